What follows belongs to an exercise in optimizing a design on an open flow for small area, a short achievable clock period and few clock cycles per item; a production flow would make more cautious choices.
Function was checked by simulation only, so behaviour that the tests miss may differ from the original.
Order is by start time. A run may have started before the one above it ended, and the first run may already hold edits.
Some runs may be left out. An edit can pass the tests and still lose a function that they never use.

==> design/flow/run.sh <==
#!/bin/bash
# synth_recipe.tcl (not shown) runs the flow's synth.tcl, then flattens the netlist and writes it again
# the make line also repeats each setting of config.mk as NAME=value (left out here)
make -C /OpenROAD-flow-scripts/flow DESIGN_CONFIG=/design/flow/config.mk WORK_HOME=/design/flow/orfs CLKGATE_MAP_FILE= SYNTH_SCRIPT=/design/flow/synth_recipe.tcl finish
==> design/flow/config.mk <==
export PLATFORM = sky130hd
export DESIGN_NAME = nonpreemptive_process_scheduler
export DESIGN_NICKNAME = nonpreemptive_process_scheduler
export VERILOG_FILES = /design/flow/design.v
export SDC_FILE = /design/flow/constraint.sdc
export NUM_CORES = 4
export LEC_CHECK = 0
export CAP_MARGIN = 20
export CORE_MARGIN = 2
export CORE_UTILIZATION = 40
export SLEW_MARGIN = 20
==> design/flow/constraint.sdc <==
create_clock -name core_clock -period 5.5 [get_ports {i_clk}]
set_input_delay 1.1000 -clock core_clock [delete_from_list [all_inputs] [get_ports {i_clk}]]
set_output_delay 1.1000 -clock core_clock [all_outputs]
set_load 0.01 [all_outputs]
==> design/flow/design.v <==
`default_nettype none
package nps_pkg;
    localparam int NUM_PROCESSES_DEF = 8;
    localparam int ARR_W      = 16;
    localparam int BUR_W      = 16;
    localparam int PRI_W      = 8;
    localparam int KEY_W      = 16;
    localparam int TIME_W     = 24;
    localparam int PROC_W     = 3;
    localparam int MODE_W     = 2;
    localparam int CTX_W      = 8;
    localparam int CFG_IDX_W  = 1;
    localparam int CFG_DATA_W = 8;
    localparam logic [MODE_W-1:0] MODE_FCFS = 2'd0;
    localparam logic [MODE_W-1:0] MODE_SJF  = 2'd1;
    localparam logic [MODE_W-1:0] MODE_PRIO = 2'd2;
    localparam logic [CFG_IDX_W-1:0] REG_MODE   = 1'b0;
    localparam logic [CFG_IDX_W-1:0] REG_CTX_SW = 1'b1;
    typedef struct packed {
        logic [ARR_W-1:0] arrival;
        logic [BUR_W-1:0] burst;
        logic [PRI_W-1:0] prio;
    } t_rec;
    localparam int REC_W = ARR_W + BUR_W + PRI_W;
    function automatic logic [KEY_W-1:0] key_of(input logic [MODE_W-1:0] mode,
                                                input t_rec rec);
        logic [KEY_W-1:0] key;
        unique case (mode)
            MODE_FCFS: key = rec.arrival;
            MODE_SJF:  key = rec.burst;
            default:   key = {{(KEY_W-PRI_W){1'b0}}, rec.prio};
        endcase
        key_of = key;
    endfunction
endpackage
`default_nettype wire
`default_nettype none
module nps_ram #(
    parameter int WIDTH = 8,
    parameter int DEPTH = 8
) (
    input  wire logic                                  i_clk,
    input  wire logic                                  i_we,
    input  wire logic [(DEPTH > 1 ? $clog2(DEPTH) : 1)-1:0] i_waddr,
    input  wire logic [WIDTH-1:0]                      i_wdata,
    input  wire logic [(DEPTH > 1 ? $clog2(DEPTH) : 1)-1:0] i_raddr,
    output logic      [WIDTH-1:0]                      o_rdata
);
    logic [WIDTH-1:0] r_mem [DEPTH];
    always_ff @(posedge i_clk) begin
        if (i_we) begin
            r_mem[i_waddr] <= i_wdata;
        end
        o_rdata <= r_mem[i_raddr];
    end
endmodule
`default_nettype wire
`default_nettype none
module nonpreemptive_process_scheduler #(
    parameter int NUM_PROCESSES = nps_pkg::NUM_PROCESSES_DEF
) (
    input  wire logic                             i_clk,
    input  wire logic                             i_rst_n,
    input  wire logic                             i_cfg_we,
    input  wire logic [nps_pkg::CFG_IDX_W-1:0]    i_cfg_idx,
    input  wire logic [nps_pkg::CFG_DATA_W-1:0]   i_cfg_data,
    input  wire logic                             i_req_valid,
    output      logic                             o_req_ready,
    input  wire logic [nps_pkg::ARR_W-1:0]        i_req_arrival_time,
    input  wire logic [nps_pkg::BUR_W-1:0]        i_req_burst_time,
    input  wire logic [nps_pkg::PRI_W-1:0]        i_req_priority_level,
    input  wire logic                             i_req_last_process,
    output      logic                             o_res_valid,
    input  wire logic                             i_res_ready,
    output      logic [nps_pkg::PROC_W-1:0]       o_res_process,
    output      logic [nps_pkg::TIME_W-1:0]       o_res_start_time,
    output      logic [nps_pkg::TIME_W-1:0]       o_res_finish_time,
    output      logic [nps_pkg::TIME_W-1:0]       o_res_waiting_time,
    output      logic [nps_pkg::TIME_W-1:0]       o_res_end_time,
    output      logic                             o_res_last_result
);
    localparam int IW = (NUM_PROCESSES > 1) ? $clog2(NUM_PROCESSES) : 1;
    localparam int CW = $clog2(NUM_PROCESSES + 1);
    localparam int TW = nps_pkg::TIME_W;
    typedef enum logic [1:0] {
        ST_LOAD,
        ST_SCAN,
        ST_RESOLVE
    } t_state;
    t_state                         r_state;
    logic [nps_pkg::MODE_W-1:0]     r_mode;
    logic [nps_pkg::CTX_W-1:0]      r_ctx;
    logic [CW-1:0]                  r_count;
    logic [CW-1:0]                  r_n;
    logic [CW-1:0]                  r_picks;
    logic [CW-1:0]                  r_scan_idx;
    logic                           r_rd_vld;
    logic [CW-1:0]                  r_rd_idx;
    logic [NUM_PROCESSES-1:0]       r_done;
    logic [TW-1:0]                  r_clock;
    logic                           r_first;
    logic                           r_f_vld;
    logic [nps_pkg::KEY_W-1:0]      r_f_key;
    logic [IW-1:0]                  r_f_idx;
    logic [nps_pkg::ARR_W-1:0]      r_f_arr;
    logic [nps_pkg::BUR_W-1:0]      r_f_bur;
    logic                           r_g_vld;
    logic [nps_pkg::KEY_W-1:0]      r_g_key;
    logic [IW-1:0]                  r_g_idx;
    logic [nps_pkg::ARR_W-1:0]      r_g_arr;
    logic [nps_pkg::BUR_W-1:0]      r_g_bur;
    logic                           r_out_vld;
    logic [nps_pkg::PROC_W-1:0]     r_out_proc;
    logic [TW-1:0]                  r_out_start;
    logic [TW-1:0]                  r_out_finish;
    logic [TW-1:0]                  r_out_wait;
    logic [TW-1:0]                  r_out_end;
    logic                           r_out_last;
    nps_pkg::t_rec                  wr_rec;
    nps_pkg::t_rec                  rd_rec;
    logic [nps_pkg::REC_W-1:0]      ram_rdata;
    logic                           ram_we;
    logic [IW-1:0]                  ram_raddr;
    logic                           in_acc;
    logic                           out_acc;
    logic                           out_free;
    logic                           out_load;
    logic                           closes_batch;
    logic                           scan_issue;
    logic [CW-1:0]                  last_idx;
    logic [nps_pkg::KEY_W-1:0]      rd_key;
    logic [TW-1:0]                  rd_arr_ext;
    logic                           rd_undone;
    logic                           rd_arrived;
    logic                           sel_f;
    logic [IW-1:0]                  sel_idx;
    logic [nps_pkg::ARR_W-1:0]      sel_arr;
    logic [nps_pkg::BUR_W-1:0]      sel_bur;
    logic [TW-1:0]                  sel_start;
    logic [TW-1:0]                  sel_finish;
    logic [TW-1:0]                  sel_wait;
    logic [TW-1:0]                  sel_end;
    logic [IW+nps_pkg::PROC_W-1:0]  sel_idx_ext;
    logic                           sel_last;
    assign o_req_ready = (r_state == ST_LOAD);
    assign in_acc      = i_req_valid && o_req_ready;
    assign out_acc     = r_out_vld && i_res_ready;
    assign out_free    = !r_out_vld || i_res_ready;
    assign out_load    = (r_state == ST_RESOLVE) && out_free;
    assign o_res_valid        = r_out_vld;
    assign o_res_process      = r_out_proc;
    assign o_res_start_time   = r_out_start;
    assign o_res_finish_time  = r_out_finish;
    assign o_res_waiting_time = r_out_wait;
    assign o_res_end_time     = r_out_end;
    assign o_res_last_result  = r_out_last;
    assign closes_batch = i_req_last_process ||
                          (r_count == CW'(NUM_PROCESSES - 1));
    assign wr_rec.arrival = i_req_arrival_time;
    assign wr_rec.burst   = i_req_burst_time;
    assign wr_rec.prio    = i_req_priority_level;
    assign ram_we         = in_acc;
    assign scan_issue     = (r_state == ST_SCAN) && (r_scan_idx < r_n);
    assign ram_raddr      = r_scan_idx[IW-1:0];
    nps_ram #(
        .WIDTH (nps_pkg::REC_W),
        .DEPTH (NUM_PROCESSES)
    ) u_ram (
        .i_clk   (i_clk),
        .i_we    (ram_we),
        .i_waddr (r_count[IW-1:0]),
        .i_wdata (wr_rec),
        .i_raddr (ram_raddr),
        .o_rdata (ram_rdata)
    );
    assign rd_rec     = nps_pkg::t_rec'(ram_rdata);
    assign rd_key     = nps_pkg::key_of(r_mode, rd_rec);
    assign rd_arr_ext = {{(TW-nps_pkg::ARR_W){1'b0}}, rd_rec.arrival};
    assign rd_undone  = !r_done[r_rd_idx[IW-1:0]];
    assign rd_arrived = rd_undone && !r_first && (rd_arr_ext <= r_clock);
    assign last_idx   = r_n - CW'(1);
    assign sel_f       = r_f_vld;
    assign sel_idx     = sel_f ? r_f_idx : r_g_idx;
    assign sel_arr     = sel_f ? r_f_arr : r_g_arr;
    assign sel_bur     = sel_f ? r_f_bur : r_g_bur;
    assign sel_start   = sel_f ? r_clock : {{(TW-nps_pkg::ARR_W){1'b0}}, r_g_arr};
    assign sel_finish  = sel_start + {{(TW-nps_pkg::BUR_W){1'b0}}, sel_bur};
    assign sel_wait    = sel_start - {{(TW-nps_pkg::ARR_W){1'b0}}, sel_arr};
    assign sel_end     = sel_finish + {{(TW-nps_pkg::CTX_W){1'b0}}, r_ctx};
    assign sel_idx_ext = {{nps_pkg::PROC_W{1'b0}}, sel_idx};
    assign sel_last    = (r_picks == last_idx);
    always_ff @(posedge i_clk) begin
        if (!i_rst_n) begin
            r_state   <= ST_LOAD;
            r_mode    <= nps_pkg::MODE_FCFS;
            r_ctx     <= '0;
            r_count   <= '0;
            r_n       <= '0;
            r_picks   <= '0;
            r_scan_idx <= '0;
            r_rd_vld  <= 1'b0;
            r_rd_idx  <= '0;
            r_done    <= '0;
            r_clock   <= '0;
            r_first   <= 1'b0;
            r_f_vld   <= 1'b0;
            r_g_vld   <= 1'b0;
            r_out_vld <= 1'b0;
        end else begin
            if (i_cfg_we) begin
                unique case (i_cfg_idx)
                    nps_pkg::REG_MODE:   r_mode <= i_cfg_data[nps_pkg::MODE_W-1:0];
                    nps_pkg::REG_CTX_SW: r_ctx  <= i_cfg_data[nps_pkg::CTX_W-1:0];
                    default: ;
                endcase
            end
            if (out_acc && !out_load) begin
                r_out_vld <= 1'b0;
            end
            r_rd_vld <= scan_issue;
            r_rd_idx <= r_scan_idx;
            unique case (r_state)
                ST_LOAD: begin
                    if (in_acc) begin
                        r_count <= r_count + CW'(1);
                        if (closes_batch) begin
                            r_n        <= r_count + CW'(1);
                            r_picks    <= '0;
                            r_done     <= '0;
                            r_first    <= 1'b1;
                            r_scan_idx <= '0;
                            r_f_vld    <= 1'b0;
                            r_g_vld    <= 1'b0;
                            r_state    <= ST_SCAN;
                        end
                    end
                end
                ST_SCAN: begin
                    if (scan_issue) begin
                        r_scan_idx <= r_scan_idx + CW'(1);
                    end
                    if (r_rd_vld) begin
                        if (rd_arrived && (!r_f_vld || rd_key < r_f_key)) begin
                            r_f_vld <= 1'b1;
                            r_f_key <= rd_key;
                            r_f_idx <= r_rd_idx[IW-1:0];
                            r_f_arr <= rd_rec.arrival;
                            r_f_bur <= rd_rec.burst;
                        end
                        if (rd_undone && (!r_g_vld || rd_rec.arrival < r_g_arr ||
                            (rd_rec.arrival == r_g_arr && rd_key < r_g_key))) begin
                            r_g_vld <= 1'b1;
                            r_g_key <= rd_key;
                            r_g_idx <= r_rd_idx[IW-1:0];
                            r_g_arr <= rd_rec.arrival;
                            r_g_bur <= rd_rec.burst;
                        end
                        if (r_rd_idx == last_idx) begin
                            r_state <= ST_RESOLVE;
                        end
                    end
                end
                ST_RESOLVE: begin
                    if (out_free) begin
                        r_out_vld    <= 1'b1;
                        r_out_proc   <= sel_idx_ext[nps_pkg::PROC_W-1:0];
                        r_out_start  <= sel_start;
                        r_out_finish <= sel_finish;
                        r_out_wait   <= sel_wait;
                        r_out_end    <= sel_end;
                        r_out_last   <= sel_last;
                        r_clock      <= sel_end;
                        r_first      <= 1'b0;
                        r_scan_idx   <= '0;
                        r_f_vld      <= 1'b0;
                        r_g_vld      <= 1'b0;
                        if (sel_last) begin
                            r_count <= '0;
                            r_picks <= '0;
                            r_done  <= '0;
                            r_state <= ST_LOAD;
                        end else begin
                            r_done[sel_idx] <= 1'b1;
                            r_picks         <= r_picks + CW'(1);
                            r_state         <= ST_SCAN;
                        end
                    end
                end
                default: r_state <= ST_LOAD;
            endcase
        end
    end
endmodule
`default_nettype wire
==> flow_summary.ini, run 1 <==
[outcome]
status = finished clean

[logic_synthesis]
synth_seq_area_share_pct = 66.4
yosysTopAreaCell = edfxtp_1
synth_area_per_cell_um2 = 15.1
netlist_instances = 1777
yosys_register_bits = 631
synth_edf_count = 522
ys.flop_type = edfxtp_1
yosys_warnings = 2
synthArstFlopShare_pct = 0
synth_cell_types = 76
syn_area_um2 = 26900
yosys.area.top_type_share_pct = 58.3
synthTopCellsByArea = edfxtp_1 (58%), dfxtp_1 (8.1%), mux4_2 (6.9%), ha_1 (5.2%), mux2_2 (2.4%)
syn_nets = 1947

[die]
row_count = 95
die_area_um2 = 69300
dieHeight_um = 263
io_pins = 157
fp.dieW_um = 263
core-area_um2 = 66900
start_util_pct = 40.2

[setup_path]
cp-start-kind = flip-flop
cp_max_fo = 39
critPathCaptureType = flip-flop
r2r_cells = 16
reg2reg_setup_slack_ps = 480
r2r-end = r_clock[22]
critical_path.startpoint = r_f_vld
cp.required_ps = 6050
worst-setup-path-type = reg -> reg
reg2reg_from = r_f_vld
arrival_ps = 5570
worstSetupEndpoint = r_clock[22]

[timing]
final-max-slew-violation-count = 0
rsz0062_at_grt = no
period_needed_ps = 5020
relSlewSlack_pct = 34.2
worstMarginPinSlew_ps = 987
post-route-period-util_pct = 91.3
timing.final.hold_violations = 0
fin_worst_skew_ps = 29.4
fmax_ghz = 0.199
setup_viol = 0

[finish]
n_fill_cell = 5660
areaGrowthSynthToFinish_pct = 18.9
multiInputGateArea_um2 = 8460
area.sequential_um2 = 17900
fin_nets = 2141
drive_above_1_share_pct = 14.7
final_cells = 2903

[routing]
drc = 0
wire_per_inst_um = 21.8
num_vias = 15400
routed_wl_um = 63200
detail_route.first_pass.iterations = 5
ant_nets = 0
drtIter0Drc = 1097
viasPerCell = 5.29

[clock_tree]
path_clk_slew_ps = 60
clk_latency_ps = 620
htree_levels = 3
cts_setup_buffers = 0
cts_tree = done
numCtsBuffers = 70
numClockSinks = 631
root_buffer = clkbuf_16
clock_path_buffers = 3

[grt]
antenna_found_initial = 4
first_global_vias = 15600
grt_pass1_wl_um = 95100
grt_max_degree = 56
gr-total-overflow = 0
gr-usage-all-layers_pct = 18.2

[min_path]
hp-class = reg -> reg

[place]
io_buffers = 156
placed_cells = 2772
hpwl_um = 41300
gp_congestion = 0.886

[run]
drv_cap = 0
==> cell usage after synthesis, drive strengths merged (38+ instances only) <==
library cell,number
dfxtp,109
nor2,97
edfxtp,522
mux4,82
inv,103
mux2i,38
a21oi,70
clkbuf,43
mux2,57
nand2,120
o21ai,57
ha,112
xnor2,52
==> flip-flops by register name, indices dropped and copies added (netlist names), 24 cells and up <==
register       flops
u_ram.r_mem      320
u_ram.o_rdata     40
r_clock           24
r_out_end         24
r_out_finish      24
r_out_start       24
r_out_wait        24
==> area by class of cell <==
class | count | area share (%)
Clock buffer | 100 | 6.15
Timing Repair Buffer | 181 | 5.55
Inverter | 104 | 1.23
Clock inverter | 30 | 1.30
Sequential cell | 631 | 55.9
Multi-Input combinational cell | 983 | 26.5
Tap cell | 873 | 3.42
Antenna cell | 1 | 0.00783
==> what timing repair did <==
item,in CTS,in global routing
hold buffers,0,0
gates resized for setup,0,1
setup endpoints to repair,0,1
==> logic make-up after synthesis <==
kind of cell,Yosys count,share of synthesized area [%]
AO/OA/AOI/OAI,254,6.18
XOR/XNOR,73,2.41
adder cells (fa/ha/maj),115,5.43
buffers and inverters,163,2.41
flip-flops,631,66.4
multiplexers,177,10.7
AND/OR/NAND/NOR,364,6.50
==> worst max-delay path, stage by stage, from the launching register on <==
cell and delay [ps]:
dfxtp_2 560, buf_4 470, mux2_2 390, ha_1 360, o211ai_1 130, a21oi_2 200, nor2_1 80, xnor2_1 160
ha_1 380, nor3_1 80, nor2_1 90, o41ai_1 110, or4b_4 540, nor4_4 500, nand4_4 220, or4_1 570
nand3_1 100
==> how the worst min path moves through the flow <==
stage | from | end | slack [ps] | cells after the start
after floorplan | u_ram.o_rdata[8] | r_f_bur[0] | 420 | 0
after global placement | r_count[3] | r_count[3] | 450 | 1
after detailed placement | u_ram.o_rdata[23] | r_f_bur[15] | 450 | 0
after CTS | u_ram.o_rdata[23] | r_f_bur[15] | 460 | 0
after global routing | u_ram.o_rdata[18] | r_f_bur[10] | 480 | 0
final | u_ram.o_rdata[18] | r_g_bur[10] | 460 | 0
==> layout by cell type, fill, tap and decap left out, types with 38 or more instances in the layout <==
master,n
a21oi_1,66
mux4_2,82
inv_1,102
ha_1,112
clkdlybuf4s50_1,156
dfxtp_1,105
xnor2_1,51
o21ai_0,57
clkbuf_16,71
mux2i_1,38
edfxtp_1,522
nor2_1,96
nand2_1,120
mux2_2,57
==> layer usage <==
layer	vias up	routed length, µm	track usage [%]
li1	7170	-	-
met1	7650	27100	23.7
met2	422	30400	29.9
met3	113	3770	4.27
met4	6	1910	6.66
met5	-	38	0
==> stage by stage <==
step	hold WS [ps]	worst slack (ps)	utilization, %	area (µm²)	TNS [ps]
2_1_floorplan	420	-474	-	26900	-41420
3_3_place_gp	446	603	44.2	29600	0
3_5_place_dp	448	481	44.2	29600	0
4_1_cts	462	453	47.8	32000	0
5_1_grt	477	147	47.8	32000	0
6_report	459	477	47.8	32000	0
Testbench counts, summed over its fixed seeds: cycles 24,420, items 2,397.
Power of run 1 is not shown: the default activity estimate is doubtful for this run.
==> run 2: changes to the inputs <==
==> design/flow/design.v (replaced) <==
`default_nettype none
package nps_pkg;
    localparam int NUM_PROCESSES_DEF = 8;
    localparam int ARR_W      = 16;
    localparam int BUR_W      = 16;
    localparam int PRI_W      = 8;
    localparam int KEY_W      = 16;
    localparam int TIME_W     = 24;
    localparam int PROC_W     = 3;
    localparam int MODE_W     = 2;
    localparam int CTX_W      = 8;
    localparam int CFG_IDX_W  = 1;
    localparam int CFG_DATA_W = 8;
    localparam logic [MODE_W-1:0] MODE_FCFS = 2'd0;
    localparam logic [MODE_W-1:0] MODE_SJF  = 2'd1;
    localparam logic [MODE_W-1:0] MODE_PRIO = 2'd2;
    localparam logic [CFG_IDX_W-1:0] REG_MODE   = 1'b0;
    localparam logic [CFG_IDX_W-1:0] REG_CTX_SW = 1'b1;
    typedef struct packed {
        logic [ARR_W-1:0] arrival;
        logic [BUR_W-1:0] burst;
        logic [PRI_W-1:0] prio;
    } t_rec;
    localparam int REC_W = ARR_W + BUR_W + PRI_W;
    function automatic logic [KEY_W-1:0] key_of(input logic [MODE_W-1:0] mode,
                                                input t_rec rec);
        logic [KEY_W-1:0] key;
        unique case (mode)
            MODE_FCFS: key = rec.arrival;
            MODE_SJF:  key = rec.burst;
            default:   key = {{(KEY_W-PRI_W){1'b0}}, rec.prio};
        endcase
        key_of = key;
    endfunction
endpackage
`default_nettype wire
`default_nettype none
module nps_ram #(
    parameter int WIDTH = 8,
    parameter int DEPTH = 8
) (
    input  wire logic                                  i_clk,
    input  wire logic                                  i_we,
    input  wire logic [(DEPTH > 1 ? $clog2(DEPTH) : 1)-1:0] i_waddr,
    input  wire logic [WIDTH-1:0]                      i_wdata,
    input  wire logic [(DEPTH > 1 ? $clog2(DEPTH) : 1)-1:0] i_raddr,
    output logic      [WIDTH-1:0]                      o_rdata
);
    logic [WIDTH-1:0] r_mem [DEPTH];
    always_ff @(posedge i_clk) begin
        if (i_we) begin
            r_mem[i_waddr] <= i_wdata;
        end
        o_rdata <= r_mem[i_raddr];
    end
endmodule
`default_nettype wire
`default_nettype none
module nonpreemptive_process_scheduler #(
    parameter int NUM_PROCESSES = nps_pkg::NUM_PROCESSES_DEF
) (
    input  wire logic                             i_clk,
    input  wire logic                             i_rst_n,
    input  wire logic                             i_cfg_we,
    input  wire logic [nps_pkg::CFG_IDX_W-1:0]    i_cfg_idx,
    input  wire logic [nps_pkg::CFG_DATA_W-1:0]   i_cfg_data,
    input  wire logic                             i_req_valid,
    output      logic                             o_req_ready,
    input  wire logic [nps_pkg::ARR_W-1:0]        i_req_arrival_time,
    input  wire logic [nps_pkg::BUR_W-1:0]        i_req_burst_time,
    input  wire logic [nps_pkg::PRI_W-1:0]        i_req_priority_level,
    input  wire logic                             i_req_last_process,
    output      logic                             o_res_valid,
    input  wire logic                             i_res_ready,
    output      logic [nps_pkg::PROC_W-1:0]       o_res_process,
    output      logic [nps_pkg::TIME_W-1:0]       o_res_start_time,
    output      logic [nps_pkg::TIME_W-1:0]       o_res_finish_time,
    output      logic [nps_pkg::TIME_W-1:0]       o_res_waiting_time,
    output      logic [nps_pkg::TIME_W-1:0]       o_res_end_time,
    output      logic                             o_res_last_result
);
    localparam int P   = NUM_PROCESSES;
    localparam int IW  = (P > 1) ? $clog2(P) : 1;
    localparam int TW  = nps_pkg::TIME_W;
    localparam int AW  = nps_pkg::ARR_W;
    localparam int BW  = nps_pkg::BUR_W;
    localparam int KW  = nps_pkg::KEY_W;
    localparam int GW  = 3;              
    logic [nps_pkg::MODE_W-1:0]     r_mode;
    logic [nps_pkg::CTX_W-1:0]      r_ctx;
    logic [P-1:0]                   r_vld;
    logic [GW-1:0]                  r_tag  [P];
    logic [IW-1:0]                  r_slot [P];
    logic [AW-1:0]                  r_arr  [P];
    logic [BW-1:0]                  r_bur  [P];
    logic [nps_pkg::PRI_W-1:0]      r_pri  [P];
    logic [P-1:0]                   r_kb   [P];    
    logic [P-1:0]                   r_ab   [P];    
    logic [GW-1:0]                  r_ltag;
    logic [IW-1:0]                  r_lslot;
    logic [GW-1:0]                  r_stag;
    logic                           r_first;
    logic                           r_out_vld;
    logic [nps_pkg::PROC_W-1:0]     r_out_proc;
    logic [TW-1:0]                  r_out_start;
    logic [TW-1:0]                  r_out_finish;
    logic [TW-1:0]                  r_out_wait;
    logic [TW-1:0]                  r_out_end;
    logic                           r_out_last;
    assign o_res_valid        = r_out_vld;
    assign o_res_process      = r_out_proc;
    assign o_res_start_time   = r_out_start;
    assign o_res_finish_time  = r_out_finish;
    assign o_res_waiting_time = r_out_wait;
    assign o_res_end_time     = r_out_end;
    assign o_res_last_result  = r_out_last;
    logic [KW-1:0]                  wr_key;
    logic                           in_acc;
    logic                           closes;
    logic [P-1:0]                   wsel;        
    logic                           has_free;
    logic                           gen_room;
    function automatic logic [KW-1:0] key_sel(input logic [nps_pkg::MODE_W-1:0] mode,
                                              input logic [AW-1:0] a,
                                              input logic [BW-1:0] b,
                                              input logic [nps_pkg::PRI_W-1:0] p);
        case (mode)
            nps_pkg::MODE_FCFS: key_sel = a;
            nps_pkg::MODE_SJF:  key_sel = b;
            default:            key_sel = {{(KW-nps_pkg::PRI_W){1'b0}}, p};
        endcase
    endfunction
    assign wr_key = key_sel(r_mode, i_req_arrival_time, i_req_burst_time,
                            i_req_priority_level);
    always_comb begin
        wsel = '0;
        for (int i = P - 1; i >= 0; i--) begin
            if (!r_vld[i]) wsel = P'(1) << i;
        end
    end
    assign has_free    = !(&r_vld);
    assign gen_room    = (GW'(r_ltag - r_stag) != {GW{1'b1}});
    assign o_req_ready = has_free && gen_room;
    assign in_acc      = i_req_valid && o_req_ready;
    assign closes      = i_req_last_process || (r_lslot == IW'(P - 1));
    logic [P-1:0]                   new_klt;     
    logic [P-1:0]                   new_alt;     
    always_comb begin
        for (int q = 0; q < P; q++) begin
            logic [KW-1:0] kq;
            kq = key_sel(r_mode, r_arr[q], r_bur[q], r_pri[q]);
            new_klt[q] = wr_key < kq;
            new_alt[q] = (i_req_arrival_time < r_arr[q]) ||
                         ((i_req_arrival_time == r_arr[q]) && new_klt[q]);
        end
    end
    logic [P-1:0]                   memb;
    logic [P-1:0]                   cand;
    logic                           any_cand;
    logic [P-1:0]                   kwin;
    logic [P-1:0]                   awin;
    logic [P-1:0]                   sel;
    logic                           sched_ok;
    logic                           out_free;
    logic                           pick;
    logic                           sel_last;
    logic [AW-1:0]                  sel_arr;
    logic [BW-1:0]                  sel_bur;
    logic [IW-1:0]                  sel_slot;
    logic [TW-1:0]                  sel_start;
    logic [TW-1:0]                  sel_finish;
    logic [TW-1:0]                  sel_wait;
    logic [TW-1:0]                  sel_end;
    function automatic logic kb_of(input int i, input int j);
        if (i < j) kb_of = r_kb[i][j];
        else       kb_of = !r_kb[j][i];
    endfunction
    function automatic logic ab_of(input int i, input int j);
        if (i < j) ab_of = r_ab[i][j];
        else       ab_of = !r_ab[j][i];
    endfunction
    always_comb begin
        for (int i = 0; i < P; i++) begin
            memb[i] = r_vld[i] && (r_tag[i] == r_stag);
            cand[i] = memb[i] && !r_first &&
                      ((r_out_end[TW-1:AW] != '0) ||
                       (r_arr[i] <= r_out_end[AW-1:0]));
        end
        any_cand = |cand;
        for (int i = 0; i < P; i++) begin
            kwin[i] = cand[i];
            awin[i] = memb[i];
            for (int j = 0; j < P; j++) begin
                if (j != i) begin
                    if (cand[j] && !kb_of(i, j)) kwin[i] = 1'b0;
                    if (memb[j] && !ab_of(i, j)) awin[i] = 1'b0;
                end
            end
        end
        sel = any_cand ? kwin : awin;
        sel_arr  = '0;
        sel_bur  = '0;
        sel_slot = '0;
        for (int i = 0; i < P; i++) begin
            sel_arr  = sel_arr  | ({AW{sel[i]}} & r_arr[i]);
            sel_bur  = sel_bur  | ({BW{sel[i]}} & r_bur[i]);
            sel_slot = sel_slot | ({IW{sel[i]}} & r_slot[i]);
        end
        sel_last = !(|(memb & ~sel));
    end
    assign sched_ok   = (r_stag != r_ltag);
    assign out_free   = !r_out_vld || i_res_ready;
    assign pick       = sched_ok && out_free;
    assign sel_start  = any_cand ? r_out_end : {{(TW-AW){1'b0}}, sel_arr};
    assign sel_finish = sel_start + {{(TW-BW){1'b0}}, sel_bur};
    assign sel_wait   = sel_start - {{(TW-AW){1'b0}}, sel_arr};
    assign sel_end    = sel_finish + {{(TW-nps_pkg::CTX_W){1'b0}}, r_ctx};
    always_ff @(posedge i_clk) begin
        if (!i_rst_n) begin
            r_mode    <= nps_pkg::MODE_FCFS;
            r_ctx     <= '0;
            r_vld     <= '0;
            r_ltag    <= '0;
            r_lslot   <= '0;
            r_stag    <= '0;
            r_first   <= 1'b1;
            r_out_vld <= 1'b0;
        end else begin
            if (i_cfg_we) begin
                if (i_cfg_idx == nps_pkg::REG_MODE) r_mode <= i_cfg_data[nps_pkg::MODE_W-1:0];
                else                                r_ctx  <= i_cfg_data[nps_pkg::CTX_W-1:0];
            end
            if (in_acc) begin
                if (closes) begin
                    r_ltag  <= r_ltag + GW'(1);
                    r_lslot <= '0;
                end else begin
                    r_lslot <= r_lslot + IW'(1);
                end
            end
            for (int i = 0; i < P; i++) begin
                if (pick && sel[i])         r_vld[i] <= 1'b0;
                else if (in_acc && wsel[i]) r_vld[i] <= 1'b1;
            end
            if (pick) begin
                r_out_vld <= 1'b1;
                r_first   <= sel_last;
                if (sel_last) r_stag <= r_stag + GW'(1);
            end else if (i_res_ready) begin
                r_out_vld <= 1'b0;
            end
        end
    end
    always_ff @(posedge i_clk) begin
        for (int i = 0; i < P; i++) begin
            if (in_acc && wsel[i]) begin
                r_arr[i]  <= i_req_arrival_time;
                r_bur[i]  <= i_req_burst_time;
                r_pri[i]  <= i_req_priority_level;
                r_slot[i] <= r_lslot;
                r_tag[i]  <= r_ltag;
            end
        end
        for (int i = 0; i < P; i++) begin
            for (int j = i + 1; j < P; j++) begin
                if (in_acc && wsel[i]) begin
                    r_kb[i][j] <= new_klt[j];
                    r_ab[i][j] <= new_alt[j];
                end else if (in_acc && wsel[j]) begin
                    r_kb[i][j] <= !new_klt[i];
                    r_ab[i][j] <= !new_alt[i];
                end
            end
        end
        if (pick) begin
            r_out_proc   <= nps_pkg::PROC_W'(sel_slot);
            r_out_start  <= sel_start;
            r_out_finish <= sel_finish;
            r_out_wait   <= sel_wait;
            r_out_end    <= sel_end;
            r_out_last   <= sel_last;
        end
    end
endmodule
`default_nettype wire
==> run 2 against run 1 <==
Net effect:
- now fails the layout checks on setup timing
- global-route usage is 14 points higher
- sequential share of layout area shrank 22 points
- clock-buffer cell count shrank 16
- non-clock buffer count rose by 728
- routed wire length increased by 130%
==> flow_summary.ini, run 2 <==
[die]
core-area_um2 = 85100
start_util_pct = 40.4
die_area_um2 = 88400
dieHeight_um = 297
row_count = 107
fp.dieW_um = 297
io_pins = 157

[run]
drv_cap = 0

[clock_tree]
clock_path_buffers = 3
cts_tree = done
clk_latency_ps = 650
numClockSinks = 553
htree_levels = 3
root_buffer = clkbuf_16
path_clk_slew_ps = 60
numCtsBuffers = 66

[finish]
top_regs = r_arr x128, r_bur x128, r_pri x64
areaGrowthSynthToFinish_pct = 38.9
fin_area_um2 = 47800
n_fill_cell = 7325
post-route-util_pct = 56.1
drive_above_1_share_pct = 31.0
final_common_cell = buf_4
fin_nets = 4464
final_cell_mix = buf_4 (670), edfxtp_1 (524), ha_1 (395)

[routing]
routed_wl_um = 145000
detail_route.first_pass.iterations = 8
num_vias = 30500
drtIter0Drc = 3307
viasPerCell = 5.90
ant_nets = 0
wire_per_inst_um = 27.9
drc = 0

[timing]
worstMarginPinSlew_ps = 1100
setup_slack_ps = -1540
fmax_ghz = 0.142
fin_worst_skew_ps = 38.9
post-route-period-util_pct = 128
period_needed_ps = 7040
rsz0062_at_grt = yes
setup_viol = 59
relSlewSlack_pct = 26.6
timing.final.hold_violations = 0
final-max-slew-violation-count = 0

[setup_path]
max_stage_delay_ps = 570
cp-start-kind = flip-flop
critPathCaptureType = flip-flop
arrival_ps = 7410
r2r_cells = 32
cp_common_cell = buf_6
cp_max_fo = 4
r2r-end = r_out_end[19]
cp_slowest_cell = or4_4
reg2reg_from = r_out_end[1]
worst-setup-path-type = reg -> reg
reg2reg_setup_slack_ps = -1540
cp.required_ps = 5880

[outcome]
failed_checks = setup timing
status = finished with violations

[place]
placedInstanceArea_um2 = 42600
io_buffers = 156
hpwl_um = 111000
gp_congestion = 1.02
post-place-ws_ps = -2920

[logic_synthesis]
ys.flop_type = edfxtp_1
yosysMostFrequentCell = edfxtp_1
synth_seq_area_share_pct = 47.4
yosys-top-cells-count = edfxtp_1 (524), ha_1 (422), a21oi_1 (235)
synthArstFlopShare_pct = 0
synthTopCellsByArea = edfxtp_1 (46%), ha_1 (15%), mux2i_1 (4.5%), a21oi_1 (3.4%), o21ai_0 (2.4%)
synth_cell_types = 80
yosys_warnings = 8
synth_area_per_cell_um2 = 11.1
netlist_instances = 3108
synth_edf_count = 524
syn_area_um2 = 34400
syn_nets = 3589
yosysTopAreaCell = edfxtp_1
yosys_register_bits = 553
yosys.area.top_type_share_pct = 45.7

[min_path]
min-delay-start = r_ctx[0]
hp-class = reg -> reg
hold_end = r_ctx[0]
hold_depth = 2

[grt]
antenna_found_initial = 4
gr-usage-all-layers_pct = 31.9
gr-total-overflow = 0
grt_pass1_wl_um = 205000
grt_max_degree = 88
first_global_vias = 29900
## run 2: worst max path at each step
stage | cells past startpoint | start | end | slack (ps)
after CTS | 32 | r_out_end[9] | r_out_end[23] | -1370
after global routing | 31 | r_out_end[2] | r_out_end[22] | -1720
after global placement | 31 | r_out_end[15] | r_out_end[22] | -2840
after detailed placement | 29 | r_out_end[15] | r_out_end[22] | -2920
after floorplan | 30 | r_out_end[16] | r_out_end[22] | -980
final | 32 | r_out_end[1] | r_out_end[19] | -1540
## run 2: cell type report
cell class / instances / area, µm² / share of cell area [%]
multi-input cells: 2254 / 19400 / 40.6
flip-flops and latches: 553 / 16300 / 34.2
repair buffers: 909 / 7730 / 16.2
clock buffers: 84 / 1750 / 3.66
well taps: 1144 / 1430 / 3.00
inverters: 199 / 761 / 1.59
clock inverters: 35 / 380 / 0.796
diodes: 2 / 5.00 / 0.0105
## run 2: critical path: cells and delay by family (launching register included)
kind | cells | cell delay (ps)
buf+inv | 8 | 980
flops | 1 | 450
simple gates | 9 | 1940
xor+xnor | 2 | 330
compound gates | 10 | 2150
fa+ha+maj | 3 | 900
## run 2: logic make-up after synthesis
logic type / after synthesis / synth area share, %
muxes: 158 / 4.61
DFF: 553 / 47.4
xor gates and xnor gates: 83 / 2.11
and+or+nand+nor: 773 / 11.4
AOI/OAI and AO/OA: 814 / 15.5
buffers and inverters: 301 / 3.40
adders and majority gates: 426 / 15.6
## run 2: repair_timing
item,in CTS,in global routing
pin swaps,127,93
hold buffers,0,0
gates resized for setup,326,139
setup buffers,61,46
endpoints found under the setup margin,83,62
## run 2: through the flow
stage / hold slack (ps) / setup TNS (ps) / cells
4_1_cts: 464 / -46160 / 5142
2_1_floorplan: 440 / -14550 / 3108
3_3_place_gp: 452 / -129290 / 4974
6_report: 469 / -54190 / 5180
3_5_place_dp: 456 / -133940 / 4974
5_1_grt: 492 / -64110 / 5179
## run 2: layer usage
| metal | GRT usage (%) | routed length [µm] |
|---|---|---|
| met5 | 0 | 0 |
| met4 | 16.9 | 9120 |
| met3 | 5.50 | 13800 |
| met2 | 50.2 | 64700 |
| met1 | 42.0 | 57000 |
Testbench counts for the RTL of run 2, summed over its fixed seeds: cycles 2,808, items 2,397.
Power of run 2 is not shown: the default activity estimate is doubtful for this run.
==> run 3: changes to the inputs <==
--- a/design/flow/design.v
+++ b/design/flow/design.v
@@ -84,7 +84,9 @@
     localparam int TW  = nps_pkg::TIME_W;
     localparam int AW  = nps_pkg::ARR_W;
     localparam int BW  = nps_pkg::BUR_W;
-    localparam int KW  = nps_pkg::KEY_W;
+    localparam int CW  = BW + 1;         
+    localparam int PW  = nps_pkg::PRI_W;
+    localparam int KW  = CW;             
     localparam int GW  = 3;              
     logic [nps_pkg::MODE_W-1:0]     r_mode;
     logic [nps_pkg::CTX_W-1:0]      r_ctx;
@@ -92,46 +94,55 @@
     logic [GW-1:0]                  r_tag  [P];
     logic [IW-1:0]                  r_slot [P];
     logic [AW-1:0]                  r_arr  [P];
-    logic [BW-1:0]                  r_bur  [P];
-    logic [nps_pkg::PRI_W-1:0]      r_pri  [P];
+    logic [CW-1:0]                  r_bc   [P];    
+    logic [PW-1:0]                  r_pri  [P];
     logic [P-1:0]                   r_kb   [P];    
     logic [P-1:0]                   r_ab   [P];    
+    logic                           r_in_vld;
+    logic [AW-1:0]                  r_in_arr;
+    logic [CW-1:0]                  r_in_bc;
+    logic [PW-1:0]                  r_in_pri;
+    logic                           r_in_last;
     logic [GW-1:0]                  r_ltag;
     logic [IW-1:0]                  r_lslot;
     logic [GW-1:0]                  r_stag;
     logic                           r_first;
+    logic [P-1:0]                   r_aw;        
+    logic                           r_aw_ok;     
     logic                           r_out_vld;
     logic [nps_pkg::PROC_W-1:0]     r_out_proc;
     logic [TW-1:0]                  r_out_start;
-    logic [TW-1:0]                  r_out_finish;
-    logic [TW-1:0]                  r_out_wait;
+    logic [AW-1:0]                  r_out_arr;
     logic [TW-1:0]                  r_out_end;
     logic                           r_out_last;
     assign o_res_valid        = r_out_vld;
     assign o_res_process      = r_out_proc;
     assign o_res_start_time   = r_out_start;
-    assign o_res_finish_time  = r_out_finish;
-    assign o_res_waiting_time = r_out_wait;
+    assign o_res_finish_time  = r_out_end - {{(TW-nps_pkg::CTX_W){1'b0}}, r_ctx};
+    assign o_res_waiting_time = r_out_start - {{(TW-AW){1'b0}}, r_out_arr};
     assign o_res_end_time     = r_out_end;
     assign o_res_last_result  = r_out_last;
     logic [KW-1:0]                  wr_key;
     logic                           in_acc;
+    logic                           mv;
     logic                           closes;
     logic [P-1:0]                   wsel;        
+    logic [P-1:0]                   wen;         
     logic                           has_free;
     logic                           gen_room;
+    logic                           pick;
+    logic [P-1:0]                   sel;
     function automatic logic [KW-1:0] key_sel(input logic [nps_pkg::MODE_W-1:0] mode,
                                               input logic [AW-1:0] a,
-                                              input logic [BW-1:0] b,
-                                              input logic [nps_pkg::PRI_W-1:0] p);
+                                              input logic [CW-1:0] bc,
+                                              input logic [PW-1:0] p);
         case (mode)
-            nps_pkg::MODE_FCFS: key_sel = a;
-            nps_pkg::MODE_SJF:  key_sel = b;
-            default:            key_sel = {{(KW-nps_pkg::PRI_W){1'b0}}, p};
+            nps_pkg::MODE_FCFS: key_sel = {{(KW-AW){1'b0}}, a};
+            nps_pkg::MODE_SJF:  key_sel = bc;
+            default:            key_sel = {{(KW-PW){1'b0}}, p};
         endcase
     endfunction
-    assign wr_key = key_sel(r_mode, i_req_arrival_time, i_req_burst_time,
-                            i_req_priority_level);
+    assign wr_key = key_sel(r_mode, r_in_arr, r_in_bc, r_in_pri);
     always_comb begin
         wsel = '0;
         for (int i = P - 1; i >= 0; i--) begin
@@ -140,36 +151,48 @@
     end
     assign has_free    = !(&r_vld);
     assign gen_room    = (GW'(r_ltag - r_stag) != {GW{1'b1}});
-    assign o_req_ready = has_free && gen_room;
+    assign mv          = r_in_vld && gen_room && (has_free || pick);
+    assign o_req_ready = !r_in_vld || mv;
     assign in_acc      = i_req_valid && o_req_ready;
-    assign closes      = i_req_last_process || (r_lslot == IW'(P - 1));
+    assign wen         = {P{mv}} & (has_free ? wsel : sel);
+    assign closes      = r_in_last || (r_lslot == IW'(P - 1));
     logic [P-1:0]                   new_klt;     
     logic [P-1:0]                   new_alt;     
     always_comb begin
         for (int q = 0; q < P; q++) begin
             logic [KW-1:0] kq;
-            kq = key_sel(r_mode, r_arr[q], r_bur[q], r_pri[q]);
+            kq = key_sel(r_mode, r_arr[q], r_bc[q], r_pri[q]);
             new_klt[q] = wr_key < kq;
-            new_alt[q] = (i_req_arrival_time < r_arr[q]) ||
-                         ((i_req_arrival_time == r_arr[q]) && new_klt[q]);
+            new_alt[q] = (r_in_arr < r_arr[q]) ||
+                         ((r_in_arr == r_arr[q]) && new_klt[q]);
         end
     end
     logic [P-1:0]                   memb;
     logic [P-1:0]                   cand;
     logic                           any_cand;
     logic [P-1:0]                   kwin;
-    logic [P-1:0]                   awin;
-    logic [P-1:0]                   sel;
+    logic [P-1:0]                   awin;        
+    logic [P-1:0]                   aw2;         
+    logic [P-1:0]                   nmemb;       
+    logic [P-1:0]                   nawin;       
+    logic                           new_first;   
+    logic                           new_nfirst;  
+    logic [P-1:0]                   aw_nxt;
+    logic                           aw_ok_nxt;
     logic                           sched_ok;
     logic                           out_free;
-    logic                           pick;
     logic                           sel_last;
+    logic [TW-1:0]                  k_end [P];   
+    logic [TW-1:0]                  kw_end;
+    logic [AW-1:0]                  kw_arr;
+    logic [IW-1:0]                  kw_slot;
+    logic [AW-1:0]                  aw_arr;
+    logic [CW-1:0]                  aw_bc;
+    logic [IW-1:0]                  aw_slot;
+    logic [TW-1:0]                  aw_end;
+    logic [TW-1:0]                  sel_start;
     logic [AW-1:0]                  sel_arr;
-    logic [BW-1:0]                  sel_bur;
     logic [IW-1:0]                  sel_slot;
-    logic [TW-1:0]                  sel_start;
-    logic [TW-1:0]                  sel_finish;
-    logic [TW-1:0]                  sel_wait;
     logic [TW-1:0]                  sel_end;
     function automatic logic kb_of(input int i, input int j);
         if (i < j) kb_of = r_kb[i][j];
@@ -181,40 +204,70 @@
     endfunction
     always_comb begin
         for (int i = 0; i < P; i++) begin
-            memb[i] = r_vld[i] && (r_tag[i] == r_stag);
-            cand[i] = memb[i] && !r_first &&
-                      ((r_out_end[TW-1:AW] != '0) ||
-                       (r_arr[i] <= r_out_end[AW-1:0]));
+            memb[i]  = r_vld[i] && (r_tag[i] == r_stag);
+            nmemb[i] = r_vld[i] && (r_tag[i] == GW'(r_stag + GW'(1)));
+            cand[i]  = memb[i] && !r_first &&
+                       ((r_out_end[TW-1:AW] != '0) ||
+                        (r_arr[i] <= r_out_end[AW-1:0]));
+            k_end[i] = r_out_end + {{(TW-CW){1'b0}}, r_bc[i]};
         end
         any_cand = |cand;
         for (int i = 0; i < P; i++) begin
-            kwin[i] = cand[i];
-            awin[i] = memb[i];
+            kwin[i]  = cand[i];
+            awin[i]  = memb[i];
+            aw2[i]   = memb[i] && !r_aw[i];
+            nawin[i] = nmemb[i];
             for (int j = 0; j < P; j++) begin
                 if (j != i) begin
                     if (cand[j] && !kb_of(i, j)) kwin[i] = 1'b0;
                     if (memb[j] && !ab_of(i, j)) awin[i] = 1'b0;
+                    if (memb[j] && !r_aw[j] && !ab_of(i, j)) aw2[i] = 1'b0;
+                    if (nmemb[j] && !ab_of(i, j)) nawin[i] = 1'b0;
                 end
             end
         end
-        sel = any_cand ? kwin : awin;
-        sel_arr  = '0;
-        sel_bur  = '0;
-        sel_slot = '0;
+        new_first  = !(|(awin & ~new_alt));
+        new_nfirst = !(|(nawin & ~new_alt));
+        kw_end  = '0;
+        kw_arr  = '0;
+        kw_slot = '0;
+        aw_arr  = '0;
+        aw_bc   = '0;
+        aw_slot = '0;
         for (int i = 0; i < P; i++) begin
-            sel_arr  = sel_arr  | ({AW{sel[i]}} & r_arr[i]);
-            sel_bur  = sel_bur  | ({BW{sel[i]}} & r_bur[i]);
-            sel_slot = sel_slot | ({IW{sel[i]}} & r_slot[i]);
-        end
-        sel_last = !(|(memb & ~sel));
-    end
-    assign sched_ok   = (r_stag != r_ltag);
-    assign out_free   = !r_out_vld || i_res_ready;
-    assign pick       = sched_ok && out_free;
-    assign sel_start  = any_cand ? r_out_end : {{(TW-AW){1'b0}}, sel_arr};
-    assign sel_finish = sel_start + {{(TW-BW){1'b0}}, sel_bur};
-    assign sel_wait   = sel_start - {{(TW-AW){1'b0}}, sel_arr};
-    assign sel_end    = sel_finish + {{(TW-nps_pkg::CTX_W){1'b0}}, r_ctx};
+            kw_end  = kw_end  | ({TW{kwin[i]}} & k_end[i]);
+            kw_arr  = kw_arr  | ({AW{kwin[i]}} & r_arr[i]);
+            kw_slot = kw_slot | ({IW{kwin[i]}} & r_slot[i]);
+            aw_arr  = aw_arr  | ({AW{r_aw[i]}} & r_arr[i]);
+            aw_bc   = aw_bc   | ({CW{r_aw[i]}} & r_bc[i]);
+            aw_slot = aw_slot | ({IW{r_aw[i]}} & r_slot[i]);
+        end
+        aw_end = {{(TW-AW){1'b0}}, aw_arr} + {{(TW-CW){1'b0}}, aw_bc};
+        sel       = any_cand ? kwin : r_aw;
+        sel_start = any_cand ? r_out_end : {{(TW-AW){1'b0}}, aw_arr};
+        sel_arr   = any_cand ? kw_arr : aw_arr;
+        sel_slot  = any_cand ? kw_slot : aw_slot;
+        sel_end   = any_cand ? kw_end : aw_end;
+        sel_last  = !(|(memb & ~sel));
+    end
+    assign sched_ok = (r_stag != r_ltag);
+    assign out_free = !r_out_vld || i_res_ready;
+    assign pick     = r_aw_ok && out_free;
+    always_comb begin
+        if (!r_aw_ok) begin
+            aw_nxt    = (mv && (r_ltag == r_stag) && new_first) ? wen : awin;
+            aw_ok_nxt = sched_ok || (mv && closes);
+        end else if (pick && sel_last) begin
+            aw_nxt    = (mv && (r_ltag == GW'(r_stag + GW'(1))) && new_nfirst) ? wen : nawin;
+            aw_ok_nxt = (GW'(r_stag + GW'(1)) != r_ltag) || (mv && closes);
+        end else if (pick && (|(sel & r_aw))) begin
+            aw_nxt    = aw2;
+            aw_ok_nxt = 1'b1;
+        end else begin
+            aw_nxt    = r_aw;
+            aw_ok_nxt = 1'b1;
+        end
+    end
     always_ff @(posedge i_clk) begin
         if (!i_rst_n) begin
             r_mode    <= nps_pkg::MODE_FCFS;
@@ -224,13 +277,18 @@
             r_lslot   <= '0;
             r_stag    <= '0;
             r_first   <= 1'b1;
+            r_aw_ok   <= 1'b0;
             r_out_vld <= 1'b0;
+            r_in_vld  <= 1'b0;
         end else begin
+            r_aw_ok <= aw_ok_nxt;
+            if (in_acc)  r_in_vld <= 1'b1;
+            else if (mv) r_in_vld <= 1'b0;
             if (i_cfg_we) begin
                 if (i_cfg_idx == nps_pkg::REG_MODE) r_mode <= i_cfg_data[nps_pkg::MODE_W-1:0];
                 else                                r_ctx  <= i_cfg_data[nps_pkg::CTX_W-1:0];
             end
-            if (in_acc) begin
+            if (mv) begin
                 if (closes) begin
                     r_ltag  <= r_ltag + GW'(1);
                     r_lslot <= '0;
@@ -239,8 +297,8 @@
                 end
             end
             for (int i = 0; i < P; i++) begin
-                if (pick && sel[i])         r_vld[i] <= 1'b0;
-                else if (in_acc && wsel[i]) r_vld[i] <= 1'b1;
+                if (wen[i])                 r_vld[i] <= 1'b1;
+                else if (pick && sel[i])    r_vld[i] <= 1'b0;
             end
             if (pick) begin
                 r_out_vld <= 1'b1;
@@ -252,33 +310,39 @@
         end
     end
     always_ff @(posedge i_clk) begin
+        r_aw <= aw_nxt;
+        if (in_acc) begin
+            r_in_arr  <= i_req_arrival_time;
+            r_in_bc   <= {1'b0, i_req_burst_time} + {{(CW-nps_pkg::CTX_W){1'b0}}, r_ctx};
+            r_in_pri  <= i_req_priority_level;
+            r_in_last <= i_req_last_process;
+        end
         for (int i = 0; i < P; i++) begin
-            if (in_acc && wsel[i]) begin
-                r_arr[i]  <= i_req_arrival_time;
-                r_bur[i]  <= i_req_burst_time;
-                r_pri[i]  <= i_req_priority_level;
+            if (wen[i]) begin
+                r_arr[i]  <= r_in_arr;
+                r_bc[i]   <= r_in_bc;
+                r_pri[i]  <= r_in_pri;
                 r_slot[i] <= r_lslot;
                 r_tag[i]  <= r_ltag;
             end
         end
         for (int i = 0; i < P; i++) begin
             for (int j = i + 1; j < P; j++) begin
-                if (in_acc && wsel[i]) begin
+                if (wen[i]) begin
                     r_kb[i][j] <= new_klt[j];
                     r_ab[i][j] <= new_alt[j];
-                end else if (in_acc && wsel[j]) begin
+                end else if (wen[j]) begin
                     r_kb[i][j] <= !new_klt[i];
                     r_ab[i][j] <= !new_alt[i];
                 end
             end
         end
         if (pick) begin
-            r_out_proc   <= nps_pkg::PROC_W'(sel_slot);
-            r_out_start  <= sel_start;
-            r_out_finish <= sel_finish;
-            r_out_wait   <= sel_wait;
-            r_out_end    <= sel_end;
-            r_out_last   <= sel_last;
+            r_out_proc  <= nps_pkg::PROC_W'(sel_slot);
+            r_out_start <= sel_start;
+            r_out_arr   <= sel_arr;
+            r_out_end   <= sel_end;
+            r_out_last  <= sel_last;
         end
     end
 endmodule
==> run 3 against run 2 <==
Net effect:
- now clean on timing, DRC and antenna
- worst setup slack better by 1800 ps
- sequential cell count is 28 higher
- via count rose by 40%
- cell area up 12%
- critical path depth fell by 16
- clock-buffer cell count stayed put
==> flow_summary.ini, run 3 <==
[outcome]
status = finished clean

[die]
row_count = 123
dieHeight_um = 340
die_area_um2 = 116000
core-area_um2 = 112000
io_pins = 157
start_util_pct = 40.3
fp.dieW_um = 340

[min_path]
hp-class = reg -> reg
hold_depth = 2

[finish]
top_regs = r_bc x136, r_arr x128, r_pri x64
multiInputGateArea_um2 = 26500
n_fill_cell = 10700
drive_above_1_share_pct = 11.6
fin_nets = 5601
post-route-util_pct = 47.6
areaGrowthSynthToFinish_pct = 18.1
final_common_cell = ha_1
largest_reg_flops = 136
top_register = r_bc
final_cell_mix = ha_1 (574), edfxtp_1 (550), a21oi_1 (338)
area.sequential_um2 = 17100

[timing]
final-max-slew-violation-count = 0
timing.final.hold_violations = 0
finalSetupTns_ps = 0
relSlewSlack_pct = 25.1
worstMarginPinSlew_ps = 1090
setup_slack_ps = 244
fmax_ghz = 0.190
hold_slack_ps = 520
post-route-period-util_pct = 95.6
setup_viol = 0
fin_worst_skew_ps = 44.4
rsz0062_at_grt = yes
period_needed_ps = 5260

[clock_tree]
clock_path_buffers = 3
htree_levels = 3
cts_tree = done
path_clk_slew_ps = 60
clk_latency_ps = 680
numCtsBuffers = 71
numClockSinks = 581
root_buffer = clkbuf_16

[logic_synthesis]
ys.flop_type = edfxtp_1
netlist_instances = 4577
yosysMostFrequentCell = ha_1
syn_area_um2 = 45300
yosysTopAreaCell = edfxtp_1
syn_nets = 5219
synth_seq_area_share_pct = 37.9
yosys_warnings = 9
synth_edf_count = 550
yosys-top-cells-count = ha_1 (574), edfxtp_1 (550), a21oi_1 (340)
yosys.area.top_type_share_pct = 36.5
synth_cell_types = 92
synthArstFlopShare_pct = 0
synth_area_per_cell_um2 = 9.89
yosys_register_bits = 581
synthTopCellsByArea = edfxtp_1 (36%), ha_1 (16%), a21oi_1 (3.8%), mux2i_1 (3.4%), a22oi_1 (3.0%)

[grt]
gr-usage-all-layers_pct = 34.9
first_global_vias = 40200
antenna_found_initial = 4
gr-total-overflow = 0
grt_max_degree = 52
grt_pass1_wl_um = 292000

[setup_path]
cp-start-kind = flip-flop
r2r_cells = 17
arrival_ps = 4160
critPathCaptureType = output pin
worst-setup-path-type = reg -> out
cp_max_fo = 14
cp.required_ps = 4400

[place]
post-place-ws_ps = 187
io_buffers = 156
gp_congestion = 1.02
hpwl_um = 163000

[routing]
num_vias = 42600
detail_route.first_pass.iterations = 9
wire_per_inst_um = 32.0
drtIter0Drc = 5917
ant_nets = 0
drc = 0
viasPerCell = 6.54
routed_wl_um = 209000

[run]
drv_cap = 0
-- run 3: cell type report --
type / count / area share [%]
repair buffers: 473 / 8.25
flip-flops and latches: 581 / 32.1
clock inverters: 45 / 1.04
well taps: 1500 / 3.51
inverters: 279 / 1.97
diodes: 2 / 0.00937
clock buffers: 84 / 3.51
multi-input cells: 3553 / 49.6
-- run 3: path summary, 6_finish.rpt --
| path | startpoint | endpoint | slack [ps] |
|---|---|---|---|
| max | r_out_end[1] | o_res_finish_time[21] | 240 |
| min | r_out_vld | r_out_vld | 520 |
| max reg2reg | r_mode[0] | r_aw[1] | 290 |
| min reg2reg | r_out_vld | r_out_vld | 520 |
-- run 3: critical path, cell delays in order (launching register included) --
cell and delay (ps):
edfxtp_1 380, buf_4 230, ha_1 310, nor2b_1 130, o21ai_1 160, a21boi_0 150
o21ai_1 190, a21boi_0 140, o21ai_1 170, a21boi_0 110, buf_4 190, nor2_1 130
buf_4 170, nand3b_1 170, nor3_2 170, xnor2_1 130, clkdlybuf4s50_1 560
-- run 3: routing by layer --
metal	wire length, µm	up-vias	global-route usage [%]
met4	14400	0	20.9
met3	24500	631	8.70
met1	80300	20700	45.0
li1	-	18500	-
met2	89500	2829	52.7
met5	0	-	0
-- run 3: logic make-up (layout without fill, tap and decap cells) --
group                      count (synthesis)  count (layout)  synth area share (%)
AOI/OAI and AO/OA                       1387            1387                  21.1
muxes                                    157             157                  3.50
other                                      0               2                     0
adders and majority gates                587             587                  16.4
DFF                                      581             581                  37.9
and+or+nand+nor                         1222            1222                  13.4
xor gates and xnor gates                 200             200                  3.89
buffers and inverters                    443             881                  3.77
-- run 3: timing repair --
| action | in CTS | in global routing |
|---|---|---|
| endpoints found under the hold margin | 0 | 0 |
| hold buffers | 0 | 0 |
| resized for setup | 10 | 20 |
| setup endpoints to repair | 14 | 14 |
| setup buffers | 0 | 2 |
| pin swaps | 0 | 3 |
-- run 3: stage by stage --
stage                     cells  area [µm²]
after floorplan            4577       45300
after global placement     6384       50900
after detailed placement   6384       50900
after CTS                  6513       53400
after global routing       6515       53400
final                      6517       53400
Testbench counts for the RTL of run 3, summed over its fixed seeds: cycles 2,637, items 2,397.
Power of run 3 is not shown: the default activity estimate is doubtful for this run.
==> run 4: changes to the inputs <==
--- a/design/flow/design.v
+++ b/design/flow/design.v
@@ -84,9 +84,8 @@
     localparam int TW  = nps_pkg::TIME_W;
     localparam int AW  = nps_pkg::ARR_W;
     localparam int BW  = nps_pkg::BUR_W;
-    localparam int CW  = BW + 1;         
     localparam int PW  = nps_pkg::PRI_W;
-    localparam int KW  = CW;             
+    localparam int KW  = nps_pkg::KEY_W;  
     localparam int GW  = 3;              
     logic [nps_pkg::MODE_W-1:0]     r_mode;
     logic [nps_pkg::CTX_W-1:0]      r_ctx;
@@ -94,15 +93,10 @@
     logic [GW-1:0]                  r_tag  [P];
     logic [IW-1:0]                  r_slot [P];
     logic [AW-1:0]                  r_arr  [P];
-    logic [CW-1:0]                  r_bc   [P];    
+    logic [BW-1:0]                  r_bur  [P];
     logic [PW-1:0]                  r_pri  [P];
     logic [P-1:0]                   r_kb   [P];    
     logic [P-1:0]                   r_ab   [P];    
-    logic                           r_in_vld;
-    logic [AW-1:0]                  r_in_arr;
-    logic [CW-1:0]                  r_in_bc;
-    logic [PW-1:0]                  r_in_pri;
-    logic                           r_in_last;
     logic [GW-1:0]                  r_ltag;
     logic [IW-1:0]                  r_lslot;
     logic [GW-1:0]                  r_stag;
@@ -118,8 +112,37 @@
     assign o_res_valid        = r_out_vld;
     assign o_res_process      = r_out_proc;
     assign o_res_start_time   = r_out_start;
-    assign o_res_finish_time  = r_out_end - {{(TW-nps_pkg::CTX_W){1'b0}}, r_ctx};
-    assign o_res_waiting_time = r_out_start - {{(TW-AW){1'b0}}, r_out_arr};
+    function automatic logic [TW-1:0] sub_of(input logic [TW-1:0] a, input logic [TW-1:0] b);
+        logic [31:0] g;
+        logic [31:0] p;
+        logic [31:0] gn;
+        logic [31:0] pn;
+        logic [TW-1:0] x;
+        g = '0;
+        p = '0;
+        for (int i = 0; i < TW; i++) begin
+            x[i] = a[i] ^ !b[i];
+            g[i] = a[i] && !b[i];
+            p[i] = x[i];
+        end
+        g[0] = g[0] || p[0];
+        for (int lv = 0; lv < 5; lv++) begin
+            gn = g;
+            pn = p;
+            for (int i = 0; i < 32; i++) begin
+                if (i >= (1 << lv)) begin
+                    gn[i] = g[i] || (p[i] && g[i - (1 << lv)]);
+                    pn[i] = p[i] && p[i - (1 << lv)];
+                end
+            end
+            g = gn;
+            p = pn;
+        end
+        sub_of[0] = !x[0];
+        for (int i = 1; i < TW; i++) sub_of[i] = x[i] ^ g[i-1];
+    endfunction
+    assign o_res_finish_time  = sub_of(r_out_end, {{(TW-nps_pkg::CTX_W){1'b0}}, r_ctx});
+    assign o_res_waiting_time = sub_of(r_out_start, {{(TW-AW){1'b0}}, r_out_arr});
     assign o_res_end_time     = r_out_end;
     assign o_res_last_result  = r_out_last;
     logic [KW-1:0]                  wr_key;
@@ -134,15 +157,32 @@
     logic [P-1:0]                   sel;
     function automatic logic [KW-1:0] key_sel(input logic [nps_pkg::MODE_W-1:0] mode,
                                               input logic [AW-1:0] a,
-                                              input logic [CW-1:0] bc,
+                                              input logic [BW-1:0] b,
                                               input logic [PW-1:0] p);
         case (mode)
             nps_pkg::MODE_FCFS: key_sel = {{(KW-AW){1'b0}}, a};
-            nps_pkg::MODE_SJF:  key_sel = bc;
+            nps_pkg::MODE_SJF:  key_sel = b;
             default:            key_sel = {{(KW-PW){1'b0}}, p};
         endcase
     endfunction
-    assign wr_key = key_sel(r_mode, r_in_arr, r_in_bc, r_in_pri);
+    function automatic logic [1:0] cmp_of(input logic [KW-1:0] a, input logic [KW-1:0] b);
+        logic [31:0] l;
+        logic [31:0] g;
+        l = '0;
+        g = '0;
+        for (int i = 0; i < KW; i++) begin
+            l[i] = !a[i] && b[i];
+            g[i] = a[i] && !b[i];
+        end
+        for (int lv = 0; lv < 5; lv++) begin
+            for (int i = 0; i < (16 >> lv); i++) begin
+                l[i] = l[2*i+1] || (!g[2*i+1] && l[2*i]);
+                g[i] = g[2*i+1] || (!l[2*i+1] && g[2*i]);
+            end
+        end
+        cmp_of = {l[0], g[0]};
+    endfunction
+    assign wr_key = key_sel(r_mode, i_req_arrival_time, i_req_burst_time, i_req_priority_level);
     always_comb begin
         wsel = '0;
         for (int i = P - 1; i >= 0; i--) begin
@@ -151,20 +191,23 @@
     end
     assign has_free    = !(&r_vld);
     assign gen_room    = (GW'(r_ltag - r_stag) != {GW{1'b1}});
-    assign mv          = r_in_vld && gen_room && (has_free || pick);
-    assign o_req_ready = !r_in_vld || mv;
+    assign o_req_ready = gen_room && (has_free || pick);
     assign in_acc      = i_req_valid && o_req_ready;
+    assign mv          = in_acc;
     assign wen         = {P{mv}} & (has_free ? wsel : sel);
-    assign closes      = r_in_last || (r_lslot == IW'(P - 1));
+    assign closes      = i_req_last_process || (r_lslot == IW'(P - 1));
     logic [P-1:0]                   new_klt;     
     logic [P-1:0]                   new_alt;     
     always_comb begin
         for (int q = 0; q < P; q++) begin
             logic [KW-1:0] kq;
-            kq = key_sel(r_mode, r_arr[q], r_bc[q], r_pri[q]);
-            new_klt[q] = wr_key < kq;
-            new_alt[q] = (r_in_arr < r_arr[q]) ||
-                         ((r_in_arr == r_arr[q]) && new_klt[q]);
+            logic [1:0]    kc;
+            logic [1:0]    ac;
+            kq = key_sel(r_mode, r_arr[q], r_bur[q], r_pri[q]);
+            kc         = cmp_of(wr_key, kq);
+            ac         = cmp_of({{(KW-AW){1'b0}}, i_req_arrival_time}, {{(KW-AW){1'b0}}, r_arr[q]});
+            new_klt[q] = kc[1];
+            new_alt[q] = ac[1] || (!ac[0] && kc[1]);
         end
     end
     logic [P-1:0]                   memb;
@@ -182,12 +225,14 @@
     logic                           sched_ok;
     logic                           out_free;
     logic                           sel_last;
-    logic [TW-1:0]                  k_end [P];   
-    logic [TW-1:0]                  kw_end;
+    logic [BW+1:0]                  k_end [P];   
+    logic [BW+1:0]                  kw_end;
+    logic [TW-BW-1:0]               t_hi_inc1;
+    logic [TW-BW-1:0]               t_hi_inc2;
     logic [AW-1:0]                  kw_arr;
     logic [IW-1:0]                  kw_slot;
     logic [AW-1:0]                  aw_arr;
-    logic [CW-1:0]                  aw_bc;
+    logic [BW-1:0]                  aw_bur;
     logic [IW-1:0]                  aw_slot;
     logic [TW-1:0]                  aw_end;
     logic [TW-1:0]                  sel_start;
@@ -204,12 +249,14 @@
     endfunction
     always_comb begin
         for (int i = 0; i < P; i++) begin
+            logic [1:0] tc;
+            tc       = cmp_of({{(KW-AW){1'b0}}, r_arr[i]}, {{(KW-AW){1'b0}}, r_out_end[AW-1:0]});
             memb[i]  = r_vld[i] && (r_tag[i] == r_stag);
             nmemb[i] = r_vld[i] && (r_tag[i] == GW'(r_stag + GW'(1)));
             cand[i]  = memb[i] && !r_first &&
-                       ((r_out_end[TW-1:AW] != '0) ||
-                        (r_arr[i] <= r_out_end[AW-1:0]));
-            k_end[i] = r_out_end + {{(TW-CW){1'b0}}, r_bc[i]};
+                       ((r_out_end[TW-1:AW] != '0) || !tc[0]);
+            k_end[i] = {2'b0, r_out_end[BW-1:0]} + {2'b0, r_bur[i]} +
+                       {{(BW+2-nps_pkg::CTX_W){1'b0}}, r_ctx};
         end
         any_cand = |cand;
         for (int i = 0; i < P; i++) begin
@@ -232,22 +279,28 @@
         kw_arr  = '0;
         kw_slot = '0;
         aw_arr  = '0;
-        aw_bc   = '0;
+        aw_bur  = '0;
         aw_slot = '0;
         for (int i = 0; i < P; i++) begin
-            kw_end  = kw_end  | ({TW{kwin[i]}} & k_end[i]);
+            kw_end  = kw_end  | ({(BW+2){kwin[i]}} & k_end[i]);
             kw_arr  = kw_arr  | ({AW{kwin[i]}} & r_arr[i]);
             kw_slot = kw_slot | ({IW{kwin[i]}} & r_slot[i]);
             aw_arr  = aw_arr  | ({AW{r_aw[i]}} & r_arr[i]);
-            aw_bc   = aw_bc   | ({CW{r_aw[i]}} & r_bc[i]);
+            aw_bur  = aw_bur  | ({BW{r_aw[i]}} & r_bur[i]);
             aw_slot = aw_slot | ({IW{r_aw[i]}} & r_slot[i]);
         end
-        aw_end = {{(TW-AW){1'b0}}, aw_arr} + {{(TW-CW){1'b0}}, aw_bc};
+        aw_end = {{(TW-AW){1'b0}}, aw_arr} + {{(TW-BW){1'b0}}, aw_bur} +
+                 {{(TW-nps_pkg::CTX_W){1'b0}}, r_ctx};
         sel       = any_cand ? kwin : r_aw;
         sel_start = any_cand ? r_out_end : {{(TW-AW){1'b0}}, aw_arr};
         sel_arr   = any_cand ? kw_arr : aw_arr;
         sel_slot  = any_cand ? kw_slot : aw_slot;
-        sel_end   = any_cand ? kw_end : aw_end;
+        t_hi_inc1 = r_out_end[TW-1:BW] + (TW-BW)'(1);
+        t_hi_inc2 = r_out_end[TW-1:BW] + (TW-BW)'(2);
+        sel_end   = any_cand ? {(kw_end[BW+1] ? t_hi_inc2 :
+                                 kw_end[BW]   ? t_hi_inc1 : r_out_end[TW-1:BW]),
+                                kw_end[BW-1:0]}
+                             : aw_end;
         sel_last  = !(|(memb & ~sel));
     end
     assign sched_ok = (r_stag != r_ltag);
@@ -279,11 +332,8 @@
             r_first   <= 1'b1;
             r_aw_ok   <= 1'b0;
             r_out_vld <= 1'b0;
-            r_in_vld  <= 1'b0;
         end else begin
             r_aw_ok <= aw_ok_nxt;
-            if (in_acc)  r_in_vld <= 1'b1;
-            else if (mv) r_in_vld <= 1'b0;
             if (i_cfg_we) begin
                 if (i_cfg_idx == nps_pkg::REG_MODE) r_mode <= i_cfg_data[nps_pkg::MODE_W-1:0];
                 else                                r_ctx  <= i_cfg_data[nps_pkg::CTX_W-1:0];
@@ -311,17 +361,11 @@
     end
     always_ff @(posedge i_clk) begin
         r_aw <= aw_nxt;
-        if (in_acc) begin
-            r_in_arr  <= i_req_arrival_time;
-            r_in_bc   <= {1'b0, i_req_burst_time} + {{(CW-nps_pkg::CTX_W){1'b0}}, r_ctx};
-            r_in_pri  <= i_req_priority_level;
-            r_in_last <= i_req_last_process;
-        end
         for (int i = 0; i < P; i++) begin
             if (wen[i]) begin
-                r_arr[i]  <= r_in_arr;
-                r_bc[i]   <= r_in_bc;
-                r_pri[i]  <= r_in_pri;
+                r_arr[i]  <= i_req_arrival_time;
+                r_bur[i]  <= i_req_burst_time;
+                r_pri[i]  <= i_req_priority_level;
                 r_slot[i] <= r_lslot;
                 r_tag[i]  <= r_ltag;
             end
--- a/design/flow/config.mk
+++ b/design/flow/config.mk
@@ -8,4 +8,5 @@
 export CAP_MARGIN = 20
 export CORE_MARGIN = 2
 export CORE_UTILIZATION = 40
+export GPL_TIMING_DRIVEN = 0
 export SLEW_MARGIN = 20
==> run 4 against run 3 <==
Net effect:
- now fails the layout checks on setup timing
- clock skew shrank 11 ps
- highest routed layer is now met5
- non-clock buffer count up 76
- clock-buffer cell count is 7 lower
- cell count is 1.0% lower
- largest cell class unchanged
- area after synthesis down 3.7%
- maximum frequency down 6.1%
- critical path depth grew 2
- cell area down 2.1%
- sequential share of layout area down 2.2 points
- worst hold slack improved by 75 ps
- critical endpoint is now r_out_arr[9]
==> flow_summary.ini, run 4 <==
[outcome]
status = finished with violations
failed_checks = setup timing

[grt]
gr-usage-all-layers_pct = 42.7
gr-total-overflow = 0
antenna_found_initial = 10
first_global_vias = 40600
grt_pass1_wl_um = 331000
grt_max_degree = 39

[finish]
areaGrowthSynthToFinish_pct = 20.0
post-route-util_pct = 48.2
drive_above_1_share_pct = 14.0
top_regs = r_arr x128, r_bur x128, r_pri x64
final_common_cell = edfxtp_1
n_fill_cell = 10300
area.sequential_um2 = 15600
multiInputGateArea_um2 = 27100
final_cells = 6450
fin_nets = 5362
final_cell_mix = edfxtp_1 (500), nand2_1 (371), nor2_1 (291)

[setup_path]
cp-start-kind = flip-flop
cp_max_fo = 10
critPathCaptureType = flip-flop
r2r_cells = 18
cp_slowest_cell = clkdlybuf4s18_2
critical_path_buf_inv_count = 6
crit_chain = clkbuf_2, clkbuf_2, buf_6, a22oi_1, maj3_1, o21ai_0, nor2_1, o31a_1, a311oi_1, nand4b_1, nor3_2, buf_4, clkbuf_4, clkdlybuf4s18_2, a21oi_1, o21ai_0, a221oi_1, nand3_1
reg2reg_from = r_out_end[9]
arrival_ps = 6030
reg2reg_setup_slack_ps = -100
worst-setup-path-type = reg -> reg
critical_path.top_delay_family = buffers and inverters
cp.required_ps = 5930
max_stage_delay_ps = 580
r2r-end = r_out_arr[9]

[clock_tree]
numClockSinks = 530
cts_tree = done
numCtsBuffers = 67
clock_path_buffers = 3
clk_latency_ps = 660
root_buffer = clkbuf_16
htree_levels = 3
path_clk_slew_ps = 60

[place]
gp_congestion = 1.03
placed_cells = 6201
io_buffers = 155
hpwl_um = 189000

[die]
row_count = 121
fp.dieW_um = 334
die_area_um2 = 112000
start_util_pct = 40.2
core-area_um2 = 109000
io_pins = 157
dieHeight_um = 334

[logic_synthesis]
netlist_instances = 4608
synth_area_per_cell_um2 = 9.46
yosys_warnings = 9
ys.flop_type = edfxtp_1
yosysTopAreaCell = edfxtp_1
yosys_register_bits = 530
syn_area_um2 = 43600
synth_cell_types = 101
synth_seq_area_share_pct = 35.8
synthTopCellsByArea = edfxtp_1 (34%), ha_1 (6.9%), maj3_1 (4.6%), fa_1 (3.9%), a22oi_1 (3.6%)
synthArstFlopShare_pct = 0
syn_nets = 4988
yosys.area.top_type_share_pct = 34.4
yosys-top-cells-count = edfxtp_1 (500), nand2_1 (372), nor2_1 (302)
yosysMostFrequentCell = edfxtp_1
synth_edf_count = 500

[routing]
detail_route.first_pass.iterations = 8
num_vias = 43500
viasPerCell = 6.75
wire_per_inst_um = 38.2
ant_nets = 0
routed_wl_um = 246000
drc = 0
drtIter0Drc = 6508

[timing]
setup_viol = 43
timing.final.hold_violations = 0
final-max-slew-violation-count = 0
fin_worst_skew_ps = 33.0
fmax_ghz = 0.179
period_needed_ps = 5600
finalSetupTns_ps = -1940
post-route-period-util_pct = 102
setup_slack_ps = -98.7
relSlewSlack_pct = 20.1
worstMarginPinSlew_ps = 1170
hold_slack_ps = 595

[min_path]
hp-class = reg -> reg
hold_depth = 2
hold_end = r_ctx[2]
min-delay-start = r_ctx[2]

[run]
drv_cap = 0
-- run 4: cell count changes after synthesis, sizes merged, moves of 30 or more --
cell	previous run	this run
fa	13	84
nand2	298	372
mux2i	154	122
or2	86	14
ha	574	241
o21ai	211	296
clkbuf	115	185
o22ai	32	62
nand4	100	43
maj3	0	204
nor2b	42	79
edfxtp	550	500
a21oi	342	301
-- run 4: what timing repair did --
item                                    CTS  global route
resized for setup                       369           215
endpoints found under the setup margin  614           176
pin swaps                                36            40
setup buffers                           110            23
hold buffers                              0             0
gates cloned                              1             0
-- run 4: logic make-up after synthesis --
kind of cell	after synthesis	synth area share, %
AOI/OAI and AO/OA	1457	22.6
xor gates and xnor gates	194	4.03
adders and majority gates	529	15.5
buffers and inverters	518	4.66
DFF	530	35.8
muxes	153	3.60
and+or+nand+nor	1227	13.8
-- run 4: cell type report --
class / instances / share of cell area, %
Timing Repair Buffer: 313 / 5.90
Sequential cell: 530 / 29.9
Clock buffer: 77 / 3.32
Buffer: 236 / 2.70
Inverter: 274 / 2.09
Antenna cell: 3 / 0.0144
Clock inverter: 43 / 0.880
Tap cell: 1414 / 3.38
Multi-Input combinational cell: 3560 / 51.8
-- run 4: how the worst max path moves through the flow --
stage / cells after the start / start / to / slack, ps
6_report: 18 / r_out_end[9] / r_out_arr[9] / -100
5_1_grt: 28 / r_aw[1] / r_out_end[9] / -110
4_1_cts: 22 / r_aw[0] / r_out_end[16] / 1
3_5_place_dp: 18 / r_out_end[4] / r_aw[4] / -2480
3_3_place_gp: 15 / r_out_end[4] / r_aw[7] / -4950
2_1_floorplan: 14 / r_out_end[12] / r_aw[7] / 350
-- run 4: stage by stage --
| step | setup WS, ps | instance area [µm²] |
|---|---|---|
| detailed placement | -2480 | 47500 |
| floorplan | 347 | 43600 |
| CTS | 1.18 | 51600 |
| global route | -107 | 52300 |
| global placement | -4950 | 46900 |
| finish | -98.7 | 52300 |
-- run 4: worst min-delay path, cell delays in order (launching register included) --
cell	delay, ps
dfxtp_4	410
nand2_1	70
a21boi_0	70
-- run 4: routing by layer --
metal  part of all wire [%]  up-vias  track usage, %  wire [µm]
met5                  0.053        -               0        131
li1                       -    18300               -          -
met4                    7.7       12            26.8      18900
met3                     12      676            11.7      28700
met1                     40    21400            57.1      99000
met2                     40     3175            60.9      99500
Testbench counts for the RTL of run 4, summed over its fixed seeds: cycles 2,613, items 2,397.
Power of run 4 is not shown: the default activity estimate is doubtful for this run.
==> run 5: changes to the inputs <==
--- a/design/flow/design.v
+++ b/design/flow/design.v
@@ -156,14 +156,10 @@
     logic                           pick;
     logic [P-1:0]                   sel;
     function automatic logic [KW-1:0] key_sel(input logic [nps_pkg::MODE_W-1:0] mode,
-                                              input logic [AW-1:0] a,
                                               input logic [BW-1:0] b,
                                               input logic [PW-1:0] p);
-        case (mode)
-            nps_pkg::MODE_FCFS: key_sel = {{(KW-AW){1'b0}}, a};
-            nps_pkg::MODE_SJF:  key_sel = b;
-            default:            key_sel = {{(KW-PW){1'b0}}, p};
-        endcase
+        if (mode == nps_pkg::MODE_SJF) key_sel = b;
+        else                           key_sel = {{(KW-PW){1'b0}}, p};
     endfunction
     function automatic logic [1:0] cmp_of(input logic [KW-1:0] a, input logic [KW-1:0] b);
         logic [31:0] l;
@@ -182,7 +178,7 @@
         end
         cmp_of = {l[0], g[0]};
     endfunction
-    assign wr_key = key_sel(r_mode, i_req_arrival_time, i_req_burst_time, i_req_priority_level);
+    assign wr_key = key_sel(r_mode, i_req_burst_time, i_req_priority_level);
     always_comb begin
         wsel = '0;
         for (int i = P - 1; i >= 0; i--) begin
@@ -203,18 +199,17 @@
             logic [KW-1:0] kq;
             logic [1:0]    kc;
             logic [1:0]    ac;
-            kq = key_sel(r_mode, r_arr[q], r_bur[q], r_pri[q]);
+            kq = key_sel(r_mode, r_bur[q], r_pri[q]);
             kc         = cmp_of(wr_key, kq);
             ac         = cmp_of({{(KW-AW){1'b0}}, i_req_arrival_time}, {{(KW-AW){1'b0}}, r_arr[q]});
-            new_klt[q] = kc[1];
-            new_alt[q] = ac[1] || (!ac[0] && kc[1]);
+            new_klt[q] = (r_mode == nps_pkg::MODE_FCFS) ? ac[1] : kc[1];
+            new_alt[q] = ac[1] || (!ac[0] && new_klt[q]);
         end
     end
     logic [P-1:0]                   memb;
     logic [P-1:0]                   cand;
     logic                           any_cand;
     logic [P-1:0]                   kwin;
-    logic [P-1:0]                   awin;        
     logic [P-1:0]                   aw2;         
     logic [P-1:0]                   nmemb;       
     logic [P-1:0]                   nawin;       
@@ -261,19 +256,17 @@
         any_cand = |cand;
         for (int i = 0; i < P; i++) begin
             kwin[i]  = cand[i];
-            awin[i]  = memb[i];
             aw2[i]   = memb[i] && !r_aw[i];
             nawin[i] = nmemb[i];
             for (int j = 0; j < P; j++) begin
                 if (j != i) begin
                     if (cand[j] && !kb_of(i, j)) kwin[i] = 1'b0;
-                    if (memb[j] && !ab_of(i, j)) awin[i] = 1'b0;
                     if (memb[j] && !r_aw[j] && !ab_of(i, j)) aw2[i] = 1'b0;
                     if (nmemb[j] && !ab_of(i, j)) nawin[i] = 1'b0;
                 end
             end
         end
-        new_first  = !(|(awin & ~new_alt));
+        new_first  = !(|(r_aw & ~new_alt));
         new_nfirst = !(|(nawin & ~new_alt));
         kw_end  = '0;
         kw_arr  = '0;
@@ -301,19 +294,24 @@
                                  kw_end[BW]   ? t_hi_inc1 : r_out_end[TW-1:BW]),
                                 kw_end[BW-1:0]}
                              : aw_end;
-        sel_last  = !(|(memb & ~sel));
+        sel_last  = 1'b1;
+        for (int i = 0; i < P; i++) begin
+            for (int j = i + 1; j < P; j++) begin
+                if (memb[i] && memb[j]) sel_last = 1'b0;
+            end
+        end
     end
     assign sched_ok = (r_stag != r_ltag);
     assign out_free = !r_out_vld || i_res_ready;
     assign pick     = r_aw_ok && out_free;
     always_comb begin
         if (!r_aw_ok) begin
-            aw_nxt    = (mv && (r_ltag == r_stag) && new_first) ? wen : awin;
+            aw_nxt    = (mv && (r_ltag == r_stag) && new_first) ? wen : r_aw;
             aw_ok_nxt = sched_ok || (mv && closes);
         end else if (pick && sel_last) begin
             aw_nxt    = (mv && (r_ltag == GW'(r_stag + GW'(1))) && new_nfirst) ? wen : nawin;
             aw_ok_nxt = (GW'(r_stag + GW'(1)) != r_ltag) || (mv && closes);
-        end else if (pick && (|(sel & r_aw))) begin
+        end else if (pick && (!any_cand || (|(kwin & r_aw)))) begin
             aw_nxt    = aw2;
             aw_ok_nxt = 1'b1;
         end else begin
@@ -331,9 +329,11 @@
             r_stag    <= '0;
             r_first   <= 1'b1;
             r_aw_ok   <= 1'b0;
+            r_aw      <= '0;
             r_out_vld <= 1'b0;
         end else begin
             r_aw_ok <= aw_ok_nxt;
+            r_aw    <= aw_nxt;
             if (i_cfg_we) begin
                 if (i_cfg_idx == nps_pkg::REG_MODE) r_mode <= i_cfg_data[nps_pkg::MODE_W-1:0];
                 else                                r_ctx  <= i_cfg_data[nps_pkg::CTX_W-1:0];
@@ -360,7 +360,6 @@
         end
     end
     always_ff @(posedge i_clk) begin
-        r_aw <= aw_nxt;
         for (int i = 0; i < P; i++) begin
             if (wen[i]) begin
                 r_arr[i]  <= i_req_arrival_time;
--- a/design/flow/config.mk
+++ b/design/flow/config.mk
@@ -8,5 +8,4 @@
 export CAP_MARGIN = 20
 export CORE_MARGIN = 2
 export CORE_UTILIZATION = 40
-export GPL_TIMING_DRIVEN = 0
 export SLEW_MARGIN = 20
==> run 5 against run 4 <==
Net effect:
- now clean on timing, DRC and antenna
- routed wire length decreased by 29%
- synthesized cell count decreased by 6.5%
- global-route usage decreased by 11 points
- first-iteration DRC count decreased by 18%
- worst hold slack got worse by 33 ps
- via count decreased by 10%
- area after synthesis decreased by 4.2%
- register-to-register slack improved by 280 ps
- non-clock buffer count decreased by 103
- critical path depth decreased by 5
- sequential share of layout area increased by 1.8 points
==> flow_summary.ini, run 5 <==
[outcome]
status = finished clean

[routing]
drc = 0
detail_route.first_pass.iterations = 8
num_vias = 39000
drtIter0Drc = 5331
routed_wl_um = 176000
ant_nets = 0
wire_per_inst_um = 29.0
viasPerCell = 6.44

[logic_synthesis]
yosys_register_bits = 530
synth_seq_area_share_pct = 37.2
yosys_warnings = 9
synthTopCellsByArea = edfxtp_1 (35%), ha_1 (7.2%), fa_1 (4.0%), maj3_1 (4.0%), a22oi_1 (3.8%)
syn_area_um2 = 41800
yosys-top-cells-count = edfxtp_1 (492), nand2_1 (293), a21oi_1 (266)
synth_edf_count = 492
yosysMostFrequentCell = edfxtp_1
yosys.area.top_type_share_pct = 35.4
yosysTopAreaCell = edfxtp_1
syn_nets = 4688
synth_cell_types = 118
synth_area_per_cell_um2 = 9.69
netlist_instances = 4308
ys.flop_type = edfxtp_1
synthArstFlopShare_pct = 0

[place]
placedInstanceArea_um2 = 46600
io_buffers = 156
hpwl_um = 134000
gp_congestion = 1.03

[clock_tree]
root_buffer = clkbuf_16
cts_tree = done
clk_latency_ps = 660
numCtsBuffers = 66
path_clk_slew_ps = 60
htree_levels = 3
clock_path_buffers = 3
hold_buffers = 0
numClockSinks = 530

[setup_path]
r2r_cells = 17
worst-setup-path-type = reg -> out
reg2reg_setup_slack_ps = 180
arrival_ps = 4240
reg2reg_from = r_out_end[5]
cp-start-kind = flip-flop
cp_slowest_cell = clkdlybuf4s50_1
cp_max_fo = 9
max_stage_delay_ps = 600
crit_chain = buf_8, buf_4, ha_1, a21o_1, a21oi_2, o21ai_0, a21o_1, a21oi_1, o21ai_0, nand2_1, nand2_1, xnor2_1, clkdlybuf4s50_1
critPathCaptureType = output pin
cp.required_ps = 4400
r2r-end = r_out_end[21]

[timing]
finalSetupTns_ps = 0
final-max-slew-violation-count = 0
setup_viol = 0
fmax_ghz = 0.187
relSlewSlack_pct = 26.6
timing.final.hold_violations = 0
period_needed_ps = 5340
worstMarginPinSlew_ps = 1070
hold_slack_ps = 562
fin_worst_skew_ps = 35.8
post-route-period-util_pct = 97.1

[grt]
gr-total-overflow = 0
gr-usage-all-layers_pct = 32.1
antenna_found_initial = 0
first_global_vias = 37400
grt_max_degree = 62
grt_pass1_wl_um = 254000

[die]
die_area_um2 = 107000
start_util_pct = 40.3
io_pins = 157
dieHeight_um = 327
core-area_um2 = 103000
row_count = 118
fp.dieW_um = 327

[finish]
fin_area_um2 = 49000
areaGrowthSynthToFinish_pct = 17.4
final_common_cell = edfxtp_1
n_fill_cell = 9769
post-route-util_pct = 47.3
final_cell_mix = edfxtp_1 (492), nand2_1 (293), buf_4 (267)
top_regs = r_arr x128, r_bur x128, r_pri x64
drive_above_1_share_pct = 11.0
fin_nets = 5004

[run]
drv_cap = 0

[min_path]
hp-class = reg -> reg
hold_depth = 2
min-delay-start = r_vld[5]
hold_end = r_vld[5]
[run 5: cell count changes after synthesis, moves of 56 or more]
cell | before | now
clkbuf_1 | 185 | 115
mux2i_1 | 122 | 8
nor2b_1 | 79 | 135
nor2_1 | 302 | 239
nand2b_1 | 67 | 128
nand2_1 | 372 | 293
[run 5: final cells by class]
type / count / area (µm²) / area share, %
Antenna cell: 1 / 2.50 / 0.00511
Clock buffer: 77 / 1710 / 3.50
Clock inverter: 42 / 493 / 1.01
Inverter: 281 / 1060 / 2.16
Multi-Input combinational cell: 3299 / 24500 / 49.9
Sequential cell: 530 / 15500 / 31.7
Tap cell: 1380 / 1730 / 3.52
Timing Repair Buffer: 446 / 4010 / 8.19
[run 5: repair_timing]
item                                    4_1_cts  5_1_grt
gates resized for setup                      29       25
endpoints found under the setup margin       15       24
endpoints found under the hold margin         0        0
setup buffers                                 4        5
pin swaps                                    14        9
[run 5: worst max path at each step]
stage                        start                endpoint  slack [ps]  cells after the start
global placement    r_out_start[0]  o_res_waiting_time[18]           2                     17
global route        r_out_start[1]  o_res_waiting_time[21]         -30                     16
floorplan             r_out_end[1]           r_out_end[23]         540                     16
CTS                 r_out_start[0]  o_res_waiting_time[18]           2                     18
detailed placement  r_out_start[0]  o_res_waiting_time[18]         -10                     17
finish                r_out_end[1]   o_res_finish_time[15]         160                     13
[run 5: routing by layer]
metal / GRT usage [%] / vias to the layer above / wire length, µm
met5: 0 / - / 0
met4: 13.3 / 0 / 8160
met3: 5.84 / 407 / 17600
met2: 50.0 / 2193 / 77800
met1: 43.9 / 19300 / 72200
li1: - / 17100 / -
[run 5: logic make-up (layout without fill, tap and decap cells)]
group | Yosys count | count (layout) | share of synthesized area (%)
and+or+nand+nor | 1177 | 1177 | 14.5
muxes | 12 | 12 | 0.300
adders and majority gates | 498 | 498 | 15.4
xor gates and xnor gates | 201 | 201 | 4.23
buffers and inverters | 479 | 846 | 4.62
DFF | 530 | 530 | 37.2
AOI/OAI and AO/OA | 1411 | 1411 | 23.7
other | 0 | 1 | 0
[run 5: per-stage QoR]
step / setup WS (ps) / instances
final: 159 / 6056
after global routing: -30.8 / 6055
after CTS: 1.97 / 6050
after detailed placement: -12.0 / 5927
after global placement: 1.57 / 5927
after floorplan: 539 / 4308
[run 5: worst max-delay path: cells and delay by family (launching register included)]
kind | cells | cell delay [ps]
DFF | 1 | 420
adders and majority gates | 1 | 290
AOI/OAI and AO/OA | 6 | 1150
buffers and inverters | 3 | 950
xor gates and xnor gates | 1 | 300
and+or+nand+nor | 2 | 460
Testbench counts for the RTL of run 5, summed over its fixed seeds: cycles 2,613, items 2,397.
Power of run 5 is not shown: the default activity estimate is doubtful for this run.
==> run 6: changes to the inputs <==
--- a/design/flow/design.v
+++ b/design/flow/design.v
@@ -84,8 +84,9 @@
     localparam int TW  = nps_pkg::TIME_W;
     localparam int AW  = nps_pkg::ARR_W;
     localparam int BW  = nps_pkg::BUR_W;
+    localparam int CW  = BW + 1;         
     localparam int PW  = nps_pkg::PRI_W;
-    localparam int KW  = nps_pkg::KEY_W;  
+    localparam int KW  = CW;             
     localparam int GW  = 3;              
     logic [nps_pkg::MODE_W-1:0]     r_mode;
     logic [nps_pkg::CTX_W-1:0]      r_ctx;
@@ -93,10 +94,15 @@
     logic [GW-1:0]                  r_tag  [P];
     logic [IW-1:0]                  r_slot [P];
     logic [AW-1:0]                  r_arr  [P];
-    logic [BW-1:0]                  r_bur  [P];
+    logic [CW-1:0]                  r_bc   [P];    
     logic [PW-1:0]                  r_pri  [P];
     logic [P-1:0]                   r_kb   [P];    
     logic [P-1:0]                   r_ab   [P];    
+    logic                           r_in_vld;
+    logic [AW-1:0]                  r_in_arr;
+    logic [CW-1:0]                  r_in_bc;
+    logic [PW-1:0]                  r_in_pri;
+    logic                           r_in_last;
     logic [GW-1:0]                  r_ltag;
     logic [IW-1:0]                  r_lslot;
     logic [GW-1:0]                  r_stag;
@@ -156,9 +162,9 @@
     logic                           pick;
     logic [P-1:0]                   sel;
     function automatic logic [KW-1:0] key_sel(input logic [nps_pkg::MODE_W-1:0] mode,
-                                              input logic [BW-1:0] b,
+                                              input logic [CW-1:0] bc,
                                               input logic [PW-1:0] p);
-        if (mode == nps_pkg::MODE_SJF) key_sel = b;
+        if (mode == nps_pkg::MODE_SJF) key_sel = bc;
         else                           key_sel = {{(KW-PW){1'b0}}, p};
     endfunction
     function automatic logic [1:0] cmp_of(input logic [KW-1:0] a, input logic [KW-1:0] b);
@@ -178,7 +184,7 @@
         end
         cmp_of = {l[0], g[0]};
     endfunction
-    assign wr_key = key_sel(r_mode, i_req_burst_time, i_req_priority_level);
+    assign wr_key = key_sel(r_mode, r_in_bc, r_in_pri);
     always_comb begin
         wsel = '0;
         for (int i = P - 1; i >= 0; i--) begin
@@ -187,11 +193,11 @@
     end
     assign has_free    = !(&r_vld);
     assign gen_room    = (GW'(r_ltag - r_stag) != {GW{1'b1}});
-    assign o_req_ready = gen_room && (has_free || pick);
+    assign mv          = r_in_vld && gen_room && (has_free || pick);
+    assign o_req_ready = !r_in_vld || mv;
     assign in_acc      = i_req_valid && o_req_ready;
-    assign mv          = in_acc;
     assign wen         = {P{mv}} & (has_free ? wsel : sel);
-    assign closes      = i_req_last_process || (r_lslot == IW'(P - 1));
+    assign closes      = r_in_last || (r_lslot == IW'(P - 1));
     logic [P-1:0]                   new_klt;     
     logic [P-1:0]                   new_alt;     
     always_comb begin
@@ -199,9 +205,9 @@
             logic [KW-1:0] kq;
             logic [1:0]    kc;
             logic [1:0]    ac;
-            kq = key_sel(r_mode, r_bur[q], r_pri[q]);
+            kq = key_sel(r_mode, r_bc[q], r_pri[q]);
             kc         = cmp_of(wr_key, kq);
-            ac         = cmp_of({{(KW-AW){1'b0}}, i_req_arrival_time}, {{(KW-AW){1'b0}}, r_arr[q]});
+            ac         = cmp_of({{(KW-AW){1'b0}}, r_in_arr}, {{(KW-AW){1'b0}}, r_arr[q]});
             new_klt[q] = (r_mode == nps_pkg::MODE_FCFS) ? ac[1] : kc[1];
             new_alt[q] = ac[1] || (!ac[0] && new_klt[q]);
         end
@@ -220,14 +226,13 @@
     logic                           sched_ok;
     logic                           out_free;
     logic                           sel_last;
-    logic [BW+1:0]                  k_end [P];   
-    logic [BW+1:0]                  kw_end;
-    logic [TW-BW-1:0]               t_hi_inc1;
-    logic [TW-BW-1:0]               t_hi_inc2;
+    logic [CW:0]                    k_end [P];   
+    logic [CW:0]                    kw_end;
+    logic [TW-CW-1:0]               t_hi_inc;
     logic [AW-1:0]                  kw_arr;
     logic [IW-1:0]                  kw_slot;
     logic [AW-1:0]                  aw_arr;
-    logic [BW-1:0]                  aw_bur;
+    logic [CW-1:0]                  aw_bc;
     logic [IW-1:0]                  aw_slot;
     logic [TW-1:0]                  aw_end;
     logic [TW-1:0]                  sel_start;
@@ -250,8 +255,7 @@
             nmemb[i] = r_vld[i] && (r_tag[i] == GW'(r_stag + GW'(1)));
             cand[i]  = memb[i] && !r_first &&
                        ((r_out_end[TW-1:AW] != '0) || !tc[0]);
-            k_end[i] = {2'b0, r_out_end[BW-1:0]} + {2'b0, r_bur[i]} +
-                       {{(BW+2-nps_pkg::CTX_W){1'b0}}, r_ctx};
+            k_end[i] = {1'b0, r_out_end[CW-1:0]} + {1'b0, r_bc[i]};
         end
         any_cand = |cand;
         for (int i = 0; i < P; i++) begin
@@ -272,27 +276,23 @@
         kw_arr  = '0;
         kw_slot = '0;
         aw_arr  = '0;
-        aw_bur  = '0;
+        aw_bc   = '0;
         aw_slot = '0;
         for (int i = 0; i < P; i++) begin
-            kw_end  = kw_end  | ({(BW+2){kwin[i]}} & k_end[i]);
+            kw_end  = kw_end  | ({(CW+1){kwin[i]}} & k_end[i]);
             kw_arr  = kw_arr  | ({AW{kwin[i]}} & r_arr[i]);
             kw_slot = kw_slot | ({IW{kwin[i]}} & r_slot[i]);
             aw_arr  = aw_arr  | ({AW{r_aw[i]}} & r_arr[i]);
-            aw_bur  = aw_bur  | ({BW{r_aw[i]}} & r_bur[i]);
+            aw_bc   = aw_bc   | ({CW{r_aw[i]}} & r_bc[i]);
             aw_slot = aw_slot | ({IW{r_aw[i]}} & r_slot[i]);
         end
-        aw_end = {{(TW-AW){1'b0}}, aw_arr} + {{(TW-BW){1'b0}}, aw_bur} +
-                 {{(TW-nps_pkg::CTX_W){1'b0}}, r_ctx};
+        aw_end = {{(TW-AW){1'b0}}, aw_arr} + {{(TW-CW){1'b0}}, aw_bc};
         sel       = any_cand ? kwin : r_aw;
         sel_start = any_cand ? r_out_end : {{(TW-AW){1'b0}}, aw_arr};
         sel_arr   = any_cand ? kw_arr : aw_arr;
         sel_slot  = any_cand ? kw_slot : aw_slot;
-        t_hi_inc1 = r_out_end[TW-1:BW] + (TW-BW)'(1);
-        t_hi_inc2 = r_out_end[TW-1:BW] + (TW-BW)'(2);
-        sel_end   = any_cand ? {(kw_end[BW+1] ? t_hi_inc2 :
-                                 kw_end[BW]   ? t_hi_inc1 : r_out_end[TW-1:BW]),
-                                kw_end[BW-1:0]}
+        t_hi_inc  = r_out_end[TW-1:CW] + (TW-CW)'(1);
+        sel_end   = any_cand ? {(kw_end[CW] ? t_hi_inc : r_out_end[TW-1:CW]), kw_end[CW-1:0]}
                              : aw_end;
         sel_last  = 1'b1;
         for (int i = 0; i < P; i++) begin
@@ -331,9 +331,12 @@
             r_aw_ok   <= 1'b0;
             r_aw      <= '0;
             r_out_vld <= 1'b0;
+            r_in_vld  <= 1'b0;
         end else begin
             r_aw_ok <= aw_ok_nxt;
             r_aw    <= aw_nxt;
+            if (in_acc)  r_in_vld <= 1'b1;
+            else if (mv) r_in_vld <= 1'b0;
             if (i_cfg_we) begin
                 if (i_cfg_idx == nps_pkg::REG_MODE) r_mode <= i_cfg_data[nps_pkg::MODE_W-1:0];
                 else                                r_ctx  <= i_cfg_data[nps_pkg::CTX_W-1:0];
@@ -360,11 +363,17 @@
         end
     end
     always_ff @(posedge i_clk) begin
+        if (in_acc) begin
+            r_in_arr  <= i_req_arrival_time;
+            r_in_bc   <= {1'b0, i_req_burst_time} + {{(CW-nps_pkg::CTX_W){1'b0}}, r_ctx};
+            r_in_pri  <= i_req_priority_level;
+            r_in_last <= i_req_last_process;
+        end
         for (int i = 0; i < P; i++) begin
             if (wen[i]) begin
-                r_arr[i]  <= i_req_arrival_time;
-                r_bur[i]  <= i_req_burst_time;
-                r_pri[i]  <= i_req_priority_level;
+                r_arr[i]  <= r_in_arr;
+                r_bc[i]   <= r_in_bc;
+                r_pri[i]  <= r_in_pri;
                 r_slot[i] <= r_lslot;
                 r_tag[i]  <= r_ltag;
             end
==> run 6 against run 5 <==
Net effect:
- maximum frequency down 0.42%
- clock skew rose by 10 ps
- via count increased by 0.11%
- cell count shrank 0.91%
- sequential cell count increased by 51
- clock-buffer cell count is 14 higher
- area after synthesis increased by 0.67%
- core utilization decreased by 0.68 points
- register-to-register slack better by 270 ps
- cell area is 1.0% lower
- sequential share of layout area grew 3.5 points
- worst setup slack got worse by 23 ps
==> flow_summary.ini, run 6 <==
[routing]
detail_route.first_pass.iterations = 8
num_vias = 39000
drtIter0Drc = 5329
wire_per_inst_um = 28.4
routed_wl_um = 170000
drc = 0
viasPerCell = 6.50
ant_nets = 0

[min_path]
hold_depth = 2
hp-class = reg -> reg

[finish]
n_fill_cell = 9874
fin_area_um2 = 48500
areaGrowthSynthToFinish_pct = 15.4
top_regs = r_bc x136, r_arr x128, r_pri x64
multiInputGateArea_um2 = 23300
fin_nets = 4823
area.sequential_um2 = 17100
drive_above_1_share_pct = 8.36
final_common_cell = edfxtp_1
largest_reg_flops = 136
final_cell_mix = edfxtp_1 (542), a21oi_1 (313), nand2_1 (261)
top_register = r_bc

[clock_tree]
path_clk_slew_ps = 60
htree_levels = 3
hold_buffers = 0
numCtsBuffers = 71
clk_latency_ps = 680
cts_tree = done
clock_path_buffers = 3
root_buffer = clkbuf_16
numClockSinks = 581

[grt]
grt_max_degree = 60
antenna_found_initial = 7
first_global_vias = 36500
gr-usage-all-layers_pct = 30.8
grt_pass1_wl_um = 246000
gr-total-overflow = 0

[setup_path]
critPathCaptureType = output pin
crit_chain = buf_8, ha_1, a21o_1, a21oi_1, o21ai_0, a21o_1, nand2_2, nand2_1, a21o_1, a21oi_1, buf_4, nand3_1, nor3_2, xor2_1, clkdlybuf4s50_1
worst-setup-path-type = reg -> out
max_stage_delay_ps = 570
cp_max_fo = 22
cp-start-kind = flip-flop
cp_common_cell = a21o_1
r2r_cells = 13
cp.required_ps = 4400
arrival_ps = 4260
cp_slowest_cell = clkdlybuf4s50_1

[logic_synthesis]
syn_area_um2 = 42000
yosys_warnings = 9
yosysTopAreaCell = edfxtp_1
yosys-top-cells-count = edfxtp_1 (542), a21oi_1 (317), nand2_1 (262)
syn_nets = 4611
synth_seq_area_share_pct = 40.6
synth_cell_types = 102
ys.flop_type = edfxtp_1
yosys_register_bits = 581
synth_edf_count = 542
synthTopCellsByArea = edfxtp_1 (39%), ha_1 (5.7%), maj3_1 (4.2%), a21oi_1 (3.8%), a22oi_1 (3.4%)
synth_area_per_cell_um2 = 9.66
synthArstFlopShare_pct = 0
netlist_instances = 4351
yosysMostFrequentCell = edfxtp_1
yosys.area.top_type_share_pct = 38.7

[place]
placedInstanceArea_um2 = 46100
io_buffers = 156
hpwl_um = 130000
gp_congestion = 1.04

[timing]
finalSetupTns_ps = 0
worstMarginPinSlew_ps = 997
period_needed_ps = 5360
post-route-period-util_pct = 97.5
fin_worst_skew_ps = 46.0
setup_viol = 0
final-max-slew-violation-count = 0
timing.final.hold_violations = 0
relSlewSlack_pct = 33.5
fmax_ghz = 0.186

[die]
die_area_um2 = 108000
core-area_um2 = 104000
fp.dieW_um = 328
row_count = 118
io_pins = 157
dieHeight_um = 328
start_util_pct = 40.4

[run]
drv_cap = 0

[outcome]
status = finished clean
## run 6: logic make-up after synthesis
family | share of synthesized area [%]
and+or+nand+nor | 15.0
AOI/OAI and AO/OA | 24.7
xor gates and xnor gates | 4.75
muxes | 0.0476
buffers and inverters | 4.29
adders and majority gates | 10.7
DFF | 40.6
## run 6: critical path: cells and delay by family, from the launching register on
kind                     cells  cell delay (ps)
AO/OA/AOI/OAI                6             1210
buffers and inverters        3              960
AND/OR/NAND/NOR              4              520
flip-flops                   1              420
adder cells (fa/ha/maj)      1              310
XOR/XNOR                     1              150
## run 6: area by class of cell
class | instances | area share, %
multi-input cells | 3305 | 48.0
clock inverters | 38 | 0.838
repair buffers | 343 | 6.53
flip-flops and latches | 581 | 35.2
clock buffers | 91 | 3.84
well taps | 1380 | 3.56
inverters | 261 | 2.03
diodes | 2 | 0.0103
## run 6: metrics by stage
stage	setup WS, ps	hold slack (ps)	utilization, %	instances
2_1_floorplan	305	453	-	4351
3_3_place_gp	214	466	44.4	5865
3_5_place_dp	127	475	44.4	5865
4_1_cts	16.1	483	46.6	5997
5_1_grt	-81.4	501	46.7	6000
6_report	136	478	46.7	6001
## run 6: final timing paths
check / start / endpoint / slack, ps
hold reg to reg: r_ctx[3] / r_ctx[3] / 480
setup / recovery: r_out_end[1] / o_res_finish_time[21] / 140
setup reg to reg: r_out_end[8] / r_arr[7][7] / 450
hold / removal: r_ctx[3] / r_ctx[3] / 480
## run 6: layer usage
metal	global-route usage (%)	share of wire (%)	vias to the layer above
li1	-	-	17200
met5	0	0.023	-
met2	47.5	44	2343
met1	42.5	41	19100
met3	5.51	11	399
met4	12.8	4.4	6
## run 6: timing repair
action | in CTS | in global routing
cloned | 0 | 0
setup buffers | 3 | 2
pin swaps | 5 | 8
setup endpoints to repair | 19 | 13
gates resized for setup | 24 | 22
hold endpoints to repair | 0 | 0
Testbench counts for the RTL of run 6, summed over its fixed seeds: cycles 2,637, items 2,397.
Power of run 6 is not shown: the default activity estimate is doubtful for this run.
==> run 7: changes to the inputs <==
==> design/flow/design.v: back to that of run 5 <==
==> design/flow/flow/run.sh (new file) <==
#!/bin/bash
# The standard layout, with the port buffers that placement inserts
# made of sky130_fd_sc_hd__buf_2 cells instead of the default choice.
# The make output of the whole flow goes to standard.log; ORFS keeps each
# step's log under orfs/logs.
set -euo pipefail
export BUFFER_PORTS_ARGS="-buffer_cell sky130_fd_sc_hd__buf_2"
bash standard.sh > standard.log 2>&1
==> design/flow/standard.sh (new file) <==
#!/bin/bash
# synth_recipe.tcl (not shown) runs the flow's synth.tcl, then flattens the netlist and writes it again
# the make line also repeats each setting of config.mk as NAME=value (left out here)
make -C /OpenROAD-flow-scripts/flow DESIGN_CONFIG=/design/flow/config.mk WORK_HOME=/design/flow/orfs CLKGATE_MAP_FILE= SYNTH_SCRIPT=/design/flow/synth_recipe.tcl "${@:-finish}"
removed: design/flow/run.sh
==> run 7 against run 6 <==
Net effect:
- register-to-register slack worse by 160 ps
- maximum frequency up 2.9%
- clock-buffer cell count down 21
- global-route usage up 1.4 points
- synthesized cell count down 0.99%
- cell area down 2.4%
- first-iteration DRC count down 3.5%
- clock skew down 1.9 ps
- routed wire length up 3.4%
- critical path type unchanged
- critical endpoint is now o_res_finish_time[22]
==> flow_summary.ini, run 7 <==
[finish]
final_cell_mix = edfxtp_1 (492), nand2_1 (293), a21oi_1 (266)
fin_area_um2 = 47400
areaGrowthSynthToFinish_pct = 13.4
post-route-util_pct = 45.8
drive_above_1_share_pct = 12.7
fin_nets = 4940
top_regs = r_arr x128, r_bur x128, r_pri x64
final_common_cell = edfxtp_1

[grt]
antenna_found_initial = 4
first_global_vias = 37300
grt_max_degree = 44
gr-total-overflow = 0
gr-usage-all-layers_pct = 32.2
grt_pass1_wl_um = 255000

[timing]
worstMarginPinSlew_ps = 963
period_needed_ps = 5210
fmax_ghz = 0.192
timing.final.hold_violations = 0
hold_slack_ps = 540
relSlewSlack_pct = 34.1
setup_viol = 0
post-route-period-util_pct = 94.8
fin_worst_skew_ps = 44.0
rsz0062_at_grt = no
final-max-slew-violation-count = 0
finalSetupTns_ps = 0

[routing]
wire_per_inst_um = 29.4
detail_route.first_pass.iterations = 8
drc = 0
viasPerCell = 6.49
num_vias = 38900
ant_nets = 0
routed_wl_um = 176000
drtIter0Drc = 5141

[logic_synthesis]
netlist_instances = 4308
synth_area_per_cell_um2 = 9.69
yosys-top-cells-count = edfxtp_1 (492), nand2_1 (293), a21oi_1 (266)
synth_cell_types = 118
ys.flop_type = edfxtp_1
synthMuxAreaShare_pct = 0.300
synth_compound_area_share_pct = 23.7
yosysTopAreaCell = edfxtp_1
synthTopCellsByArea = edfxtp_1 (35%), ha_1 (7.2%), fa_1 (4.0%), maj3_1 (4.0%), a22oi_1 (3.8%)
synthAdderAreaFrac_pct = 15.4
syn_area_um2 = 41800
synth_edf_count = 492
synthArstFlopShare_pct = 0
synth_seq_area_share_pct = 37.2
syn_nets = 4688
yosys.area_share.xor_xnor_pct = 4.23
synth_comb_area_leader = compound AO/OA/AOI/OAI gates
yosys.area.top_type_share_pct = 35.4
yosys_warnings = 9
synth_simple_gate_area_share_pct = 14.5
yosysMostFrequentCell = edfxtp_1
yosys_register_bits = 530

[clock_tree]
clock_path_buffers = 3
path_clk_slew_ps = 60
cts_tree = done
numCtsBuffers = 59
clk_latency_ps = 690
numClockSinks = 530
htree_levels = 2
root_buffer = clkbuf_16

[die]
core-area_um2 = 103000
dieHeight_um = 327
start_util_pct = 40.3
io_pins = 157
die_area_um2 = 107000
row_count = 118
fp.dieW_um = 327

[setup_path]
cp_slowest_cell = fa_1
cp.required_ps = 4400
cp-start-kind = flip-flop
cp_max_fo = 14
arrival_ps = 4110
crit_chain = buf_4, inv_1, buf_4, fa_1, inv_1, a21oi_1, o21ai_0, a21o_1, nand2_1, a21oi_1, o21ai_0, buf_4, nor2b_1, nand2_1, nor3_1, xor2_1, buf_2
cp_common_cell = buf_4
critPathCaptureType = output pin
worst-setup-path-type = reg -> out
max_stage_delay_ps = 460
critical_path.top_delay_family = buffers and inverters
critical_path_buf_inv_count = 6

[place]
gp_congestion = 1.02
hpwl_um = 135000
placedInstanceArea_um2 = 45400
io_buffers = 156

[min_path]
hp-class = reg -> reg

[outcome]
status = finished clean

[run]
drv_cap = 0
==> run 7: what timing repair did <==
| action | CTS | global route |
|---|---|---|
| pin swaps | 1 | 5 |
| setup buffers | 1 | 3 |
| setup endpoints to repair | 5 | 9 |
| gates resized for setup | 11 | 10 |
| hold buffers | 0 | 0 |
| hold endpoints to repair | 0 | 0 |
==> run 7: metal layers <==
layer | vias up | GRT usage, % | wire, µm
met5 | - | 0 | 30
met4 | 4 | 14.4 | 8930
met3 | 459 | 6.57 | 19200
met2 | 2393 | 49.4 | 76400
met1 | 19000 | 43.7 | 71600
li1 | 17000 | - | -
==> run 7: worst paths after layout <==
path / to / start / slack (ps) / cells past startpoint
max: o_res_finish_time[22] / r_out_end[1] / 290 / 17
min: r_vld[5] / r_vld[5] / 540 / 2
max reg2reg: r_out_end[23] / r_out_end[1] / 290 / 17
min reg2reg: r_vld[5] / r_vld[5] / 540 / 2
==> run 7: cells by family after synthesis <==
group	Yosys count
compound gates	1411
buf+inv	479
fa+ha+maj	498
flops	530
xor+xnor	201
mux	12
simple gates	1177
==> run 7: metrics by stage <==
| step | worst slack (ps) | instances |
|---|---|---|
| 2_1_floorplan | 539 | 4308 |
| 3_3_place_gp | 174 | 5874 |
| 3_5_place_dp | 180 | 5875 |
| 4_1_cts | 8.98 | 5986 |
| 5_1_grt | 7.89 | 5989 |
| 6_report | 287 | 5991 |
==> run 7: worst min-delay path: cells and delay by family, from the launching register on <==
family          cells  cell delay (ps)
compound gates      1               60
simple gates        1               80
flops               1              360
==> run 7: cell type report <==
type,instances,area [µm²]
diodes,2,5.00
clock buffers,70,1560
clock inverters,40,333
fillers,9910,56100
inverters,281,1060
multi-input cells,3299,24400
flip-flops and latches,530,15500
well taps,1380,1730
repair buffers,389,2740
Testbench counts for the RTL of run 7, summed over its fixed seeds: cycles 2,613, items 2,397.
Power of run 7 is not shown: the default activity estimate is doubtful for this run.
==> run 8: changes to the inputs <==
--- a/design/flow/design.v
+++ b/design/flow/design.v
@@ -85,7 +85,8 @@
     localparam int AW  = nps_pkg::ARR_W;
     localparam int BW  = nps_pkg::BUR_W;
     localparam int PW  = nps_pkg::PRI_W;
-    localparam int KW  = nps_pkg::KEY_W;  
+    localparam int CW  = BW + 1;         
+    localparam int KW  = CW;             
     localparam int GW  = 3;              
     logic [nps_pkg::MODE_W-1:0]     r_mode;
     logic [nps_pkg::CTX_W-1:0]      r_ctx;
@@ -93,7 +94,7 @@
     logic [GW-1:0]                  r_tag  [P];
     logic [IW-1:0]                  r_slot [P];
     logic [AW-1:0]                  r_arr  [P];
-    logic [BW-1:0]                  r_bur  [P];
+    logic [CW-1:0]                  r_bc   [P];    
     logic [PW-1:0]                  r_pri  [P];
     logic [P-1:0]                   r_kb   [P];    
     logic [P-1:0]                   r_ab   [P];    
@@ -109,9 +110,6 @@
     logic [AW-1:0]                  r_out_arr;
     logic [TW-1:0]                  r_out_end;
     logic                           r_out_last;
-    assign o_res_valid        = r_out_vld;
-    assign o_res_process      = r_out_proc;
-    assign o_res_start_time   = r_out_start;
     function automatic logic [TW-1:0] sub_of(input logic [TW-1:0] a, input logic [TW-1:0] b);
         logic [31:0] g;
         logic [31:0] p;
@@ -141,10 +139,14 @@
         sub_of[0] = !x[0];
         for (int i = 1; i < TW; i++) sub_of[i] = x[i] ^ g[i-1];
     endfunction
+    assign o_res_valid        = r_out_vld;
+    assign o_res_process      = r_out_proc;
+    assign o_res_start_time   = r_out_start;
     assign o_res_finish_time  = sub_of(r_out_end, {{(TW-nps_pkg::CTX_W){1'b0}}, r_ctx});
     assign o_res_waiting_time = sub_of(r_out_start, {{(TW-AW){1'b0}}, r_out_arr});
     assign o_res_end_time     = r_out_end;
     assign o_res_last_result  = r_out_last;
+    logic [CW-1:0]                  in_bc;
     logic [KW-1:0]                  wr_key;
     logic                           in_acc;
     logic                           mv;
@@ -156,9 +158,9 @@
     logic                           pick;
     logic [P-1:0]                   sel;
     function automatic logic [KW-1:0] key_sel(input logic [nps_pkg::MODE_W-1:0] mode,
-                                              input logic [BW-1:0] b,
+                                              input logic [CW-1:0] bc,
                                               input logic [PW-1:0] p);
-        if (mode == nps_pkg::MODE_SJF) key_sel = b;
+        if (mode == nps_pkg::MODE_SJF) key_sel = bc;
         else                           key_sel = {{(KW-PW){1'b0}}, p};
     endfunction
     function automatic logic [1:0] cmp_of(input logic [KW-1:0] a, input logic [KW-1:0] b);
@@ -178,7 +180,8 @@
         end
         cmp_of = {l[0], g[0]};
     endfunction
-    assign wr_key = key_sel(r_mode, i_req_burst_time, i_req_priority_level);
+    assign in_bc  = {1'b0, i_req_burst_time} + {{(CW-nps_pkg::CTX_W){1'b0}}, r_ctx};
+    assign wr_key = key_sel(r_mode, in_bc, i_req_priority_level);
     always_comb begin
         wsel = '0;
         for (int i = P - 1; i >= 0; i--) begin
@@ -199,7 +202,7 @@
             logic [KW-1:0] kq;
             logic [1:0]    kc;
             logic [1:0]    ac;
-            kq = key_sel(r_mode, r_bur[q], r_pri[q]);
+            kq = key_sel(r_mode, r_bc[q], r_pri[q]);
             kc         = cmp_of(wr_key, kq);
             ac         = cmp_of({{(KW-AW){1'b0}}, i_req_arrival_time}, {{(KW-AW){1'b0}}, r_arr[q]});
             new_klt[q] = (r_mode == nps_pkg::MODE_FCFS) ? ac[1] : kc[1];
@@ -227,7 +230,7 @@
     logic [AW-1:0]                  kw_arr;
     logic [IW-1:0]                  kw_slot;
     logic [AW-1:0]                  aw_arr;
-    logic [BW-1:0]                  aw_bur;
+    logic [CW-1:0]                  aw_bc;
     logic [IW-1:0]                  aw_slot;
     logic [TW-1:0]                  aw_end;
     logic [TW-1:0]                  sel_start;
@@ -250,8 +253,7 @@
             nmemb[i] = r_vld[i] && (r_tag[i] == GW'(r_stag + GW'(1)));
             cand[i]  = memb[i] && !r_first &&
                        ((r_out_end[TW-1:AW] != '0) || !tc[0]);
-            k_end[i] = {2'b0, r_out_end[BW-1:0]} + {2'b0, r_bur[i]} +
-                       {{(BW+2-nps_pkg::CTX_W){1'b0}}, r_ctx};
+            k_end[i] = {2'b0, r_out_end[BW-1:0]} + {1'b0, r_bc[i]};
         end
         any_cand = |cand;
         for (int i = 0; i < P; i++) begin
@@ -272,18 +274,17 @@
         kw_arr  = '0;
         kw_slot = '0;
         aw_arr  = '0;
-        aw_bur  = '0;
+        aw_bc   = '0;
         aw_slot = '0;
         for (int i = 0; i < P; i++) begin
             kw_end  = kw_end  | ({(BW+2){kwin[i]}} & k_end[i]);
             kw_arr  = kw_arr  | ({AW{kwin[i]}} & r_arr[i]);
             kw_slot = kw_slot | ({IW{kwin[i]}} & r_slot[i]);
             aw_arr  = aw_arr  | ({AW{r_aw[i]}} & r_arr[i]);
-            aw_bur  = aw_bur  | ({BW{r_aw[i]}} & r_bur[i]);
+            aw_bc   = aw_bc   | ({CW{r_aw[i]}} & r_bc[i]);
             aw_slot = aw_slot | ({IW{r_aw[i]}} & r_slot[i]);
         end
-        aw_end = {{(TW-AW){1'b0}}, aw_arr} + {{(TW-BW){1'b0}}, aw_bur} +
-                 {{(TW-nps_pkg::CTX_W){1'b0}}, r_ctx};
+        aw_end = {{(TW-AW){1'b0}}, aw_arr} + {{(TW-CW){1'b0}}, aw_bc};
         sel       = any_cand ? kwin : r_aw;
         sel_start = any_cand ? r_out_end : {{(TW-AW){1'b0}}, aw_arr};
         sel_arr   = any_cand ? kw_arr : aw_arr;
@@ -363,7 +364,7 @@
         for (int i = 0; i < P; i++) begin
             if (wen[i]) begin
                 r_arr[i]  <= i_req_arrival_time;
-                r_bur[i]  <= i_req_burst_time;
+                r_bc[i]   <= in_bc;
                 r_pri[i]  <= i_req_priority_level;
                 r_slot[i] <= r_lslot;
                 r_tag[i]  <= r_ltag;
==> run 8 against run 7 <==
Net effect:
- cell area increased by 2.5%
- die area down 1.8%
- global-route usage is 1.1 points higher
- non-clock buffer count is 183 higher
- critical path type unchanged
- critical path depth grew 1
- register-to-register slack got worse by 120 ps
- critical endpoint unchanged
- sequential cell count rose by 8
- synthesized cell count up 2.1%
- sequential share of layout area fell by 0.32 points
- via count rose by 4.5%
- maximum frequency fell by 2.4%
==> flow_summary.ini, run 8 <==
[timing]
post-route-period-util_pct = 97.1
period_needed_ps = 5340
final-max-slew-violation-count = 0
worstMarginPinSlew_ps = 1030
hold_slack_ps = 523
setup_viol = 0
timing.final.hold_violations = 0
relSlewSlack_pct = 31.3
fin_worst_skew_ps = 58.4
fmax_ghz = 0.187

[min_path]
hold_depth = 2
min-delay-start = r_mode[0]
hold_end = r_mode[0]
hp-class = reg -> reg

[grt]
first_global_vias = 38100
grt_max_degree = 83
gr-usage-all-layers_pct = 33.3
antenna_found_initial = 9
gr-total-overflow = 0
grt_pass1_wl_um = 257000

[routing]
detail_route.first_pass.iterations = 9
num_vias = 40700
wire_per_inst_um = 28.6
drc = 0
routed_wl_um = 179000
drtIter0Drc = 5782
viasPerCell = 6.50
ant_nets = 0

[finish]
areaGrowthSynthToFinish_pct = 18.6
largest_reg_flops = 136
n_fill_cell = 9697
top_register = r_bc
final_common_cell = edfxtp_1
drive_above_1_share_pct = 16.6
top_regs = r_bc x136, r_arr x128, r_pri x64
fin_nets = 5084
final_cell_mix = edfxtp_1 (500), buf_4 (383), nand2_1 (314)

[logic_synthesis]
synth_comb_area_leader = compound AO/OA/AOI/OAI gates
yosys-top-cells-count = edfxtp_1 (500), nand2_1 (314), a21oi_1 (293)
yosysTopAreaCell = edfxtp_1
ys.flop_type = edfxtp_1
synthAdderAreaFrac_pct = 10.0
synth_seq_area_share_pct = 38.5
yosys_warnings = 9
netlist_instances = 4400
synthArstFlopShare_pct = 0
synth_area_per_cell_um2 = 9.31
synthTopCellsByArea = edfxtp_1 (37%), ha_1 (5.7%), a22oi_1 (3.9%), maj3_1 (3.7%), a21oi_1 (3.6%)
yosys.area.top_type_share_pct = 36.6
synth_cell_types = 115
synth_compound_area_share_pct = 27.6
synth_simple_gate_area_share_pct = 14.5
yosys.area_share.xor_xnor_pct = 4.48
synthMuxAreaShare_pct = 0.220
synth_edf_count = 500
yosysMostFrequentCell = edfxtp_1
syn_area_um2 = 41000
yosys_register_bits = 538
syn_nets = 4654

[die]
fp.dieW_um = 324
core-area_um2 = 102000
die_area_um2 = 105000
io_pins = 157
start_util_pct = 40.3
row_count = 117
dieHeight_um = 324

[setup_path]
max_stage_delay_ps = 400
cp-start-kind = flip-flop
reg2reg_setup_slack_ps = 170
cp.required_ps = 4400
reg2reg_from = r_out_end[0]
critPathCaptureType = output pin
critical_path_buf_inv_count = 4
arrival_ps = 4240
worst-setup-path-type = reg -> out
r2r_cells = 18
r2r-end = r_out_end[19]
cp_max_fo = 3
cp_slowest_cell = or3_4
crit_chain = inv_2, ha_2, fa_2, inv_1, a21oi_1, o21ai_1, a21o_1, a21oi_2, o21bai_1, a21o_1, or3_4, or3_4, nor3_2, buf_4, nand3_2, nor4_4, xnor2_1, buf_2
critical_path.top_delay_family = simple AND/OR/NAND/NOR gates

[clock_tree]
path_clk_slew_ps = 60
clock_path_buffers = 3
root_buffer = clkbuf_16
hold_buffers = 0
numCtsBuffers = 66
htree_levels = 3
clk_latency_ps = 680
numClockSinks = 538
cts_tree = done

[place]
io_buffers = 156
hpwl_um = 137000
gp_congestion = 1.03

[run]
drv_cap = 0

[outcome]
status = finished clean
-- run 8: changes by cell type in the layout (fill, tap and decap cells not counted), sizes merged, moves of 30 or more --
| cell | delta |
|---|---|
| nor2b | -55 |
| o21ai | +30 |
| fa | -71 |
| a31oi | +30 |
| a21o | +32 |
| ha | -55 |
| and3 | +31 |
| nand2b | -53 |
| buf | +183 |
-- run 8: repair_timing --
item / CTS / global route
pin swaps: 10 / 10
gates cloned: 0 / 0
setup buffers: 4 / 3
resized for setup: 31 / 24
setup endpoints to repair: 20 / 84
-- run 8: stage by stage --
stage	cells	area (µm²)	util (%)	setup slack [ps]	setup TNS, ps
6_report	6256	48600	47.7	157	0
5_1_grt	6250	48600	47.7	-15.9	-15.9
4_1_cts	6247	48400	47.6	4.52	0
3_5_place_dp	6123	46100	45.3	-555	-4290
3_3_place_gp	6123	46100	45.3	-522	-3670
2_1_floorplan	4400	41000	-	234	0
-- run 8: logic make-up (layout without fill, tap and decap cells) --
logic type	after synthesis	count (layout)
AO/OA/AOI/OAI	1611	1611
XOR/XNOR	208	208
adder cells (fa/ha/maj)	351	351
buffers and inverters	485	967
flip-flops	538	538
multiplexers	9	9
other	0	6
AND/OR/NAND/NOR	1198	1198
-- run 8: cell type report --
| type | count | area, µm² | area share (%) |
|---|---|---|---|
| Clock buffer | 79 | 1720 | 3.54 |
| Timing Repair Buffer | 572 | 4310 | 8.87 |
| Tap cell | 1368 | 1710 | 3.52 |
| Antenna cell | 6 | 15.0 | 0.0309 |
| Multi-Input combinational cell | 3377 | 23500 | 48.3 |
| Clock inverter | 41 | 517 | 1.06 |
| Inverter | 275 | 1030 | 2.13 |
| Sequential cell | 538 | 15800 | 32.5 |
-- run 8: how the worst max path moves through the flow --
stage / startpoint / end / cells after the start
CTS: r_out_end[0] / o_res_finish_time[22] / 18
global placement: i_req_burst_time[0] / r_aw[4] / 20
detailed placement: i_req_burst_time[0] / r_aw[5] / 20
global route: i_req_burst_time[0] / r_aw[5] / 20
finish: r_out_end[0] / o_res_finish_time[22] / 18
floorplan: i_req_burst_time[0] / r_aw[4] / 17
-- run 8: metal layers --
metal  global-route usage (%)  routed length [µm]  part of all wire (%)  vias up
met5                        0                  84                 0.047        -
met4                     15.3                8850                   4.9       12
met3                     8.60               21500                    12      476
met2                     50.0               76600                    43     2612
met1                     44.8               72100                    40    19600
li1                         -                   -                     -    17900
-- run 8: worst min-delay path: cells and delay by family (launching register included) --
kind	cells	cell delay, ps
DFF	1	330
AOI/OAI and AO/OA	1	80
and+or+nand+nor	1	60
Testbench counts for the RTL of run 8, summed over its fixed seeds: cycles 2,613, items 2,397.
Power of run 8 is not shown: the default activity estimate is doubtful for this run.
==> run 9: changes to the inputs <==
--- a/design/flow/design.v
+++ b/design/flow/design.v
@@ -85,8 +85,7 @@
     localparam int AW  = nps_pkg::ARR_W;
     localparam int BW  = nps_pkg::BUR_W;
     localparam int PW  = nps_pkg::PRI_W;
-    localparam int CW  = BW + 1;         
-    localparam int KW  = CW;             
+    localparam int KW  = nps_pkg::KEY_W;  
     localparam int GW  = 3;              
     logic [nps_pkg::MODE_W-1:0]     r_mode;
     logic [nps_pkg::CTX_W-1:0]      r_ctx;
@@ -94,7 +93,7 @@
     logic [GW-1:0]                  r_tag  [P];
     logic [IW-1:0]                  r_slot [P];
     logic [AW-1:0]                  r_arr  [P];
-    logic [CW-1:0]                  r_bc   [P];    
+    logic [BW-1:0]                  r_bur  [P];
     logic [PW-1:0]                  r_pri  [P];
     logic [P-1:0]                   r_kb   [P];    
     logic [P-1:0]                   r_ab   [P];    
@@ -146,7 +145,6 @@
     assign o_res_waiting_time = sub_of(r_out_start, {{(TW-AW){1'b0}}, r_out_arr});
     assign o_res_end_time     = r_out_end;
     assign o_res_last_result  = r_out_last;
-    logic [CW-1:0]                  in_bc;
     logic [KW-1:0]                  wr_key;
     logic                           in_acc;
     logic                           mv;
@@ -158,9 +156,9 @@
     logic                           pick;
     logic [P-1:0]                   sel;
     function automatic logic [KW-1:0] key_sel(input logic [nps_pkg::MODE_W-1:0] mode,
-                                              input logic [CW-1:0] bc,
+                                              input logic [BW-1:0] b,
                                               input logic [PW-1:0] p);
-        if (mode == nps_pkg::MODE_SJF) key_sel = bc;
+        if (mode == nps_pkg::MODE_SJF) key_sel = b;
         else                           key_sel = {{(KW-PW){1'b0}}, p};
     endfunction
     function automatic logic [1:0] cmp_of(input logic [KW-1:0] a, input logic [KW-1:0] b);
@@ -180,8 +178,7 @@
         end
         cmp_of = {l[0], g[0]};
     endfunction
-    assign in_bc  = {1'b0, i_req_burst_time} + {{(CW-nps_pkg::CTX_W){1'b0}}, r_ctx};
-    assign wr_key = key_sel(r_mode, in_bc, i_req_priority_level);
+    assign wr_key = key_sel(r_mode, i_req_burst_time, i_req_priority_level);
     always_comb begin
         wsel = '0;
         for (int i = P - 1; i >= 0; i--) begin
@@ -202,7 +199,7 @@
             logic [KW-1:0] kq;
             logic [1:0]    kc;
             logic [1:0]    ac;
-            kq = key_sel(r_mode, r_bc[q], r_pri[q]);
+            kq = key_sel(r_mode, r_bur[q], r_pri[q]);
             kc         = cmp_of(wr_key, kq);
             ac         = cmp_of({{(KW-AW){1'b0}}, i_req_arrival_time}, {{(KW-AW){1'b0}}, r_arr[q]});
             new_klt[q] = (r_mode == nps_pkg::MODE_FCFS) ? ac[1] : kc[1];
@@ -230,7 +227,7 @@
     logic [AW-1:0]                  kw_arr;
     logic [IW-1:0]                  kw_slot;
     logic [AW-1:0]                  aw_arr;
-    logic [CW-1:0]                  aw_bc;
+    logic [BW-1:0]                  aw_bur;
     logic [IW-1:0]                  aw_slot;
     logic [TW-1:0]                  aw_end;
     logic [TW-1:0]                  sel_start;
@@ -253,7 +250,8 @@
             nmemb[i] = r_vld[i] && (r_tag[i] == GW'(r_stag + GW'(1)));
             cand[i]  = memb[i] && !r_first &&
                        ((r_out_end[TW-1:AW] != '0) || !tc[0]);
-            k_end[i] = {2'b0, r_out_end[BW-1:0]} + {1'b0, r_bc[i]};
+            k_end[i] = {2'b0, r_out_end[BW-1:0]} + {2'b0, r_bur[i]} +
+                       {{(BW+2-nps_pkg::CTX_W){1'b0}}, r_ctx};
         end
         any_cand = |cand;
         for (int i = 0; i < P; i++) begin
@@ -274,17 +272,18 @@
         kw_arr  = '0;
         kw_slot = '0;
         aw_arr  = '0;
-        aw_bc   = '0;
+        aw_bur  = '0;
         aw_slot = '0;
         for (int i = 0; i < P; i++) begin
             kw_end  = kw_end  | ({(BW+2){kwin[i]}} & k_end[i]);
             kw_arr  = kw_arr  | ({AW{kwin[i]}} & r_arr[i]);
             kw_slot = kw_slot | ({IW{kwin[i]}} & r_slot[i]);
             aw_arr  = aw_arr  | ({AW{r_aw[i]}} & r_arr[i]);
-            aw_bc   = aw_bc   | ({CW{r_aw[i]}} & r_bc[i]);
+            aw_bur  = aw_bur  | ({BW{r_aw[i]}} & r_bur[i]);
             aw_slot = aw_slot | ({IW{r_aw[i]}} & r_slot[i]);
         end
-        aw_end = {{(TW-AW){1'b0}}, aw_arr} + {{(TW-CW){1'b0}}, aw_bc};
+        aw_end = {{(TW-AW){1'b0}}, aw_arr} + {{(TW-BW){1'b0}}, aw_bur} +
+                 {{(TW-nps_pkg::CTX_W){1'b0}}, r_ctx};
         sel       = any_cand ? kwin : r_aw;
         sel_start = any_cand ? r_out_end : {{(TW-AW){1'b0}}, aw_arr};
         sel_arr   = any_cand ? kw_arr : aw_arr;
@@ -364,7 +363,7 @@
         for (int i = 0; i < P; i++) begin
             if (wen[i]) begin
                 r_arr[i]  <= i_req_arrival_time;
-                r_bc[i]   <= in_bc;
+                r_bur[i]  <= i_req_burst_time;
                 r_pri[i]  <= i_req_priority_level;
                 r_slot[i] <= r_lslot;
                 r_tag[i]  <= r_ltag;
--- a/design/flow/config.mk
+++ b/design/flow/config.mk
@@ -8,4 +8,5 @@
 export CAP_MARGIN = 20
 export CORE_MARGIN = 2
 export CORE_UTILIZATION = 40
+export SETUP_SLACK_MARGIN = 0.2
 export SLEW_MARGIN = 20
==> run 9 against run 8 <==
Net effect:
- sequential cell count shrank 8
- critical path depth decreased by 1
- cell area is 2.3% lower
- die area is 1.9% higher
- core utilization shrank 1.9 points
- synthesized cell count decreased by 2.1%
- clock-buffer cell count down 9
- area after synthesis is 1.9% higher
- sequential share of layout area is 0.24 points higher
==> flow_summary.ini, run 9 <==
[routing]
detail_route.first_pass.iterations = 9
wire_per_inst_um = 29.4
routed_wl_um = 176000
viasPerCell = 6.46
drc = 0
drtIter0Drc = 5033
ant_nets = 0
num_vias = 38700

[logic_synthesis]
yosys.area.top_type_share_pct = 35.4
synth_edf_count = 492
synth_area_per_cell_um2 = 9.69
yosysTopAreaCell = edfxtp_1
yosys-top-cells-count = edfxtp_1 (492), nand2_1 (293), a21oi_1 (266)
synth_seq_area_share_pct = 37.2
yosysMostFrequentCell = edfxtp_1
syn_nets = 4688
ys.flop_type = edfxtp_1
syn_area_um2 = 41800
synthArstFlopShare_pct = 0
yosys_register_bits = 530
yosys_warnings = 9
synth_cell_types = 118
synthTopCellsByArea = edfxtp_1 (35%), ha_1 (7.2%), fa_1 (4.0%), maj3_1 (4.0%), a22oi_1 (3.8%)
netlist_instances = 4308

[timing]
relSlewSlack_pct = 35.3
worstMarginPinSlew_ps = 946
timing.final.hold_violations = 0
fin_worst_skew_ps = 45.8
fmax_ghz = 0.192
rsz0062_at_grt = yes
post-route-period-util_pct = 94.7
finalSetupTns_ps = 0
period_needed_ps = 5210
final-max-slew-violation-count = 0
setup_viol = 0

[setup_path]
worst-setup-path-type = reg -> reg
critPathCaptureType = flip-flop
cp.required_ps = 5890
cp-start-kind = flip-flop
r2r_cells = 17
reg2reg_setup_slack_ps = 290
arrival_ps = 5600
cp_max_fo = 19

[die]
die_area_um2 = 107000
dieHeight_um = 327
core-area_um2 = 103000
fp.dieW_um = 327
start_util_pct = 40.3
io_pins = 157
row_count = 118

[clock_tree]
clk_latency_ps = 690
htree_levels = 2
root_buffer = clkbuf_16
path_clk_slew_ps = 60
numCtsBuffers = 59
cts_tree = done
hold_buffers = 0
clock_path_buffers = 3
numClockSinks = 530

[finish]
final_cell_mix = edfxtp_1 (492), nand2_1 (292), a21oi_1 (264)
areaGrowthSynthToFinish_pct = 13.7
final_common_cell = edfxtp_1
final_cells = 5994
drive_above_1_share_pct = 13.1
top_regs = r_arr x128, r_bur x128, r_pri x64
fin_nets = 4944

[run]
drv_cap = 0

[outcome]
status = finished clean

[grt]
gr-total-overflow = 0
gr-usage-all-layers_pct = 32.2
antenna_found_initial = 4
grt_pass1_wl_um = 255000
first_global_vias = 37300
grt_max_degree = 44

[min_path]
hold_depth = 2
hp-class = reg -> reg

[place]
placed_cells = 5875
gp_congestion = 1.02
io_buffers = 156
hpwl_um = 135000
==> run 9: cell count changes in the layout (fill, tap and decap cells not counted), sizes merged, moves of 29 or more <==
cell | before | now
buf | 572 | 393
fa | 13 | 84
ha | 186 | 241
nor2b | 80 | 135
nand2b | 76 | 129
a21o | 93 | 61
and3 | 51 | 20
a31oi | 72 | 42
o21ai | 272 | 242
or3 | 41 | 12
==> run 9: final cells by class <==
type | count | area (µm²)
flip-flops and latches | 530 | 15500
multi-input cells | 3299 | 24500
clock inverters | 40 | 333
diodes | 1 | 2.50
repair buffers | 393 | 2790
inverters | 281 | 1060
clock buffers | 70 | 1560
fillers | 9912 | 56000
well taps | 1380 | 1730
==> run 9: stage by stage <==
step | cell area [µm²] | utilization (%) | hold WS [ps] | worst slack [ps]
3_3_place_gp | 45400 | 43.8 | 527 | 174
3_5_place_dp | 45400 | 43.8 | 533 | 180
4_1_cts | 47300 | 45.7 | 543 | 222
2_1_floorplan | 41800 | - | 470 | 539
6_report | 47500 | 45.9 | 537 | 293
5_1_grt | 47500 | 45.9 | 574 | 126
==> run 9: worst paths after layout <==
| check | from | to |
|---|---|---|
| setup / recovery | r_out_end[16] | r_ab[1][2] |
| hold / removal | r_out_vld | r_out_vld |
| setup reg to reg | r_out_end[16] | r_ab[1][2] |
| hold reg to reg | r_out_vld | r_out_vld |
==> run 9: worst max-delay path: stages (launching register included) <==
cell and delay, ps:
edfxtp_1 360, buf_4 170, inv_1 200, ha_1 200, nor3b_2 300, a21oi_1 230, a311o_1 370, or4b_4 570
o21ai_4 260, o22ai_1 130, a211o_1 310, nor3_4 410, buf_4 390, a21oi_1 100, o22a_1 210, buf_4 220
nand2_1 260, o21ai_1 200
==> run 9: logic make-up after synthesis <==
| family | after synthesis | share of synthesized area [%] |
|---|---|---|
| adder cells (fa/ha/maj) | 498 | 15.4 |
| flip-flops | 530 | 37.2 |
| AND/OR/NAND/NOR | 1177 | 14.5 |
| AO/OA/AOI/OAI | 1411 | 23.7 |
| buffers and inverters | 479 | 4.62 |
| multiplexers | 12 | 0.300 |
| XOR/XNOR | 201 | 4.23 |
==> run 9: what timing repair did <==
| action | CTS | global route |
|---|---|---|
| gates resized for setup | 20 | 22 |
| setup buffers | 2 | 6 |
| setup endpoints to repair | 12 | 24 |
| pin swaps | 9 | 17 |
| cloned | 0 | 0 |
==> run 9: routing by layer <==
| layer | vias up | GRT usage [%] | part of all wire (%) |
|---|---|---|---|
| met1 | 18900 | 43.8 | 41 |
| met4 | 4 | 14.4 | 5.1 |
| met3 | 462 | 6.53 | 11 |
| met5 | - | 0 | 0.019 |
| met2 | 2364 | 49.4 | 43 |
| li1 | 17000 | - | - |
Testbench counts for the RTL of run 9, summed over its fixed seeds: cycles 2,613, items 2,397.
Power of run 9 is not shown: the default activity estimate is doubtful for this run.
==> run 10: changes to the inputs <==
--- a/design/flow/config.mk
+++ b/design/flow/config.mk
@@ -8,5 +8,6 @@
 export CAP_MARGIN = 20
 export CORE_MARGIN = 2
 export CORE_UTILIZATION = 40
-export SETUP_SLACK_MARGIN = 0.2
+export CTS_CLUSTER_DIAMETER = 80
+export CTS_CLUSTER_SIZE = 20
 export SLEW_MARGIN = 20
==> run 10 against run 9 <==
Net effect:
- cell count shrank 0.75%
- clock skew up 3.7 ps
- cell area shrank 1.5%
- synthesized cell count unchanged
- die area unchanged
- area after synthesis unchanged
- maximum frequency is 0.74% lower
- critical endpoint is now r_aw[3]
==> flow_summary.ini, run 10 <==
[setup_path]
cp_slowest_cell = or4b_4
arrival_ps = 5780
max_stage_delay_ps = 580
reg2reg_from = r_out_end[16]
critical_path_buf_inv_count = 3
crit_chain = buf_4, inv_1, ha_1, nor3b_2, a21oi_1, a311o_1, or4b_4, o21ai_4, o22ai_1, a211o_1, nor3_4, buf_4, a221oi_1, and3_1, a31oi_4, o21ai_1, o32ai_1
cp_max_fo = 19
critical_path.top_delay_family = compound AO/OA/AOI/OAI gates
worst-setup-path-type = reg -> reg
cp.required_ps = 6030
reg2reg_setup_slack_ps = 250
r2r-end = r_aw[3]
cp-start-kind = flip-flop
r2r_cells = 17
cp_common_cell = buf_4
critPathCaptureType = flip-flop

[clock_tree]
clk_latency_ps = 650
root_buffer = clkbuf_16
path_clk_slew_ps = 90
htree_levels = 2
numCtsBuffers = 40
cts_tree = done
numClockSinks = 530
hold_buffers = 0
clock_path_buffers = 3

[min_path]
hold_depth = 2
hp-class = reg -> reg
hold_end = r_out_vld
min-delay-start = r_out_vld

[logic_synthesis]
yosys.area.top_type_share_pct = 35.4
yosys_warnings = 9
yosys_register_bits = 530
yosysMostFrequentCell = edfxtp_1
yosys-top-cells-count = edfxtp_1 (492), nand2_1 (293), a21oi_1 (266)
synthArstFlopShare_pct = 0
netlist_instances = 4308
synth_edf_count = 492
syn_area_um2 = 41800
synth_seq_area_share_pct = 37.2
yosysTopAreaCell = edfxtp_1
syn_nets = 4688
synthTopCellsByArea = edfxtp_1 (35%), ha_1 (7.2%), fa_1 (4.0%), maj3_1 (4.0%), a22oi_1 (3.8%)
synth_cell_types = 118
synth_area_per_cell_um2 = 9.69
ys.flop_type = edfxtp_1

[routing]
num_vias = 38500
drc = 0
wire_per_inst_um = 29.6
drtIter0Drc = 5628
ant_nets = 0
viasPerCell = 6.48
detail_route.first_pass.iterations = 8
routed_wl_um = 176000

[timing]
rsz0062_at_grt = no
fin_worst_skew_ps = 49.5
setup_viol = 0
timing.final.hold_violations = 0
period_needed_ps = 5250
post-route-period-util_pct = 95.4
fmax_ghz = 0.191
finalSetupTns_ps = 0
final-max-slew-violation-count = 0
relSlewSlack_pct = 34.3
worstMarginPinSlew_ps = 960

[die]
fp.dieW_um = 327
io_pins = 157
row_count = 118
start_util_pct = 40.3
dieHeight_um = 327
core-area_um2 = 103000
die_area_um2 = 107000

[finish]
final_cell_mix = edfxtp_1 (492), nand2_1 (293), a21oi_1 (265)
areaGrowthSynthToFinish_pct = 12.0
final_common_cell = edfxtp_1
drive_above_1_share_pct = 12.2
top_regs = r_arr x128, r_bur x128, r_pri x64
fin_nets = 4921

[place]
hpwl_um = 135000
io_buffers = 156
gp_congestion = 1.02

[grt]
grt_max_degree = 44
first_global_vias = 37100
antenna_found_initial = 3
gr-total-overflow = 0
gr-usage-all-layers_pct = 32.1
grt_pass1_wl_um = 254000

[outcome]
status = finished clean

[run]
drv_cap = 0
run 10: cell counts after synthesis:
No cell type changed its count.
run 10: cell families after synthesis:
family	count (synthesis)	share of synthesized area (%)
AO/OA/AOI/OAI	1411	23.7
multiplexers	12	0.300
AND/OR/NAND/NOR	1177	14.5
flip-flops	530	37.2
XOR/XNOR	201	4.23
adder cells (fa/ha/maj)	498	15.4
buffers and inverters	479	4.62
run 10: cell type report:
| cell class | instances | area, µm² |
|---|---|---|
| diodes | 1 | 2.50 |
| clock buffers | 50 | 1050 |
| clock inverters | 19 | 245 |
| fillers | 9926 | 56700 |
| inverters | 281 | 1060 |
| multi-input cells | 3299 | 24400 |
| flip-flops and latches | 530 | 15500 |
| well taps | 1380 | 1730 |
| repair buffers | 389 | 2740 |
run 10: worst max path at each step:
stage	start	endpoint	slack, ps	cells after the start
2_1_floorplan	r_out_end[1]	r_out_end[23]	540	16
3_3_place_gp	r_out_end[1]	r_out_end[23]	170	17
3_5_place_dp	r_out_end[1]	r_out_end[23]	180	17
4_1_cts	r_out_start[1]	o_res_waiting_time[21]	20	15
5_1_grt	r_out_start[0]	o_res_waiting_time[18]	20	17
6_report	r_out_end[16]	r_aw[3]	250	17
run 10: timing repair:
action	CTS	global route
resized for setup	9	12
setup endpoints to repair	5	9
setup buffers	1	3
pin swaps	1	4
run 10: tightest hold or removal path: stages (launching register included):
cell	delay [ps]
dfxtp_1	310
nand2b_1	110
a21oi_1	80
run 10: per-layer routing:
metal | vias up | part of all wire [%] | track usage [%]
li1 | 16900 | - | -
met2 | 2282 | 44 | 49.5
met1 | 18900 | 41 | 43.9
met3 | 411 | 10 | 6.38
met5 | - | 0.0068 | 0
met4 | 2 | 4.7 | 13.4
run 10: stage by stage:
step                      area (µm²)  utilization, %  cells  setup WS, ps  hold slack [ps]
final                          46800            45.2   5949           255              547
after global routing           46800            45.2   5948          15.7              579
after CTS                      46700            45.1   5945          15.4              546
after detailed placement       45400            43.8   5875           180              533
after global placement         45400            43.8   5874           174              527
after floorplan                41800               -   4308           539              470
Power of run 10 is not shown: the default activity estimate is doubtful for this run.
==> run 11: changes to the inputs <==
--- a/design/flow/config.mk
+++ b/design/flow/config.mk
@@ -9,5 +9,5 @@
 export CORE_MARGIN = 2
 export CORE_UTILIZATION = 40
 export CTS_CLUSTER_DIAMETER = 80
-export CTS_CLUSTER_SIZE = 20
+export CTS_CLUSTER_SIZE = 25
 export SLEW_MARGIN = 20
==> run 11 against run 10 <==
Net effect:
- cell count is essentially flat
- non-clock buffer count rose by 1
- routed wire length is 0.36% lower
- synthesized cell count is the same
- worst setup slack got worse by 26 ps
- register-to-register slack worse by 30 ps
- via count down 0.59%
- critical endpoint is now r_ab[1][2]
==> flow_summary.ini, run 11 <==
[setup_path]
cp_common_cell = buf_4
arrival_ps = 5620
cp_max_fo = 19
worst-setup-path-type = reg -> reg
r2r_cells = 17
critical_path.top_delay_family = compound AO/OA/AOI/OAI gates
cp-start-kind = flip-flop
critPathCaptureType = flip-flop
crit_chain = buf_4, inv_1, ha_1, nor3b_2, a21oi_1, a311o_1, or4b_4, o21ai_4, o22ai_1, a211o_1, nor3_4, buf_4, a21oi_1, o22a_1, buf_4, nand2_1, o21ai_1
cp_slowest_cell = or4b_4
max_stage_delay_ps = 580
path_depth = 17
critical_path_buf_inv_count = 4
cp.required_ps = 5840

[place]
io_buffers = 156
gp_congestion = 1.02
hpwl_um = 135000

[logic_synthesis]
synthMuxAreaShare_pct = 0.300
synth_seq_area_share_pct = 37.2
synth_comb_area_leader = compound AO/OA/AOI/OAI gates
yosys-top-cells-count = edfxtp_1 (492), nand2_1 (293), a21oi_1 (266)
ys.flop_type = edfxtp_1
synth_cell_types = 118
synth_area_per_cell_um2 = 9.69
syn_nets = 4688
synthAdderAreaFrac_pct = 15.4
yosys.area.top_type_share_pct = 35.4
yosys_warnings = 9
synthTopCellsByArea = edfxtp_1 (35%), ha_1 (7.2%), fa_1 (4.0%), maj3_1 (4.0%), a22oi_1 (3.8%)
syn_area_um2 = 41800
yosys.area_share.xor_xnor_pct = 4.23
synthArstFlopShare_pct = 0
netlist_instances = 4308
yosys_register_bits = 530
synth_simple_gate_area_share_pct = 14.5
yosysMostFrequentCell = edfxtp_1
yosysTopAreaCell = edfxtp_1
synth_compound_area_share_pct = 23.7
synth_edf_count = 492

[finish]
areaGrowthSynthToFinish_pct = 12.0
drive_above_1_share_pct = 12.2
final_cell_mix = edfxtp_1 (492), nand2_1 (293), a21oi_1 (266)
fin_nets = 4917
final_common_cell = edfxtp_1
top_regs = r_arr x128, r_bur x128, r_pri x64

[clock_tree]
numCtsBuffers = 35
numClockSinks = 530
root_buffer = clkbuf_16
clk_latency_ps = 640
cts_tree = done
path_clk_slew_ps = 90
htree_levels = 2
clock_path_buffers = 3

[die]
start_util_pct = 40.3
dieHeight_um = 327
io_pins = 157
fp.dieW_um = 327
core-area_um2 = 103000
row_count = 118
die_area_um2 = 107000

[timing]
relSlewSlack_pct = 29.1
fmax_ghz = 0.190
setup_viol = 0
timing.final.hold_violations = 0
hold_slack_ps = 546
final-max-slew-violation-count = 0
finalSetupTns_ps = 0
worstMarginPinSlew_ps = 1040
rsz0062_at_grt = yes
fin_worst_skew_ps = 54.0
post-route-period-util_pct = 95.8
period_needed_ps = 5270

[min_path]
hp-class = reg -> reg
hold_depth = 2

[routing]
wire_per_inst_um = 29.5
ant_nets = 0
detail_route.first_pass.iterations = 7
drtIter0Drc = 5293
routed_wl_um = 175000
viasPerCell = 6.45
drc = 0
num_vias = 38300

[grt]
gr-usage-all-layers_pct = 32.0
grt_max_degree = 44
antenna_found_initial = 3
grt_pass1_wl_um = 253000
gr-total-overflow = 0
first_global_vias = 37000

[run]
drv_cap = 0

[outcome]
status = finished clean
## run 11: layout make-up
| type | instances | area, µm² |
|---|---|---|
| inverter | 281 | 1060 |
| antenna | 1 | 2.50 |
| tap | 1380 | 1730 |
| clock inverter | 27 | 369 |
| clock buffer | 36 | 901 |
| sequential | 530 | 15500 |
| fill | 9912 | 56700 |
| timing repair buffer | 390 | 2750 |
| multi-input combinational | 3299 | 24400 |
## run 11: worst min-delay path, delay by kind of cell (launching register included)
family           cells  cell delay (ps)
AND/OR/NAND/NOR      1              110
flip-flops           1              310
AO/OA/AOI/OAI        1               80
## run 11: what timing repair did
item,4_1_cts,5_1_grt
hold buffers,0,0
endpoints found under the setup margin,5,9
setup buffers,1,4
hold endpoints to repair,0,0
resized for setup,9,10
pin swaps,1,5
cloned,0,0
## run 11: layer usage
layer | global-route usage (%) | wire length [µm]
met1 | 43.8 | 71900
met2 | 49.5 | 76600
met3 | 6.25 | 18300
met4 | 13.2 | 8390
met5 | 0 | 12
## run 11: stage by stage
stage                     cells  instance area, µm²  worst slack (ps)  utilization [%]
after floorplan            4308               41800               539                -
after global placement     5874               45400               174             43.8
final                      5944               46700               229             45.2
after global routing       5943               46700             -11.3             45.2
after CTS                  5939               46700              41.5             45.1
after detailed placement   5875               45400               180             43.8
## run 11: cells by family (layout without fill, tap and decap cells)
group	Yosys count	in the layout
AO/OA/AOI/OAI	1411	1411
XOR/XNOR	201	201
adder cells (fa/ha/maj)	498	498
buffers and inverters	479	734
flip-flops	530	530
multiplexers	12	12
other	0	1
AND/OR/NAND/NOR	1177	1177
## run 11: path summary, 6_finish.rpt
path | from | end | slack, ps
setup / recovery | r_out_end[16] | r_ab[1][2] | 230
hold reg to reg | r_out_vld | r_out_vld | 550
setup reg to reg | r_out_end[16] | r_ab[1][2] | 230
hold / removal | r_out_vld | r_out_vld | 550
Power of run 11 is not shown: the default activity estimate is doubtful for this run.

what the ideal ports hide:
In the flow no input, the clock included, has a driving cell. The finished layouts below were timed again as built, in two steps. Step 1 sets driving cells, clkbuf_16 on the clock port and buf_2 on the other inputs (assumed; they add their load-dependent delay and slew). Step 2 moves the port delays by t, midway between the first and last clock arrival at a register: inputs arrive t later, outputs are due t later. That takes back most of the time a late clock gives input paths. Slacks: ideal / step 1 / step 2; pairs: ideal / step 1.
run	t (ns)	setup slack, ns	worst setup path at the end	slew at the worst register clock pin (ns)	worst slew at a driven data input, ns
run 1	0.667	0.477 / 0.477 / 0.477	register to register	0.06 / 0.06	0.07
run 2	0.699	-1.536 / -1.536 / -1.536	register to register	0.07 / 0.07	0.15
run 3	0.738	0.244 / 0.168 / 0.289	register to register	0.07 / 0.07	0.07
run 4	0.724	-0.099 / -0.099 / -0.621	input to register	0.07 / 0.07	0.09
run 5	0.715	0.159 / 0.091 / 0.152	input to register	0.07 / 0.07	0.07
run 6	0.730	0.136 / 0.061 / 0.450	register to register	0.07 / 0.07	0.08
run 7	0.742	0.287 / 0.216 / 0.209	input to register	0.08 / 0.08	0.07
run 8	0.724	0.157 / 0.084 / -0.439	input to register	0.07 / 0.07	0.05
run 9	0.740	0.293 / 0.293 / 0.293	register to register	0.07 / 0.07	0.07
run 10	0.704	0.255 / 0.223 / 0.255	register to register	0.09 / 0.09	0.08
run 11	0.692	0.229 / 0.229 / 0.218	input to register	0.11 / 0.11	0.07
Met with ideal ports but missed after step 2: setup timing in run 8. The setup slack of run 8, which loses most, moves by -0.073 ns with the drivers and by -0.596 ns with both steps.
